Background: an optimization exercise with open tools, aiming at small area, a short achievable clock period and few clock cycles per item. Do not read the settings as production practice. The RTL was checked by simulation tests, not by an equivalence proof against the original design. The runs stand in the order in which they began. Some may have run side by side, so a run need not build on the results above it, and the first need not be the original design. Some runs may be left out. An edit can pass the tests and still lose a function that they never use.

--- flow/design.v ---
package jpe_pkg;
	localparam int MAX_DEGREE = 32;
	localparam int KW = $clog2(MAX_DEGREE + 2);
	localparam int DIV_CELLS = 4;
	localparam int DIV_STEPS = 96;
	localparam int DIV_PASSES = DIV_STEPS / DIV_CELLS;
	localparam int DCW = $clog2(DIV_PASSES + 1);
	localparam logic signed [63:0] ONE_Q32 = 64'sh0000_0001_0000_0000;
	localparam logic signed [63:0] HALF_Q32 = 64'sh0000_0000_8000_0000;
	localparam logic signed [63:0] MAX_Q = 64'sh7FFF_FFFF_FFFF_FFFF;
	localparam logic signed [63:0] RES_MAX = 64'sh0000_7FFF_FFFF_FFFF;
	localparam logic signed [63:0] RES_MIN = 64'shFFFF_8000_0000_0000;
	localparam logic [1:0] REG_DEGREE = 2'd0;
	localparam logic [1:0] REG_ALPHA = 2'd1;
	localparam logic [1:0] REG_BETA = 2'd2;
	localparam logic [1:0] REG_SCALE = 2'd3;
	typedef struct packed {
		logic start;
		logic signed [63:0] opa;
		logic signed [63:0] opb;
	} unit_req_t;
	typedef struct packed {
		logic done;
		logic sat;
		logic signed [63:0] value;
	} unit_res_t;
endpackage
import jpe_pkg::*;
module jpe_qmul (
	input logic clk,
	input logic arst_n,
	input jpe_pkg::unit_req_t req,
	output jpe_pkg::unit_res_t res
);
	function automatic logic [63:0] mag64(input logic signed [63:0] v);
		mag64 = v[63] ? 64'(-v) : 64'(v);
	endfunction
	logic [63:0] xm_q, ym_q;
	logic neg_q;
	logic [127:0] acc_q;
	logic [2:0] cnt_q;
	logic busy_q;
	logic [31:0] pa, pb;
	logic [63:0] pp;
	logic [127:0] pp_sh, sum;
	logic ovf;
	logic [63:0] mag;
	always_comb begin
		case (cnt_q)
			3'd0: begin pa = xm_q[31:0]; pb = ym_q[31:0]; end
			3'd1: begin pa = xm_q[31:0]; pb = ym_q[63:32]; end
			3'd2: begin pa = xm_q[63:32]; pb = ym_q[31:0]; end
			default: begin pa = xm_q[63:32]; pb = ym_q[63:32]; end
		endcase
		pp = 64'(pa) * 64'(pb);
		case (cnt_q)
			3'd0: pp_sh = 128'(pp);
			3'd1, 3'd2: pp_sh = 128'(pp) << 32;
			default: pp_sh = 128'(pp) << 64;
		endcase
	end
	always_comb begin
		sum = acc_q + 128'h8000_0000;
		ovf = |sum[127:96];
		mag = ovf ? '1 : sum[95:32];
		res.done = busy_q && (cnt_q == 3'd4);
		res.sat = ovf || mag[63];
		if (mag[63])
			mag = 64'(MAX_Q);
		res.value = neg_q ? -$signed(mag) : $signed(mag);
	end
	always_ff @(posedge clk or negedge arst_n) begin
		if (!arst_n) begin
			busy_q <= 1'b0;
			cnt_q <= '0;
		end else if (req.start) begin
			busy_q <= 1'b1;
			cnt_q <= '0;
		end else if (busy_q) begin
			if (cnt_q == 3'd4)
				busy_q <= 1'b0;
			else
				cnt_q <= cnt_q + 3'd1;
		end
	end
	always_ff @(posedge clk) begin
		if (req.start) begin
			xm_q <= mag64(req.opa);
			ym_q <= mag64(req.opb);
			neg_q <= req.opa[63] ^ req.opb[63];
			acc_q <= '0;
		end else if (busy_q && cnt_q != 3'd4) begin
			acc_q <= acc_q + pp_sh;
		end
	end
endmodule
import jpe_pkg::*;
module jpe_div_cell (
	input logic [63:0] den,
	input logic nbit,
	input logic [63:0] rem_in,
	input logic [63:0] quo_in,
	input logic big_in,
	output logic [63:0] rem_out,
	output logic [63:0] quo_out,
	output logic big_out
);
	logic [63:0] r2;
	always_comb begin
		r2 = {rem_in[62:0], nbit};
		big_out = big_in | quo_in[63];
		quo_out = {quo_in[62:0], 1'b0};
		rem_out = r2;
		if (r2 >= den) begin
			rem_out = r2 - den;
			quo_out[0] = 1'b1;
		end
	end
endmodule
import jpe_pkg::*;
module jpe_qdiv (
	input logic clk,
	input logic arst_n,
	input jpe_pkg::unit_req_t req,
	output jpe_pkg::unit_res_t res
);
	function automatic logic [63:0] mag64(input logic signed [63:0] v);
		mag64 = v[63] ? 64'(-v) : 64'(v);
	endfunction
	logic [95:0] num_q;
	logic [63:0] den_q, rem_q, quo_q;
	logic big_q, neg_q, zero_q, busy_q;
	logic [DCW-1:0] cnt_q;
	logic [63:0] rem_c [DIV_CELLS+1];
	logic [63:0] quo_c [DIV_CELLS+1];
	logic big_c [DIV_CELLS+1];
	logic [63:0] qr, mag;
	logic bg;
	assign rem_c[0] = rem_q;
	assign quo_c[0] = quo_q;
	assign big_c[0] = big_q;
	for (genvar j = 0; j < DIV_CELLS; j++) begin : g_cell
		jpe_div_cell u_cell (
			.den(den_q),
			.nbit(num_q[95-j]),
			.rem_in(rem_c[j]),
			.quo_in(quo_c[j]),
			.big_in(big_c[j]),
			.rem_out(rem_c[j+1]),
			.quo_out(quo_c[j+1]),
			.big_out(big_c[j+1])
		);
	end
	always_comb begin
		bg = big_q;
		qr = quo_q;
		if (rem_q >= den_q - rem_q) begin
			if (&quo_q)
				bg = 1'b1;
			else
				qr = quo_q + 64'd1;
		end
		mag = bg ? '1 : qr;
		res.done = busy_q && (cnt_q == DCW'(DIV_PASSES));
		res.sat = zero_q || mag[63];
		if (mag[63])
			mag = 64'(MAX_Q);
		if (zero_q)
			res.value = '0;
		else
			res.value = neg_q ? -$signed(mag) : $signed(mag);
	end
	always_ff @(posedge clk or negedge arst_n) begin
		if (!arst_n) begin
			busy_q <= 1'b0;
			cnt_q <= '0;
		end else if (req.start) begin
			busy_q <= 1'b1;
			cnt_q <= '0;
		end else if (busy_q) begin
			if (cnt_q == DCW'(DIV_PASSES))
				busy_q <= 1'b0;
			else
				cnt_q <= cnt_q + DCW'(1);
		end
	end
	always_ff @(posedge clk) begin
		if (req.start) begin
			num_q <= {mag64(req.opa), 32'd0};
			den_q <= mag64(req.opb);
			neg_q <= req.opa[63] ^ req.opb[63];
			zero_q <= (req.opb == '0);
			rem_q <= '0;
			quo_q <= '0;
			big_q <= 1'b0;
		end else if (busy_q && cnt_q != DCW'(DIV_PASSES)) begin
			num_q <= num_q << DIV_CELLS;
			rem_q <= rem_c[DIV_CELLS];
			quo_q <= quo_c[DIV_CELLS];
			big_q <= big_c[DIV_CELLS];
		end
	end
endmodule
import jpe_pkg::*;
module jacobi_polynomial_eval (
	input logic clk,
	input logic arst_n,
	input logic cfg_we,
	input logic [1:0] cfg_addr,
	input logic [31:0] cfg_data,
	input logic s_tvalid,
	output logic s_tready,
	input logic [31:0] s_tdata,  
	output logic m_tvalid,
	input logic m_tready,
	output logic [55:0] m_tdata  
);
	typedef enum logic [1:0] {S_IDLE, S_RUN, S_WAIT, S_HOLD} state_t;
	typedef enum logic [3:0] {
		OP_P1A, OP_P1B, OP_M1, OP_DEN, OP_M2, OP_M3, OP_AA, OP_BB, OP_G1,
		OP_M4, OP_M5, OP_G0, OP_P1, OP_P2, OP_DIV, OP_FIN
	} op_t;
	state_t state_q;
	op_t op_q;
	logic [5:0] degree_q;
	logic [21:0] alpha_q, beta_q;
	logic [31:0] scale_q;
	logic signed [63:0] x_q, a_q, b_q, s_q;
	logic signed [63:0] y0_q, y1_q, t_q, u_q, v_q, g1_q, den_q;
	logic [KW-1:0] k_q, n_q;
	logic sat_q;
	logic [47:0] val_q;
	logic ovf_q, mv_q;
	jpe_pkg::unit_req_t mreq, dreq;
	jpe_pkg::unit_res_t mres, dres, ures;
	logic signed [63:0] kq, t2, t1, t0, opa, opb, r, inner, fin;
	logic sat_w, fsat;
	function automatic logic [64:0] sadd(input logic signed [63:0] p,
			input logic signed [63:0] q);
		logic [64:0] w;
		w = {p[63], p} + {q[63], q};
		if (!w[64] && w[63])
			sadd = {1'b1, MAX_Q};
		else if (w[64] && (!w[63] || w[62:0] == '0))
			sadd = {1'b1, 64'h8000_0000_0000_0001};
		else
			sadd = {1'b0, w[63:0]};
	endfunction
	assign kq = 64'(k_q) << 32;
	assign t2 = 2 * kq + s_q;
	assign t1 = t2 - ONE_Q32;
	assign t0 = t2 - 2 * ONE_Q32;
	assign ures = (op_q == OP_DIV) ? dres : mres;
	assign r = ures.value;
	always_comb begin
		case (op_q)
			OP_P1A: begin opa = s_q + 2 * ONE_Q32; opb = x_q - ONE_Q32; end
			OP_P1B: begin opa = t_q; opb = HALF_Q32; end
			OP_M1: begin opa = 2 * kq; opb = kq + s_q; end
			OP_DEN: begin opa = t_q; opb = t0; end
			OP_M2: begin opa = t2; opb = t0; end
			OP_M3: begin opa = t_q; opb = x_q; end
			OP_AA: begin opa = a_q; opb = a_q; end
			OP_BB: begin opa = b_q; opb = b_q; end
			OP_G1: begin opa = t1; opb = u_q; end
			OP_M4: begin opa = kq + a_q - ONE_Q32; opb = kq + b_q - ONE_Q32; end
			OP_M5: begin opa = t_q; opb = t2; end
			OP_G0: begin opa = -2 * ONE_Q32; opb = t_q; end
			OP_P1: begin opa = g1_q; opb = y1_q; end
			OP_P2: begin opa = t_q; opb = y0_q; end
			OP_DIV: begin opa = u_q; opb = den_q; end
			default: begin opa = y1_q; opb = 64'({scale_q, 8'd0}); end
		endcase
		mreq.start = (state_q == S_RUN) && (op_q != OP_DIV);
		mreq.opa = opa;
		mreq.opb = opb;
		dreq.start = (state_q == S_RUN) && (op_q == OP_DIV);
		dreq.opa = opa;
		dreq.opb = opb;
	end
	jpe_qmul u_mul (.clk(clk), .arst_n(arst_n), .req(mreq), .res(mres));
	jpe_qdiv u_div (.clk(clk), .arst_n(arst_n), .req(dreq), .res(dres));
	always_comb begin
		logic [64:0] s1, s2;
		s1 = sadd(v_q, -r);
		s2 = sadd(u_q, s1[63:0]);
		inner = s2[63:0];
		sat_w = s1[64] | s2[64];
		fin = r;
		fsat = 1'b0;
		if (!r[63] && r[62:47] != '0) begin
			fin = RES_MAX;
			fsat = 1'b1;
		end else if (r[63] && r[62:47] != '1) begin
			fin = RES_MIN;
			fsat = 1'b1;
		end
	end
	always_ff @(posedge clk or negedge arst_n) begin
		if (!arst_n) begin
			degree_q <= '0;
			alpha_q <= '0;
			beta_q <= '0;
			scale_q <= 32'd16777216;
		end else if (cfg_we) begin
			case (cfg_addr)
				REG_DEGREE: degree_q <= cfg_data[5:0];
				REG_ALPHA: alpha_q <= cfg_data[21:0];
				REG_BETA: beta_q <= cfg_data[21:0];
				REG_SCALE: scale_q <= cfg_data;
				default: ;
			endcase
		end
	end
	assign s_tready = (state_q == S_IDLE);
	assign m_tvalid = mv_q;
	assign m_tdata = {7'd0, ovf_q, val_q};
	always_ff @(posedge clk or negedge arst_n) begin
		logic [64:0] sp;
		logic step_sat;
		if (!arst_n) begin
			state_q <= S_IDLE;
			op_q <= OP_P1A;
			k_q <= '0;
			n_q <= '0;
			sat_q <= 1'b0;
			mv_q <= 1'b0;
		end else begin
			case (state_q)
				S_IDLE: begin
					if (s_tvalid) begin
						x_q <= 64'($signed(s_tdata)) <<< 2;
						a_q <= 64'($signed(alpha_q)) <<< 16;
						b_q <= 64'($signed(beta_q)) <<< 16;
						s_q <= (64'($signed(alpha_q)) + 64'($signed(beta_q))) <<< 16;
						if (int'(degree_q) > MAX_DEGREE)
							n_q <= KW'(MAX_DEGREE);
						else
							n_q <= KW'(degree_q);
						k_q <= KW'(2);
						sat_q <= 1'b0;
						op_q <= OP_P1A;
						state_q <= S_RUN;
					end
				end
				S_RUN: state_q <= S_WAIT;
				S_WAIT: begin
					if (ures.done) begin
						step_sat = ures.sat;
						state_q <= (op_q == OP_FIN) ? S_HOLD : S_RUN;
						case (op_q)
							OP_P1A: begin t_q <= r; op_q <= OP_P1B; end
							OP_P1B: begin
								sp = sadd(a_q + ONE_Q32, r);
								step_sat = step_sat | sp[64];
								y1_q <= (n_q == '0) ? ONE_Q32 : sp[63:0];
								y0_q <= ONE_Q32;
								op_q <= (n_q < KW'(2)) ? OP_FIN : OP_M1;
							end
							OP_M1: begin t_q <= r; op_q <= OP_DEN; end
							OP_DEN: begin den_q <= r; op_q <= OP_M2; end
							OP_M2: begin t_q <= r; op_q <= OP_M3; end
							OP_M3: begin u_q <= r; op_q <= OP_AA; end
							OP_AA: begin v_q <= r; op_q <= OP_BB; end
							OP_BB: begin
								u_q <= inner;
								step_sat = step_sat | sat_w;
								op_q <= OP_G1;
							end
							OP_G1: begin g1_q <= r; op_q <= OP_M4; end
							OP_M4: begin t_q <= r; op_q <= OP_M5; end
							OP_M5: begin t_q <= r; op_q <= OP_G0; end
							OP_G0: begin t_q <= r; op_q <= OP_P1; end
							OP_P1: begin u_q <= r; op_q <= OP_P2; end
							OP_P2: begin
								sp = sadd(u_q, r);
								u_q <= sp[63:0];
								step_sat = step_sat | sp[64];
								op_q <= OP_DIV;
							end
							OP_DIV: begin
								y0_q <= y1_q;
								y1_q <= r;
								k_q <= k_q + KW'(1);
								op_q <= (k_q == n_q) ? OP_FIN : OP_M1;
							end
							default: begin
								t_q <= fin;
								step_sat = step_sat | fsat;
							end
						endcase
						sat_q <= sat_q | step_sat;
					end
				end
				default: begin
					if (!mv_q || m_tready) begin
						val_q <= t_q[47:0];
						ovf_q <= sat_q;
						state_q <= S_IDLE;
					end
				end
			endcase
			if (state_q == S_HOLD && (!mv_q || m_tready))
				mv_q <= 1'b1;
			else if (mv_q && m_tready)
				mv_q <= 1'b0;
		end
	end
endmodule
--- flow/run.sh ---
#!/bin/bash
# synth_recipe.tcl (not shown) runs the flow's synth.tcl, then flattens the netlist and writes it again
# the make line also repeats each setting of config.mk as NAME=value (left out here)
make -C /OpenROAD-flow-scripts/flow DESIGN_CONFIG=/design/flow/config.mk WORK_HOME=/design/flow/orfs CLKGATE_MAP_FILE= SYNTH_SCRIPT=/design/flow/synth_recipe.tcl finish
--- flow/config.mk ---
export PLATFORM = sky130hd
export DESIGN_NAME = jacobi_polynomial_eval
export DESIGN_NICKNAME = jacobi_polynomial_eval
export VERILOG_FILES = /design/flow/design.v
export SDC_FILE = /design/flow/constraint.sdc
export NUM_CORES = 4
export LEC_CHECK = 0
export CAP_MARGIN = 20
export CORE_MARGIN = 2
export CORE_UTILIZATION = 40
export SLEW_MARGIN = 20
--- flow/constraint.sdc ---
create_clock -name core_clock -period 20.0 [get_ports {clk}]
set_input_delay 4.0000 -clock core_clock [delete_from_list [all_inputs] [get_ports {clk}]]
set_output_delay 4.0000 -clock core_clock [all_outputs]
set_load 0.01 [all_outputs]
==> results.yml, run 1 <==
critical_path:
  cp_slowest_cell: "or4_4"
  cpPeakStageDelay_ns: 0.55
  critical_path_class: "flop to flop"
  worst_ep_required_time_ns: 20.67
  cpMostUsedCell: "buf_4"
  cp.arrival_ns: 19.95
  cp_max_fo: 7
  end_kind: "flop"
  crit_path_start_kind: "flop"
clocking:
  cts_tree: "built"
  htreeDepth: 4
  numCtsBuffers: 157
  worstSkewPairLatency_ns: 0.95
  clockBufferDepth: 4
  cts_sinks: 1224
  clkTransAtPathRegs_ns: 0.06
  clockRootBuffer: "clkbuf_16"
sta:
  period_share_pct: 96.4
  drv_slew: 0
  max_freq_mhz: 51.9
  rsz0062_at_grt: "true"
  final-hold-violation-count: 0
  fin_setup_tns_ns: 0
  setup_viol: 0
  relSlewSlack_pct: 15.7
  worst_pin_slew_ns: 1.26
  finalClockSkew_ns: 0.127
  fin_crit_ns: 19.28
cells_and_area:
  fin_nets: 20175
  design_area_um2: 167000
  layout-drive-gt1-share_pct: 13.9
  final_cells: 22957
  area_growth_pct: 15.9
drt:
  viasPerCell: 6.11
  via_count: 140329
  drtPass1Iterations: 10
  met3_length_mm: 65.6
  wl_mm: 654
  drc: 0
  drt-met1-wl_mm: 261
  ant_nets: 0
  wl_per_cell_um: 28.5
  drt_iter0_markers: 17219
  dr_wl_met2_mm: 284
  maxUsedRoutingLayer: "met5"
placement:
  postPlaceCellArea_um2: 160000
  gp_congestion: 1.07
  place_inst: 22598
  portBuffers: 121
  place_hpwl_mm: 518
global_routing:
  grt_pass1_vias: 134225
  grt_max_degree: 98
  grt_usage_pct: 34.9
  grt_pass1_wl_mm: 936
  antenna_found_initial: 74
  overflow: 0
synth:
  ys_ff_latch: 1224
  ys.flop_type: "edfxtp_1"
  yosysSeqAreaShare_pct: 23.4
  synthCells: 17014
  mappedNetlistArea_um2: 144000
  synth_cell_types: 115
  synth.top_cell.area_share_pct: 17.8
  synth.top_cells.by_count: "nand2_1 (2,223), inv_1 (1,429), nor2_1 (1,211), a21oi_1 (1,191), ha_1 (1,161)"
  synthArstFlopShare_pct: 9.15
  yosysTopAreaCell: "edfxtp_1"
  ys_top_cells_by_area: "edfxtp_1 (18%), fa_1 (13%), ha_1 (10%)"
  yosysWarnings: 10
  yosysMostFrequentCell: "nand2_1"
  synth-edff-count: 855
  syn_avg_cell_area_um2: 8.45
flow_run:
  drv_cap: 0
hold_path:
  hold_class: "flop to flop"
floorplanning:
  die-height_um: 604
  dieArea_um2: 364000
  initial_core_util_pct: 40.1
  io_pins: 129
  placementRows: 220
  core-area_um2: 359000
  die_w_um: 604
status:
  outcome: "finished clean"
## worst max-delay path, delay by kind of cell (launching register included)
family	cells	cell delay [ns]
adder cells (fa/ha/maj)	6	1.49
AO/OA/AOI/OAI	38	7.36
AND/OR/NAND/NOR	28	6.88
buffers and inverters	18	2.50
XOR/XNOR	4	0.36
flip-flops	1	0.35
## cells by family (layout without fill, tap and decap cells)
group           after synthesis  in the layout  share of synthesized area [%]
other cells                   1             36                        0.00261
compound gates             4223           4223                           19.2
simple gates               5683           5683                           18.7
mux                         401            401                           3.02
fa+ha+maj                  2078           2078                           22.8
flops                      1224           1224                           23.4
buf+inv                    2299           3434                           6.17
xor+xnor                   1105           1105                           6.73
## path summary, 6_finish.rpt
path	start	to	slack, ns	cells after the start
worst max-delay path	u_div.den_q[0]	u_q[49]	0.72	94
worst min-delay path	u_mul.acc_q[23]	u_mul.acc_q[23]	0.46	2
worst max register to register	u_div.den_q[0]	u_q[49]	0.72	94
worst min register to register	u_mul.acc_q[23]	u_mul.acc_q[23]	0.46	2
max in group asynchronous	arst_n	u_mul.busy_q	15.86	2
min in group asynchronous	arst_n	degree_q[5]	2.94	1
## repair_timing
| action | in CTS | in global routing |
|---|---|---|
| endpoints found under the hold margin | 0 | 0 |
| endpoints found under the setup margin | 64 | 99 |
| pin swaps | 14 | 117 |
| hold buffers | 0 | 0 |
| cloned | 0 | 4 |
| resized for setup | 32 | 218 |
| setup buffers | 4 | 38 |
## metrics by stage
stage | hold slack [ns] | setup slack (ns) | util [%]
floorplan | 0.436 | 0.0667 | -
global placement | 0.444 | -0.792 | 44.6
detailed placement | 0.452 | -0.749 | 44.6
CTS | 0.459 | 0.0117 | 46.1
global route | 0.472 | -0.154 | 46.5
finish | 0.458 | 0.718 | 46.5
## per-layer routing
metal,global-route usage [%],vias to the layer above
li1,-,62424
met1,45.7,68851
met5,0,-
met3,7.34,1556
met2,53.7,7472
met4,19.0,26
## registers in the layout, summed over array words and instances, names as in the netlist, 23 cells and up
register / cells
u_mul.acc_q: 128
den_q: 64
g1_q: 64
t_q: 64
u_div.den_q: 64
u_div.num_q: 64
u_div.quo_q: 64
u_div.rem_q: 64
u_mul.xm_q: 64
u_mul.ym_q: 64
u_q: 64
v_q: 64
y0_q: 64
y1_q: 64
val_q: 48
scale_q: 32
x_q: 32
s_q: 23
## layout make-up
type,instances,area (um^2)
Tap cell,4773,5970
Timing Repair Buffer,1715,13600
Inverter,1435,5410
Clock buffer,202,4330
Fill cell,35288,192000
Antenna cell,29,72.6
Multi-Input combinational cell,13497,103000
Clock inverter,82,751
Sequential cell,1224,33600
## layout by cell type (no fill, tap or decap), types with 64 or more instances in the layout
cell / count
nor2b_1: 140
nor2_1: 1191
mux2_2: 253
nor3_1: 293
o21ai_1: 110
nand2b_1: 148
a221oi_1: 100
a222oi_1: 69
o21ai_0: 713
edfxtp_1: 855
inv_1: 1427
or2_2: 64
o22ai_1: 107
mux2i_1: 132
buf_4: 1553
nand2_1: 2219
a22oi_1: 88
o21a_1: 113
and3_1: 205
xor2_1: 396
nand3_1: 371
o31ai_1: 78
fa_1: 911
clkbuf_16: 165
o211ai_1: 79
or3_1: 117
a31oi_1: 150
a211oi_1: 100
nor4_1: 115
dfrtp_1: 107
a21o_1: 573
xnor2_1: 694
ha_1: 1157
and2_1: 154
clkdlybuf4s50_1: 120
nand4_1: 280
a21oi_1: 1165
o21bai_1: 138
dfxtp_1: 257
and4_1: 68
Testbench counts, summed over its fixed seeds: cycles 439,160, items 576.
Power of run 1 is left out: the tool's default activity adds up to more than one toggle a clock period on the data nets, which glitch-free logic cannot reach.
==> run 2: changes to the inputs <==
==> flow/design.v (replaced) <==
package jpe_pkg;
	localparam int MAX_DEGREE = 32;
	localparam logic [1:0] REG_DEGREE = 2'd0;
	localparam logic [1:0] REG_ALPHA = 2'd1;
	localparam logic [1:0] REG_BETA = 2'd2;
	localparam logic [1:0] REG_SCALE = 2'd3;
endpackage
module jpe_qmul (
	input logic [56:0] a,
	input logic [31:0] b,
	input logic [64:0] c,
	output logic [89:0] p
);
	assign p = 90'(a) * 90'(b) + 90'(c);
endmodule
module jpe_div_cell (
	input logic [51:0] den,
	input logic nbit,
	input logic [51:0] rem_in,
	output logic [51:0] rem_out,
	output logic q
);
	logic [53:0] df;
	always_comb begin
		df = {1'b0, rem_in, nbit} - {2'b0, den};
		q = ~df[53];
		rem_out = q ? df[51:0] : {rem_in[50:0], nbit};
	end
endmodule
module jpe_qdiv #(
	parameter int R = 4
) (
	input logic clk,
	input logic arst_n,
	input logic start,
	input logic ack,
	input logic [62:0] n_m,
	input logic n_s,
	input logic [51:0] d_m,
	input logic d_s,
	output logic busy,
	output logic done,
	output logic [62:0] q_m,
	output logic q_s,
	output logic q_sat
);
	logic busy_q, big_q, neg_q, zero_q;
	logic [6:0] p_q;
	logic [51:0] rem_q, den_q;
	logic [63:0] nq_q;
	logic fin;
	logic [31:0] nval, nb32, qo32;
	logic sk32, sk16;
	logic [51:0] rem_c [R+1];
	logic [R-1:0] qb;
	logic [R-1:0] bigb;
	logic [52:0] rnd;
	logic [64:0] qr;
	always_comb begin
		for (int i = 0; i < 32; i++)
			nval[31-i] = (32'(p_q) + 32'(i)) < 32'd64;
		nb32 = nq_q[63:32] & nval;
		qo32 = nq_q[63:32] & ~nval;
		sk32 = (p_q <= 7'd64) && (rem_q[51:20] == '0) &&
			({rem_q[19:0], nb32} < den_q);
		sk16 = (p_q <= 7'd80) && (rem_q[51:36] == '0) &&
			({rem_q[35:0], nb32[31:16]} < den_q);
	end
	assign rem_c[0] = rem_q;
	for (genvar j = 0; j < R; j++) begin : g_cell
		jpe_div_cell u_cell (
			.den(den_q),
			.nbit(nb32[31-j]),
			.rem_in(rem_c[j]),
			.rem_out(rem_c[j+1]),
			.q(qb[R-1-j])
		);
		assign bigb[j] = qo32[31-j];
	end
	assign fin = zero_q | big_q | (p_q == 7'd96);
	assign busy = busy_q;
	assign done = busy_q & fin;
	always_comb begin
		rnd = {rem_q, 1'b0};
		qr = {1'b0, nq_q} + 65'(rnd >= {1'b0, den_q});
		q_sat = zero_q | big_q | qr[64] | qr[63];
		if (zero_q)
			q_m = '0;
		else if (q_sat)
			q_m = '1;
		else
			q_m = qr[62:0];
		q_s = neg_q;
	end
	always_ff @(posedge clk or negedge arst_n) begin
		if (!arst_n)
			busy_q <= 1'b0;
		else if (start)
			busy_q <= 1'b1;
		else if (ack)
			busy_q <= 1'b0;
	end
	always_ff @(posedge clk) begin
		if (start) begin
			p_q <= '0;
			rem_q <= '0;
			nq_q <= {1'b0, n_m};
			big_q <= 1'b0;
			den_q <= d_m;
			neg_q <= n_s ^ d_s;
			zero_q <= (d_m == '0);
		end else if (busy_q && !fin) begin
			if (sk32) begin
				p_q <= p_q + 7'd32;
				rem_q <= {rem_q[19:0], nb32};
				nq_q <= {nq_q[31:0], 32'd0};
				big_q <= big_q | (|qo32);
			end else if (sk16) begin
				p_q <= p_q + 7'd16;
				rem_q <= {rem_q[35:0], nb32[31:16]};
				nq_q <= {nq_q[47:0], 16'd0};
				big_q <= big_q | (|qo32[31:16]);
			end else begin
				p_q <= p_q + 7'(R);
				rem_q <= rem_c[R];
				nq_q <= {nq_q[63-R:0], qb};
				big_q <= big_q | (|bigb);
			end
		end
	end
endmodule
import jpe_pkg::*;
module jacobi_polynomial_eval (
	input logic clk,
	input logic arst_n,
	input logic cfg_we,
	input logic [1:0] cfg_addr,
	input logic [31:0] cfg_data,
	input logic s_tvalid,
	output logic s_tready,
	input logic [31:0] s_tdata,
	output logic m_tvalid,
	input logic m_tready,
	output logic [55:0] m_tdata
);
	typedef enum logic [4:0] {
		S_IDLE, S_AB, S_P1A, S_P1B, S_Y1,
		S_M2, S_M3A, S_M3B, S_INNER, S_G1, S_DEN1, S_DEN, S_M4, S_M5,
		S_P2A, S_P2B, S_WAIT, S_Q1A, S_Q1B, S_NUM, S_WAITF, S_FA, S_FB, S_OUT
	} state_t;
	localparam logic [62:0] MAX63 = '1;
	state_t state_q;
	logic [5:0] degree_q;
	logic [21:0] alpha_q, beta_q;
	logic [31:0] scale_q;
	logic [31:0] x_q;
	logic [5:0] kp_q;
	logic last_q, sat_q;
	logic [47:0] val_q;
	logic ovf_q, mv_q;
	logic t_s, g1_s, g0_s, ab_s, den_s, y_s;
	logic [62:0] t_m, g1_m, y_m;
	logic [51:0] g0_m, den_m;
	logic [42:0] ab_m;
	logic [57:0] acc_q;
	logic [5:0] nn;
	assign nn = (degree_q > 6'd32) ? 6'd32 : degree_q;
	logic [24:0] al, be, sig, t2p, t1p, t0p, ksp, kap, kbp, amb, ap1, sp2;
	always_comb begin
		al = {{3{alpha_q[21]}}, alpha_q};
		be = {{3{beta_q[21]}}, beta_q};
		sig = al + be;
		t2p = {2'b0, kp_q, 17'd0} + sig;
		t1p = t2p - 25'h10000;
		t0p = t2p - 25'h20000;
		ksp = {3'b0, kp_q, 16'd0} + sig;
		kap = {3'b0, kp_q - 6'd1, 16'd0} + al;
		kbp = {3'b0, kp_q - 6'd1, 16'd0} + be;
		amb = al - be;
		ap1 = al + 25'h10000;
		sp2 = sig + 25'h20000;
	end
	logic [24:0] sa, sb;
	logic [23:0] sa_m, sb_m;
	logic sa_s, sb_s;
	always_comb begin
		case (state_q)
			S_AB: sa = amb;
			S_Y1: sa = ap1;
			S_M4: sa = kap;
			default: sa = t2p;  
		endcase
		case (state_q)
			S_AB: sb = sig;
			S_P1A: sb = sp2;
			S_G1: sb = t1p;
			S_DEN1: sb = ksp;
			S_M4: sb = kbp;
			S_M5: sb = t2p;
			default: sb = t0p;  
		endcase
		sa_s = sa[24];
		sa_m = sa[24] ? 24'(-sa) : sa[23:0];
		sb_s = sb[24];
		sb_m = sb[24] ? 24'(-sb) : sb[23:0];
	end
	logic [31:0] xa;
	logic [34:0] xm1;
	logic [33:0] xm1_m;
	always_comb begin
		xa = x_q[31] ? 32'(-x_q) : x_q;
		xm1 = {x_q[31], x_q, 2'b00} - 35'h1_0000_0000;
		xm1_m = xm1[34] ? 34'(-xm1) : xm1[33:0];
	end
	logic [56:0] ma;
	logic [31:0] mb;
	logic [64:0] mc;
	logic m_as, m_bs, sh16;
	logic [89:0] mp;
	always_comb begin
		ma = '0;
		m_as = 1'b0;
		mb = '0;
		m_bs = 1'b0;
		mc = 65'h8000_0000;
		sh16 = 1'b0;
		case (state_q)
			S_AB, S_M2, S_M4, S_NUM: begin
				ma = 57'({sa_m, 16'd0});
				m_as = sa_s;
			end
			S_P1A: begin
				ma = 57'(xm1_m);
				m_as = xm1[34];
			end
			S_DEN1: begin
				ma = 57'({kp_q, 33'd0});
			end
			S_P1B, S_M3A, S_M3B, S_G1, S_DEN, S_M5: begin
				ma = t_m[56:0];
				m_as = t_s;
			end
			S_P2A, S_P2B: begin
				ma = 57'({g0_m, 1'b0});
				m_as = ~g0_s;
			end
			S_Q1A, S_Q1B: begin
				ma = g1_m[56:0];
				m_as = g1_s;
			end
			default: begin  
				ma = 57'({scale_q, 8'd0});
			end
		endcase
		case (state_q)
			S_P1B: mb = 32'h8000;
			S_M3A: begin mb = {xa[29:0], 2'b00}; m_bs = x_q[31]; end
			S_M3B: begin mb = {30'd0, xa[31:30]}; m_bs = x_q[31]; end
			S_P2A: begin
				mb = (kp_q == 6'd2) ? 32'd0 : y_m[31:0];
				m_bs = (kp_q == 6'd2) ? 1'b0 : y_s;
			end
			S_P2B: begin
				mb = (kp_q == 6'd2) ? 32'd1 : {1'b0, y_m[62:32]};
				m_bs = (kp_q == 6'd2) ? 1'b0 : y_s;
			end
			S_Q1A, S_FA: begin mb = y_m[31:0]; m_bs = y_s; end
			S_Q1B, S_FB: begin mb = {1'b0, y_m[62:32]}; m_bs = y_s; end
			default: begin mb = 32'(sb_m); m_bs = sb_s; end
		endcase
		case (state_q)
			S_M3A, S_P2A, S_Q1A, S_FA: mc = 65'h8000_0000;
			S_M3B, S_P2B, S_Q1B, S_FB: mc = 65'(acc_q);
			default: begin mc = 65'h8000; sh16 = 1'b1; end
		endcase
	end
	jpe_qmul u_mul (.a(ma), .b(mb), .c(mc), .p(mp));
	logic r_s, r_sat;
	logic [62:0] r_m;
	always_comb begin
		r_s = m_as ^ m_bs;
		if (sh16) begin
			r_sat = |mp[89:79];
			r_m = r_sat ? MAX63 : mp[78:16];
		end else begin
			r_sat = |mp[89:63];
			r_m = r_sat ? MAX63 : mp[62:0];
		end
	end
	logic ax_s, ay_s, z_s, z_sat;
	logic [62:0] ax_m, ay_m, z_m;
	logic [63:0] zsum;
	always_comb begin
		case (state_q)
			S_Y1: begin ax_m = 63'({sa_m, 16'd0}); ax_s = sa_s; end
			S_NUM: begin ax_m = g1_m; ax_s = g1_s; end
			default: begin ax_m = t_m; ax_s = t_s; end  
		endcase
		if (state_q == S_INNER) begin
			ay_m = 63'(ab_m);
			ay_s = ab_s;
		end else begin
			ay_m = t_m;
			ay_s = t_s;
		end
		z_sat = 1'b0;
		if (ax_s == ay_s) begin
			zsum = {1'b0, ax_m} + {1'b0, ay_m};
			z_s = ax_s;
			z_sat = zsum[63];
			z_m = z_sat ? MAX63 : zsum[62:0];
		end else begin
			zsum = {1'b0, ax_m} - {1'b0, ay_m};
			if (zsum[63]) begin
				z_m = 63'(-zsum);
				z_s = ay_s;
			end else begin
				z_m = zsum[62:0];
				z_s = ax_s;
			end
		end
	end
	logic dv_start, dv_ack, dv_busy, dv_done, dv_s, dv_sat;
	logic [62:0] dv_m;
	assign dv_start = (state_q == S_NUM);
	assign dv_ack = dv_done && (state_q == S_WAIT || state_q == S_WAITF);
	jpe_qdiv #(.R(4)) u_div (
		.clk(clk), .arst_n(arst_n),
		.start(dv_start), .ack(dv_ack),
		.n_m(z_m), .n_s(z_s), .d_m(den_m), .d_s(den_s),
		.busy(dv_busy), .done(dv_done),
		.q_m(dv_m), .q_s(dv_s), .q_sat(dv_sat)
	);
	logic [47:0] fin_v;
	logic fin_sat;
	always_comb begin
		fin_sat = 1'b0;
		if (!t_s && (|t_m[62:47])) begin
			fin_v = 48'h7FFF_FFFF_FFFF;
			fin_sat = 1'b1;
		end else if (t_s && ((|t_m[62:48]) || (t_m[47] && (|t_m[46:0])))) begin
			fin_v = 48'h8000_0000_0000;
			fin_sat = 1'b1;
		end else begin
			fin_v = t_s ? 48'(-t_m[47:0]) : t_m[47:0];
		end
	end
	always_ff @(posedge clk or negedge arst_n) begin
		if (!arst_n) begin
			degree_q <= '0;
			alpha_q <= '0;
			beta_q <= '0;
			scale_q <= 32'd16777216;
		end else if (cfg_we) begin
			case (cfg_addr)
				REG_DEGREE: degree_q <= cfg_data[5:0];
				REG_ALPHA: alpha_q <= cfg_data[21:0];
				REG_BETA: beta_q <= cfg_data[21:0];
				REG_SCALE: scale_q <= cfg_data;
				default: ;
			endcase
		end
	end
	assign s_tready = (state_q == S_IDLE);
	assign m_tvalid = mv_q;
	assign m_tdata = {7'd0, ovf_q, val_q};
	always_ff @(posedge clk or negedge arst_n) begin
		if (!arst_n) begin
			state_q <= S_IDLE;
			kp_q <= 6'd2;
			last_q <= 1'b0;
			mv_q <= 1'b0;
		end else begin
			case (state_q)
				S_IDLE: if (s_tvalid) state_q <= S_AB;
				S_AB: state_q <= S_P1A;
				S_P1A: state_q <= S_P1B;
				S_P1B: state_q <= S_Y1;
				S_Y1: begin
					kp_q <= 6'd2;
					state_q <= (nn < 6'd2) ? S_FA : S_M2;
				end
				S_M2: state_q <= S_M3A;
				S_M3A: state_q <= S_M3B;
				S_M3B: state_q <= S_INNER;
				S_INNER: state_q <= S_G1;
				S_G1: state_q <= S_DEN1;
				S_DEN1: state_q <= S_DEN;
				S_DEN: state_q <= S_M4;
				S_M4: state_q <= S_M5;
				S_M5: state_q <= S_P2A;
				S_P2A: state_q <= S_P2B;
				S_P2B: state_q <= S_WAIT;
				S_WAIT: if (!dv_busy || dv_done) state_q <= S_Q1A;
				S_Q1A: state_q <= S_Q1B;
				S_Q1B: begin
					if (kp_q < nn) begin
						kp_q <= kp_q + 6'd1;
						last_q <= 1'b0;
					end else
						last_q <= 1'b1;
					state_q <= S_NUM;
				end
				S_NUM: state_q <= last_q ? S_WAITF : S_M3A;
				S_WAITF: if (dv_done) state_q <= S_FA;
				S_FA: state_q <= S_FB;
				S_FB: state_q <= S_OUT;
				S_OUT: if (!mv_q || m_tready) state_q <= S_IDLE;
				default: state_q <= S_IDLE;
			endcase
			if (state_q == S_OUT && (!mv_q || m_tready))
				mv_q <= 1'b1;
			else if (mv_q && m_tready)
				mv_q <= 1'b0;
		end
	end
	always_ff @(posedge clk) begin
		case (state_q)
			S_IDLE: begin
				x_q <= s_tdata;
				sat_q <= 1'b0;
			end
			S_AB: begin
				ab_m <= r_m[42:0];
				ab_s <= r_s;
			end
			S_P1A, S_P1B, S_M2, S_M3B, S_DEN1, S_M4, S_NUM: begin
				t_m <= r_m;
				t_s <= r_s;
			end
			S_INNER: begin
				t_m <= z_m;
				t_s <= z_s;
			end
			S_Y1: begin
				if (nn == 6'd0) begin
					y_m <= 63'h1_0000_0000;
					y_s <= 1'b0;
				end else begin
					y_m <= z_m;
					y_s <= z_s;
				end
				sat_q <= sat_q | z_sat;
			end
			S_G1, S_Q1B: begin
				g1_m <= r_m;
				g1_s <= r_s;
			end
			S_DEN: begin
				den_m <= r_m[51:0];
				den_s <= r_s;
			end
			S_M5: begin
				g0_m <= r_m[51:0];
				g0_s <= r_s;
			end
			S_P2B, S_FB: begin
				t_m <= r_m;
				t_s <= r_s;
			end
			S_WAIT, S_WAITF: begin
				if (dv_done) begin
					y_m <= dv_m;
					y_s <= dv_s;
				end
			end
			default: ;
		endcase
		case (state_q)
			S_M3A, S_P2A, S_Q1A, S_FA: acc_q <= mp[89:32];
			default: ;
		endcase
		case (state_q)
			S_P2B, S_Q1B, S_FB: sat_q <= sat_q | r_sat;
			S_NUM: sat_q <= sat_q | z_sat;
			S_WAIT, S_WAITF: if (dv_done) sat_q <= sat_q | dv_sat;
			S_OUT: if (!mv_q || m_tready) begin
				val_q <= fin_v;
				ovf_q <= sat_q | fin_sat;
			end
			default: ;
		endcase
	end
endmodule
==> results.yml, run 2 <==
status:
  outcome: "failed layout checks"
  violations: "max-capacitance violations, max-slew violations"
hold_path:
  hold_end: "u_div.den_q[3]"
  hold_class: "flop to flop"
  whs_path_depth: 0
  hp-start: "den_m[3]"
critical_path:
  cpMostUsedCell: "fa_1"
  path_delay_family: "compound AO/OA/AOI/OAI gates"
  cp.arrival_ns: 19.99
  cpPeakStageDelay_ns: 0.58
  startpoint: "beta_q[1]"
  crit_cells: 73
  critical_path_class: "flop to flop"
  regToRegSetupSlack_ns: 0.51
  r2r_start: "beta_q[1]"
  crit_path_start_kind: "flop"
  worst_ep_required_time_ns: 20.50
  worst-path-buf-inv: 13
  r2r_end: "t_m[23]"
  cp_slowest_cell: "fa_1"
  r2r_cells: 73
  end_kind: "flop"
  cp_max_fo: 39
clocking:
  worstSkewPairLatency_ns: 0.78
  cts_tree: "built"
  htreeDepth: 3
  clockRootBuffer: "clkbuf_16"
  cts_sinks: 754
  clkTransAtPathRegs_ns: 0.07
  clockBufferDepth: 3
  numCtsBuffers: 88
placement:
  pre_cts_ws_ns: -0.0734
  gp_congestion: 1.04
  portBuffers: 121
  postPlaceCellArea_um2: 137000
  place_hpwl_mm: 441
sta:
  final-hold-violation-count: 0
  drv_slew: 3
  relSlewSlack_pct: -34.6
  hold-worst-slack_ns: 0.454
  worst_slack_ns: 0.507
  worst_pin_slew_ns: 2.02
  finalClockSkew_ns: 0.0713
  fin_crit_ns: 19.49
  fin_setup_tns_ns: 0
  period_share_pct: 97.5
  setup_viol: 0
  max_freq_mhz: 51.3
synth:
  ys_ff_latch: 754
  synth_xor_area_share_pct: 5.22
  syn_avg_cell_area_um2: 8.50
  yosysMostFrequentCell: "inv_1"
  synth.top_cells.by_count: "inv_1 (2,324), nand2_1 (2,145), fa_1 (1,659), ha_1 (883), nor2_1 (868)"
  yosysTopAreaCell: "fa_1"
  synth-edff-count: 598
  ys_top_cells_by_area: "fa_1 (26%), edfxtp_1 (14%), ha_1 (8.6%)"
  synthSimpleGateAreaFrac_pct: 16.5
  synthCells: 15165
  mappedNetlistArea_um2: 129000
  yosysWarnings: 5
  synth_comb_area_leader: "adder cells"
  synthArstFlopShare_pct: 12.7
  synth_cell_types: 125
  synth.top_cell.area_share_pct: 25.8
  synth_fa_ha_area_share_pct: 34.3
  ys.flop_type: "edfxtp_1"
  synth_compound_area_share_pct: 15.6
  synth_mux_area_share_pct: 2.33
  yosysSeqAreaShare_pct: 16.7
floorplanning:
  die-height_um: 572
  dieArea_um2: 327000
  die_w_um: 572
  core-area_um2: 321000
  io_pins: 129
  initial_core_util_pct: 40.2
  placementRows: 208
cells_and_area:
  final_common_cell: "inv_1"
  final_cell_mix: "inv_1 (2,324), nand2_1 (2,135), fa_1 (1,659)"
  largest_reg_flops: 64
  fin_nets: 17599
  fillers: 32025
  design_area_um2: 140000
  layout-drive-gt1-share_pct: 7.11
  regMostFlops: "u_div.nq_q"
  area_growth_pct: 8.76
drt:
  ant_nets: 0
  drtPass1Iterations: 6
  viasPerCell: 5.90
  wl_mm: 553
  drc: 0
  wl_per_cell_um: 28.5
  drt_iter0_markers: 12656
  via_count: 114472
global_routing:
  grt_pass1_vias: 113256
  grt_pass1_wl_mm: 795
  antenna_found_initial: 59
  grt_usage_pct: 33.3
  overflow: 0
  grt_max_degree: 98
flow_run:
  drv_cap: 1
run 2: changes by cell type after synthesis, sizes merged, moves of 195 or more:
cell / previous run / this run
a21o: 574 / 308
a21oi: 1191 / 727
dfxtp: 257 / 60
edfxtp: 855 / 598
fa: 913 / 1659
ha: 1161 / 883
inv: 1432 / 2327
nand3: 383 / 188
nor2: 1213 / 869
xnor2: 704 / 479
run 2: how the worst max path moves through the flow:
| stage | slack [ns] | end |
|---|---|---|
| final | 0.51 | t_m[23] |
| after global routing | -0.11 | t_m[23] |
| after CTS | 0.18 | t_m[23] |
| after detailed placement | -0.07 | t_m[23] |
| after global placement | 0.03 | t_m[23] |
| after floorplan | 2.98 | t_m[27] |
run 2: final cells by class:
type | instances | area [um^2] | share of cell area, %
clock inverter | 61 | 634 | 0.452
sequential | 754 | 21600 | 15.4
timing repair buffer | 536 | 4750 | 3.39
tap | 4305 | 5390 | 3.84
antenna | 44 | 110 | 0.0785
clock buffer | 102 | 2280 | 1.63
multi-input combinational | 11269 | 96700 | 69.0
inverter | 2337 | 8780 | 6.26
run 2: kinds of logic after synthesis:
logic type	count (synthesis)
xor gates and xnor gates	766
buffers and inverters	3150
adders and majority gates	2542
AOI/OAI and AO/OA	3066
muxes	275
other	1
and+or+nand+nor	4611
DFF	754
run 2: metrics by stage:
stage	cells	util, %
6_report	19408	43.7
3_3_place_gp	19178	42.5
5_1_grt	19376	43.7
3_5_place_dp	19181	42.6
4_1_cts	19344	43.5
2_1_floorplan	15171	-
run 2: per-layer routing:
layer  part of all wire [%]  wire (um)  track usage, %
met4                    7.1      39500            19.8
met3                     10      55800            7.48
met1                     39     216000            42.8
met2                     44     241000            51.3
met5                  0.039        213               0
run 2: what timing repair did:
item                                    in CTS  in global routing
setup buffers                                0                 15
pin swaps                                    0                 18
cloned                                       0                  3
gates resized for setup                      3                 59
hold buffers                                 0                  0
endpoints found under the setup margin      21                274
Testbench counts for the RTL of run 2, summed over its fixed seeds: cycles 76,904, items 576.
Power of run 2 is left out for the same reason.
==> run 3: changes to the inputs <==
==> flow/design.v (replaced) <==
package jpe_pkg;
	localparam int MAX_DEGREE = 32;
	localparam logic [1:0] REG_DEGREE = 2'd0;
	localparam logic [1:0] REG_ALPHA = 2'd1;
	localparam logic [1:0] REG_BETA = 2'd2;
	localparam logic [1:0] REG_SCALE = 2'd3;
endpackage
module jpe_qmul (
	input logic [56:0] a,
	input logic [31:0] b,
	input logic [64:0] c,
	output logic [89:0] p
);
	assign p = 90'(a) * 90'(b) + 90'(c);
endmodule
module jpe_div_cell (
	input logic [51:0] den,
	input logic nbit,
	input logic [51:0] rem_in,
	output logic [51:0] rem_out,
	output logic q
);
	logic [53:0] df;
	always_comb begin
		df = {1'b0, rem_in, nbit} - {2'b0, den};
		q = ~df[53];
		rem_out = q ? df[51:0] : {rem_in[50:0], nbit};
	end
endmodule
module jpe_qdiv #(
	parameter int R = 4
) (
	input logic clk,
	input logic arst_n,
	input logic start,
	input logic ack,
	input logic [62:0] n_m,
	input logic n_s,
	input logic [51:0] d_m,
	input logic d_s,
	output logic busy,
	output logic done,
	output logic [62:0] q_m,
	output logic q_s,
	output logic q_sat
);
	logic busy_q, big_q, neg_q, zero_q, pn_q;
	logic [6:0] p_q, p_d;
	logic [51:0] rem_q, den_q;
	logic [63:0] nq_q;
	logic fin;
	logic sk32, sk16, sk8;
	logic [51:0] rem_c [R+1];
	logic [R-1:0] qb, nb;
	logic [64:0] qr;
	always_comb begin
		sk32 = (p_q <= 7'd32) && (rem_q[51:20] == '0) &&
			({rem_q[19:0], nq_q[63:32]} < den_q);
		sk16 = (p_q <= 7'd48) && (rem_q[51:36] == '0) &&
			({rem_q[35:0], nq_q[63:48]} < den_q);
		sk8 = (p_q <= 7'd56) && (rem_q[51:44] == '0) &&
			({rem_q[43:0], nq_q[63:56]} < den_q);
	end
	assign rem_c[0] = rem_q;
	for (genvar j = 0; j < R; j++) begin : g_cell
		assign nb[j] = nq_q[63-j] & pn_q;
		jpe_div_cell u_cell (
			.den(den_q),
			.nbit(nb[j]),
			.rem_in(rem_c[j]),
			.rem_out(rem_c[j+1]),
			.q(qb[R-1-j])
		);
	end
	assign fin = zero_q | big_q | (p_q == 7'd96);
	assign busy = busy_q;
	assign done = busy_q & fin;
	always_comb begin
		qr = {1'b0, nq_q} + 65'({rem_q, 1'b0} >= {1'b0, den_q});
		q_sat = zero_q | big_q | qr[64] | qr[63];
		if (zero_q)
			q_m = '0;
		else if (q_sat)
			q_m = '1;
		else
			q_m = qr[62:0];
		q_s = neg_q;
	end
	always_ff @(posedge clk or negedge arst_n) begin
		if (!arst_n)
			busy_q <= 1'b0;
		else if (start)
			busy_q <= 1'b1;
		else if (ack)
			busy_q <= 1'b0;
	end
	always_comb begin
		if (sk32)
			p_d = p_q + 7'd32;
		else if (sk16)
			p_d = p_q + 7'd16;
		else if (sk8)
			p_d = p_q + 7'd8;
		else
			p_d = p_q + 7'(R);
	end
	always_ff @(posedge clk) begin
		if (start) begin
			p_q <= '0;
			pn_q <= 1'b1;
			rem_q <= '0;
			nq_q <= {1'b0, n_m};
			big_q <= 1'b0;
			den_q <= d_m;
			neg_q <= n_s ^ d_s;
			zero_q <= (d_m == '0);
		end else if (busy_q && !fin) begin
			p_q <= p_d;
			pn_q <= (p_d < 7'd64);
			if (sk32) begin
				rem_q <= {rem_q[19:0], nq_q[63:32]};
				nq_q <= {nq_q[31:0], 32'd0};
			end else if (sk16) begin
				rem_q <= {rem_q[35:0], nq_q[63:48]};
				nq_q <= {nq_q[47:0], 16'd0};
			end else if (sk8) begin
				rem_q <= {rem_q[43:0], nq_q[63:56]};
				nq_q <= {nq_q[55:0], 8'd0};
			end else begin
				rem_q <= rem_c[R];
				nq_q <= {nq_q[63-R:0], qb};
				big_q <= big_q | (~pn_q & (|nq_q[63:64-R]));
			end
		end
	end
endmodule
import jpe_pkg::*;
module jacobi_polynomial_eval (
	input logic clk,
	input logic arst_n,
	input logic cfg_we,
	input logic [1:0] cfg_addr,
	input logic [31:0] cfg_data,
	input logic s_tvalid,
	output logic s_tready,
	input logic [31:0] s_tdata,
	output logic m_tvalid,
	input logic m_tready,
	output logic [55:0] m_tdata
);
	typedef enum logic [4:0] {
		S_IDLE, S_AB, S_P1A, S_P1B, S_Y1,
		S_M2, S_M3, S_INNER, S_DEN, S_G1, S_M4, S_M5,
		S_P2A, S_P2B, S_WAIT, S_Q1A, S_Q1B, S_NUM, S_WAITF, S_FA, S_FB, S_OUT
	} state_t;
	localparam logic [62:0] MAX63 = '1;
	state_t state_q, state_d;
	logic [5:0] degree_q;
	logic [21:0] alpha_q, beta_q;
	logic [31:0] scale_q;
	logic [31:0] x_q;
	logic xs_q;
	logic [5:0] kp_q, kp_d;
	logic last_q, sat_q;
	logic [47:0] val_q;
	logic ovf_q, mv_q;
	logic t_s, g1_s, g0_s, ab_s, den_s, y_s;
	logic [62:0] t_m, g1_m, y_m;
	logic [51:0] g0_m, den_m;
	logic [42:0] ab_m;
	logic [57:0] acc_q;
	logic dv_start, dv_ack, dv_busy, dv_done, dv_s, dv_sat;
	logic [62:0] dv_m;
	logic [5:0] nn;
	assign nn = (degree_q > 6'd32) ? 6'd32 : degree_q;
	always_comb begin
		state_d = state_q;
		kp_d = kp_q;
		case (state_q)
			S_IDLE: if (s_tvalid) state_d = S_AB;
			S_AB: state_d = S_P1A;
			S_P1A: state_d = S_P1B;
			S_P1B: state_d = S_Y1;
			S_Y1: begin
				kp_d = 6'd2;
				state_d = (nn < 6'd2) ? S_FA : S_M2;
			end
			S_M2: state_d = S_M3;
			S_M3: state_d = S_INNER;
			S_INNER: state_d = S_DEN;
			S_DEN: state_d = S_G1;
			S_G1: state_d = S_M4;
			S_M4: state_d = S_M5;
			S_M5: state_d = S_P2A;
			S_P2A: state_d = S_P2B;
			S_P2B: state_d = S_WAIT;
			S_WAIT: if (!dv_busy || dv_done) state_d = S_Q1A;
			S_Q1A: state_d = S_Q1B;
			S_Q1B: begin
				if (kp_q < nn)
					kp_d = kp_q + 6'd1;
				state_d = S_NUM;
			end
			S_NUM: state_d = last_q ? S_WAITF : S_M3;
			S_WAITF: if (dv_done) state_d = S_FA;
			S_FA: state_d = S_FB;
			S_FB: state_d = S_OUT;
			S_OUT: if (!mv_q || m_tready) state_d = S_IDLE;
			default: state_d = S_IDLE;
		endcase
	end
	logic [24:0] al, be, sig, t2p, t1p, t0p, ksp, kap, kbp, amb, ap1, sp2;
	always_comb begin
		al = {{3{alpha_q[21]}}, alpha_q};
		be = {{3{beta_q[21]}}, beta_q};
		sig = al + be;
		t2p = {2'b0, kp_d, 17'd0} + sig;
		t1p = t2p - 25'h10000;
		t0p = t2p - 25'h20000;
		ksp = {3'b0, kp_d, 16'd0} + sig;
		kap = {3'b0, kp_d - 6'd1, 16'd0} + al;
		kbp = {3'b0, kp_d - 6'd1, 16'd0} + be;
		amb = al - be;
		ap1 = al + 25'h10000;
		sp2 = sig + 25'h20000;
	end
	logic [34:0] xm1;
	assign xm1 = {x_q[31], x_q, 2'b00} - 35'h1_0000_0000;
	logic [34:0] sa, sa_d, sa_q;
	logic [24:0] sb, sb_d, sb_q;
	always_comb begin
		case (state_d)
			S_AB: sa = {{10{amb[24]}}, amb};
			S_P1A: sa = xm1;
			S_Y1: sa = {{10{ap1[24]}}, ap1};
			S_M4: sa = {{10{kap[24]}}, kap};
			default: sa = {{10{t2p[24]}}, t2p};  
		endcase
		case (state_d)
			S_AB: sb = sig;
			S_P1A: sb = sp2;
			S_G1: sb = t1p;
			S_INNER: sb = ksp;
			S_M4: sb = kbp;
			S_M5: sb = t2p;
			default: sb = t0p;  
		endcase
		sa_d = sa[34] ? 35'(-sa) : sa;
		sa_d[34] = sa[34];
		sb_d = sb[24] ? 25'(-sb) : sb;
		sb_d[24] = sb[24];
	end
	always_ff @(posedge clk) begin
		sa_q <= sa_d;
		sb_q <= sb_d;
	end
	logic sa_s, sb_s;
	logic [33:0] sa_m;
	logic [23:0] sb_m;
	assign sa_s = sa_q[34];
	assign sa_m = sa_q[33:0];
	assign sb_s = sb_q[24];
	assign sb_m = sb_q[23:0];
	logic [56:0] ma;
	logic [31:0] mb;
	logic [64:0] mc;
	logic m_as, m_bs;
	logic [1:0] msh;  
	logic [89:0] mp;
	always_comb begin
		ma = '0;
		m_as = 1'b0;
		mb = '0;
		m_bs = 1'b0;
		mc = 65'h8000_0000;
		msh = 2'd0;
		case (state_q)
			S_AB, S_M2, S_M4, S_NUM: begin
				ma = 57'({sa_m[23:0], 16'd0});
				m_as = sa_s;
			end
			S_P1A: begin
				ma = 57'(sa_m);
				m_as = sa_s;
			end
			S_INNER: begin
				ma = 57'({kp_q, 33'd0});
			end
			S_P1B, S_M3, S_G1, S_DEN, S_M5: begin
				ma = (state_q == S_G1) ? g1_m[56:0] : t_m[56:0];
				m_as = (state_q == S_G1) ? g1_s : t_s;
			end
			S_P2A, S_P2B: begin
				ma = 57'({g0_m, 1'b0});
				m_as = ~g0_s;
			end
			S_Q1A, S_Q1B: begin
				ma = g1_m[56:0];
				m_as = g1_s;
			end
			default: begin  
				ma = 57'({scale_q, 8'd0});
			end
		endcase
		case (state_q)
			S_P1B: mb = 32'h8000;
			S_M3: begin mb = x_q; m_bs = xs_q; end
			S_P2A: begin
				mb = (kp_q == 6'd2) ? 32'd0 : y_m[31:0];
				m_bs = (kp_q == 6'd2) ? 1'b0 : y_s;
			end
			S_P2B: begin
				mb = (kp_q == 6'd2) ? 32'd1 : {1'b0, y_m[62:32]};
				m_bs = (kp_q == 6'd2) ? 1'b0 : y_s;
			end
			S_Q1A, S_FA: begin mb = y_m[31:0]; m_bs = y_s; end
			S_Q1B, S_FB: begin mb = {1'b0, y_m[62:32]}; m_bs = y_s; end
			default: begin mb = 32'(sb_m); m_bs = sb_s; end
		endcase
		case (state_q)
			S_P2A, S_Q1A, S_FA: mc = 65'h8000_0000;
			S_P2B, S_Q1B, S_FB: mc = 65'(acc_q);
			S_M3: begin mc = 65'h2000_0000; msh = 2'd2; end
			default: begin mc = 65'h8000; msh = 2'd1; end
		endcase
	end
	jpe_qmul u_mul (.a(ma), .b(mb), .c(mc), .p(mp));
	logic r_s, r_sat;
	logic [62:0] r_m;
	always_comb begin
		r_s = m_as ^ m_bs;
		case (msh)
			2'd1: begin
				r_sat = |mp[89:79];
				r_m = mp[78:16];
			end
			2'd2: begin
				r_sat = 1'b0;  
				r_m = 63'(mp[89:30]);
			end
			default: begin
				r_sat = |mp[89:63];
				r_m = mp[62:0];
			end
		endcase
		if (r_sat)
			r_m = MAX63;
	end
	logic ax_s, ay_s, z_s, z_sat;
	logic [62:0] ax_m, ay_m, z_m;
	logic [63:0] zsum;
	always_comb begin
		case (state_q)
			S_Y1: begin ax_m = 63'({sa_m[23:0], 16'd0}); ax_s = sa_s; end
			S_NUM: begin ax_m = g1_m; ax_s = g1_s; end
			default: begin ax_m = t_m; ax_s = t_s; end  
		endcase
		if (state_q == S_INNER) begin
			ay_m = 63'(ab_m);
			ay_s = ab_s;
		end else begin
			ay_m = t_m;
			ay_s = t_s;
		end
		z_sat = 1'b0;
		if (ax_s == ay_s) begin
			zsum = {1'b0, ax_m} + {1'b0, ay_m};
			z_s = ax_s;
			z_sat = zsum[63];
			z_m = z_sat ? MAX63 : zsum[62:0];
		end else begin
			zsum = {1'b0, ax_m} - {1'b0, ay_m};
			if (zsum[63]) begin
				z_m = 63'(-zsum);
				z_s = ay_s;
			end else begin
				z_m = zsum[62:0];
				z_s = ax_s;
			end
		end
	end
	assign dv_start = (state_q == S_NUM);
	assign dv_ack = dv_done && (state_q == S_WAIT || state_q == S_WAITF);
	jpe_qdiv #(.R(4)) u_div (
		.clk(clk), .arst_n(arst_n),
		.start(dv_start), .ack(dv_ack),
		.n_m(z_m), .n_s(z_s), .d_m(den_m), .d_s(den_s),
		.busy(dv_busy), .done(dv_done),
		.q_m(dv_m), .q_s(dv_s), .q_sat(dv_sat)
	);
	logic [47:0] fin_v;
	logic fin_sat;
	always_comb begin
		fin_sat = 1'b0;
		if (!t_s && (|t_m[62:47])) begin
			fin_v = 48'h7FFF_FFFF_FFFF;
			fin_sat = 1'b1;
		end else if (t_s && ((|t_m[62:48]) || (t_m[47] && (|t_m[46:0])))) begin
			fin_v = 48'h8000_0000_0000;
			fin_sat = 1'b1;
		end else begin
			fin_v = t_s ? 48'(-t_m[47:0]) : t_m[47:0];
		end
	end
	always_ff @(posedge clk or negedge arst_n) begin
		if (!arst_n) begin
			degree_q <= '0;
			alpha_q <= '0;
			beta_q <= '0;
			scale_q <= 32'd16777216;
		end else if (cfg_we) begin
			case (cfg_addr)
				REG_DEGREE: degree_q <= cfg_data[5:0];
				REG_ALPHA: alpha_q <= cfg_data[21:0];
				REG_BETA: beta_q <= cfg_data[21:0];
				REG_SCALE: scale_q <= cfg_data;
				default: ;
			endcase
		end
	end
	assign s_tready = (state_q == S_IDLE);
	assign m_tvalid = mv_q;
	assign m_tdata = {7'd0, ovf_q, val_q};
	always_ff @(posedge clk or negedge arst_n) begin
		if (!arst_n) begin
			state_q <= S_IDLE;
			kp_q <= 6'd2;
			last_q <= 1'b0;
			mv_q <= 1'b0;
		end else begin
			state_q <= state_d;
			kp_q <= kp_d;
			if (state_q == S_Q1B)
				last_q <= !(kp_q < nn);
			if (state_q == S_OUT && (!mv_q || m_tready))
				mv_q <= 1'b1;
			else if (mv_q && m_tready)
				mv_q <= 1'b0;
		end
	end
	always_ff @(posedge clk) begin
		case (state_q)
			S_IDLE: begin
				x_q <= s_tdata;
				sat_q <= 1'b0;
			end
			S_AB: begin
				ab_m <= r_m[42:0];
				ab_s <= r_s;
			end
			S_P1A: begin
				t_m <= r_m;
				t_s <= r_s;
				x_q <= x_q[31] ? 32'(-x_q) : x_q;
				xs_q <= x_q[31];
			end
			S_P1B, S_M2, S_M3, S_INNER, S_M4, S_NUM, S_P2B, S_FB: begin
				t_m <= r_m;
				t_s <= r_s;
			end
			S_Y1: begin
				if (nn == 6'd0) begin
					y_m <= 63'h1_0000_0000;
					y_s <= 1'b0;
				end else begin
					y_m <= z_m;
					y_s <= z_s;
				end
				sat_q <= sat_q | z_sat;
			end
			S_WAIT, S_WAITF: begin
				if (dv_done) begin
					y_m <= dv_m;
					y_s <= dv_s;
				end
			end
			default: ;
		endcase
		case (state_q)
			S_INNER: begin  
				g1_m <= z_m;
				g1_s <= z_s;
			end
			S_G1, S_Q1B: begin
				g1_m <= r_m;
				g1_s <= r_s;
			end
			default: ;
		endcase
		if (state_q == S_DEN) begin
			den_m <= r_m[51:0];
			den_s <= r_s;
		end
		if (state_q == S_M5) begin
			g0_m <= r_m[51:0];
			g0_s <= r_s;
		end
		case (state_q)
			S_P2A, S_Q1A, S_FA: acc_q <= mp[89:32];
			default: ;
		endcase
		case (state_q)
			S_P2B, S_Q1B, S_FB: sat_q <= sat_q | r_sat;
			S_NUM: sat_q <= sat_q | z_sat;
			S_WAIT, S_WAITF: if (dv_done) sat_q <= sat_q | dv_sat;
			S_OUT: if (!mv_q || m_tready) begin
				val_q <= fin_v;
				ovf_q <= sat_q | fin_sat;
			end
			default: ;
		endcase
	end
endmodule
==> results.yml, run 3 <==
status:
  outcome: "finished clean"
drt:
  drc: 0
  via_count: 121901
  wl_per_cell_um: 29.8
  drt_iter0_markers: 15210
  drtPass1Iterations: 9
  viasPerCell: 6.12
  wl_mm: 594
  ant_nets: 0
clocking:
  cts_tree: "built"
  clkTransAtPathRegs_ns: 0.07
  htreeDepth: 3
  worstSkewPairLatency_ns: 0.77
  cts_setup_buffers: 0
  clockBufferDepth: 3
  cts_hold_buf: 0
  clockRootBuffer: "clkbuf_16"
  numCtsBuffers: 93
  cts_resized: 0
  cts_sinks: 816
floorplanning:
  die_w_um: 579
  placementRows: 210
  initial_core_util_pct: 40.3
  dieArea_um2: 335000
  io_pins: 129
  core-area_um2: 328000
  die-height_um: 579
cells_and_area:
  final_cell_mix: "nand2_1 (2,437), inv_1 (2,019), fa_1 (1,659)"
  final_cells: 19926
  fillers: 32969
  fin_nets: 18137
  final_util_pct: 43.4
  largest_reg_flops: 64
  layout-drive-gt1-share_pct: 6.26
  regMostFlops: "u_div.nq_q"
  final_common_cell: "nand2_1"
  area_growth_pct: 7.88
sta:
  fin_crit_ns: 18.86
  fin_setup_tns_ns: 0
  drv_slew: 0
  rsz0062_at_grt: "false"
  final-hold-violation-count: 0
  finalClockSkew_ns: 0.0804
  period_share_pct: 94.3
  max_freq_mhz: 53.0
  relSlewSlack_pct: 8.10
  setup_viol: 0
  worst_pin_slew_ns: 1.37
synth:
  yosysTopAreaCell: "fa_1"
  synth.top_cells.by_count: "nand2_1 (2,451), inv_1 (2,022), fa_1 (1,659), nor2_1 (1,325), ha_1 (932)"
  synth_cell_types: 101
  ys_ff_latch: 816
  synthArstFlopShare_pct: 11.8
  mappedNetlistArea_um2: 132000
  ys.flop_type: "edfxtp_1"
  synthCells: 15709
  yosysSeqAreaShare_pct: 17.3
  yosysMostFrequentCell: "nand2_1"
  synth.top_cell.area_share_pct: 25.2
  yosysWarnings: 5
  ys_top_cells_by_area: "fa_1 (25%), edfxtp_1 (14%), ha_1 (8.8%)"
  syn_avg_cell_area_um2: 8.41
  synth-edff-count: 599
hold_path:
  hold_class: "flop to flop"
  hp-start: "degree_q[2]"
global_routing:
  grt_pass1_vias: 117793
  antenna_found_initial: 59
  overflow: 0
  grt_pass1_wl_mm: 850
  grt_usage_pct: 35.0
  grt_max_degree: 105
critical_path:
  cp_max_fo: 29
  worst_ep_required_time_ns: 20.59
  end_kind: "flop"
  cp_slowest_cell: "a2111oi_0"
  startpoint: "u_div.den_q[46]"
  cp.arrival_ns: 19.45
  critical_path_class: "flop to flop"
  r2r_start: "u_div.den_q[46]"
  cpPeakStageDelay_ns: 0.94
  crit_path_start_kind: "flop"
  cpMostUsedCell: "o21ai_0"
placement:
  place_hpwl_mm: 473
  gp_congestion: 1.05
  portBuffers: 121
  place_inst: 19724
flow_run:
  drv_cap: 0
run 3: critical path: cells and delay by family, from the launching register on:
family                     cells  cell delay [ns]
AOI/OAI and AO/OA             32            10.57
and+or+nand+nor               10             3.23
buffers and inverters          6             1.74
adders and majority gates      4             1.36
muxes                          4             1.36
DFF                            1             0.35
run 3: worst paths after layout:
kind | endpoint | slack, ns | cells after the start
max in group asynchronous | scale_q[22] | 15.42 | 2
hold reg to reg | degree_q[2] | 0.54 | 1
setup reg to reg | u_div.rem_q[4] | 1.14 | 56
min in group asynchronous | alpha_q[9] | 3.32 | 1
setup / recovery | u_div.rem_q[4] | 1.14 | 56
hold / removal | degree_q[2] | 0.54 | 1
run 3: logic make-up after synthesis:
group,count (synthesis),synth area share [%]
xor+xnor,734,4.89
simple gates,5096,16.9
flops,816,17.3
fa+ha+maj,2591,34.0
compound gates,3320,16.5
other cells,1,0.00284
buf+inv,2902,8.37
mux,249,2.04
run 3: layout make-up:
class                   instances  area [um^2]  area share [%]
multi-input cells           11997        99000            69.5
flip-flops and latches        816        22800            16.0
inverters                    2030         7630            5.35
well taps                    4346         5440            3.82
repair buffers                537         4390            3.08
clock buffers                 116         2480            1.74
clock inverters                55          639           0.449
diodes                         29         72.6          0.0509
run 3: through the flow:
stage,instance area [um^2],hold slack [ns],setup WS (ns)
final,142000,0.539,1.14
after global placement,139000,0.522,1.83
after CTS,142000,0.545,1.61
after floorplan,132000,0.427,5.95
after global routing,142000,0.554,0.576
after detailed placement,139000,0.530,1.71
run 3: metal layers:
layer | vias to the layer above | GRT usage (%) | share of wire (%) | routed length, um
met5 | - | 2.14 | 0.21 | 1220
met4 | 40 | 17.8 | 6.2 | 37100
met3 | 1419 | 11.6 | 13 | 77500
met2 | 7608 | 50.1 | 41 | 243000
met1 | 60599 | 46.7 | 40 | 235000
li1 | 52235 | - | - | -
Testbench counts for the RTL of run 3, summed over its fixed seeds: cycles 74,757, items 576.
Power of run 3 is left out for the same reason.
==> run 4: changes to the inputs <==
==> flow/design.v (replaced) <==
package jpe_pkg;
	localparam int MAX_DEGREE = 32;
	localparam logic [1:0] REG_DEGREE = 2'd0;
	localparam logic [1:0] REG_ALPHA = 2'd1;
	localparam logic [1:0] REG_BETA = 2'd2;
	localparam logic [1:0] REG_SCALE = 2'd3;
endpackage
module jpe_qmul (
	input logic [56:0] a,
	input logic [31:0] b,
	input logic [64:0] c,
	output logic [89:0] p
);
	localparam logic [89:0] KFIX = 90'h2aaaaaaac00000000000000;
	logic [33:0] bx;
	logic [89:0] row [17];
	logic [89:0] negv;
	assign bx = {1'b0, b, 1'b0};
	always_comb begin
		negv = '0;
		for (int i = 0; i < 16; i++) begin
			logic one, two, neg;
			logic [57:0] mg;
			one = bx[2*i+1] ^ bx[2*i];
			two = (bx[2*i+2] & ~bx[2*i+1] & ~bx[2*i]) | (~bx[2*i+2] & bx[2*i+1] & bx[2*i]);
			neg = bx[2*i+2];
			mg = one ? {1'b0, a} : (two ? {a, 1'b0} : 58'd0);
			row[i] = 90'({~neg, mg ^ {58{neg}}}) << (2 * i);
			negv[2*i] = neg;
		end
		row[16] = 90'(bx[32] ? a : 57'd0) << 32;
	end
	always_comb begin
		p = KFIX + 90'(c) + negv;
		for (int i = 0; i < 17; i++)
			p = p + row[i];
	end
endmodule
module jpe_div_cell (
	input logic [51:0] den,
	input logic [53:0] den3,
	input logic [1:0] nb,
	input logic [51:0] rem_in,
	output logic [51:0] rem_out,
	output logic [1:0] q
);
	logic [53:0] r4;
	logic [54:0] d1, d2, d3;
	logic ge1, ge2, ge3;
	always_comb begin
		r4 = {rem_in, nb};
		d1 = {1'b0, r4} - {3'b0, den};
		d2 = {1'b0, r4} - {2'b0, den, 1'b0};
		d3 = {1'b0, r4} - {1'b0, den3};
		ge1 = ~d1[54];
		ge2 = ~d2[54];
		ge3 = ~d3[54];
		if (ge3) begin
			q = 2'd3;
			rem_out = d3[51:0];
		end else if (ge2) begin
			q = 2'd2;
			rem_out = d2[51:0];
		end else if (ge1) begin
			q = 2'd1;
			rem_out = d1[51:0];
		end else begin
			q = 2'd0;
			rem_out = r4[51:0];
		end
	end
endmodule
module jpe_qdiv (
	input logic clk,
	input logic arst_n,
	input logic start,
	input logic ld,  
	input logic ack,
	input logic [62:0] n_m,
	input logic n_s,
	input logic [51:0] d_m,
	input logic d_s,
	output logic busy,
	output logic done,
	output logic [62:0] q_m,
	output logic q_s,
	output logic q_sat
);
	logic busy_q, big_q, neg_q, zero_q, pn_q, first_q, dens_q;
	logic [6:0] p_q, p_d;
	logic [51:0] rem_q, den_q;
	logic [53:0] den3_q;
	logic [63:0] nq_q;
	logic fin;
	logic sk64, sk48, sk32, sk16;
	logic [51:0] rem_c [3];
	logic [1:0] q0, q1;
	logic [64:0] qr;
	always_comb begin
		sk64 = (nq_q[63:52] == '0) && (nq_q[51:0] < den_q);
		sk48 = ({4'd0, nq_q[63:16]} < den_q);
		sk32 = ({20'd0, nq_q[63:32]} < den_q);
		sk16 = ({36'd0, nq_q[63:48]} < den_q);
	end
	assign rem_c[0] = rem_q;
	jpe_div_cell u_c0 (
		.den(den_q), .den3(den3_q), .nb(nq_q[63:62] & {2{pn_q}}),
		.rem_in(rem_c[0]), .rem_out(rem_c[1]), .q(q0)
	);
	jpe_div_cell u_c1 (
		.den(den_q), .den3(den3_q), .nb(nq_q[61:60] & {2{pn_q}}),
		.rem_in(rem_c[1]), .rem_out(rem_c[2]), .q(q1)
	);
	assign fin = zero_q | big_q | (p_q == 7'd96);
	assign busy = busy_q;
	assign done = busy_q & fin;
	always_comb begin
		qr = {1'b0, nq_q} + 65'({rem_q, 1'b0} >= {1'b0, den_q});
		q_sat = zero_q | big_q | qr[64] | qr[63];
		if (zero_q)
			q_m = '0;
		else if (q_sat)
			q_m = '1;
		else
			q_m = qr[62:0];
		q_s = neg_q;
	end
	always_ff @(posedge clk or negedge arst_n) begin
		if (!arst_n)
			busy_q <= 1'b0;
		else if (start)
			busy_q <= 1'b1;
		else if (ack)
			busy_q <= 1'b0;
	end
	always_comb begin
		p_d = p_q + 7'd4;
		if (first_q) begin
			if (sk64)
				p_d = 7'd64;
			else if (sk48)
				p_d = 7'd48;
			else if (sk32)
				p_d = 7'd32;
			else if (sk16)
				p_d = 7'd16;
		end
	end
	always_ff @(posedge clk) begin
		if (start) begin
			p_q <= '0;
			pn_q <= 1'b1;
			first_q <= 1'b1;
			rem_q <= '0;
			nq_q <= {1'b0, n_m};
			big_q <= 1'b0;
			if (ld) begin
				den_q <= d_m;
				den3_q <= {2'b0, d_m} + {1'b0, d_m, 1'b0};
				dens_q <= d_s;
				zero_q <= (d_m == '0);
				neg_q <= n_s ^ d_s;
			end else
				neg_q <= n_s ^ dens_q;
		end else if (busy_q && !fin) begin
			p_q <= p_d;
			pn_q <= (p_d < 7'd64);
			first_q <= 1'b0;
			if (first_q && sk64) begin
				rem_q <= nq_q[51:0];
				nq_q <= '0;
			end else if (first_q && sk48) begin
				rem_q <= 52'(nq_q[63:16]);
				nq_q <= {nq_q[15:0], 48'd0};
			end else if (first_q && sk32) begin
				rem_q <= 52'(nq_q[63:32]);
				nq_q <= {nq_q[31:0], 32'd0};
			end else if (first_q && sk16) begin
				rem_q <= 52'(nq_q[63:48]);
				nq_q <= {nq_q[47:0], 16'd0};
			end else begin
				rem_q <= rem_c[2];
				nq_q <= {nq_q[59:0], q0, q1};
				big_q <= big_q | (~pn_q & (|nq_q[63:60]));
			end
		end
	end
endmodule
import jpe_pkg::*;
module jacobi_polynomial_eval (
	input logic clk,
	input logic arst_n,
	input logic cfg_we,
	input logic [1:0] cfg_addr,
	input logic [31:0] cfg_data,
	input logic s_tvalid,
	output logic s_tready,
	input logic [31:0] s_tdata,
	output logic m_tvalid,
	input logic m_tready,
	output logic [55:0] m_tdata
);
	typedef enum logic [5:0] {
		S_IDLE, S_AB, S_FA1, S_FA2, S_FA3, S_FB1, S_FB2, S_FB3,
		S_M2A, S_M3A, S_INA, S_G1A, S_M5, S_P2AA, S_P2AB, S_P1BA, S_P1BB, S_SW1,
		S_P1AA, S_P1AB, S_M2B, S_M3B, S_INB, S_G1B, S_DEN, S_P2BA, S_P2BB, S_SW2,
		S_FNAA, S_FNAB, S_OUTA, S_FNBA, S_FNBB, S_OUTB
	} state_t;
	localparam logic [62:0] MAX63 = '1;
	state_t state_q, state_d;
	logic [5:0] degree_q;
	logic [21:0] alpha_q, beta_q;
	logic [31:0] scale_q;
	logic [31:0] xa_q, xb_q;
	logic xa_s, xb_s, pb_q;
	logic [5:0] kp_q, kp_d;
	logic sata_q, satb_q;
	logic [47:0] val_q;
	logic ovf_q, mv_q;
	logic t_s, g0_s, ab_s, den_s, ya_s, yb_s, g1a_s, g1b_s, p2a_s, p2b_s;
	logic t_x, g1a_x, g1b_x, p2a_x, p2b_x;
	logic [62:0] t_m, ya_m, yb_m, g1a_m, g1b_m, p2a_m, p2b_m;
	logic [51:0] g0_m, den_m;
	logic [42:0] ab_m;
	logic [57:0] acc_q;
	logic dv_busy, dv_done, dv_s, dv_sat;
	logic [62:0] dv_m;
	logic [5:0] nn;
	assign nn = (degree_q > 6'd32) ? 6'd32 : degree_q;
	logic out_free;
	assign out_free = !mv_q || m_tready;
	logic sw1_go, sw2_go;
	assign sw1_go = (kp_q < 6'd3) || dv_done;
	assign sw2_go = (kp_q < 6'd3) || !pb_q || dv_done;
	always_comb begin
		state_d = state_q;
		kp_d = kp_q;
		case (state_q)
			S_IDLE: if (s_tvalid) state_d = S_AB;
			S_AB: state_d = S_FA1;
			S_FA1: state_d = S_FA2;
			S_FA2: state_d = S_FA3;
			S_FA3: state_d = S_FB1;
			S_FB1: state_d = S_FB2;
			S_FB2: state_d = S_FB3;
			S_FB3: begin
				kp_d = 6'd2;
				state_d = (nn < 6'd2) ? S_FNAA : S_M2A;
			end
			S_M2A: state_d = S_M3A;
			S_M3A: state_d = S_INA;
			S_INA: state_d = S_G1A;
			S_G1A: state_d = S_M5;
			S_M5: state_d = S_P2AA;
			S_P2AA: state_d = S_P2AB;
			S_P2AB: state_d = (kp_q < 6'd3) ? S_SW1 : S_P1BA;
			S_P1BA: state_d = S_P1BB;
			S_P1BB: state_d = S_SW1;
			S_SW1: if (sw1_go) state_d = (kp_q <= nn) ? S_P1AA : S_SW2;
			S_P1AA: state_d = S_P1AB;
			S_P1AB: state_d = S_M2B;
			S_M2B: state_d = S_M3B;
			S_M3B: state_d = S_INB;
			S_INB: state_d = S_G1B;
			S_G1B: state_d = S_DEN;
			S_DEN: state_d = S_P2BA;
			S_P2BA: state_d = S_P2BB;
			S_P2BB: state_d = S_SW2;
			S_SW2: if (sw2_go) begin
				kp_d = kp_q + 6'd1;
				if (kp_q > nn)
					state_d = S_FNAA;
				else if (kp_q < nn)
					state_d = S_M2A;
				else
					state_d = S_P1BA;
			end
			S_FNAA: state_d = S_FNAB;
			S_FNAB: state_d = S_OUTA;
			S_OUTA: if (out_free) state_d = pb_q ? S_FNBA : S_IDLE;
			S_FNBA: state_d = S_FNBB;
			S_FNBB: state_d = S_OUTB;
			S_OUTB: if (out_free) state_d = S_IDLE;
			default: state_d = S_IDLE;
		endcase
	end
	logic [24:0] al, be, sig, t2p, t1p, t0p, ksp, kap, kbp, amb, ap1, sp2;
	always_comb begin
		al = {{3{alpha_q[21]}}, alpha_q};
		be = {{3{beta_q[21]}}, beta_q};
		sig = al + be;
		t2p = {2'b0, kp_d, 17'd0} + sig;
		t1p = t2p - 25'h10000;
		t0p = t2p - 25'h20000;
		ksp = {3'b0, kp_d, 16'd0} + sig;
		kap = {3'b0, kp_d - 6'd1, 16'd0} + al;
		kbp = {3'b0, kp_d - 6'd1, 16'd0} + be;
		amb = al - be;
		ap1 = al + 25'h10000;
		sp2 = sig + 25'h20000;
	end
	logic [31:0] xraw;
	logic [34:0] xm1;
	assign xraw = (state_q == S_AB) ? xa_q : xb_q;
	assign xm1 = {xraw[31], xraw, 2'b00} - 35'h1_0000_0000;
	logic [34:0] sa, sa_d, sa_q;
	logic [24:0] sb, sb_d, sb_q;
	always_comb begin
		case (state_d)
			S_AB: sa = {{10{amb[24]}}, amb};
			S_FA1, S_FB1: sa = xm1;
			S_FA3, S_FB3: sa = {{10{ap1[24]}}, ap1};
			S_INA: sa = {{10{kap[24]}}, kap};
			default: sa = {{10{t2p[24]}}, t2p};  
		endcase
		case (state_d)
			S_AB: sb = sig;
			S_FA1, S_FB1: sb = sp2;
			S_G1A, S_G1B: sb = t1p;
			S_INB: sb = ksp;
			S_INA: sb = kbp;
			S_M5: sb = t2p;
			default: sb = t0p;  
		endcase
		sa_d = sa[34] ? 35'(-sa) : sa;
		sa_d[34] = sa[34];
		sb_d = sb[24] ? 25'(-sb) : sb;
		sb_d[24] = sb[24];
	end
	always_ff @(posedge clk) begin
		sa_q <= sa_d;
		sb_q <= sb_d;
	end
	logic sa_s, sb_s;
	logic [33:0] sa_m;
	logic [23:0] sb_m;
	assign sa_s = sa_q[34];
	assign sa_m = sa_q[33:0];
	assign sb_s = sb_q[24];
	assign sb_m = sb_q[23:0];
	typedef enum int {
		A_SM16, A_SM, A_K2, A_T, A_G1A, A_G1B, A_G0, A_SC, A_N
	} asel_t;
	typedef enum int {
		B_SM, B_HALF, B_XA, B_XB, B_YALO, B_YAHI, B_YBLO, B_YBHI, B_ONE, B_N
	} bsel_t;
	typedef enum int {
		C_15, C_29, C_31, C_ACC, C_N
	} csel_t;
	logic [A_N-1:0] as_d, as_q;
	logic [B_N-1:0] bs_d, bs_q;
	logic [C_N-1:0] cs_d, cs_q;
	logic first_d;
	assign first_d = (kp_d == 6'd2);
	always_comb begin
		as_d = '0;
		bs_d = '0;
		cs_d = '0;
		case (state_d)
			S_AB, S_M2A, S_M2B, S_INA: as_d[A_SM16] = 1'b1;
			S_FA1, S_FB1: as_d[A_SM] = 1'b1;
			S_INB: as_d[A_K2] = 1'b1;
			S_FA2, S_FB2, S_M3A, S_M3B, S_M5, S_DEN: as_d[A_T] = 1'b1;
			S_G1A, S_P1AA, S_P1AB: as_d[A_G1A] = 1'b1;
			S_G1B, S_P1BA, S_P1BB: as_d[A_G1B] = 1'b1;
			S_P2AA, S_P2AB, S_P2BA, S_P2BB: as_d[A_G0] = 1'b1;
			S_FNAA, S_FNAB, S_FNBA, S_FNBB: as_d[A_SC] = 1'b1;
			default: ;
		endcase
		case (state_d)
			S_FA2, S_FB2: bs_d[B_HALF] = 1'b1;
			S_M3A: bs_d[B_XA] = 1'b1;
			S_M3B: bs_d[B_XB] = 1'b1;
			S_P2AA: bs_d[B_YALO] = !first_d;
			S_P2AB: begin
				bs_d[B_YAHI] = !first_d;
				bs_d[B_ONE] = first_d;
			end
			S_P2BA: bs_d[B_YBLO] = !first_d;
			S_P2BB: begin
				bs_d[B_YBHI] = !first_d;
				bs_d[B_ONE] = first_d;
			end
			S_P1AA, S_FNAA: bs_d[B_YALO] = 1'b1;
			S_P1AB, S_FNAB: bs_d[B_YAHI] = 1'b1;
			S_P1BA, S_FNBA: bs_d[B_YBLO] = 1'b1;
			S_P1BB, S_FNBB: bs_d[B_YBHI] = 1'b1;
			default: bs_d[B_SM] = 1'b1;
		endcase
		case (state_d)
			S_P2AA, S_P2BA, S_P1AA, S_P1BA, S_FNAA, S_FNBA: cs_d[C_31] = 1'b1;
			S_P2AB, S_P2BB, S_P1AB, S_P1BB, S_FNAB, S_FNBB: cs_d[C_ACC] = 1'b1;
			S_M3A, S_M3B: cs_d[C_29] = 1'b1;
			default: cs_d[C_15] = 1'b1;
		endcase
	end
	always_ff @(posedge clk) begin
		as_q <= as_d;
		bs_q <= bs_d;
		cs_q <= cs_d;
	end
	logic [56:0] ma;
	logic [31:0] mb;
	logic [64:0] mc;
	logic m_as, m_bs;
	logic [89:0] mp;
	always_comb begin
		ma = ({57{as_q[A_SM16]}} & 57'({sa_m[23:0], 16'd0}))
			| ({57{as_q[A_SM]}} & 57'(sa_m))
			| ({57{as_q[A_K2]}} & 57'({kp_q, 33'd0}))
			| ({57{as_q[A_T]}} & t_m[56:0])
			| ({57{as_q[A_G1A]}} & g1a_m[56:0])
			| ({57{as_q[A_G1B]}} & g1b_m[56:0])
			| ({57{as_q[A_G0]}} & 57'({g0_m, 1'b0}))
			| ({57{as_q[A_SC]}} & 57'({scale_q, 8'd0}));
		m_as = ((as_q[A_SM16] | as_q[A_SM]) & sa_s) | (as_q[A_T] & t_s)
			| (as_q[A_G1A] & g1a_s) | (as_q[A_G1B] & g1b_s) | (as_q[A_G0] & ~g0_s);
		mb = ({32{bs_q[B_SM]}} & 32'(sb_m))
			| ({32{bs_q[B_HALF]}} & 32'h8000)
			| ({32{bs_q[B_XA]}} & xa_q)
			| ({32{bs_q[B_XB]}} & xb_q)
			| ({32{bs_q[B_YALO]}} & ya_m[31:0])
			| ({32{bs_q[B_YAHI]}} & {1'b0, ya_m[62:32]})
			| ({32{bs_q[B_YBLO]}} & yb_m[31:0])
			| ({32{bs_q[B_YBHI]}} & {1'b0, yb_m[62:32]})
			| ({32{bs_q[B_ONE]}} & 32'd1);
		m_bs = (bs_q[B_SM] & sb_s) | (bs_q[B_XA] & xa_s) | (bs_q[B_XB] & xb_s)
			| ((bs_q[B_YALO] | bs_q[B_YAHI]) & ya_s)
			| ((bs_q[B_YBLO] | bs_q[B_YBHI]) & yb_s);
		mc = ({65{cs_q[C_15]}} & 65'h8000)
			| ({65{cs_q[C_29]}} & 65'h2000_0000)
			| ({65{cs_q[C_31]}} & 65'h8000_0000)
			| ({65{cs_q[C_ACC]}} & 65'(acc_q));
	end
	jpe_qmul u_mul (.a(ma), .b(mb), .c(mc), .p(mp));
	logic r_s, r_sat;
	logic [62:0] r_m;
	always_comb begin
		r_s = m_as ^ m_bs;
		if (cs_q[C_15]) begin
			r_sat = |mp[89:79];
			r_m = mp[78:16];
		end else if (cs_q[C_29]) begin
			r_sat = 1'b0;  
			r_m = 63'(mp[89:30]);
		end else begin
			r_sat = |mp[89:63];
			r_m = mp[62:0];
		end
	end
	logic [62:0] t_e, g1a_e, g1b_e, p2a_e, p2b_e;
	assign t_e = t_x ? MAX63 : t_m;
	assign g1a_e = g1a_x ? MAX63 : g1a_m;
	assign g1b_e = g1b_x ? MAX63 : g1b_m;
	assign p2a_e = p2a_x ? MAX63 : p2a_m;
	assign p2b_e = p2b_x ? MAX63 : p2b_m;
	logic ax_s, ay_s, z_s, z_sat;
	logic [62:0] ax_m, ay_m, z_m;
	logic [63:0] zsum;
	always_comb begin
		case (state_q)
			S_FA3, S_FB3: begin ax_m = 63'({sa_m[23:0], 16'd0}); ax_s = sa_s; end
			S_SW1: begin ax_m = g1b_e; ax_s = g1b_s; end
			S_SW2: begin ax_m = g1a_e; ax_s = g1a_s; end
			default: begin ax_m = t_m; ax_s = t_s; end  
		endcase
		case (state_q)
			S_INA, S_INB: begin ay_m = 63'(ab_m); ay_s = ab_s; end
			S_SW1: begin ay_m = p2b_e; ay_s = p2b_s; end
			S_SW2: begin ay_m = p2a_e; ay_s = p2a_s; end
			default: begin ay_m = t_m; ay_s = t_s; end  
		endcase
		z_sat = 1'b0;
		if (ax_s == ay_s) begin
			zsum = {1'b0, ax_m} + {1'b0, ay_m};
			z_s = ax_s;
			z_sat = zsum[63];
			z_m = z_sat ? MAX63 : zsum[62:0];
		end else begin
			zsum = {1'b0, ax_m} - {1'b0, ay_m};
			if (zsum[63]) begin
				z_m = 63'(-zsum);
				z_s = ay_s;
			end else begin
				z_m = zsum[62:0];
				z_s = ax_s;
			end
		end
	end
	logic dv_start, dv_ld, dv_ack, acka, ackb;
	assign acka = (state_q == S_SW1) && (kp_q >= 6'd3) && dv_done;
	assign ackb = (state_q == S_SW2) && (kp_q >= 6'd3) && pb_q && dv_done;
	assign dv_ack = acka || ackb;
	assign dv_ld = (state_q == S_SW2) && sw2_go && (kp_q <= nn);
	assign dv_start = dv_ld || (acka && pb_q);
	jpe_qdiv u_div (
		.clk(clk), .arst_n(arst_n),
		.start(dv_start), .ld(dv_ld), .ack(dv_ack),
		.n_m(z_m), .n_s(z_s), .d_m(den_m), .d_s(den_s),
		.busy(dv_busy), .done(dv_done),
		.q_m(dv_m), .q_s(dv_s), .q_sat(dv_sat)
	);
	logic [47:0] fin_v;
	logic fin_sat;
	always_comb begin
		fin_sat = 1'b0;
		if (!t_s && (|t_e[62:47])) begin
			fin_v = 48'h7FFF_FFFF_FFFF;
			fin_sat = 1'b1;
		end else if (t_s && ((|t_e[62:48]) || (t_e[47] && (|t_e[46:0])))) begin
			fin_v = 48'h8000_0000_0000;
			fin_sat = 1'b1;
		end else begin
			fin_v = t_s ? 48'(-t_e[47:0]) : t_e[47:0];
		end
	end
	always_ff @(posedge clk or negedge arst_n) begin
		if (!arst_n) begin
			degree_q <= '0;
			alpha_q <= '0;
			beta_q <= '0;
			scale_q <= 32'd16777216;
		end else if (cfg_we) begin
			case (cfg_addr)
				REG_DEGREE: degree_q <= cfg_data[5:0];
				REG_ALPHA: alpha_q <= cfg_data[21:0];
				REG_BETA: beta_q <= cfg_data[21:0];
				REG_SCALE: scale_q <= cfg_data;
				default: ;
			endcase
		end
	end
	assign s_tready = (state_q == S_IDLE) || (state_q == S_AB);
	assign m_tvalid = mv_q;
	assign m_tdata = {7'd0, ovf_q, val_q};
	always_ff @(posedge clk or negedge arst_n) begin
		if (!arst_n) begin
			state_q <= S_IDLE;
			kp_q <= 6'd2;
			pb_q <= 1'b0;
			mv_q <= 1'b0;
		end else begin
			state_q <= state_d;
			kp_q <= kp_d;
			if (state_q == S_AB)
				pb_q <= s_tvalid;
			if ((state_q == S_OUTA || state_q == S_OUTB) && out_free)
				mv_q <= 1'b1;
			else if (mv_q && m_tready)
				mv_q <= 1'b0;
		end
	end
	always_ff @(posedge clk) begin
		if (state_q == S_IDLE)
			xa_q <= s_tdata;
		if (state_q == S_AB)
			xb_q <= s_tdata;
		if (state_q == S_FA1) begin
			xa_q <= xa_q[31] ? 32'(-xa_q) : xa_q;
			xa_s <= xa_q[31];
		end
		if (state_q == S_FB1) begin
			xb_q <= xb_q[31] ? 32'(-xb_q) : xb_q;
			xb_s <= xb_q[31];
		end
		if (state_q == S_AB) begin
			ab_m <= r_m[42:0];
			ab_s <= r_s;
		end
		case (state_q)
			S_FA1, S_FA2, S_FB1, S_FB2, S_M2A, S_M3A, S_INA, S_M2B, S_M3B, S_INB,
			S_FNAB, S_FNBB: begin
				t_m <= r_m;
				t_s <= r_s;
				t_x <= r_sat;
			end
			default: ;
		endcase
		if (state_q == S_FA3) begin
			ya_m <= (nn == 6'd0) ? 63'h1_0000_0000 : z_m;
			ya_s <= (nn == 6'd0) ? 1'b0 : z_s;
		end
		if (state_q == S_FB3) begin
			yb_m <= (nn == 6'd0) ? 63'h1_0000_0000 : z_m;
			yb_s <= (nn == 6'd0) ? 1'b0 : z_s;
		end
		if (acka) begin
			ya_m <= dv_m;
			ya_s <= dv_s;
		end
		if (ackb) begin
			yb_m <= dv_m;
			yb_s <= dv_s;
		end
		case (state_q)
			S_INA: begin g1a_m <= z_m; g1a_s <= z_s; g1a_x <= 1'b0; end
			S_G1A, S_P1AB: begin g1a_m <= r_m; g1a_s <= r_s; g1a_x <= r_sat; end
			default: ;
		endcase
		case (state_q)
			S_INB: begin g1b_m <= z_m; g1b_s <= z_s; g1b_x <= 1'b0; end
			S_G1B, S_P1BB: begin g1b_m <= r_m; g1b_s <= r_s; g1b_x <= r_sat; end
			default: ;
		endcase
		if (state_q == S_P2AB) begin
			p2a_m <= r_m;
			p2a_s <= r_s;
			p2a_x <= r_sat;
		end
		if (state_q == S_P2BB) begin
			p2b_m <= r_m;
			p2b_s <= r_s;
			p2b_x <= r_sat;
		end
		if (state_q == S_DEN) begin
			den_m <= r_m[51:0];
			den_s <= r_s;
		end
		if (state_q == S_M5) begin
			g0_m <= r_m[51:0];
			g0_s <= r_s;
		end
		case (state_q)
			S_P2AA, S_P2BA, S_P1AA, S_P1BA, S_FNAA, S_FNBA: acc_q <= mp[89:32];
			default: ;
		endcase
		if (state_q == S_IDLE)
			sata_q <= 1'b0;
		else if ((state_q == S_P2AB || state_q == S_P1AB || state_q == S_FNAB) && r_sat)
			sata_q <= 1'b1;
		else if (state_q == S_SW2 && dv_ld && z_sat)
			sata_q <= 1'b1;
		else if (acka && dv_sat)
			sata_q <= 1'b1;
		if (state_q == S_IDLE)
			satb_q <= 1'b0;
		else if ((state_q == S_P2BB || state_q == S_P1BB || state_q == S_FNBB) && r_sat)
			satb_q <= 1'b1;
		else if (state_q == S_SW1 && acka && pb_q && z_sat)
			satb_q <= 1'b1;
		else if (ackb && dv_sat)
			satb_q <= 1'b1;
		if ((state_q == S_OUTA || state_q == S_OUTB) && out_free) begin
			val_q <= fin_v;
			ovf_q <= ((state_q == S_OUTA) ? sata_q : satb_q) | fin_sat;
		end
	end
endmodule
--- a/flow/config.mk
+++ b/flow/config.mk
@@ -5,7 +5,7 @@
 export SDC_FILE = /design/flow/constraint.sdc
 export NUM_CORES = 4
 export LEC_CHECK = 0
-export CAP_MARGIN = 20
+export CAP_MARGIN = 40
 export CORE_MARGIN = 2
-export CORE_UTILIZATION = 40
-export SLEW_MARGIN = 20
+export CORE_UTILIZATION = 50
+export SLEW_MARGIN = 40
==> results.yml, run 4 <==
status:
  outcome: "finished clean"
sta:
  worst_slack_ns: 6.11
  finalClockSkew_ns: 0.138
  period_share_pct: 69.4
  drv_slew: 0
  final-hold-violation-count: 0
  fin_setup_tns_ns: 0
  rsz0062_at_grt: "false"
  worst_pin_slew_ns: 1.10
  hold-worst-slack_ns: 0.460
  fin_crit_ns: 13.89
  max_freq_mhz: 72.0
  setup_viol: 0
  relSlewSlack_pct: 26.4
clocking:
  cts_setup_buffers: 0
  worstSkewPairLatency_ns: 0.94
  clkTransAtPathRegs_ns: 0.06
  cts_hold_buf: 0
  cts_tree: "built"
  cts_resized: 0
  cts_sinks: 1188
  clockRootBuffer: "clkbuf_16"
  clockBufferDepth: 4
  htreeDepth: 4
  numCtsBuffers: 148
critical_path:
  end_kind: "flop"
  crit_path_start_kind: "flop"
  cp_slowest_cell: "a221oi_1"
  cpPeakStageDelay_ns: 0.71
  critical_path_class: "flop to flop"
  cp_max_fo: 52
  worst_ep_required_time_ns: 20.64
  cpMostUsedCell: "fa_1"
  cp.arrival_ns: 14.53
global_routing:
  top_usage_layer: "met2"
  grt_pass1_vias: 152792
  grt_usage_pct: 50.0
  grt_pass1_wl_mm: 1140
  grt_max_degree: 118
  grt_util_met1_pct: 62.0
  antenna_found_initial: 70
  met2_usage_pct: 66.8
  overflow: 0
  grt_use_met3_pct: 24.5
synth:
  synth.top_cell.area_share_pct: 18.4
  synthArstFlopShare_pct: 8.16
  synthCells: 19110
  ys_top_cells_by_area: "edfxtp_1 (18%), fa_1 (12%), ha_1 (8.1%)"
  synth_mux_area_share_pct: 2.05
  yosysMostFrequentCell: "a21oi_1"
  syn_avg_cell_area_um2: 8.09
  ys_ff_latch: 1188
  synth.top_cells.by_count: "a21oi_1 (1,961), o21ai_0 (1,913), clkbuf_1 (1,566), inv_1 (1,349), nand2_1 (1,191)"
  synthSimpleGateAreaFrac_pct: 12.5
  synth_compound_area_share_pct: 31.4
  yosysWarnings: 7
  synth_fa_ha_area_share_pct: 19.8
  mappedNetlistArea_um2: 155000
  synth_comb_area_leader: "compound AO/OA/AOI/OAI gates"
  yosysTopAreaCell: "edfxtp_1"
  yosysSeqAreaShare_pct: 21.8
  synth_cell_types: 115
  synth_xor_area_share_pct: 4.73
  synth-edff-count: 947
  ys.flop_type: "edfxtp_1"
floorplanning:
  placementRows: 204
  core-area_um2: 308000
  io_pins: 129
  die-height_um: 560
  dieArea_um2: 314000
  initial_core_util_pct: 50.2
  die_w_um: 560
drt:
  wl_per_cell_um: 36.4
  via_count: 167656
  drc: 0
  ant_nets: 0
  drtPass1Iterations: 11
  viasPerCell: 7.44
  drt_iter0_markers: 30639
  wl_mm: 820
cells_and_area:
  design_area_um2: 166000
  final_cell_mix: "a21oi_1 (1,949), o21ai_0 (1,889), inv_1 (1,341)"
  fin_nets: 20189
  largest_reg_flops: 64
  area_growth_pct: 7.34
  final_common_cell: "a21oi_1"
  layout-drive-gt1-share_pct: 7.59
  fillers: 29323
  regMostFlops: "u_div.nq_q"
placement:
  gp_congestion: 1.12
  pre_cts_ws_ns: 6.91
  postPlaceCellArea_um2: 160000
  place_hpwl_mm: 602
  portBuffers: 121
flow_run:
  drv_cap: 0
hold_path:
  hold_class: "flop to flop"
-- run 4: cell types whose count changed in the layout (fill, tap and decap cells not counted), sizes merged, moves of 202 or more --
| cell | change |
|---|---|
| a21oi | +1164 |
| buf | +202 |
| edfxtp | +348 |
| fa | -762 |
| inv | -664 |
| nand2 | -1259 |
| o21ai | +1171 |
| o221ai | +599 |
| o22ai | +768 |
-- run 4: logic make-up (layout without fill, tap and decap cells) --
kind of cell | count (synthesis) | after routing
AO/OA/AOI/OAI | 7636 | 7636
AND/OR/NAND/NOR | 4083 | 4083
buffers and inverters | 3161 | 2377
adder cells (fa/ha/maj) | 1903 | 1903
flip-flops | 1188 | 1188
XOR/XNOR | 835 | 835
multiplexers | 303 | 303
other | 1 | 89
-- run 4: layer usage --
metal	share of wire, %	up-vias	wire length [um]
met5	0.28	-	2330
met4	8.8	84	71900
met3	17	3601	139000
met2	38	14729	314000
met1	36	80295	293000
li1	-	68947	-
-- run 4: layout make-up --
type,count,area (um^2),area share [%]
clock inverter,83,968,0.584
inverter,1366,5140,3.10
tap,4120,5150,3.11
timing repair buffer,744,6170,3.72
antenna,82,205,0.124
clock buffer,184,4060,2.44
multi-input combinational,14767,110000,66.6
sequential,1188,33800,20.4
-- run 4: final timing paths --
| kind | startpoint | cells after the start | endpoint | slack [ns] |
|---|---|---|---|---|
| worst min-delay path | den_s | 0 | u_div.dens_q | 0.46 |
| min in group asynchronous | arst_n | 1 | scale_q[28] | 3.12 |
| worst max-delay path | bs_q[4] | 34 | g1a_x | 6.11 |
| worst min register to register | den_s | 0 | u_div.dens_q | 0.46 |
| worst max register to register | bs_q[4] | 34 | g1a_x | 6.11 |
| max in group asynchronous | arst_n | 3 | kp_q[5] | 15.76 |
-- run 4: per-stage QoR --
stage                     util, %  instances
final                        53.8      22534
after global routing         53.8      22462
after CTS                    53.6      22432
after detailed placement     52.0      22165
after global placement       51.8      22148
after floorplan                 -      19116
-- run 4: worst max-delay path: cells and delay by family (launching register included) --
kind	cells	cell delay, ns
flip-flops	1	0.29
XOR/XNOR	1	0.16
adder cells (fa/ha/maj)	7	3.42
buffers and inverters	6	1.65
AO/OA/AOI/OAI	10	3.61
AND/OR/NAND/NOR	10	4.28
Testbench counts for the RTL of run 4, summed over its fixed seeds: cycles 57,160, items 576.
Power of run 4 is left out for the same reason.
==> run 5: changes to the inputs <==
--- a/flow/design.v
+++ b/flow/design.v
@@ -86,7 +86,7 @@
 	output logic q_s,
 	output logic q_sat
 );
-	logic busy_q, big_q, neg_q, zero_q, pn_q, first_q, dens_q;
+	logic busy_q, big_q, neg_q, zero_q, pn_q, dens_q;
 	logic [6:0] p_q, p_d;
 	logic [51:0] rem_q, den_q;
 	logic [53:0] den3_q;
@@ -96,11 +96,15 @@
 	logic [51:0] rem_c [3];
 	logic [1:0] q0, q1;
 	logic [64:0] qr;
-	always_comb begin
-		sk64 = (nq_q[63:52] == '0) && (nq_q[51:0] < den_q);
-		sk48 = ({4'd0, nq_q[63:16]} < den_q);
-		sk32 = ({20'd0, nq_q[63:32]} < den_q);
-		sk16 = ({36'd0, nq_q[63:48]} < den_q);
+	logic [51:0] dn;
+	logic [63:0] n64;
+	assign dn = ld ? d_m : den_q;
+	assign n64 = {1'b0, n_m};
+	always_comb begin
+		sk64 = (n64[63:52] == '0) && (n64[51:0] < dn);
+		sk48 = ({4'd0, n64[63:16]} < dn);
+		sk32 = ({20'd0, n64[63:32]} < dn);
+		sk16 = ({36'd0, n64[63:48]} < dn);
 	end
 	assign rem_c[0] = rem_q;
 	jpe_div_cell u_c0 (
@@ -133,27 +137,32 @@
 		else if (ack)
 			busy_q <= 1'b0;
 	end
-	always_comb begin
-		p_d = p_q + 7'd4;
-		if (first_q) begin
-			if (sk64)
-				p_d = 7'd64;
-			else if (sk48)
-				p_d = 7'd48;
-			else if (sk32)
-				p_d = 7'd32;
-			else if (sk16)
-				p_d = 7'd16;
-		end
-	end
+	assign p_d = p_q + 7'd4;
 	always_ff @(posedge clk) begin
 		if (start) begin
-			p_q <= '0;
-			pn_q <= 1'b1;
-			first_q <= 1'b1;
-			rem_q <= '0;
-			nq_q <= {1'b0, n_m};
+			pn_q <= !sk64;
 			big_q <= 1'b0;
+			if (sk64) begin
+				p_q <= 7'd64;
+				rem_q <= n64[51:0];
+				nq_q <= '0;
+			end else if (sk48) begin
+				p_q <= 7'd48;
+				rem_q <= 52'(n64[63:16]);
+				nq_q <= {n64[15:0], 48'd0};
+			end else if (sk32) begin
+				p_q <= 7'd32;
+				rem_q <= 52'(n64[63:32]);
+				nq_q <= {n64[31:0], 32'd0};
+			end else if (sk16) begin
+				p_q <= 7'd16;
+				rem_q <= 52'(n64[63:48]);
+				nq_q <= {n64[47:0], 16'd0};
+			end else begin
+				p_q <= '0;
+				rem_q <= '0;
+				nq_q <= n64;
+			end
 			if (ld) begin
 				den_q <= d_m;
 				den3_q <= {2'b0, d_m} + {1'b0, d_m, 1'b0};
@@ -165,24 +174,9 @@
 		end else if (busy_q && !fin) begin
 			p_q <= p_d;
 			pn_q <= (p_d < 7'd64);
-			first_q <= 1'b0;
-			if (first_q && sk64) begin
-				rem_q <= nq_q[51:0];
-				nq_q <= '0;
-			end else if (first_q && sk48) begin
-				rem_q <= 52'(nq_q[63:16]);
-				nq_q <= {nq_q[15:0], 48'd0};
-			end else if (first_q && sk32) begin
-				rem_q <= 52'(nq_q[63:32]);
-				nq_q <= {nq_q[31:0], 32'd0};
-			end else if (first_q && sk16) begin
-				rem_q <= 52'(nq_q[63:48]);
-				nq_q <= {nq_q[47:0], 16'd0};
-			end else begin
-				rem_q <= rem_c[2];
-				nq_q <= {nq_q[59:0], q0, q1};
-				big_q <= big_q | (~pn_q & (|nq_q[63:60]));
-			end
+			rem_q <= rem_c[2];
+			nq_q <= {nq_q[59:0], q0, q1};
+			big_q <= big_q | (~pn_q & (|nq_q[63:60]));
 		end
 	end
 endmodule
@@ -201,9 +195,9 @@
 	output logic [55:0] m_tdata
 );
 	typedef enum logic [5:0] {
-		S_IDLE, S_AB, S_FA1, S_FA2, S_FA3, S_FB1, S_FB2, S_FB3,
-		S_M2A, S_M3A, S_INA, S_G1A, S_M5, S_P2AA, S_P2AB, S_P1BA, S_P1BB, S_SW1,
-		S_P1AA, S_P1AB, S_M2B, S_M3B, S_INB, S_G1B, S_DEN, S_P2BA, S_P2BB, S_SW2,
+		S_IDLE, S_AB, S_FA1, S_FA2, S_FB1, S_FB2, S_FB3,
+		S_P1BA, S_P1BB, S_M3A, S_INA, S_G1A, S_M5, S_P2AA, S_P2AB, S_SW1,
+		S_P1AA, S_P1AB, S_M3B, S_INB, S_G1B, S_DEN, S_P2BA, S_P2BB, S_SW2,
 		S_FNAA, S_FNAB, S_OUTA, S_FNBA, S_FNBB, S_OUTB
 	} state_t;
 	localparam logic [62:0] MAX63 = '1;
@@ -223,7 +217,7 @@
 	logic [51:0] g0_m, den_m;
 	logic [42:0] ab_m;
 	logic [57:0] acc_q;
-	logic dv_busy, dv_done, dv_s, dv_sat;
+	logic dv_busy, dv_done, dv_s, dv_sat, acka, ackb;
 	logic [62:0] dv_m;
 	logic [5:0] nn;
 	assign nn = (degree_q > 6'd32) ? 6'd32 : degree_q;
@@ -236,30 +230,28 @@
 		state_d = state_q;
 		kp_d = kp_q;
 		case (state_q)
-			S_IDLE: if (s_tvalid) state_d = S_AB;
+			S_IDLE: begin
+				kp_d = 6'd2;
+				if (s_tvalid)
+					state_d = S_AB;
+			end
 			S_AB: state_d = S_FA1;
 			S_FA1: state_d = S_FA2;
-			S_FA2: state_d = S_FA3;
-			S_FA3: state_d = S_FB1;
+			S_FA2: state_d = S_FB1;
 			S_FB1: state_d = S_FB2;
 			S_FB2: state_d = S_FB3;
-			S_FB3: begin
-				kp_d = 6'd2;
-				state_d = (nn < 6'd2) ? S_FNAA : S_M2A;
-			end
-			S_M2A: state_d = S_M3A;
-			S_M3A: state_d = S_INA;
+			S_FB3: state_d = (nn < 6'd2) ? S_FNAA : S_M3A;
+			S_P1BA: state_d = S_P1BB;
+			S_P1BB: state_d = S_M3A;
+			S_M3A: state_d = (kp_q <= nn) ? S_INA : S_SW1;
 			S_INA: state_d = S_G1A;
 			S_G1A: state_d = S_M5;
 			S_M5: state_d = S_P2AA;
 			S_P2AA: state_d = S_P2AB;
-			S_P2AB: state_d = (kp_q < 6'd3) ? S_SW1 : S_P1BA;
-			S_P1BA: state_d = S_P1BB;
-			S_P1BB: state_d = S_SW1;
-			S_SW1: if (sw1_go) state_d = (kp_q <= nn) ? S_P1AA : S_SW2;
+			S_P2AB: state_d = S_SW1;
+			S_SW1: if (sw1_go) state_d = (kp_q <= nn) ? S_P1AA : S_FNAA;
 			S_P1AA: state_d = S_P1AB;
-			S_P1AB: state_d = S_M2B;
-			S_M2B: state_d = S_M3B;
+			S_P1AB: state_d = S_M3B;
 			S_M3B: state_d = S_INB;
 			S_INB: state_d = S_G1B;
 			S_G1B: state_d = S_DEN;
@@ -268,16 +260,11 @@
 			S_P2BB: state_d = S_SW2;
 			S_SW2: if (sw2_go) begin
 				kp_d = kp_q + 6'd1;
-				if (kp_q > nn)
-					state_d = S_FNAA;
-				else if (kp_q < nn)
-					state_d = S_M2A;
-				else
-					state_d = S_P1BA;
+				state_d = (kp_q > nn) ? S_FNBA : S_P1BA;
 			end
 			S_FNAA: state_d = S_FNAB;
 			S_FNAB: state_d = S_OUTA;
-			S_OUTA: if (out_free) state_d = pb_q ? S_FNBA : S_IDLE;
+			S_OUTA: if (out_free) state_d = pb_q ? S_SW2 : S_IDLE;
 			S_FNBA: state_d = S_FNBB;
 			S_FNBB: state_d = S_OUTB;
 			S_OUTB: if (out_free) state_d = S_IDLE;
@@ -285,20 +272,24 @@
 		endcase
 	end
 	logic [24:0] al, be, sig, t2p, t1p, t0p, ksp, kap, kbp, amb, ap1, sp2;
+	logic [5:0] ks;
+	assign ks = (state_d == S_SW2) ? kp_q + 6'd1 : kp_d;
 	always_comb begin
 		al = {{3{alpha_q[21]}}, alpha_q};
 		be = {{3{beta_q[21]}}, beta_q};
 		sig = al + be;
-		t2p = {2'b0, kp_d, 17'd0} + sig;
+		t2p = {2'b0, ks, 17'd0} + sig;
 		t1p = t2p - 25'h10000;
 		t0p = t2p - 25'h20000;
-		ksp = {3'b0, kp_d, 16'd0} + sig;
-		kap = {3'b0, kp_d - 6'd1, 16'd0} + al;
-		kbp = {3'b0, kp_d - 6'd1, 16'd0} + be;
+		ksp = {3'b0, ks, 16'd0} + sig;
+		kap = {3'b0, ks - 6'd1, 16'd0} + al;
+		kbp = {3'b0, ks - 6'd1, 16'd0} + be;
 		amb = al - be;
 		ap1 = al + 25'h10000;
 		sp2 = sig + 25'h20000;
 	end
+	logic [23:0] ap1_m;
+	assign ap1_m = ap1[24] ? 24'(-ap1) : ap1[23:0];
 	logic [31:0] xraw;
 	logic [34:0] xm1;
 	assign xraw = (state_q == S_AB) ? xa_q : xb_q;
@@ -309,7 +300,6 @@
 		case (state_d)
 			S_AB: sa = {{10{amb[24]}}, amb};
 			S_FA1, S_FB1: sa = xm1;
-			S_FA3, S_FB3: sa = {{10{ap1[24]}}, ap1};
 			S_INA: sa = {{10{kap[24]}}, kap};
 			default: sa = {{10{t2p[24]}}, t2p};  
 		endcase
@@ -348,7 +338,7 @@
 		C_15, C_29, C_31, C_ACC, C_N
 	} csel_t;
 	logic [A_N-1:0] as_d, as_q;
-	logic [B_N-1:0] bs_d, bs_q;
+	logic [B_N-1:0] bs_d;
 	logic [C_N-1:0] cs_d, cs_q;
 	logic first_d;
 	assign first_d = (kp_d == 6'd2);
@@ -357,7 +347,7 @@
 		bs_d = '0;
 		cs_d = '0;
 		case (state_d)
-			S_AB, S_M2A, S_M2B, S_INA: as_d[A_SM16] = 1'b1;
+			S_AB, S_FB3, S_SW1, S_SW2, S_INA: as_d[A_SM16] = 1'b1;
 			S_FA1, S_FB1: as_d[A_SM] = 1'b1;
 			S_INB: as_d[A_K2] = 1'b1;
 			S_FA2, S_FB2, S_M3A, S_M3B, S_M5, S_DEN: as_d[A_T] = 1'b1;
@@ -396,9 +386,34 @@
 	end
 	always_ff @(posedge clk) begin
 		as_q <= as_d;
-		bs_q <= bs_d;
 		cs_q <= cs_d;
 	end
+	logic [62:0] yan_m, ybn_m;
+	logic yan_s, ybn_s;
+	assign yan_m = acka ? dv_m : ya_m;
+	assign yan_s = acka ? dv_s : ya_s;
+	assign ybn_m = ackb ? dv_m : yb_m;
+	assign ybn_s = ackb ? dv_s : yb_s;
+	logic [31:0] mb_d, mb_q;
+	logic mbs_d, mbs_q;
+	always_comb begin
+		mb_d = ({32{bs_d[B_SM]}} & 32'(sb_d[23:0]))
+			| ({32{bs_d[B_HALF]}} & 32'h8000)
+			| ({32{bs_d[B_XA]}} & xa_q)
+			| ({32{bs_d[B_XB]}} & xb_q)
+			| ({32{bs_d[B_YALO]}} & yan_m[31:0])
+			| ({32{bs_d[B_YAHI]}} & {1'b0, yan_m[62:32]})
+			| ({32{bs_d[B_YBLO]}} & ybn_m[31:0])
+			| ({32{bs_d[B_YBHI]}} & {1'b0, ybn_m[62:32]})
+			| ({32{bs_d[B_ONE]}} & 32'd1);
+		mbs_d = (bs_d[B_SM] & sb_d[24]) | (bs_d[B_XA] & xa_s) | (bs_d[B_XB] & xb_s)
+			| ((bs_d[B_YALO] | bs_d[B_YAHI]) & yan_s)
+			| ((bs_d[B_YBLO] | bs_d[B_YBHI]) & ybn_s);
+	end
+	always_ff @(posedge clk) begin
+		mb_q <= mb_d;
+		mbs_q <= mbs_d;
+	end
 	logic [56:0] ma;
 	logic [31:0] mb;
 	logic [64:0] mc;
@@ -415,18 +430,8 @@
 			| ({57{as_q[A_SC]}} & 57'({scale_q, 8'd0}));
 		m_as = ((as_q[A_SM16] | as_q[A_SM]) & sa_s) | (as_q[A_T] & t_s)
 			| (as_q[A_G1A] & g1a_s) | (as_q[A_G1B] & g1b_s) | (as_q[A_G0] & ~g0_s);
-		mb = ({32{bs_q[B_SM]}} & 32'(sb_m))
-			| ({32{bs_q[B_HALF]}} & 32'h8000)
-			| ({32{bs_q[B_XA]}} & xa_q)
-			| ({32{bs_q[B_XB]}} & xb_q)
-			| ({32{bs_q[B_YALO]}} & ya_m[31:0])
-			| ({32{bs_q[B_YAHI]}} & {1'b0, ya_m[62:32]})
-			| ({32{bs_q[B_YBLO]}} & yb_m[31:0])
-			| ({32{bs_q[B_YBHI]}} & {1'b0, yb_m[62:32]})
-			| ({32{bs_q[B_ONE]}} & 32'd1);
-		m_bs = (bs_q[B_SM] & sb_s) | (bs_q[B_XA] & xa_s) | (bs_q[B_XB] & xb_s)
-			| ((bs_q[B_YALO] | bs_q[B_YAHI]) & ya_s)
-			| ((bs_q[B_YBLO] | bs_q[B_YBHI]) & yb_s);
+		mb = mb_q;
+		m_bs = mbs_q;
 		mc = ({65{cs_q[C_15]}} & 65'h8000)
 			| ({65{cs_q[C_29]}} & 65'h2000_0000)
 			| ({65{cs_q[C_31]}} & 65'h8000_0000)
@@ -459,15 +464,15 @@
 	logic [63:0] zsum;
 	always_comb begin
 		case (state_q)
-			S_FA3, S_FB3: begin ax_m = 63'({sa_m[23:0], 16'd0}); ax_s = sa_s; end
-			S_SW1: begin ax_m = g1b_e; ax_s = g1b_s; end
-			S_SW2: begin ax_m = g1a_e; ax_s = g1a_s; end
+			S_FB1, S_FB3: begin ax_m = 63'({ap1_m, 16'd0}); ax_s = ap1[24]; end
+			S_M3A: begin ax_m = g1b_e; ax_s = g1b_s; end
+			S_M3B: begin ax_m = g1a_e; ax_s = g1a_s; end
 			default: begin ax_m = t_m; ax_s = t_s; end  
 		endcase
 		case (state_q)
 			S_INA, S_INB: begin ay_m = 63'(ab_m); ay_s = ab_s; end
-			S_SW1: begin ay_m = p2b_e; ay_s = p2b_s; end
-			S_SW2: begin ay_m = p2a_e; ay_s = p2a_s; end
+			S_M3A: begin ay_m = p2b_e; ay_s = p2b_s; end
+			S_M3B: begin ay_m = p2a_e; ay_s = p2a_s; end
 			default: begin ay_m = t_m; ay_s = t_s; end  
 		endcase
 		z_sat = 1'b0;
@@ -487,16 +492,20 @@
 			end
 		end
 	end
-	logic dv_start, dv_ld, dv_ack, acka, ackb;
+	logic dv_start, dv_ld, dv_ack;
 	assign acka = (state_q == S_SW1) && (kp_q >= 6'd3) && dv_done;
 	assign ackb = (state_q == S_SW2) && (kp_q >= 6'd3) && pb_q && dv_done;
 	assign dv_ack = acka || ackb;
 	assign dv_ld = (state_q == S_SW2) && sw2_go && (kp_q <= nn);
 	assign dv_start = dv_ld || (acka && pb_q);
+	logic [62:0] num_m;
+	logic num_s;
+	assign num_m = (state_q == S_SW1) ? p2b_m : p2a_m;
+	assign num_s = (state_q == S_SW1) ? p2b_s : p2a_s;
 	jpe_qdiv u_div (
 		.clk(clk), .arst_n(arst_n),
 		.start(dv_start), .ld(dv_ld), .ack(dv_ack),
-		.n_m(z_m), .n_s(z_s), .d_m(den_m), .d_s(den_s),
+		.n_m(num_m), .n_s(num_s), .d_m(den_m), .d_s(den_s),
 		.busy(dv_busy), .done(dv_done),
 		.q_m(dv_m), .q_s(dv_s), .q_sat(dv_sat)
 	);
@@ -568,15 +577,15 @@
 			ab_s <= r_s;
 		end
 		case (state_q)
-			S_FA1, S_FA2, S_FB1, S_FB2, S_M2A, S_M3A, S_INA, S_M2B, S_M3B, S_INB,
-			S_FNAB, S_FNBB: begin
+			S_FA1, S_FA2, S_FB1, S_FB2, S_FB3, S_M3A, S_INA, S_SW1, S_M3B, S_INB,
+			S_SW2, S_FNAB, S_FNBB: begin
 				t_m <= r_m;
 				t_s <= r_s;
 				t_x <= r_sat;
 			end
 			default: ;
 		endcase
-		if (state_q == S_FA3) begin
+		if (state_q == S_FB1) begin
 			ya_m <= (nn == 6'd0) ? 63'h1_0000_0000 : z_m;
 			ya_s <= (nn == 6'd0) ? 1'b0 : z_s;
 		end
@@ -606,11 +615,19 @@
 			p2a_m <= r_m;
 			p2a_s <= r_s;
 			p2a_x <= r_sat;
+		end else if (state_q == S_M3B) begin
+			p2a_m <= z_m;
+			p2a_s <= z_s;
+			p2a_x <= 1'b0;
 		end
 		if (state_q == S_P2BB) begin
 			p2b_m <= r_m;
 			p2b_s <= r_s;
 			p2b_x <= r_sat;
+		end else if (state_q == S_M3A && kp_q >= 6'd3) begin
+			p2b_m <= z_m;
+			p2b_s <= z_s;
+			p2b_x <= 1'b0;
 		end
 		if (state_q == S_DEN) begin
 			den_m <= r_m[51:0];
@@ -628,7 +645,7 @@
 			sata_q <= 1'b0;
 		else if ((state_q == S_P2AB || state_q == S_P1AB || state_q == S_FNAB) && r_sat)
 			sata_q <= 1'b1;
-		else if (state_q == S_SW2 && dv_ld && z_sat)
+		else if (state_q == S_M3B && z_sat)
 			sata_q <= 1'b1;
 		else if (acka && dv_sat)
 			sata_q <= 1'b1;
@@ -636,7 +653,7 @@
 			satb_q <= 1'b0;
 		else if ((state_q == S_P2BB || state_q == S_P1BB || state_q == S_FNBB) && r_sat)
 			satb_q <= 1'b1;
-		else if (state_q == S_SW1 && acka && pb_q && z_sat)
+		else if (state_q == S_M3A && kp_q >= 6'd3 && z_sat)
 			satb_q <= 1'b1;
 		else if (ackb && dv_sat)
 			satb_q <= 1'b1;
==> flow/flow/run.sh (new file) <==
#!/bin/bash
set -euo pipefail
bash standard.sh SETUP_SLACK_MARGIN=11 finish > flow_standard.log 2>&1
==> flow/standard.sh (new file) <==
#!/bin/bash
# synth_recipe.tcl (not shown) runs the flow's synth.tcl, then flattens the netlist and writes it again
# the make line also repeats each setting of config.mk as NAME=value (left out here)
make -C /OpenROAD-flow-scripts/flow DESIGN_CONFIG=/design/flow/config.mk WORK_HOME=/design/flow/orfs CLKGATE_MAP_FILE= SYNTH_SCRIPT=/design/flow/synth_recipe.tcl "${@:-finish}"
--- a/flow/config.mk
+++ b/flow/config.mk
@@ -7,5 +7,5 @@
 export LEC_CHECK = 0
 export CAP_MARGIN = 40
 export CORE_MARGIN = 2
-export CORE_UTILIZATION = 50
+export CORE_UTILIZATION = 40
 export SLEW_MARGIN = 40
removed: flow/run.sh
==> results.yml, run 5 <==
sta:
  period_share_pct: 50.9
  drv_slew: 0
  final-hold-violation-count: 0
  setup_viol: 0
  fin_crit_ns: 10.19
  fin_setup_tns_ns: 0
  worst_pin_slew_ns: 1.07
  rsz0062_at_grt: "true"
  relSlewSlack_pct: 28.2
  hold-worst-slack_ns: 0.492
  finalClockSkew_ns: 0.0699
  max_freq_mhz: 98.1
global_routing:
  grt_pass1_wl_mm: 1270
  grt_max_degree: 124
  grt_pass1_vias: 162578
  overflow: 0
  grt_usage_pct: 42.5
  antenna_found_initial: 122
synth:
  synth_fa_ha_area_share_pct: 20.5
  synthSimpleGateAreaFrac_pct: 15.7
  mappedNetlistArea_um2: 165000
  synth.top_cell.area_share_pct: 18.3
  ys_ff_latch: 1187
  ys_top_cells_by_area: "edfxtp_1 (18%), fa_1 (11%), ha_1 (7.6%)"
  ys.flop_type: "edfxtp_1"
  synthArstFlopShare_pct: 8.17
  yosysTopAreaCell: "edfxtp_1"
  synth.top_cells.by_count: "a21oi_1 (2,227), nand2_1 (2,204), nor2_1 (1,854), clkbuf_1 (1,567), o21ai_0 (1,565)"
  synth_mux_area_share_pct: 2.75
  synth_compound_area_share_pct: 27.7
  yosysSeqAreaShare_pct: 20.8
  syn_avg_cell_area_um2: 7.76
  synth-edff-count: 1007
  synthCells: 21265
  synth_comb_area_leader: "compound AO/OA/AOI/OAI gates"
  yosysWarnings: 7
  synth_cell_types: 119
  synth_xor_area_share_pct: 4.76
  yosysMostFrequentCell: "a21oi_1"
status:
  outcome: "finished clean"
clocking:
  cts_hold_buf: 0
  cts_tree: "built"
  htreeDepth: 4
  numCtsBuffers: 152
  worstSkewPairLatency_ns: 0.90
  clockRootBuffer: "clkbuf_16"
  cts_sinks: 1187
  clkTransAtPathRegs_ns: 0.07
  clockBufferDepth: 4
cells_and_area:
  final_cell_mix: "nand2_1 (2,124), a21oi_1 (2,045), nor2_1 (1,780)"
  final_common_cell: "nand2_1"
  fillers: 39611
  layout-drive-gt1-share_pct: 14.9
  regMostFlops: "u_div.nq_q"
  fin_nets: 23034
  largest_reg_flops: 64
  area_growth_pct: 19.0
critical_path:
  cpMostUsedCell: "fa_1"
  critical_path_class: "flop to flop"
  crit_path_start_kind: "flop"
  cp_max_fo: 35
  worst_ep_required_time_ns: 20.74
  cp_slowest_cell: "a22oi_1"
  end_kind: "flop"
  cpPeakStageDelay_ns: 0.65
  cp.arrival_ns: 10.93
floorplanning:
  die-height_um: 646
  core-area_um2: 410000
  die_w_um: 646
  io_pins: 129
  initial_core_util_pct: 40.2
  placementRows: 235
  dieArea_um2: 418000
drt:
  drt_iter0_markers: 28840
  via_count: 181554
  drc: 0
  ant_nets: 0
  wl_mm: 937
  wl_per_cell_um: 35.0
  drtPass1Iterations: 13
  viasPerCell: 6.79
hold_path:
  hold_class: "flop to flop"
placement:
  place_hpwl_mm: 654
  gp_congestion: 1.05
  portBuffers: 121
flow_run:
  drv_cap: 0
-- run 5: changes by cell type after synthesis, sizes merged, moves of 67 or more --
cell / delta
nor2: +679
o221ai: -502
inv: +86
nand2: +1012
a22oi: +150
maj3: +337
o21ai: -330
buf: +127
a21oi: +267
mux2i: +130
a22o: +67
-- run 5: worst paths after layout --
check	startpoint	slack, ns	cells past startpoint	endpoint
setup / recovery	as_q[1]	9.81	35	sata_q
hold / removal	den_s	0.49	0	u_div.dens_q
setup reg to reg	as_q[1]	9.81	35	sata_q
hold reg to reg	den_s	0.49	0	u_div.dens_q
max in group asynchronous	arst_n	15.63	2	kp_q[4]
min in group asynchronous	arst_n	3.12	1	beta_q[20]
-- run 5: kinds of logic (layout without fill, tap and decap cells) --
family	count (synthesis)	count (layout)
fa+ha+maj	2235	2235
flops	1187	1187
mux	439	439
other cells	1	134
simple gates	5830	5840
compound gates	7305	7306
buf+inv	3372	3266
xor+xnor	896	896
-- run 5: layout make-up --
type | instances | area (um^2) | area share, %
multi-input combinational | 16724 | 126000 | 64.1
sequential | 1187 | 34500 | 17.6
timing repair buffer | 1545 | 18200 | 9.28
tap | 5451 | 6820 | 3.47
inverter | 1454 | 5580 | 2.84
clock buffer | 192 | 4140 | 2.11
clock inverter | 74 | 872 | 0.444
antenna | 126 | 315 | 0.161
timing repair inverter | 1 | 7.51 | 0.00382
-- run 5: repair_timing --
action                                  in CTS  in global routing
resized for setup                         1267                732
cloned                                      67                 26
setup buffers                              471                249
endpoints found under the setup margin     800                688
pin swaps                                  315                245
-- run 5: critical path, delay by kind of cell (launching register included) --
kind,cells,cell delay (ns)
xor+xnor,1,0.17
flops,1,0.32
buf+inv,7,1.12
fa+ha+maj,8,3.62
compound gates,13,2.86
simple gates,6,1.89
-- run 5: routing by layer --
| layer | vias up | routed length (um) | GRT usage, % |
|---|---|---|---|
| met3 | 3203 | 136000 | 16.1 |
| met5 | - | 1340 | 0.752 |
| met2 | 13901 | 370000 | 59.4 |
| met1 | 87957 | 340000 | 52.8 |
| met4 | 66 | 89400 | 31.7 |
| li1 | 76427 | - | - |
-- run 5: per-stage QoR --
step	std cells	utilization [%]	setup slack (ns)	instance area [um^2]
floorplan	21272	-	11.00	165000
global placement	25525	41.9	7.62	172000
detailed placement	25547	42.1	7.65	173000
CTS	26351	46.3	9.92	190000
global route	26671	47.8	9.72	196000
finish	26754	47.9	9.81	196000
Testbench counts for the RTL of run 5, summed over its fixed seeds: cycles 51,072, items 576.
Power of run 5 is left out for the same reason.
==> run 6: changes to the inputs <==
--- a/flow/design.v
+++ b/flow/design.v
@@ -28,10 +28,10 @@
 			row[i] = 90'({~neg, mg ^ {58{neg}}}) << (2 * i);
 			negv[2*i] = neg;
 		end
-		row[16] = 90'(bx[32] ? a : 57'd0) << 32;
+		row[16] = (90'(bx[32] ? a : 57'd0) << 32) | negv;
 	end
 	always_comb begin
-		p = KFIX + 90'(c) + negv;
+		p = KFIX + 90'(c);
 		for (int i = 0; i < 17; i++)
 			p = p + row[i];
 	end
@@ -95,7 +95,6 @@
 	logic sk64, sk48, sk32, sk16;
 	logic [51:0] rem_c [3];
 	logic [1:0] q0, q1;
-	logic [64:0] qr;
 	logic [51:0] dn;
 	logic [63:0] n64;
 	assign dn = ld ? d_m : den_q;
@@ -118,15 +117,16 @@
 	assign fin = zero_q | big_q | (p_q == 7'd96);
 	assign busy = busy_q;
 	assign done = busy_q & fin;
+	logic rup;
 	always_comb begin
-		qr = {1'b0, nq_q} + 65'({rem_q, 1'b0} >= {1'b0, den_q});
-		q_sat = zero_q | big_q | qr[64] | qr[63];
+		rup = ({rem_q, 1'b0} >= {1'b0, den_q});
+		q_sat = zero_q | big_q | nq_q[63] | ((&nq_q[62:0]) & rup);
 		if (zero_q)
 			q_m = '0;
 		else if (q_sat)
 			q_m = '1;
 		else
-			q_m = qr[62:0];
+			q_m = nq_q[62:0] + 63'(rup);
 		q_s = neg_q;
 	end
 	always_ff @(posedge clk or negedge arst_n) begin
@@ -637,10 +637,7 @@
 			g0_m <= r_m[51:0];
 			g0_s <= r_s;
 		end
-		case (state_q)
-			S_P2AA, S_P2BA, S_P1AA, S_P1BA, S_FNAA, S_FNBA: acc_q <= mp[89:32];
-			default: ;
-		endcase
+		acc_q <= mp[89:32];
 		if (state_q == S_IDLE)
 			sata_q <= 1'b0;
 		else if ((state_q == S_P2AB || state_q == S_P1AB || state_q == S_FNAB) && r_sat)
==> flow/run.sh (new file) <==
#!/bin/bash
# synth_recipe.tcl (not shown) runs the flow's synth.tcl, then flattens the netlist and writes it again
# the make line also repeats each setting of config.mk as NAME=value (left out here)
make -C /OpenROAD-flow-scripts/flow DESIGN_CONFIG=/design/flow/config.mk WORK_HOME=/design/flow/orfs CLKGATE_MAP_FILE= SYNTH_SCRIPT=/design/flow/synth_recipe.tcl finish
removed: flow/flow/run.sh
removed: flow/standard.sh
==> results.yml, run 6 <==
drt:
  ant_nets: 0
  wl_mm: 818
  viasPerCell: 6.69
  drtPass1Iterations: 7
  wl_per_cell_um: 32.3
  drt_iter0_markers: 26917
  drc: 0
  via_count: 169514
sta:
  drv_slew: 0
  finalClockSkew_ns: 0.105
  relSlewSlack_pct: 29.2
  max_freq_mhz: 79.4
  worst_pin_slew_ns: 1.06
  fin_setup_tns_ns: 0
  final-hold-violation-count: 0
  rsz0062_at_grt: "false"
  fin_crit_ns: 12.59
  period_share_pct: 63.0
  setup_viol: 0
floorplanning:
  initial_core_util_pct: 40.1
  core-area_um2: 402000
  dieArea_um2: 408000
  die_w_um: 639
  placementRows: 233
  io_pins: 129
  die-height_um: 639
cells_and_area:
  fin_nets: 21823
  layout-drive-gt1-share_pct: 7.05
  regMostFlops: "u_div.nq_q"
  largest_reg_flops: 64
  multiInputGateArea_um2: 117000
  area_growth_pct: 8.05
  final_cell_mix: "a21oi_1 (2,193), nor2_1 (1,962), nand2_1 (1,812)"
  final_common_cell: "a21oi_1"
  fillers: 40641
  regArea_um2: 33900
critical_path:
  crit_path_start_kind: "flop"
  cp.arrival_ns: 13.30
  cp_max_fo: 34
  regToRegSetupSlack_ns: 7.41
  cpPeakStageDelay_ns: 0.84
  r2r_cells: 34
  end_kind: "flop"
  critical_path_class: "flop to flop"
  r2r_end: "u_div.rem_q[28]"
  cpMostUsedCell: "buf_4"
  worst_ep_required_time_ns: 20.70
  r2r_start: "u_div.rem_q[14]"
  cp_slowest_cell: "a2111oi_1"
synth:
  ys.flop_type: "edfxtp_1"
  synth.top_cells.by_count: "a21oi_1 (2,224), nor2_1 (1,997), nand2_1 (1,855), o21ai_0 (1,653), clkbuf_1 (1,548)"
  yosysSeqAreaShare_pct: 20.9
  synth_cell_types: 109
  synth-edff-count: 949
  synthArstFlopShare_pct: 8.17
  synthCells: 20862
  ys_top_cells_by_area: "edfxtp_1 (18%), fa_1 (11%), ha_1 (7.8%)"
  yosysWarnings: 7
  yosysMostFrequentCell: "a21oi_1"
  ys_ff_latch: 1187
  syn_avg_cell_area_um2: 7.73
  mappedNetlistArea_um2: 161000
  yosysTopAreaCell: "edfxtp_1"
  synth.top_cell.area_share_pct: 17.7
placement:
  place_hpwl_mm: 629
  gp_congestion: 1.05
  portBuffers: 121
global_routing:
  grt_util_met1_pct: 53.0
  grt_usage_pct: 38.4
  met2_usage_pct: 54.1
  grt_pass1_vias: 152439
  grt_pass1_wl_mm: 1150
  grt_max_degree: 167
  top_usage_layer: "met2"
  overflow: 0
  antenna_found_initial: 90
  grt_use_met3_pct: 11.8
clocking:
  cts_tree: "built"
  clkTransAtPathRegs_ns: 0.07
  cts_sinks: 1187
  cts_resized: 0
  htreeDepth: 4
  cts_hold_buf: 0
  clockRootBuffer: "clkbuf_16"
  numCtsBuffers: 158
  cts_setup_buffers: 0
  clockBufferDepth: 4
  worstSkewPairLatency_ns: 0.90
hold_path:
  hold_end: "u_div.dens_q"
  hp-start: "den_s"
  whs_path_depth: 0
  hold_class: "flop to flop"
flow_run:
  drv_cap: 0
status:
  outcome: "finished clean"
==> run 6: cell type report <==
cell class              count  share of cell area (%)
multi-input cells       16361                    67.2
flip-flops and latches   1187                    19.4
well taps                5287                    3.79
repair buffers            698                    3.45
inverters                1448                    3.12
clock buffers             208                    2.46
clock inverters            67                   0.399
diodes                     90                   0.129
==> run 6: how the worst max path moves through the flow <==
| stage | end | startpoint | cells after the start |
|---|---|---|---|
| final | u_div.rem_q[28] | u_div.rem_q[14] | 34 |
| after global routing | u_div.rem_q[29] | u_div.rem_q[14] | 34 |
| after CTS | g1b_x | as_q[6] | 34 |
| after detailed placement | p2a_x | as_q[6] | 34 |
| after global placement | p2b_x | as_q[6] | 34 |
| after floorplan | g1a_x | as_q[6] | 36 |
==> run 6: worst max-delay path: cells and delay by family (launching register included) <==
family          cells  cell delay, ns
flops               1            0.46
fa+ha+maj           2            0.59
compound gates     18            7.17
buf+inv             5            1.71
simple gates        9            2.35
==> run 6: per-stage QoR <==
stage | instances | setup WS [ns] | area, um^2 | hold WS, ns | utilization (%)
6_report | 25346 | 7.41 | 174000 | 0.452 | 43.3
5_1_grt | 25295 | 7.11 | 174000 | 0.487 | 43.3
4_1_cts | 25230 | 7.64 | 173000 | 0.450 | 43.1
3_5_place_dp | 24955 | 7.75 | 168000 | 0.445 | 41.9
3_3_place_gp | 24943 | 7.80 | 168000 | 0.435 | 41.7
2_1_floorplan | 20869 | 10.15 | 161000 | 0.426 | -
==> run 6: cell families after synthesis <==
| logic type | count (synthesis) | synth area share [%] |
|---|---|---|
| compound gates | 7524 | 29.1 |
| xor+xnor | 835 | 4.55 |
| fa+ha+maj | 2014 | 19.6 |
| buf+inv | 3321 | 7.76 |
| flops | 1187 | 20.9 |
| mux | 446 | 2.87 |
| other cells | 1 | 0.00232 |
| simple gates | 5534 | 15.2 |
==> run 6: routing by layer <==
| layer | wire, um | vias up | part of all wire (%) |
|---|---|---|---|
| met1 | 332000 | 82956 | 41 |
| li1 | - | 73390 | - |
| met5 | 426 | - | 0.052 |
| met3 | 108000 | 1787 | 13 |
| met2 | 331000 | 11317 | 40 |
| met4 | 46200 | 64 | 5.7 |
Testbench counts for the RTL of run 6, summed over its fixed seeds: cycles 51,072, items 576.
Power of run 6 is left out for the same reason.
==> run 7: changes to the inputs <==
--- a/flow/design.v
+++ b/flow/design.v
@@ -7,28 +7,24 @@
 endpackage
 module jpe_qmul (
 	input logic [56:0] a,
-	input logic [31:0] b,
+	input logic [16:0] b_one,
+	input logic [16:0] b_two,
+	input logic [16:0] b_neg,
 	input logic [64:0] c,
 	output logic [89:0] p
 );
 	localparam logic [89:0] KFIX = 90'h2aaaaaaac00000000000000;
-	logic [33:0] bx;
 	logic [89:0] row [17];
 	logic [89:0] negv;
-	assign bx = {1'b0, b, 1'b0};
 	always_comb begin
 		negv = '0;
 		for (int i = 0; i < 16; i++) begin
-			logic one, two, neg;
 			logic [57:0] mg;
-			one = bx[2*i+1] ^ bx[2*i];
-			two = (bx[2*i+2] & ~bx[2*i+1] & ~bx[2*i]) | (~bx[2*i+2] & bx[2*i+1] & bx[2*i]);
-			neg = bx[2*i+2];
-			mg = one ? {1'b0, a} : (two ? {a, 1'b0} : 58'd0);
-			row[i] = 90'({~neg, mg ^ {58{neg}}}) << (2 * i);
-			negv[2*i] = neg;
+			mg = b_one[i] ? {1'b0, a} : (b_two[i] ? {a, 1'b0} : 58'd0);
+			row[i] = 90'({~b_neg[i], mg ^ {58{b_neg[i]}}}) << (2 * i);
+			negv[2*i] = b_neg[i];
 		end
-		row[16] = (90'(bx[32] ? a : 57'd0) << 32) | negv;
+		row[16] = (90'(b_one[16] ? a : 57'd0) << 32) | negv;
 	end
 	always_comb begin
 		p = KFIX + 90'(c);
@@ -36,6 +32,25 @@
 			p = p + row[i];
 	end
 endmodule
+module jpe_booth_digits (
+	input logic [31:0] b,
+	output logic [16:0] one,
+	output logic [16:0] two,
+	output logic [16:0] neg
+);
+	logic [33:0] bx;
+	assign bx = {1'b0, b, 1'b0};
+	always_comb begin
+		for (int i = 0; i < 16; i++) begin
+			one[i] = bx[2*i+1] ^ bx[2*i];
+			two[i] = (bx[2*i+2] & ~bx[2*i+1] & ~bx[2*i]) | (~bx[2*i+2] & bx[2*i+1] & bx[2*i]);
+			neg[i] = bx[2*i+2];
+		end
+		one[16] = bx[32];
+		two[16] = 1'b0;
+		neg[16] = 1'b0;
+	end
+endmodule
 module jpe_div_cell (
 	input logic [51:0] den,
 	input logic [53:0] den3,
@@ -208,11 +223,14 @@
 	logic [31:0] xa_q, xb_q;
 	logic xa_s, xb_s, pb_q;
 	logic [5:0] kp_q, kp_d;
-	logic sata_q, satb_q;
+	logic sata_q, satb_q, satpa_q, satpb_q, sata_p, satb_p;
+	logic [3:0] satp_q;
+	assign sata_p = satpa_q & (|satp_q);
+	assign satb_p = satpb_q & (|satp_q);
 	logic [47:0] val_q;
 	logic ovf_q, mv_q;
 	logic t_s, g0_s, ab_s, den_s, ya_s, yb_s, g1a_s, g1b_s, p2a_s, p2b_s;
-	logic t_x, g1a_x, g1b_x, p2a_x, p2b_x;
+	logic [3:0] t_xp, g1a_xp, g1b_xp, p2a_xp, p2b_xp;
 	logic [62:0] t_m, ya_m, yb_m, g1a_m, g1b_m, p2a_m, p2b_m;
 	logic [51:0] g0_m, den_m;
 	logic [42:0] ab_m;
@@ -226,54 +244,58 @@
 	logic sw1_go, sw2_go;
 	assign sw1_go = (kp_q < 6'd3) || dv_done;
 	assign sw2_go = (kp_q < 6'd3) || !pb_q || dv_done;
+	function automatic state_t next_state(input state_t st, input logic sv,
+			input logic of, input logic [5:0] kp, input logic [5:0] n,
+			input logic g1, input logic g2, input logic pb);
+		next_state = st;
+		case (st)
+			S_IDLE: if (sv) next_state = S_AB;
+			S_AB: next_state = S_FA1;
+			S_FA1: next_state = S_FA2;
+			S_FA2: next_state = S_FB1;
+			S_FB1: next_state = S_FB2;
+			S_FB2: next_state = S_FB3;
+			S_FB3: next_state = (n < 6'd2) ? S_FNAA : S_M3A;
+			S_P1BA: next_state = S_P1BB;
+			S_P1BB: next_state = S_M3A;
+			S_M3A: next_state = (kp <= n) ? S_INA : S_SW1;
+			S_INA: next_state = S_G1A;
+			S_G1A: next_state = S_M5;
+			S_M5: next_state = S_P2AA;
+			S_P2AA: next_state = S_P2AB;
+			S_P2AB: next_state = S_SW1;
+			S_SW1: if (g1) next_state = (kp <= n) ? S_P1AA : S_FNAA;
+			S_P1AA: next_state = S_P1AB;
+			S_P1AB: next_state = S_M3B;
+			S_M3B: next_state = S_INB;
+			S_INB: next_state = S_G1B;
+			S_G1B: next_state = S_DEN;
+			S_DEN: next_state = S_P2BA;
+			S_P2BA: next_state = S_P2BB;
+			S_P2BB: next_state = S_SW2;
+			S_SW2: if (g2) next_state = (kp > n) ? S_FNBA : S_P1BA;
+			S_FNAA: next_state = S_FNAB;
+			S_FNAB: next_state = S_OUTA;
+			S_OUTA: if (of) next_state = pb ? S_SW2 : S_IDLE;
+			S_FNBA: next_state = S_FNBB;
+			S_FNBB: next_state = S_OUTB;
+			S_OUTB: if (of) next_state = S_IDLE;
+			default: next_state = S_IDLE;
+		endcase
+	endfunction
+	state_t ps_d;
+	assign state_d = next_state(state_q, s_tvalid, out_free, kp_q, nn, sw1_go, sw2_go, pb_q);
+	assign ps_d = next_state(state_q, 1'b1, 1'b1, kp_q, nn, sw1_go, sw2_go, pb_q);
 	always_comb begin
-		state_d = state_q;
 		kp_d = kp_q;
-		case (state_q)
-			S_IDLE: begin
-				kp_d = 6'd2;
-				if (s_tvalid)
-					state_d = S_AB;
-			end
-			S_AB: state_d = S_FA1;
-			S_FA1: state_d = S_FA2;
-			S_FA2: state_d = S_FB1;
-			S_FB1: state_d = S_FB2;
-			S_FB2: state_d = S_FB3;
-			S_FB3: state_d = (nn < 6'd2) ? S_FNAA : S_M3A;
-			S_P1BA: state_d = S_P1BB;
-			S_P1BB: state_d = S_M3A;
-			S_M3A: state_d = (kp_q <= nn) ? S_INA : S_SW1;
-			S_INA: state_d = S_G1A;
-			S_G1A: state_d = S_M5;
-			S_M5: state_d = S_P2AA;
-			S_P2AA: state_d = S_P2AB;
-			S_P2AB: state_d = S_SW1;
-			S_SW1: if (sw1_go) state_d = (kp_q <= nn) ? S_P1AA : S_FNAA;
-			S_P1AA: state_d = S_P1AB;
-			S_P1AB: state_d = S_M3B;
-			S_M3B: state_d = S_INB;
-			S_INB: state_d = S_G1B;
-			S_G1B: state_d = S_DEN;
-			S_DEN: state_d = S_P2BA;
-			S_P2BA: state_d = S_P2BB;
-			S_P2BB: state_d = S_SW2;
-			S_SW2: if (sw2_go) begin
-				kp_d = kp_q + 6'd1;
-				state_d = (kp_q > nn) ? S_FNBA : S_P1BA;
-			end
-			S_FNAA: state_d = S_FNAB;
-			S_FNAB: state_d = S_OUTA;
-			S_OUTA: if (out_free) state_d = pb_q ? S_SW2 : S_IDLE;
-			S_FNBA: state_d = S_FNBB;
-			S_FNBB: state_d = S_OUTB;
-			S_OUTB: if (out_free) state_d = S_IDLE;
-			default: state_d = S_IDLE;
-		endcase
+		if (state_q == S_IDLE)
+			kp_d = 6'd2;
+		else if (state_q == S_SW2 && sw2_go)
+			kp_d = kp_q + 6'd1;
 	end
 	logic [24:0] al, be, sig, t2p, t1p, t0p, ksp, kap, kbp, amb, ap1, sp2;
 	logic [5:0] ks;
-	assign ks = (state_d == S_SW2) ? kp_q + 6'd1 : kp_d;
+	assign ks = (ps_d == S_SW2) ? kp_q + 6'd1 : kp_d;
 	always_comb begin
 		al = {{3{alpha_q[21]}}, alpha_q};
 		be = {{3{beta_q[21]}}, beta_q};
@@ -297,13 +319,13 @@
 	logic [34:0] sa, sa_d, sa_q;
 	logic [24:0] sb, sb_d, sb_q;
 	always_comb begin
-		case (state_d)
+		case (ps_d)
 			S_AB: sa = {{10{amb[24]}}, amb};
 			S_FA1, S_FB1: sa = xm1;
 			S_INA: sa = {{10{kap[24]}}, kap};
 			default: sa = {{10{t2p[24]}}, t2p};  
 		endcase
-		case (state_d)
+		case (ps_d)
 			S_AB: sb = sig;
 			S_FA1, S_FB1: sb = sp2;
 			S_G1A, S_G1B: sb = t1p;
@@ -346,7 +368,7 @@
 		as_d = '0;
 		bs_d = '0;
 		cs_d = '0;
-		case (state_d)
+		case (ps_d)
 			S_AB, S_FB3, S_SW1, S_SW2, S_INA: as_d[A_SM16] = 1'b1;
 			S_FA1, S_FB1: as_d[A_SM] = 1'b1;
 			S_INB: as_d[A_K2] = 1'b1;
@@ -357,7 +379,7 @@
 			S_FNAA, S_FNAB, S_FNBA, S_FNBB: as_d[A_SC] = 1'b1;
 			default: ;
 		endcase
-		case (state_d)
+		case (ps_d)
 			S_FA2, S_FB2: bs_d[B_HALF] = 1'b1;
 			S_M3A: bs_d[B_XA] = 1'b1;
 			S_M3B: bs_d[B_XB] = 1'b1;
@@ -377,7 +399,7 @@
 			S_P1BB, S_FNBB: bs_d[B_YBHI] = 1'b1;
 			default: bs_d[B_SM] = 1'b1;
 		endcase
-		case (state_d)
+		case (ps_d)
 			S_P2AA, S_P2BA, S_P1AA, S_P1BA, S_FNAA, S_FNBA: cs_d[C_31] = 1'b1;
 			S_P2AB, S_P2BB, S_P1AB, S_P1BB, S_FNAB, S_FNBB: cs_d[C_ACC] = 1'b1;
 			S_M3A, S_M3B: cs_d[C_29] = 1'b1;
@@ -394,8 +416,9 @@
 	assign yan_s = acka ? dv_s : ya_s;
 	assign ybn_m = ackb ? dv_m : yb_m;
 	assign ybn_s = ackb ? dv_s : yb_s;
-	logic [31:0] mb_d, mb_q;
+	logic [31:0] mb_d;
 	logic mbs_d, mbs_q;
+	logic [16:0] bo_d, bt_d, bn_d, bo_q, bt_q, bn_q;
 	always_comb begin
 		mb_d = ({32{bs_d[B_SM]}} & 32'(sb_d[23:0]))
 			| ({32{bs_d[B_HALF]}} & 32'h8000)
@@ -410,12 +433,14 @@
 			| ((bs_d[B_YALO] | bs_d[B_YAHI]) & yan_s)
 			| ((bs_d[B_YBLO] | bs_d[B_YBHI]) & ybn_s);
 	end
+	jpe_booth_digits u_bd (.b(mb_d), .one(bo_d), .two(bt_d), .neg(bn_d));
 	always_ff @(posedge clk) begin
-		mb_q <= mb_d;
+		bo_q <= bo_d;
+		bt_q <= bt_d;
+		bn_q <= bn_d;
 		mbs_q <= mbs_d;
 	end
 	logic [56:0] ma;
-	logic [31:0] mb;
 	logic [64:0] mc;
 	logic m_as, m_bs;
 	logic [89:0] mp;
@@ -430,35 +455,32 @@
 			| ({57{as_q[A_SC]}} & 57'({scale_q, 8'd0}));
 		m_as = ((as_q[A_SM16] | as_q[A_SM]) & sa_s) | (as_q[A_T] & t_s)
 			| (as_q[A_G1A] & g1a_s) | (as_q[A_G1B] & g1b_s) | (as_q[A_G0] & ~g0_s);
-		mb = mb_q;
 		m_bs = mbs_q;
 		mc = ({65{cs_q[C_15]}} & 65'h8000)
 			| ({65{cs_q[C_29]}} & 65'h2000_0000)
 			| ({65{cs_q[C_31]}} & 65'h8000_0000)
 			| ({65{cs_q[C_ACC]}} & 65'(acc_q));
 	end
-	jpe_qmul u_mul (.a(ma), .b(mb), .c(mc), .p(mp));
-	logic r_s, r_sat;
+	jpe_qmul u_mul (.a(ma), .b_one(bo_q), .b_two(bt_q), .b_neg(bn_q), .c(mc), .p(mp));
+	logic r_s;
+	logic [3:0] r_sp;
 	logic [62:0] r_m;
 	always_comb begin
 		r_s = m_as ^ m_bs;
-		if (cs_q[C_15]) begin
-			r_sat = |mp[89:79];
+		if (cs_q[C_15])
 			r_m = mp[78:16];
-		end else if (cs_q[C_29]) begin
-			r_sat = 1'b0;  
+		else if (cs_q[C_29])
 			r_m = 63'(mp[89:30]);
-		end else begin
-			r_sat = |mp[89:63];
+		else
 			r_m = mp[62:0];
-		end
 	end
 	logic [62:0] t_e, g1a_e, g1b_e, p2a_e, p2b_e;
-	assign t_e = t_x ? MAX63 : t_m;
-	assign g1a_e = g1a_x ? MAX63 : g1a_m;
-	assign g1b_e = g1b_x ? MAX63 : g1b_m;
-	assign p2a_e = p2a_x ? MAX63 : p2a_m;
-	assign p2b_e = p2b_x ? MAX63 : p2b_m;
+	assign r_sp = cs_q[C_ACC] ? {|mp[89:81], |mp[80:75], |mp[74:69], |mp[68:63]} : 4'd0;
+	assign t_e = (|t_xp) ? MAX63 : t_m;
+	assign g1a_e = (|g1a_xp) ? MAX63 : g1a_m;
+	assign g1b_e = (|g1b_xp) ? MAX63 : g1b_m;
+	assign p2a_e = (|p2a_xp) ? MAX63 : p2a_m;
+	assign p2b_e = (|p2b_xp) ? MAX63 : p2b_m;
 	logic ax_s, ay_s, z_s, z_sat;
 	logic [62:0] ax_m, ay_m, z_m;
 	logic [63:0] zsum;
@@ -581,7 +603,7 @@
 			S_SW2, S_FNAB, S_FNBB: begin
 				t_m <= r_m;
 				t_s <= r_s;
-				t_x <= r_sat;
+				t_xp <= r_sp;
 			end
 			default: ;
 		endcase
@@ -602,32 +624,32 @@
 			yb_s <= dv_s;
 		end
 		case (state_q)
-			S_INA: begin g1a_m <= z_m; g1a_s <= z_s; g1a_x <= 1'b0; end
-			S_G1A, S_P1AB: begin g1a_m <= r_m; g1a_s <= r_s; g1a_x <= r_sat; end
+			S_INA: begin g1a_m <= z_m; g1a_s <= z_s; g1a_xp <= 4'd0; end
+			S_G1A, S_P1AB: begin g1a_m <= r_m; g1a_s <= r_s; g1a_xp <= r_sp; end
 			default: ;
 		endcase
 		case (state_q)
-			S_INB: begin g1b_m <= z_m; g1b_s <= z_s; g1b_x <= 1'b0; end
-			S_G1B, S_P1BB: begin g1b_m <= r_m; g1b_s <= r_s; g1b_x <= r_sat; end
+			S_INB: begin g1b_m <= z_m; g1b_s <= z_s; g1b_xp <= 4'd0; end
+			S_G1B, S_P1BB: begin g1b_m <= r_m; g1b_s <= r_s; g1b_xp <= r_sp; end
 			default: ;
 		endcase
 		if (state_q == S_P2AB) begin
 			p2a_m <= r_m;
 			p2a_s <= r_s;
-			p2a_x <= r_sat;
+			p2a_xp <= r_sp;
 		end else if (state_q == S_M3B) begin
 			p2a_m <= z_m;
 			p2a_s <= z_s;
-			p2a_x <= 1'b0;
+			p2a_xp <= 4'd0;
 		end
 		if (state_q == S_P2BB) begin
 			p2b_m <= r_m;
 			p2b_s <= r_s;
-			p2b_x <= r_sat;
+			p2b_xp <= r_sp;
 		end else if (state_q == S_M3A && kp_q >= 6'd3) begin
 			p2b_m <= z_m;
 			p2b_s <= z_s;
-			p2b_x <= 1'b0;
+			p2b_xp <= 4'd0;
 		end
 		if (state_q == S_DEN) begin
 			den_m <= r_m[51:0];
@@ -638,25 +660,21 @@
 			g0_s <= r_s;
 		end
 		acc_q <= mp[89:32];
+		satp_q <= r_sp;
+		satpa_q <= (state_q == S_P2AB || state_q == S_P1AB || state_q == S_FNAB);
+		satpb_q <= (state_q == S_P2BB || state_q == S_P1BB || state_q == S_FNBB);
 		if (state_q == S_IDLE)
 			sata_q <= 1'b0;
-		else if ((state_q == S_P2AB || state_q == S_P1AB || state_q == S_FNAB) && r_sat)
-			sata_q <= 1'b1;
-		else if (state_q == S_M3B && z_sat)
-			sata_q <= 1'b1;
-		else if (acka && dv_sat)
-			sata_q <= 1'b1;
+		else
+			sata_q <= sata_q | sata_p | (state_q == S_M3B && z_sat) | (acka && dv_sat);
 		if (state_q == S_IDLE)
 			satb_q <= 1'b0;
-		else if ((state_q == S_P2BB || state_q == S_P1BB || state_q == S_FNBB) && r_sat)
-			satb_q <= 1'b1;
-		else if (state_q == S_M3A && kp_q >= 6'd3 && z_sat)
-			satb_q <= 1'b1;
-		else if (ackb && dv_sat)
-			satb_q <= 1'b1;
+		else
+			satb_q <= satb_q | satb_p | (state_q == S_M3A && kp_q >= 6'd3 && z_sat)
+				| (ackb && dv_sat);
 		if ((state_q == S_OUTA || state_q == S_OUTB) && out_free) begin
 			val_q <= fin_v;
-			ovf_q <= ((state_q == S_OUTA) ? sata_q : satb_q) | fin_sat;
+			ovf_q <= ((state_q == S_OUTA) ? (sata_q | sata_p) : (satb_q | satb_p)) | fin_sat;
 		end
 	end
 endmodule
==> flow/flow/run.sh (new file) <==
#!/bin/bash
set -euo pipefail
bash standard.sh SETUP_SLACK_MARGIN=11 finish > flow_standard.log 2>&1
==> flow/standard.sh (new file) <==
#!/bin/bash
# synth_recipe.tcl (not shown) runs the flow's synth.tcl, then flattens the netlist and writes it again
# the make line also repeats each setting of config.mk as NAME=value (left out here)
make -C /OpenROAD-flow-scripts/flow DESIGN_CONFIG=/design/flow/config.mk WORK_HOME=/design/flow/orfs CLKGATE_MAP_FILE= SYNTH_SCRIPT=/design/flow/synth_recipe.tcl "${@:-finish}"
removed: flow/run.sh
==> results.yml, run 7 <==
drt:
  viasPerCell: 6.56
  drtPass1Iterations: 11
  wl_per_cell_um: 33.3
  ant_nets: 0
  drt_iter0_markers: 22579
  via_count: 143409
  wl_mm: 729
  drc: 0
cells_and_area:
  final_cell_mix: "inv_1 (1,328), nand2_1 (1,288), xnor2_1 (1,136)"
  layout-drive-gt1-share_pct: 12.8
  largest_reg_flops: 64
  regMostFlops: "u_div.nq_q"
  fin_nets: 18879
  final_common_cell: "inv_1"
  area_growth_pct: 15.6
floorplanning:
  die-height_um: 610
  core-area_um2: 365000
  io_pins: 129
  initial_core_util_pct: 40.2
  die_w_um: 610
  placementRows: 222
  dieArea_um2: 372000
clocking:
  numCtsBuffers: 157
  cts_tree: "built"
  htreeDepth: 4
  clockRootBuffer: "clkbuf_16"
  worstSkewPairLatency_ns: 0.92
  clkTransAtPathRegs_ns: 0.06
  clockBufferDepth: 4
  cts_sinks: 1224
  cts_hold_buf: 0
synth:
  yosysMostFrequentCell: "inv_1"
  ys_ff_latch: 1224
  synth_cell_types: 118
  mappedNetlistArea_um2: 147000
  yosysSeqAreaShare_pct: 23.6
  synth.top_cell.area_share_pct: 19.7
  synth-edff-count: 964
  synthArstFlopShare_pct: 7.92
  synth_compound_area_share_pct: 23.1
  synthCells: 16939
  synth_fa_ha_area_share_pct: 20.8
  yosysWarnings: 8
  synth_mux_area_share_pct: 2.74
  ys.flop_type: "edfxtp_1"
  ys_top_cells_by_area: "edfxtp_1 (20%), fa_1 (12%), ha_1 (8.5%)"
  synth_xor_area_share_pct: 10.4
  synth.top_cells.by_count: "inv_1 (1,373), nand2_1 (1,333), xnor2_1 (1,169), a21oi_1 (1,110), a22oi_1 (1,077)"
  yosysTopAreaCell: "edfxtp_1"
  synthSimpleGateAreaFrac_pct: 12.8
  synth_comb_area_leader: "compound AO/OA/AOI/OAI gates"
  syn_avg_cell_area_um2: 8.66
critical_path:
  critical_path_class: "flop to flop"
  worst_ep_required_time_ns: 20.53
  cp_slowest_cell: "a222oi_1"
  worst-path-buf-inv: 8
  cpMostUsedCell: "fa_1"
  cp_max_fo: 7
  cp.arrival_ns: 10.04
  end_kind: "flop"
  path_delay_family: "compound AO/OA/AOI/OAI gates"
  cpPeakStageDelay_ns: 0.76
  crit_path_start_kind: "flop"
sta:
  max_freq_mhz: 105
  final-hold-violation-count: 0
  rsz0062_at_grt: "true"
  finalClockSkew_ns: 0.109
  worst_pin_slew_ns: 1.02
  fin_crit_ns: 9.52
  setup_viol: 0
  period_share_pct: 47.6
  drv_slew: 0
  fin_setup_tns_ns: 0
  relSlewSlack_pct: 31.3
placement:
  place_hpwl_mm: 528
  gp_congestion: 1.06
  portBuffers: 121
hold_path:
  hold_class: "flop to flop"
global_routing:
  overflow: 0
  grt_pass1_vias: 131635
  antenna_found_initial: 85
  grt_pass1_wl_mm: 1010
  grt_usage_pct: 37.4
  grt_max_degree: 160
status:
  outcome: "finished clean"
flow_run:
  drv_cap: 0
==> run 7: cells by family (layout without fill, tap and decap cells) <==
| family | Yosys count | count (layout) |
|---|---|---|
| buffers and inverters | 2545 | 2614 |
| multiplexers | 388 | 388 |
| AND/OR/NAND/NOR | 4017 | 4025 |
| AO/OA/AOI/OAI | 5132 | 5132 |
| adder cells (fa/ha/maj) | 1898 | 1898 |
| XOR/XNOR | 1734 | 1734 |
| flip-flops | 1224 | 1224 |
| other | 1 | 42 |
==> run 7: routing by layer <==
| layer | vias to the layer above | track usage (%) | wire (um) |
|---|---|---|---|
| li1 | 60446 | - | - |
| met1 | 70270 | 49.9 | 282000 |
| met2 | 10525 | 50.2 | 282000 |
| met3 | 2114 | 15.7 | 114000 |
| met4 | 54 | 21.2 | 50500 |
| met5 | - | 0.0258 | 1010 |
==> run 7: what timing repair did <==
item,in CTS,in global routing
setup buffers,199,117
setup endpoints to repair,695,626
resized for setup,679,604
cloned,37,8
pin swaps,176,217
==> run 7: worst paths after layout <==
check | slack [ns] | endpoint | depth (start not counted) | startpoint
worst max-delay path | 10.48 | p2b_m[47] | 33 | as_q[3]
worst min-delay path | 0.47 | u_div.dens_q | 0 | den_s
worst max register to register | 10.48 | p2b_m[47] | 33 | as_q[3]
worst min register to register | 0.47 | u_div.dens_q | 0 | den_s
max in group asynchronous | 15.71 | scale_q[27] | 2 | arst_n
min in group asynchronous | 3.14 | mv_q | 1 | arst_n
==> run 7: final cells by class <==
| cell class | count | area [um^2] |
|---|---|---|
| diodes | 34 | 85.1 |
| clock buffers | 208 | 4260 |
| clock inverters | 63 | 611 |
| fillers | 34989 | 196000 |
| inverters | 1392 | 5350 |
| multi-input cells | 13185 | 108000 |
| flip-flops and latches | 1224 | 34800 |
| well taps | 4816 | 6030 |
| repair buffers | 951 | 10200 |
==> run 7: through the flow <==
step | utilization (%) | hold slack (ns) | worst slack, ns | area [um^2] | instances
final | 46.4 | 0.466 | 10.48 | 170000 | 21873
after global routing | 46.4 | 0.483 | 10.47 | 170000 | 21849
after CTS | 45.3 | 0.468 | 10.84 | 166000 | 21709
after detailed placement | 42.4 | 0.441 | 8.79 | 155000 | 21202
after global placement | 42.2 | 0.452 | 8.03 | 154000 | 21192
after floorplan | - | 0.426 | 11.04 | 147000 | 16946
Testbench counts for the RTL of run 7, summed over its fixed seeds: cycles 51,072, items 576.
Power of run 7 is left out for the same reason.
==> run 8: changes to the inputs <==
--- a/flow/design.v
+++ b/flow/design.v
@@ -224,13 +224,11 @@
 	logic xa_s, xb_s, pb_q;
 	logic [5:0] kp_q, kp_d;
 	logic sata_q, satb_q, satpa_q, satpb_q, sata_p, satb_p;
-	logic [3:0] satp_q;
-	assign sata_p = satpa_q & (|satp_q);
-	assign satb_p = satpb_q & (|satp_q);
+	logic hsat;
 	logic [47:0] val_q;
 	logic ovf_q, mv_q;
 	logic t_s, g0_s, ab_s, den_s, ya_s, yb_s, g1a_s, g1b_s, p2a_s, p2b_s;
-	logic [3:0] t_xp, g1a_xp, g1b_xp, p2a_xp, p2b_xp;
+	logic t_x, g1a_x, g1b_x, p2a_x, p2b_x;
 	logic [62:0] t_m, ya_m, yb_m, g1a_m, g1b_m, p2a_m, p2b_m;
 	logic [51:0] g0_m, den_m;
 	logic [42:0] ab_m;
@@ -463,7 +461,6 @@
 	end
 	jpe_qmul u_mul (.a(ma), .b_one(bo_q), .b_two(bt_q), .b_neg(bn_q), .c(mc), .p(mp));
 	logic r_s;
-	logic [3:0] r_sp;
 	logic [62:0] r_m;
 	always_comb begin
 		r_s = m_as ^ m_bs;
@@ -475,12 +472,38 @@
 			r_m = mp[62:0];
 	end
 	logic [62:0] t_e, g1a_e, g1b_e, p2a_e, p2b_e;
-	assign r_sp = cs_q[C_ACC] ? {|mp[89:81], |mp[80:75], |mp[74:69], |mp[68:63]} : 4'd0;
-	assign t_e = (|t_xp) ? MAX63 : t_m;
-	assign g1a_e = (|g1a_xp) ? MAX63 : g1a_m;
-	assign g1b_e = (|g1b_xp) ? MAX63 : g1b_m;
-	assign p2a_e = (|p2a_xp) ? MAX63 : p2a_m;
-	assign p2b_e = (|p2b_xp) ? MAX63 : p2b_m;
+	logic [26:0] hi_q;
+	logic hv_q;
+	logic tg_t, tg_g1a, tg_g1b, tg_p2a, tg_p2b;
+	always_ff @(posedge clk) begin
+		hi_q <= mp[89:63];
+		hv_q <= cs_q[C_ACC];
+		tg_t <= (state_q == S_FNAB || state_q == S_FNBB);
+		tg_g1a <= (state_q == S_P1AB);
+		tg_g1b <= (state_q == S_P1BB);
+		tg_p2a <= (state_q == S_P2AB);
+		tg_p2b <= (state_q == S_P2BB);
+	end
+	assign hsat = hv_q & (|hi_q);
+	assign sata_p = satpa_q & hsat;
+	assign satb_p = satpb_q & hsat;
+	assign t_e = (tg_t ? hsat : t_x) ? MAX63 : t_m;
+	assign g1a_e = (tg_g1a ? hsat : g1a_x) ? MAX63 : g1a_m;
+	assign g1b_e = (tg_g1b ? hsat : g1b_x) ? MAX63 : g1b_m;
+	assign p2a_e = (tg_p2a ? hsat : p2a_x) ? MAX63 : p2a_m;
+	assign p2b_e = (tg_p2b ? hsat : p2b_x) ? MAX63 : p2b_m;
+	logic t_we, g1a_we, g1b_we, p2a_we, p2b_we;
+	always_comb begin
+		case (state_q)
+			S_FA1, S_FA2, S_FB1, S_FB2, S_FB3, S_M3A, S_INA, S_SW1, S_M3B, S_INB,
+			S_SW2, S_FNAB, S_FNBB: t_we = 1'b1;
+			default: t_we = 1'b0;
+		endcase
+		g1a_we = (state_q == S_INA || state_q == S_G1A || state_q == S_P1AB);
+		g1b_we = (state_q == S_INB || state_q == S_G1B || state_q == S_P1BB);
+		p2a_we = (state_q == S_P2AB || state_q == S_M3B);
+		p2b_we = (state_q == S_P2BB || (state_q == S_M3A && kp_q >= 6'd3));
+	end
 	logic ax_s, ay_s, z_s, z_sat;
 	logic [62:0] ax_m, ay_m, z_m;
 	logic [63:0] zsum;
@@ -603,7 +626,6 @@
 			S_SW2, S_FNAB, S_FNBB: begin
 				t_m <= r_m;
 				t_s <= r_s;
-				t_xp <= r_sp;
 			end
 			default: ;
 		endcase
@@ -624,32 +646,28 @@
 			yb_s <= dv_s;
 		end
 		case (state_q)
-			S_INA: begin g1a_m <= z_m; g1a_s <= z_s; g1a_xp <= 4'd0; end
-			S_G1A, S_P1AB: begin g1a_m <= r_m; g1a_s <= r_s; g1a_xp <= r_sp; end
+			S_INA: begin g1a_m <= z_m; g1a_s <= z_s; end
+			S_G1A, S_P1AB: begin g1a_m <= r_m; g1a_s <= r_s; end
 			default: ;
 		endcase
 		case (state_q)
-			S_INB: begin g1b_m <= z_m; g1b_s <= z_s; g1b_xp <= 4'd0; end
-			S_G1B, S_P1BB: begin g1b_m <= r_m; g1b_s <= r_s; g1b_xp <= r_sp; end
+			S_INB: begin g1b_m <= z_m; g1b_s <= z_s; end
+			S_G1B, S_P1BB: begin g1b_m <= r_m; g1b_s <= r_s; end
 			default: ;
 		endcase
 		if (state_q == S_P2AB) begin
 			p2a_m <= r_m;
 			p2a_s <= r_s;
-			p2a_xp <= r_sp;
 		end else if (state_q == S_M3B) begin
 			p2a_m <= z_m;
 			p2a_s <= z_s;
-			p2a_xp <= 4'd0;
 		end
 		if (state_q == S_P2BB) begin
 			p2b_m <= r_m;
 			p2b_s <= r_s;
-			p2b_xp <= r_sp;
 		end else if (state_q == S_M3A && kp_q >= 6'd3) begin
 			p2b_m <= z_m;
 			p2b_s <= z_s;
-			p2b_xp <= 4'd0;
 		end
 		if (state_q == S_DEN) begin
 			den_m <= r_m[51:0];
@@ -660,7 +678,16 @@
 			g0_s <= r_s;
 		end
 		acc_q <= mp[89:32];
-		satp_q <= r_sp;
+		if (tg_t) t_x <= hsat;
+		else if (t_we) t_x <= 1'b0;
+		if (tg_g1a) g1a_x <= hsat;
+		else if (g1a_we) g1a_x <= 1'b0;
+		if (tg_g1b) g1b_x <= hsat;
+		else if (g1b_we) g1b_x <= 1'b0;
+		if (tg_p2a) p2a_x <= hsat;
+		else if (p2a_we) p2a_x <= 1'b0;
+		if (tg_p2b) p2b_x <= hsat;
+		else if (p2b_we) p2b_x <= 1'b0;
 		satpa_q <= (state_q == S_P2AB || state_q == S_P1AB || state_q == S_FNAB);
 		satpb_q <= (state_q == S_P2BB || state_q == S_P1BB || state_q == S_FNBB);
 		if (state_q == S_IDLE)
==> results.yml, run 8 <==
status:
  outcome: "finished clean"
sta:
  hold-worst-slack_ns: 0.470
  rsz0062_at_grt: "true"
  max_freq_mhz: 106
  finalClockSkew_ns: 0.0555
  fin_setup_tns_ns: 0
  setup_viol: 0
  drv_slew: 0
  period_share_pct: 47.0
  fin_crit_ns: 9.40
  relSlewSlack_pct: 28.4
  final-hold-violation-count: 0
  worst_pin_slew_ns: 1.06
cells_and_area:
  largest_reg_flops: 64
  final_cells: 21651
  final_cell_mix: "inv_1 (1,372), xnor2_1 (1,122), nand2_1 (1,101)"
  area_growth_pct: 13.5
  layout-drive-gt1-share_pct: 11.7
  regMostFlops: "u_div.nq_q"
  final_common_cell: "inv_1"
  fin_nets: 18644
  final_util_pct: 45.6
synth:
  yosysSeqAreaShare_pct: 23.3
  synthCells: 16769
  synthArstFlopShare_pct: 8.01
  synth_cell_types: 131
  ys_top_cells_by_area: "edfxtp_1 (19%), fa_1 (12%), ha_1 (8.6%)"
  yosysTopAreaCell: "edfxtp_1"
  synth.top_cell.area_share_pct: 19.4
  yosysWarnings: 8
  syn_avg_cell_area_um2: 8.75
  ys_ff_latch: 1211
  synth.top_cells.by_count: "inv_1 (1,393), xnor2_1 (1,148), nand2_1 (1,143), a22oi_1 (1,133), o21ai_0 (1,088)"
  mappedNetlistArea_um2: 147000
  yosysMostFrequentCell: "inv_1"
  synth-edff-count: 949
  ys.flop_type: "edfxtp_1"
critical_path:
  end_kind: "flop"
  cpPeakStageDelay_ns: 0.91
  worst_ep_required_time_ns: 20.71
  crit_path_start_kind: "flop"
  critical_path_class: "flop to flop"
  cpMostUsedCell: "fa_1"
  cp_slowest_cell: "edfxtp_1"
  cp.arrival_ns: 10.11
  cp_max_fo: 33
placement:
  place_hpwl_mm: 537
  portBuffers: 121
  place_inst: 21059
  gp_congestion: 1.03
floorplanning:
  placementRows: 222
  initial_core_util_pct: 40.2
  die-height_um: 610
  core-area_um2: 365000
  dieArea_um2: 372000
  io_pins: 129
  die_w_um: 610
hold_path:
  hold_class: "flop to flop"
drt:
  viasPerCell: 6.55
  via_count: 141918
  wl_per_cell_um: 33.5
  ant_nets: 0
  drtPass1Iterations: 10
  drt_iter0_markers: 21237
  wl_mm: 725
  drc: 0
clocking:
  cts_tree: "built"
  clockRootBuffer: "clkbuf_16"
  htreeDepth: 4
  clkTransAtPathRegs_ns: 0.06
  clockBufferDepth: 4
  cts_sinks: 1211
  cts_hold_buf: 0
  worstSkewPairLatency_ns: 0.90
  numCtsBuffers: 156
global_routing:
  grt_max_degree: 101
  grt_usage_pct: 37.3
  grt_pass1_vias: 132709
  overflow: 0
  grt_pass1_wl_mm: 1000
  antenna_found_initial: 68
flow_run:
  drv_cap: 0
run 8: cell count changes in the layout (fill, tap and decap cells not counted), sizes merged, moves of 36 or more:
cell   delta
o21a     -45
o21ai    +41
buf      -77
a22oi    +56
and3     +53
a21o     +92
nand2   -189
mux2     +86
nor2    -126
a221o    -36
inv      +36
nor3     -53
run 8: cells by family after synthesis:
family | Yosys count | synth area share (%)
flops | 1211 | 23.3
mux | 473 | 3.40
xor+xnor | 1729 | 10.3
fa+ha+maj | 1902 | 20.8
buf+inv | 2535 | 6.54
other cells | 1 | 0.00256
simple gates | 3680 | 12.0
compound gates | 5238 | 23.6
run 8: final cells by class:
cell class	instances	area, um^2
antenna	50	125
inverter	1411	5350
timing repair buffer	857	8700
fill	35424	199000
tap	4816	6030
clock inverter	60	469
multi-input combinational	13034	107000
clock buffer	212	4360
sequential	1211	34300
run 8: what timing repair did:
action	in CTS	in global routing
cloned	8	10
gates resized for setup	405	463
pin swaps	73	95
setup endpoints to repair	769	624
setup buffers	92	152
run 8: critical path, delay by kind of cell (launching register included):
kind | cells | cell delay, ns
simple gates | 6 | 1.39
mux | 1 | 0.18
xor+xnor | 1 | 0.20
compound gates | 12 | 2.28
fa+ha+maj | 7 | 3.42
flops | 1 | 0.91
buf+inv | 7 | 0.75
run 8: per-stage QoR:
step	area (um^2)	setup WS (ns)
global placement	154000	8.18
floorplan	147000	11.39
CTS	163000	10.88
detailed placement	155000	8.20
finish	167000	10.60
global route	166000	10.47
run 8: path summary, 6_finish.rpt:
kind                       startpoint            to  slack (ns)  cells after the start
max                           t_m[23]     p2b_m[52]       10.60                     34
min                             den_s  u_div.dens_q        0.47                      0
max reg2reg                   t_m[23]     p2b_m[52]       10.60                     34
min reg2reg                     den_s  u_div.dens_q        0.47                      0
max in group asynchronous      arst_n   alpha_q[10]       15.60                      2
min in group asynchronous      arst_n   alpha_q[16]        3.15                      1
run 8: metal layers:
| layer | track usage [%] | part of all wire [%] | wire (um) | up-vias |
|---|---|---|---|---|
| met2 | 54.0 | 41 | 298000 | 9998 |
| met1 | 47.4 | 37 | 270000 | 69675 |
| met4 | 24.6 | 8.3 | 60300 | 38 |
| met5 | 0.0129 | 0.060 | 438 | - |
| li1 | - | - | - | 59923 |
| met3 | 11.8 | 13 | 95700 | 2284 |
Testbench counts for the RTL of run 8, summed over its fixed seeds: cycles 51,072, items 576.
Power of run 8 is left out for the same reason.
==> run 9: changes to the inputs <==
--- a/flow/design.v
+++ b/flow/design.v
@@ -107,7 +107,7 @@
 	logic [53:0] den3_q;
 	logic [63:0] nq_q;
 	logic fin;
-	logic sk64, sk48, sk32, sk16;
+	logic sk64, sk60, sk56, sk48;
 	logic [51:0] rem_c [3];
 	logic [1:0] q0, q1;
 	logic [51:0] dn;
@@ -116,9 +116,9 @@
 	assign n64 = {1'b0, n_m};
 	always_comb begin
 		sk64 = (n64[63:52] == '0) && (n64[51:0] < dn);
+		sk60 = (n64[63:56] == '0) && (n64[55:4] < dn);
+		sk56 = (n64[63:60] == '0) && (n64[59:8] < dn);
 		sk48 = ({4'd0, n64[63:16]} < dn);
-		sk32 = ({20'd0, n64[63:32]} < dn);
-		sk16 = ({36'd0, n64[63:48]} < dn);
 	end
 	assign rem_c[0] = rem_q;
 	jpe_div_cell u_c0 (
@@ -161,18 +161,18 @@
 				p_q <= 7'd64;
 				rem_q <= n64[51:0];
 				nq_q <= '0;
+			end else if (sk60) begin
+				p_q <= 7'd60;
+				rem_q <= n64[55:4];
+				nq_q <= {n64[3:0], 60'd0};
+			end else if (sk56) begin
+				p_q <= 7'd56;
+				rem_q <= n64[59:8];
+				nq_q <= {n64[7:0], 56'd0};
 			end else if (sk48) begin
 				p_q <= 7'd48;
 				rem_q <= 52'(n64[63:16]);
 				nq_q <= {n64[15:0], 48'd0};
-			end else if (sk32) begin
-				p_q <= 7'd32;
-				rem_q <= 52'(n64[63:32]);
-				nq_q <= {n64[31:0], 32'd0};
-			end else if (sk16) begin
-				p_q <= 7'd16;
-				rem_q <= 52'(n64[63:48]);
-				nq_q <= {n64[47:0], 16'd0};
 			end else begin
 				p_q <= '0;
 				rem_q <= '0;
@@ -268,7 +268,7 @@
 			S_M3B: next_state = S_INB;
 			S_INB: next_state = S_G1B;
 			S_G1B: next_state = S_DEN;
-			S_DEN: next_state = S_P2BA;
+			S_DEN: next_state = (kp == 6'd2) ? S_SW2 : S_P2BA;
 			S_P2BA: next_state = S_P2BB;
 			S_P2BB: next_state = S_SW2;
 			S_SW2: if (g2) next_state = (kp > n) ? S_FNBA : S_P1BA;
@@ -502,7 +502,8 @@
 		g1a_we = (state_q == S_INA || state_q == S_G1A || state_q == S_P1AB);
 		g1b_we = (state_q == S_INB || state_q == S_G1B || state_q == S_P1BB);
 		p2a_we = (state_q == S_P2AB || state_q == S_M3B);
-		p2b_we = (state_q == S_P2BB || (state_q == S_M3A && kp_q >= 6'd3));
+		p2b_we = (state_q == S_P2BB || (state_q == S_M3A && kp_q >= 6'd3)
+			|| (state_q == S_M3B && kp_q == 6'd2));
 	end
 	logic ax_s, ay_s, z_s, z_sat;
 	logic [62:0] ax_m, ay_m, z_m;
@@ -665,6 +666,9 @@
 		if (state_q == S_P2BB) begin
 			p2b_m <= r_m;
 			p2b_s <= r_s;
+		end else if (state_q == S_M3B && kp_q == 6'd2) begin
+			p2b_m <= p2a_m;
+			p2b_s <= p2a_s;
 		end else if (state_q == S_M3A && kp_q >= 6'd3) begin
 			p2b_m <= z_m;
 			p2b_s <= z_s;
==> results.yml, run 9 <==
global_routing:
  antenna_found_initial: 74
  overflow: 0
  grt_usage_pct: 37.9
  grt_pass1_vias: 136436
  grt_pass1_wl_mm: 1030
  grt_max_degree: 94
synth:
  synthArstFlopShare_pct: 8.01
  synth.top_cells.by_count: "inv_1 (1,427), xnor2_1 (1,183), nand2_1 (1,168), a21oi_1 (1,151), o21ai_0 (1,139)"
  synth-edff-count: 949
  synth.top_cell.area_share_pct: 19.2
  mappedNetlistArea_um2: 149000
  yosysMostFrequentCell: "inv_1"
  syn_avg_cell_area_um2: 8.68
  yosysWarnings: 8
  ys_ff_latch: 1211
  yosysTopAreaCell: "edfxtp_1"
  synth_cell_types: 114
  ys.flop_type: "edfxtp_1"
  ys_top_cells_by_area: "edfxtp_1 (19%), fa_1 (12%), ha_1 (9.0%)"
  synthCells: 17126
  yosysSeqAreaShare_pct: 23.0
drt:
  via_count: 145875
  drc: 0
  wl_per_cell_um: 33.4
  drt_iter0_markers: 22695
  ant_nets: 0
  viasPerCell: 6.57
  drtPass1Iterations: 14
  wl_mm: 741
cells_and_area:
  largest_reg_flops: 64
  final_cell_mix: "inv_1 (1,381), xnor2_1 (1,147), nand2_1 (1,144)"
  regMostFlops: "u_div.nq_q"
  final_common_cell: "inv_1"
  layout-drive-gt1-share_pct: 12.2
  fin_nets: 19116
  fillers: 35672
  area_growth_pct: 14.8
floorplanning:
  placementRows: 223
  initial_core_util_pct: 40.2
  dieArea_um2: 376000
  io_pins: 129
  core-area_um2: 369000
  die_w_um: 614
  die-height_um: 614
clocking:
  htreeDepth: 4
  clockBufferDepth: 4
  worstSkewPairLatency_ns: 0.91
  numCtsBuffers: 152
  clkTransAtPathRegs_ns: 0.06
  clockRootBuffer: "clkbuf_16"
  cts_sinks: 1211
  cts_tree: "built"
sta:
  fin_setup_tns_ns: 0
  max_freq_mhz: 103
  fin_crit_ns: 9.73
  relSlewSlack_pct: 26.7
  drv_slew: 0
  worst_pin_slew_ns: 1.09
  setup_viol: 0
  final-hold-violation-count: 0
  period_share_pct: 48.6
  finalClockSkew_ns: 0.112
  rsz0062_at_grt: "true"
critical_path:
  end_kind: "flop"
  critical_path_class: "flop to flop"
  worst_ep_required_time_ns: 20.63
  cpMostUsedCell: "fa_1"
  cp_slowest_cell: "edfxtp_1"
  cp_max_fo: 33
  crit_path_start_kind: "flop"
  cpPeakStageDelay_ns: 0.59
  r2r_cells: 32
  cp.arrival_ns: 10.35
placement:
  portBuffers: 121
  place_hpwl_mm: 537
  gp_congestion: 1.08
hold_path:
  whs_path_depth: 0
  hold_class: "flop to flop"
status:
  outcome: "finished clean"
flow_run:
  drv_cap: 0
==> run 9: kinds of logic (layout without fill, tap and decap cells) <==
logic type | count (synthesis) | count (layout) | synth area share, %
compound gates | 5376 | 5376 | 23.8
xor+xnor | 1744 | 1744 | 10.3
fa+ha+maj | 1961 | 1961 | 21.0
buf+inv | 2593 | 2652 | 6.60
flops | 1211 | 1211 | 23.0
mux | 435 | 435 | 3.04
other cells | 1 | 64 | 0.00252
simple gates | 3805 | 3811 | 12.2
==> run 9: area by class of cell <==
cell class / count / area (um^2) / area share, %
flip-flops and latches: 1211 / 34300 / 20.1
repair buffers: 941 / 9670 / 5.67
clock inverters: 74 / 638 / 0.374
clock buffers: 194 / 4170 / 2.44
inverters: 1443 / 5520 / 3.23
multi-input cells: 13335 / 110000 / 64.4
well taps: 4950 / 6190 / 3.63
diodes: 56 / 140 / 0.0822
==> run 9: final timing paths <==
| check | slack (ns) | start | to |
|---|---|---|---|
| max | 10.27 | t_m[27] | p2a_m[59] |
| min | 0.46 | den_s | u_div.dens_q |
| max reg2reg | 10.27 | t_m[27] | p2a_m[59] |
| min reg2reg | 0.46 | den_s | u_div.dens_q |
| max in group asynchronous | 15.79 | arst_n | scale_q[24] |
| min in group asynchronous | 3.11 | arst_n | mv_q |
==> run 9: critical path: cells and delay by family (launching register included) <==
family / cells / cell delay [ns]
AOI/OAI and AO/OA: 14 / 4.21
adders and majority gates: 7 / 3.18
DFF: 1 / 0.59
and+or+nand+nor: 4 / 0.55
buffers and inverters: 4 / 0.41
xor gates and xnor gates: 2 / 0.32
muxes: 1 / 0.12
==> run 9: layer usage <==
metal  GRT usage, %  up-vias  part of all wire, %
met1           46.7    71375                   36
li1               -    61301                    -
met3           13.7     2614                   14
met5           1.38        -                 0.13
met2           53.9    10541                   41
met4           27.7       44                  9.0
==> run 9: repair_timing <==
| action | CTS | global route |
|---|---|---|
| hold buffers | 0 | 0 |
| gates cloned | 19 | 9 |
| gates resized for setup | 546 | 553 |
| endpoints found under the setup margin | 727 | 644 |
| endpoints found under the hold margin | 0 | 0 |
| pin swaps | 124 | 193 |
| setup buffers | 142 | 160 |
==> run 9: metrics by stage <==
step	worst slack (ns)	util, %	hold WS, ns	cells	area (um^2)
floorplan	11.01	-	0.373	17133	149000
global placement	8.26	42.3	0.445	21538	156000
detailed placement	8.08	42.5	0.452	21548	157000
CTS	10.57	45.0	0.467	21977	166000
global route	10.09	46.1	0.484	22155	170000
finish	10.27	46.2	0.460	22204	171000
Testbench counts for the RTL of run 9, summed over its fixed seeds: cycles 47,602, items 576.
Power of run 9 is left out for the same reason.
==> run 10: changes to the inputs <==
--- a/flow/config.mk
+++ b/flow/config.mk
@@ -7,5 +7,5 @@
 export LEC_CHECK = 0
 export CAP_MARGIN = 40
 export CORE_MARGIN = 2
-export CORE_UTILIZATION = 40
+export CORE_UTILIZATION = 45
 export SLEW_MARGIN = 40
==> results.yml, run 10 <==
sta:
  finalClockSkew_ns: 0.0931
  drv_slew: 0
  period_share_pct: 48.4
  max_freq_mhz: 103
  fin_setup_tns_ns: 0
  final-hold-violation-count: 0
  worst_pin_slew_ns: 1.06
  fin_crit_ns: 9.68
  rsz0062_at_grt: "true"
  relSlewSlack_pct: 28.9
  setup_viol: 0
synth:
  synth-edff-count: 949
  yosysSeqAreaShare_pct: 23.0
  ys_ff_latch: 1211
  synth.top_cells.by_count: "inv_1 (1,427), xnor2_1 (1,183), nand2_1 (1,168), a21oi_1 (1,151), o21ai_0 (1,139)"
  ys_top_cells_by_area: "edfxtp_1 (19%), fa_1 (12%), ha_1 (9.0%)"
  yosysWarnings: 8
  synthArstFlopShare_pct: 8.01
  synth_cell_types: 114
  mappedNetlistArea_um2: 149000
  yosysMostFrequentCell: "inv_1"
  synthCells: 17126
  syn_avg_cell_area_um2: 8.68
  ys.flop_type: "edfxtp_1"
  synth.top_cell.area_share_pct: 19.2
  yosysTopAreaCell: "edfxtp_1"
critical_path:
  cp_slowest_cell: "fa_2"
  regToRegSetupSlack_ns: 10.32
  critical_path_class: "flop to flop"
  cp_max_fo: 33
  cpMostUsedCell: "fa_2"
  worst_ep_required_time_ns: 20.57
  cpPeakStageDelay_ns: 0.60
  crit_path_start_kind: "flop"
  end_kind: "flop"
  cp.arrival_ns: 10.25
drt:
  drtPass1Iterations: 13
  drc: 0
  ant_nets: 0
  viasPerCell: 6.76
  wl_per_cell_um: 34.4
  wl_mm: 742
  via_count: 145909
  drt_iter0_markers: 22562
floorplanning:
  die_w_um: 579
  core-area_um2: 329000
  dieArea_um2: 335000
  initial_core_util_pct: 45.1
  placementRows: 211
  die-height_um: 579
  io_pins: 129
global_routing:
  antenna_found_initial: 78
  grt_usage_pct: 42.9
  grt_pass1_wl_mm: 1030
  overflow: 0
  grt_max_degree: 89
  grt_pass1_vias: 136629
clocking:
  clockBufferDepth: 4
  clkTransAtPathRegs_ns: 0.07
  cts_tree: "built"
  numCtsBuffers: 154
  worstSkewPairLatency_ns: 0.90
  cts_hold_buf: 0
  clockRootBuffer: "clkbuf_16"
  cts_sinks: 1211
  htreeDepth: 4
placement:
  portBuffers: 121
  gp_congestion: 1.11
  postPlaceCellArea_um2: 156000
  place_hpwl_mm: 545
cells_and_area:
  final_cell_mix: "inv_1 (1,388), xnor2_1 (1,147), nand2_1 (1,140)"
  design_area_um2: 170000
  area_growth_pct: 14.2
  largest_reg_flops: 64
  fillers: 30925
  layout-drive-gt1-share_pct: 12.2
  final_common_cell: "inv_1"
  fin_nets: 19099
  regMostFlops: "u_div.nq_q"
hold_path:
  hold_class: "flop to flop"
status:
  outcome: "finished clean"
flow_run:
  drv_cap: 0
==> run 10: cell counts after synthesis <==
Identical to the previous run, type by type.
==> run 10: worst paths after layout <==
path,end,cells after the start,startpoint
worst max-delay path,g1a_m[43],34,as_q[3]
worst min-delay path,u_div.dens_q,0,den_s
worst max register to register,g1a_m[43],34,as_q[3]
worst min register to register,u_div.dens_q,0,den_s
max in group asynchronous,scale_q[19],3,arst_n
min in group asynchronous,alpha_q[15],1,arst_n
==> run 10: cell type report <==
cell class	instances	area, um^2	share of cell area [%]
antenna	34	85.1	0.0501
inverter	1443	5490	3.23
sequential	1211	34300	20.2
tap	4366	5460	3.22
clock inverter	71	681	0.401
timing repair buffer	924	9540	5.62
multi-input combinational	13333	110000	64.7
clock buffer	195	4240	2.50
==> run 10: kinds of logic after synthesis <==
group / synth area share [%]
other: 0.00252
flip-flops: 23.0
AO/OA/AOI/OAI: 23.8
AND/OR/NAND/NOR: 12.2
multiplexers: 3.04
adder cells (fa/ha/maj): 21.0
buffers and inverters: 6.60
XOR/XNOR: 10.3
==> run 10: critical path: cells and delay by family (launching register included) <==
family / cells / cell delay, ns
AND/OR/NAND/NOR: 4 / 0.53
adder cells (fa/ha/maj): 7 / 3.19
XOR/XNOR: 2 / 0.40
AO/OA/AOI/OAI: 12 / 3.30
multiplexers: 2 / 0.25
flip-flops: 1 / 0.42
buffers and inverters: 7 / 1.11
==> run 10: stage by stage <==
step | util [%] | cells | hold WS (ns) | setup WS, ns
after floorplan | - | 17133 | 0.373 | 11.01
after global placement | 47.2 | 20945 | 0.442 | 8.29
after detailed placement | 47.4 | 20960 | 0.441 | 8.26
after CTS | 50.3 | 21371 | 0.455 | 10.51
after global routing | 51.5 | 21548 | 0.471 | 10.28
final | 51.5 | 21577 | 0.453 | 10.32
==> run 10: metal layers <==
layer	share of wire, %	track usage [%]	up-vias
met2	41	61.2	10742
met3	14	15.8	2667
li1	-	-	61229
met1	36	52.8	71213
met5	0.13	0.596	-
met4	9.0	31.5	58
==> run 10: timing repair <==
item,4_1_cts,5_1_grt
pin swaps,99,175
endpoints found under the setup margin,785,660
setup buffers,121,165
cloned,24,4
resized for setup,547,518
Power of run 10 is left out for the same reason.

afterwards: timing with drivers on the ports:
In the flow no input, the clock included, has a driving cell. The finished layouts below were timed again as built, in two steps.
Step 1 sets driving cells, clkbuf_16 on the clock port and buf_2 on the other inputs (assumed; they add their load-dependent delay and slew).
Step 2 times the ports against the registers' clock, not the clock port: input delays grow and output delays shrink by t, the midpoint of the rising clock arrivals with the driver on.
Three values: ideal, step 1, step 2; two values: the first two.
| run | t (ns) | setup slack, ns | cell pins on the clock port's net |
|---|---|---|---|
| run 1 | 1.005 | 0.718 / 0.718 / 0.718 | 1 |
| run 2 | 0.837 | 0.507 / 0.507 / 0.507 | 1 |
| run 3 | 0.826 | 1.140 / 1.140 / 1.140 | 1 |
| run 4 | 0.998 | 6.111 / 6.111 / 6.111 | 1 |
| run 5 | 0.959 | 9.810 / 9.810 / 9.810 | 1 |
| run 6 | 0.956 | 7.405 / 7.405 / 7.405 | 1 |
| run 7 | 0.958 | 10.484 / 10.484 / 10.484 | 1 |
| run 8 | 0.977 | 10.604 / 10.604 / 10.604 | 1 |
| run 9 | 0.960 | 10.272 / 10.272 / 10.272 | 1 |
| run 10 | 0.956 | 10.323 / 10.323 / 10.323 | 1 |
